From an optimization exercise on the open Yosys and OpenROAD flow, aimed at small area, a short achievable clock period and few clock cycles per item; shortcuts taken in it are not production practice.
RTL that was checked went through simulation tests only; none was proved equivalent to the original.
Order is by start time. A run may have started before the one above it ended, and the first run may already hold edits.
Some runs may be left out. An edit can pass the tests and still lose a function that they never use.
The RTL of runs 2 to 4 and 9 was laid out without a check of its function.

[flow/config.mk]
export PLATFORM = sky130hd
export DESIGN_NAME = iir_chan_sched
export DESIGN_NICKNAME = iir_chan_sched
export VERILOG_FILES = /design/flow/design.v
export SDC_FILE = /design/flow/constraint.sdc
export NUM_CORES = 4
export LEC_CHECK = 0
export CAP_MARGIN = 20
export CORE_MARGIN = 2
export CORE_UTILIZATION = 40
export SLEW_MARGIN = 20
[flow/constraint.sdc]
create_clock -name core_clock -period 14.0 [get_ports {clk_i}]
set_input_delay 2.8000 -clock core_clock [delete_from_list [all_inputs] [get_ports {clk_i}]]
set_output_delay 2.8000 -clock core_clock [all_outputs]
set_load 0.01 [all_outputs]
[flow/design.v]
module iir_chan_sched #(
    parameter int                 NCH   = 4,
    parameter int                 SHIFT = 27,
    parameter logic signed [31:0] B1    = 32'sd25109419,
    parameter logic signed [31:0] B2    = 32'sd0,
    parameter logic signed [31:0] B3    = -32'sd25109419,
    parameter logic signed [31:0] A2    = -32'sd187539761,
    parameter logic signed [31:0] A3    = 32'sd83998890,
    localparam int                CW    = $clog2(NCH)
) (
    input  logic                 clk_i,
    input  logic                 reset_i,
    input  logic                 clr_valid_i,
    input  logic [CW-1:0]        clr_ch_i,
    input  logic                 in_valid_i,
    output logic                 in_ready_o,
    input  logic signed [31:0]   in_x_i,
    input  logic [CW-1:0]        in_ch_i,
    output logic                 out_valid_o,
    input  logic                 out_ready_i,
    output logic signed [31:0]   out_y_o,
    output logic [CW-1:0]        out_ch_o
);
    typedef enum logic [2:0] {
        IDLE,
        MB1,
        MB2,
        MA2,
        MB3,
        MA3,
        OUT
    } state_e;
    state_e state_q, state_d;
    logic signed [63:0] s1_q [NCH];
    logic signed [63:0] s2_q [NCH];
    logic signed [31:0] x_q, x_d;
    logic [CW-1:0]      ch_q, ch_d;
    logic signed [31:0] y_q, y_d;
    logic signed [63:0] t_q, t_d;        
    logic signed [63:0] s1n_q, s1n_d;    
    logic signed [63:0] s2n;
    logic               out_valid_q, out_valid_d;
    logic signed [31:0] out_y_q, out_y_d;
    logic [CW-1:0]      out_ch_q, out_ch_d;
    logic               wr_en;
    logic               clr_en;
    logic               clr_req;
    logic [CW-1:0]      clr_ch;
    assign clr_req = clr_valid_i;
    assign clr_ch  = clr_ch_i;
    logic signed [31:0] mul_coef;
    logic signed [31:0] mul_opnd;
    logic signed [63:0] prod;
    always_comb begin
        mul_coef = B1;
        mul_opnd = x_q;
        unique case (state_q)
            MB2:     mul_coef = B2;
            MA2: begin
                mul_coef = A2;
                mul_opnd = y_q;
            end
            MB3:     mul_coef = B3;
            MA3: begin
                mul_coef = A3;
                mul_opnd = y_q;
            end
            default: ;
        endcase
    end
    assign prod = 64'(mul_coef) * 64'(mul_opnd);
    assign s2n  = t_q - prod;
    always_comb begin
        state_d     = state_q;
        x_d         = x_q;
        ch_d        = ch_q;
        y_d         = y_q;
        t_d         = t_q;
        s1n_d       = s1n_q;
        out_valid_d = out_valid_q;
        out_y_d     = out_y_q;
        out_ch_d    = out_ch_q;
        wr_en       = 1'b0;
        clr_en      = 1'b0;
        unique case (state_q)
            IDLE: begin
                if (clr_req) begin
                    clr_en = 1'b1;
                end else if (in_valid_i) begin
                    x_d     = in_x_i;
                    ch_d    = in_ch_i;
                    state_d = MB1;
                end
            end
            MB1: begin
                y_d     = 32'((s1_q[ch_q] + prod) >>> SHIFT);
                state_d = MB2;
            end
            MB2: begin
                t_d     = prod + s2_q[ch_q];
                state_d = MA2;
            end
            MA2: begin
                s1n_d   = t_q - prod;
                state_d = MB3;
            end
            MB3: begin
                t_d     = prod;
                state_d = MA3;
            end
            MA3: begin
                wr_en       = 1'b1;
                out_valid_d = 1'b1;
                out_y_d     = y_q;
                out_ch_d    = ch_q;
                state_d     = OUT;
            end
            OUT: begin
                if (out_ready_i) begin
                    out_valid_d = 1'b0;
                    state_d     = IDLE;
                end
            end
            default: state_d = IDLE;
        endcase
    end
    always_ff @(posedge clk_i or posedge reset_i) begin
        if (reset_i) begin
            state_q     <= IDLE;
            x_q         <= '0;
            ch_q        <= '0;
            y_q         <= '0;
            t_q         <= '0;
            s1n_q       <= '0;
            out_valid_q <= 1'b0;
            out_y_q     <= '0;
            out_ch_q    <= '0;
        end else begin
            state_q     <= state_d;
            x_q         <= x_d;
            ch_q        <= ch_d;
            y_q         <= y_d;
            t_q         <= t_d;
            s1n_q       <= s1n_d;
            out_valid_q <= out_valid_d;
            out_y_q     <= out_y_d;
            out_ch_q    <= out_ch_d;
        end
    end
    always_ff @(posedge clk_i or posedge reset_i) begin
        if (reset_i) begin
            for (int i = 0; i < NCH; i++) begin
                s1_q[i] <= '0;
                s2_q[i] <= '0;
            end
        end else if (clr_en) begin
            s1_q[clr_ch] <= '0;
            s2_q[clr_ch] <= '0;
        end else if (wr_en) begin
            s1_q[ch_q] <= s1n_q;
            s2_q[ch_q] <= s2n;
        end
    end
    assign in_ready_o  = (state_q == IDLE);
    assign out_valid_o = out_valid_q;
    assign out_y_o     = out_y_q;
    assign out_ch_o    = out_ch_q;
endmodule
[flow/run.sh]
#!/bin/bash
# synth_recipe.tcl (not shown) runs the flow's synth.tcl, then flattens the netlist and writes it again
# the make line also repeats each setting of config.mk as NAME=value (left out here)
make -C /OpenROAD-flow-scripts/flow DESIGN_CONFIG=/design/flow/config.mk WORK_HOME=/design/flow/orfs CLKGATE_MAP_FILE= SYNTH_SCRIPT=/design/flow/synth_recipe.tcl finish
==> run notes, run 1 <==
synthesized cell area=66,000 µm²; Total Routing Usage GR=0.272; TNS Setup=0 ns; fin area=72,600 µm²; die span in x=410 µm; First DRT Iteration DRCs=4,461; dpl cell area=69,700 µm²; critical path class=flop to flop; Layout Nets=just under 8k; CP most frequent cell=inv_1; worst reg2reg path endpoint=y_q[31]; share of cells above drive strength 1=0.0868; vias per cell=around 5.6; Die Area=168,000 µm²; Hold Fails Final Rpt=0; antenna violations before repair=11; Critical Path Sink=y_q[31]; share of the synthesized area in the top cell type=0.286; crit path time final=13.50 ns; Synth area leader=fa_1; CTS Hold Bufs=0; critical-path maximum fanout=15; RSZ-0062 raised after global routing=false; CTS sink cnt=694; Worst Tran Pin Value=1.09 ns; Initial Util=0.401; Critical Path RT=14.57 ns; Post-synth EDFFs=0; slowest CP cell=a2111oi_0; vias in the first global route=50.2k; Post-Syn Area per Cell=~10 µm²; RePlAce Congestion=1.01; DP HPWL=177,000 µm; max-cap violations=0; reg2reg path depth=48; first-pass GRT wire length=338,000 µm; port bufs=76; Wirelength per Cell=25.8 µm; Fmax achieved=74.1 MHz; Max Slew Vio Count=0; Crit. End Element=flop; YS warnings=3; Setup WS pre-CTS=0.498 ns; asr flop ratio synth=1.00; top-count cell post-synth=inv_1; Reg clk slew, reported paths=0.06 ns; gr busiest metal=met2; drt total wl=223,000 µm; # setup viols final=0; Crit path largest cell delay=about 0.85 ns; Worst-Skew Late Latency=0.74 ns; synthesis-stage register bit count=694; global route overflow=0; Hold WS=0.474 ns; grt met2 use=0.411; Final Skew=0.0626 ns; Cells after Synth=6,360; final cycle utilization of the critical path=0.964; largest cells by area after synthesis=fa_1, dfrtp_1, ha_1; Area Overhead vs Synth=10.0%; CTS Buffer Depth=3; die height=410 µm; antenna viol nets, final=0; IO Count=just under 80; DRC viols=0; row cnt=149; Synth cell types=103; CP arrival=14.07 ns; Hold WC Path Type=flop to flop; most common library cells after synthesis=inv_1, fa_1, nand2_1; Reg2Reg Setup Slack=0.50 ns; Critical R2R Launch=state_q[1]; met3 usage=0.0557; met1 Use GR=0.396; drt pass-1 iters=6; CTS tree=built; total clock buffers created by CTS=82; relative slew slack=0.274; root buffer cell=clkbuf_16; worst setup path startpoint=state_q[1]; total number of vias=48.2k; Critical Path Start Type=flop; layout filler cell count=15.8k; pin count of the biggest net entering global routing=around 170; htree depth=3; status=complete, no violations; sequential element share of the synthesized area=0.263; Primary FF master, synth=dfrtp_1; Core Area=164,000 µm²; setup ws final=0.499 ns
## sequential cells by signal (all words and copies together) (netlist names)
register / flops
ch_q: 2
out_ch_q: 2
out_valid_q: 1
out_y_q: 32
s1_q: 236
s1n_q: 59
s2_q: 236
state_q: 3
t_q: 59
x_q: 32
y_q: 32
## per-layer routing
| metal | wire, µm | vias to the layer above | part of all wire |
|---|---|---|---|
| li1 | - | 20918 | - |
| met1 | 98800 | 25221 | 0.44 |
| met2 | 99900 | 1771 | 0.45 |
| met3 | 18100 | 303 | 0.081 |
| met4 | 6640 | 2 | 0.030 |
| met5 | 13 | - | 0.000058 |
## worst max-delay path: cells and delay by family (launching register included)
family,cells,cell delay (ns)
compound gates,17,4.46
xor+xnor,2,0.49
fa+ha+maj,11,5.00
buf+inv,12,1.79
flops,1,0.53
simple gates,6,1.08
## cell type report
type | count | area (µm²) | area share
timing repair buffer | 207 | 1860 | 0.0256
clock buffer | 114 | 2390 | 0.0330
antenna | 1 | 2.50 | 0.0000345
tap | 2189 | 2740 | 0.0377
multi-input combinational | 4292 | 43600 | 0.601
inverter | 1122 | 4220 | 0.0581
clock inverter | 32 | 415 | 0.00572
sequential | 694 | 17400 | 0.239
## worst min-delay path by stage
stage | cells after the start | slack, ns | from | endpoint
2_1_floorplan | 2 | 0.44 | s2_q[1][13] | s2_q[1][13]
6_report | 2 | 0.47 | s2_q[0][39] | s2_q[0][39]
4_1_cts | 2 | 0.48 | s2_q[1][38] | s2_q[1][38]
3_3_place_gp | 2 | 0.46 | s2_q[0][22] | s2_q[0][22]
5_1_grt | 2 | 0.50 | s2_q[2][23] | s2_q[2][23]
3_5_place_dp | 2 | 0.46 | out_y_q[0] | out_y_q[0]
## cells in the final DEF, fill, tap and decap left out, types with 10 or more instances in the layout
| cell type | instances |
|---|---|
| or2_2 | 15 |
| inv_1 | 1115 |
| a22o_1 | 318 |
| mux2_2 | 68 |
| o211ai_1 | 24 |
| clkinv_2 | 14 |
| a211oi_1 | 40 |
| nor3_1 | 46 |
| clkdlybuf4s50_1 | 76 |
| mux4_2 | 118 |
| buf_4 | 122 |
| nand4_1 | 20 |
| nor2b_1 | 19 |
| clkbuf_1 | 10 |
| nand3_1 | 39 |
| a21oi_1 | 218 |
| mux2i_1 | 31 |
| clkbuf_16 | 82 |
| o21a_1 | 21 |
| nand2b_1 | 35 |
| o21ai_1 | 27 |
| and2_1 | 24 |
| xor2_1 | 76 |
| o31ai_1 | 18 |
| a221oi_1 | 14 |
| ha_1 | 335 |
| fa_1 | 941 |
| a21o_1 | 95 |
| o21bai_1 | 31 |
| o21ai_0 | 312 |
| maj3_1 | 19 |
| nor2_1 | 250 |
| and3_1 | 14 |
| dfrtp_1 | 692 |
| xnor2_1 | 166 |
| nand2_1 | 728 |
| clkbuf_8 | 22 |
| a31oi_1 | 23 |
## through the flow
| step | cells | util |
|---|---|---|
| finish | 8651 | 0.441 |
| global route | 8650 | 0.441 |
| CTS | 8647 | 0.441 |
| detailed placement | 8501 | 0.424 |
| global placement | 8501 | 0.424 |
| floorplan | 6360 | - |
## cells by family (layout without fill, tap and decap cells)
| kind of cell | after synthesis | in the layout | synth area share |
|---|---|---|---|
| mux | 219 | 219 | 0.0569 |
| simple gates | 1255 | 1255 | 0.0812 |
| other cells | 0 | 1 | 0 |
| fa+ha+maj | 1300 | 1300 | 0.353 |
| xor+xnor | 251 | 251 | 0.0346 |
| buf+inv | 1374 | 1475 | 0.0786 |
| flops | 694 | 694 | 0.263 |
| compound gates | 1267 | 1267 | 0.133 |
## repair_timing
item | 4_1_cts | 5_1_grt
gates resized for setup | 0 | 14
setup buffers | 0 | 3
endpoints found under the setup margin | 0 | 34
Testbench counts, summed over its fixed seeds: cycles 22,400, items 3,200.
Power of run 1 is left out: the tool's default activity adds up to more than one toggle a clock period on the data nets, which glitch-free logic cannot reach.
## Run 2: large edit since run 1, in outline
flow/design.v: 168 -> 2048 lines; modules unchanged: 0
  iir_chan_sched: edited, 168 -> 2048 lines, shown in part
==> module iir_chan_sched, changes in run 2, first 53 of 2162 lines <==
@@ -21,148 +21,2028 @@
     output logic signed [31:0]   out_y_o,
     output logic [CW-1:0]        out_ch_o
 );
-    typedef enum logic [2:0] {
-        IDLE,
-        MB1,
-        MB2,
-        MA2,
-        MB3,
-        MA3,
-        OUT
-    } state_e;
-    state_e state_q, state_d;
-    logic signed [63:0] s1_q [NCH];
-    logic signed [63:0] s2_q [NCH];
-    logic signed [31:0] x_q, x_d;
-    logic [CW-1:0]      ch_q, ch_d;
-    logic signed [31:0] y_q, y_d;
-    logic signed [63:0] t_q, t_d;        
-    logic signed [63:0] s1n_q, s1n_d;    
-    logic signed [63:0] s2n;
-    logic               out_valid_q, out_valid_d;
-    logic signed [31:0] out_y_q, out_y_d;
-    logic [CW-1:0]      out_ch_q, out_ch_d;
-    logic               wr_en;
-    logic               clr_en;
-    logic               clr_req;
-    logic [CW-1:0]      clr_ch;
+    localparam int W   = 59;
+    localparam int CAP = 3;
+    logic          clr_req;
+    logic [CW-1:0] clr_ch;
     assign clr_req = clr_valid_i;
     assign clr_ch  = clr_ch_i;
-    logic signed [31:0] mul_coef;
-    logic signed [31:0] mul_opnd;
-    logic signed [63:0] prod;
+    logic [1:0] ph_q;
+    logic        hv_q, hclr_q, in_ready_q;
+    logic [1:0]  hch_q;
+    logic [31:0] hx_q;
+    logic [1:0]  cnt_q;           
+    logic        pop, disp, hold, take_s, take_c;
+    logic        hv_d, hclr_d;
+    logic [1:0]  hch_d, cnt_d;
+    assign take_s = in_valid_i & in_ready_q & ~clr_req;
+    assign take_c = clr_req & in_ready_q;
+    assign disp   = hv_q & (hch_q == ph_q) & (hclr_q | (cnt_q != 2'(CAP)));
+    assign hold   = hv_q & ~disp;
+    assign hv_d   = hold | take_s | take_c;
+    assign hclr_d = hold ? hclr_q : clr_req;
+    assign hch_d  = hold ? hch_q : (clr_req ? clr_ch : in_ch_i);
--- a/flow/config.mk
+++ b/flow/config.mk
@@ -5,6 +5,7 @@
 export SDC_FILE = /design/flow/constraint.sdc
 export NUM_CORES = 4
 export LEC_CHECK = 0
+export ABC_CLOCK_PERIOD_IN_PS = 4000
 export CAP_MARGIN = 20
 export CORE_MARGIN = 2
 export CORE_UTILIZATION = 40
==> run notes, run 2 <==
relative slew slack=0.299 (was 0.274); row cnt=134 (was 149); pin count of the biggest net entering global routing=85 (was 171); total number of vias=35.8k (was 48.2k); n_diodes=0 (was 1); WHS Endpoint=s2_q[0][30] (was s2_q[0][39]); CTS Buffer Depth=3 (unchanged); critical path cell sequence=inv_1 -> fa_1 -> inv_1 -> fa_1 -> inv_1 -> fa_1 -> fa_1 -> inv_1 -> fa_1 -> ha_1 -> nand2_1 -> nor3_1 -> nand3_1 -> a211oi_1 -> o21ai_0 -> nand3_1 -> nand2_1 -> o41ai_1 -> xnor2_1 -> o21ai_0; Buf/Inv on CP=4 (was 12); CTS Hold Bufs=0 (unchanged); Critical R2R Launch=ya_q[24] (was state_q[1]); CTS sink cnt=717 (was 694); Final Skew=0.0408 ns (was 0.0626 ns); First DRT Iteration DRCs=2,934 (was 4,461); Reg clk slew, reported paths=0.06 ns (about the same); Crit path largest cell delay=0.96 ns (was 0.85 ns); IO Count=77 (unchanged); port bufs=76 (unchanged); Critical Path Start Type=flop (unchanged); share of cells above drive strength 1=0.0453 (was 0.0868); Initial Util=0.402 (was 0.401); YS warnings=5 (was 3); Hold WC Path Type=flop to flop (unchanged); largest cells by area after synthesis=fa_1, dfxtp_1, ha_1 (was fa_1, dfrtp_1, ha_1); Worst Tran Pin Value=1.05 ns (was 1.09 ns); # setup viols final=0 (unchanged); Fmax achieved=129 MHz (was 74.1 MHz); slowest CP cell=dfxtp_1 (was a2111oi_0); htree depth=3 (unchanged); Layout Nets=6,594 (was 7,717); worst reg2reg path endpoint=s1_q[2][57] (was y_q[31]); launch point of the worst hold path=s2_q[3][30] (was s2_q[0][39]); critical path class=flop to flop (unchanged); most common library cells after synthesis=inv_1, fa_1, dfxtp_1 (was inv_1, fa_1, nand2_1); most common cell after layout, fill and taps aside=inv_1 (unchanged); antenna violations before repair=4 (was 11); Hold WS=0.308 ns (was 0.474 ns); CP arrival=8.24 ns (was 14.07 ns); vias in the first global route=37.3k (was 50.2k); RSZ-0062 raised after global routing=false (unchanged); Hold Fails Final Rpt=0 (unchanged); asr flop ratio synth=0.0209 (was 1.00); Max Slew Vio Count=0 (unchanged); sequential element share of the synthesized area=0.282 (was 0.263); critical-path maximum fanout=10 (was 15); synthesis-stage register bit count=717 (was 694); CTS tree=built (unchanged); Critical Path RT=14.50 ns (was 14.57 ns); die span in x=370 µm (was 410 µm); Worst-Skew Late Latency=0.68 ns (was 0.74 ns); Primary FF master, synth=dfxtp_1 (was dfrtp_1); Cells after Synth=5,310 (was 6,360); drt pass-1 iters=5 (was 6); global route overflow=0 (unchanged); root buffer cell=clkbuf_16 (unchanged); DP HPWL=119,000 µm (was 177,000 µm); RePlAce Congestion=0.960 (was 1.01); Synth cell types=106 (was 103); Area Overhead vs Synth=10.2% (was 10.0%); worst setup path startpoint=ya_q[24] (was state_q[1]); antenna viol nets, final=0 (unchanged); Post-CTS Setup Inserts=0 (unchanged); top-count cell post-synth=inv_1 (unchanged); max-cap violations=0 (unchanged); drt total wl=147,000 µm (was 223,000 µm); DRC viols=0 (unchanged); first-pass GRT wire length=230,000 µm (was 338,000 µm); status=complete, no violations (unchanged); Synth area leader=fa_1 (unchanged); reg2reg path depth=20 (was 48); die height=370 µm (was 410 µm); total clock buffers created by CTS=78 (was 82); Placed Cells=7,057 (was 8,501); Post-Syn Area per Cell=10.1 µm² (was 10.4 µm²); Total Routing Usage GR=0.222 (was 0.272); post_cts resized=0 (unchanged); vias per cell=4.98 (was 5.57); synthesized cell area=53,600 µm² (was 66,000 µm²); Wirelength per Cell=20.5 µm (was 25.8 µm); hold depth=0 (was 2); Die Area=137,000 µm² (was 168,000 µm²); TNS Setup=0 ns (unchanged); top flop regs=s1_q (236), s2_q (236), oe_q (102) (was s1_q (236), s2_q (236)); fin cells=7,199 (was 8,651); most frequent cells in the layout=inv_1, fa_1, dfxtp_1 (was inv_1, fa_1, nand2_1); final cycle utilization of the critical path=0.553 (was 0.964); Crit. End Element=flop (unchanged); Reg2Reg Setup Slack=6.25 ns (was 0.50 ns); crit path time final=7.75 ns (was 13.50 ns); share of the synthesized area in the top cell type=0.297 (was 0.286); Crit path max-delay family=adder cells (unchanged); CP most frequent cell=fa_1 (was inv_1); Core Area=133,000 µm² (was 164,000 µm²); Post-synth EDFFs=66 (was 0)
[run 2: changes by cell type after synthesis, sizes merged, moves of 118 or more]
cell / change
a22o: -318
dfrtp: -686
dfxtp: +636
fa: -146
mux4: -118
nand2: -457
o21ai: -123
[run 2: area by class of cell]
| cell class | instances | area, µm² |
|---|---|---|
| multi-input combinational | 3280 | 33500 |
| fill | 12722 | 74200 |
| clock buffer | 106 | 2270 |
| timing repair buffer | 131 | 1170 |
| inverter | 1161 | 4360 |
| sequential | 717 | 15100 |
| tap | 1768 | 2210 |
| clock inverter | 36 | 417 |
[run 2: kinds of logic (layout without fill, tap and decap cells)]
family                     count (synthesis)  count (layout)  synth area share
AOI/OAI and AO/OA                        946             946             0.112
xor gates and xnor gates                 199             199            0.0325
adders and majority gates               1184            1184             0.388
buffers and inverters                   1313            1434            0.0934
DFF                                      717             717             0.282
muxes                                     71              71            0.0133
and+or+nand+nor                          880             880            0.0797
[run 2: routing by layer]
layer	track usage	share of wire
met5	0	0
met4	0.0702	0.032
met3	0.0339	0.059
met2	0.329	0.42
met1	0.331	0.49
[run 2: through the flow]
stage | setup slack [ns] | cell area, µm² | utilization
6_report | 6.25 | 59100 | 0.443
3_3_place_gp | 6.38 | 56400 | 0.423
2_1_floorplan | 7.88 | 53600 | -
3_5_place_dp | 6.40 | 56400 | 0.423
4_1_cts | 6.36 | 59100 | 0.443
5_1_grt | 5.99 | 59100 | 0.443
[run 2: how the worst max path moves through the flow]
| stage | to | slack, ns | cells after the start |
|---|---|---|---|
| after floorplan | s1_q[2][55] | 7.88 | 22 |
| after global placement | s1_q[2][57] | 6.38 | 20 |
| after detailed placement | s1_q[2][57] | 6.40 | 20 |
| after CTS | s1_q[2][57] | 6.36 | 20 |
| after global routing | s1_q[2][57] | 5.99 | 20 |
| final | s1_q[2][57] | 6.25 | 20 |
Power of run 2 is left out for the same reason.
## Run 3: large edit since run 2, in outline
flow/design.v: 2048 -> 1115 lines; modules unchanged: 0
  iir_chan_sched: edited, 2048 -> 1096 lines, shown in part
  iir_fa: new, 10 lines
  iir_ha: new, 9 lines
==> module iir_chan_sched as of run 3, first 44 of 1096 lines <==
module iir_chan_sched #(
    parameter int                 NCH   = 4,
    parameter int                 SHIFT = 27,
    parameter logic signed [31:0] B1    = 32'sd25109419,
    parameter logic signed [31:0] B2    = 32'sd0,
    parameter logic signed [31:0] B3    = -32'sd25109419,
    parameter logic signed [31:0] A2    = -32'sd187539761,
    parameter logic signed [31:0] A3    = 32'sd83998890,
    localparam int                CW    = $clog2(NCH)
) (
    input  logic                 clk_i,
    input  logic                 reset_i,
    input  logic                 clr_valid_i,
    input  logic [CW-1:0]        clr_ch_i,
    input  logic                 in_valid_i,
    output logic                 in_ready_o,
    input  logic signed [31:0]   in_x_i,
    input  logic [CW-1:0]        in_ch_i,
    output logic                 out_valid_o,
    input  logic                 out_ready_i,
    output logic signed [31:0]   out_y_o,
    output logic [CW-1:0]        out_ch_o
);
    localparam int W   = 59;
    localparam int CAP = 3;
    logic          clr_req;
    logic [CW-1:0] clr_ch;
    assign clr_req = clr_valid_i;
    assign clr_ch  = clr_ch_i;
    logic [1:0] ph_q;
    logic        hv_q, hclr_q, in_ready_q;
    logic [1:0]  hch_q;
    logic [31:0] hx_q;
    logic [1:0]  cnt_q;           
    logic        pop, disp, hold, take_s, take_c;
    logic        hv_d, hclr_d;
    logic [1:0]  hch_d, cnt_d;
    assign take_s = in_valid_i & in_ready_q & ~clr_req;
    assign take_c = clr_req & in_ready_q;
    assign disp   = hv_q & (hch_q == ph_q) & (hclr_q | (cnt_q != 2'(CAP)));
    assign hold   = hv_q & ~disp;
    assign hv_d   = hold | take_s | take_c;
    assign hclr_d = hold ? hclr_q : clr_req;
    assign hch_d  = hold ? hch_q : (clr_req ? clr_ch : in_ch_i);
==> module iir_fa as of run 3 <==
module iir_fa (
    input  logic a,
    input  logic b,
    input  logic c,
    output logic s,
    output logic co
);
    assign s  = a ^ b ^ c;
    assign co = (a & b) | (a & c) | (b & c);
endmodule
==> module iir_ha as of run 3 <==
module iir_ha (
    input  logic a,
    input  logic b,
    output logic s,
    output logic co
);
    assign s  = a ^ b;
    assign co = a & b;
endmodule
removed: flow/run.sh
==> flow/flow/run.sh (new file) <==
#!/bin/bash
set -o pipefail
bash standard.sh SETUP_SLACK_MARGIN=9.6 finish 2>&1 | tee standard_run.log
==> flow/standard.sh (new file) <==
#!/bin/bash
# synth_recipe.tcl (not shown) runs the flow's synth.tcl, then flattens the netlist and writes it again
# the make line also repeats each setting of config.mk as NAME=value (left out here)
make -C /OpenROAD-flow-scripts/flow DESIGN_CONFIG=/design/flow/config.mk WORK_HOME=/design/flow/orfs CLKGATE_MAP_FILE= SYNTH_SCRIPT=/design/flow/synth_recipe.tcl "${@:-finish}"
--- a/flow/config.mk
+++ b/flow/config.mk
@@ -5,8 +5,8 @@
 export SDC_FILE = /design/flow/constraint.sdc
 export NUM_CORES = 4
 export LEC_CHECK = 0
-export ABC_CLOCK_PERIOD_IN_PS = 4000
 export CAP_MARGIN = 20
 export CORE_MARGIN = 2
 export CORE_UTILIZATION = 40
 export SLEW_MARGIN = 20
+export SYNTH_HIERARCHICAL = 1
==> run notes, run 3 <==
setup ws final=8.05 ns (was 6.25 ns); Crit path max-delay family=adder cells (unchanged); final cycle utilization of the critical path=0.425 (was 0.553); Post-Syn Area per Cell=11.7 µm² (was 10.1 µm²); Buf/Inv on CP=2 (was 4); DRC viols=0 (unchanged); asr flop ratio synth=0.0209 (unchanged); largest cells by area after synthesis=fa_1, dfxtp_1, ha_1 (unchanged); first-pass GRT wire length=238,000 µm (was 230,000 µm); RSZ-0062 raised after global routing=true (was false); synthesis-stage register bit count=717 (unchanged); Synth cell types=95 (was 106); reg2reg path depth=18 (was 20); most common library cells after synthesis=fa_1, dfxtp_1, a21oi_1 (was inv_1, fa_1, dfxtp_1); vias in the first global route=38.3k (was 37.3k); Wirelength per Cell=24.0 µm (was 20.5 µm); critical path cell sequence=buf_12 -> nor2b_1 -> fa_1 -> fa_2 -> fa_2 -> fa_1 -> fa_1 -> ha_4 -> and4_4 -> nand4_1 -> or4b_4 -> a21oi_4 -> buf_12 -> o211ai_1 -> o22ai_1 -> a31oi_1 -> xor2_1 -> a21oi_1 (was inv_1 -> fa_1 -> inv_1 -> fa_1 -> inv_1 -> fa_1 -> fa_1 -> inv_1 -> fa_1 -> ha_1 -> nand2_1 -> nor3_1 -> nand3_1 -> a211oi_1 -> o21ai_0 -> nand3_1 -> nand2_1 -> o41ai_1 -> xnor2_1 -> o21ai_0); Final Skew=0.0524 ns (was 0.0408 ns); CP arrival=6.45 ns (was 8.24 ns); Cells after Synth=4,295 (was 5,310); share of cells above drive strength 1=0.307 (was 0.0453); crit path time final=5.95 ns (was 7.75 ns); die height=358 µm (was 370 µm); htree depth=3 (unchanged); sequential element share of the synthesized area=0.302 (was 0.282); Fmax achieved=168 MHz (was 129 MHz); top-count cell post-synth=fa_1 (was inv_1); Die Area=128,000 µm² (was 137,000 µm²); Synth area leader=fa_1 (unchanged); RePlAce Congestion=0.917 (was 0.960); worst setup path startpoint=z_q[1] (was ya_q[24]); top flop regs=s1_q (236), s2_q (236), oe_q (102) (unchanged); relative slew slack=0.390 (was 0.299); Layout Nets=6,169 (was 6,594); Primary FF master, synth=dfxtp_1 (unchanged); CP most frequent cell=fa_1 (unchanged); most frequent cells in the layout=fa_1, dfxtp_1, buf_4 (was inv_1, fa_1, dfxtp_1); antenna viol nets, final=0 (unchanged); CTS Buffer Depth=3 (unchanged); Worst-Skew Late Latency=0.69 ns (was 0.68 ns); share of the synthesized area in the top cell type=0.344 (was 0.297); total number of vias=35.9k (was 35.8k); Max Slew Vio Count=0 (unchanged); Critical R2R Launch=z_q[1] (was ya_q[24]); Placed Cells=5,968 (was 7,057); critical-path maximum fanout=8 (was 10); fin area=65,800 µm² (was 59,100 µm²); port bufs=76 (unchanged); die span in x=358 µm (was 370 µm); Area Overhead vs Synth=31.5% (was 10.2%); synthesized cell area=50,100 µm² (was 53,600 µm²); Reg clk slew, reported paths=0.06 ns (about the same); drt total wl=160,000 µm (was 147,000 µm); YS warnings=11 (was 5); drt pass-1 iters=6 (was 5); pin count of the biggest net entering global routing=74 (was 85); Critical Path Start Type=flop (unchanged); critical path class=flop to flop (unchanged); launch point of the worst hold path=s1_q[3][12] (was s2_q[3][30]); Initial Util=0.404 (was 0.402); CTS tree=built (unchanged); Hold Fails Final Rpt=0 (unchanged); slowest CP cell=dfstp_2 (was dfxtp_1); Total Routing Usage GR=0.251 (was 0.222); vias per cell=5.40 (was 4.98); hold depth=0 (unchanged); Core Area=124,000 µm² (was 133,000 µm²); fin cells=6,647 (was 7,199); TNS Setup=0 ns (unchanged); antenna violations before repair=6 (was 4); Setup WS pre-CTS=7.21 ns (was 6.40 ns); status=complete, no violations (unchanged); Hold WC Path Type=flop to flop (unchanged); Critical Path RT=14.51 ns (was 14.50 ns); Crit. End Element=flop (unchanged); dpl cell area=54,100 µm² (was 56,400 µm²); First DRT Iteration DRCs=2,595 (was 2,934); DP HPWL=114,000 µm (was 119,000 µm); IO Count=77 (unchanged); Post-synth EDFFs=66 (unchanged); most common cell after layout, fill and taps aside=fa_1 (was inv_1); # setup viols final=0 (unchanged); root buffer cell=clkbuf_16 (unchanged); row cnt=129 (was 134); critical path depth=18 (was 20); Worst Tran Pin Value=0.915 ns (was 1.05 ns); max-cap violations=0 (unchanged); CTS sink cnt=717 (unchanged); total clock buffers created by CTS=77 (was 78); global route overflow=0 (unchanged); Crit path largest cell delay=0.62 ns (was 0.96 ns)
run 3: per-stage QoR:
stage,hold slack [ns],utilization
2_1_floorplan,0.310,-
3_3_place_gp,0.310,0.436
3_5_place_dp,0.312,0.436
4_1_cts,0.280,0.510
5_1_grt,0.297,0.531
6_report,0.293,0.531
run 3: metal layers:
metal	vias up	GRT usage	routed length, µm
li1	15939	-	-
met2	1260	0.396	72800
met1	18376	0.327	66900
met4	2	0.116	8920
met3	335	0.0631	11100
met5	-	0	9
run 3: modules after synthesis, one instance, submodules excluded:
module | copies in the design | cell area [µm²] | flops+latches | cells inside
iir_chan_sched | 1 | 31700 | 717 | 3343
iir_fa | 858 | 20.0 | 0 | 1
iir_ha | 94 | 12.5 | 0 | 1
run 3: repair_timing:
item / CTS / global route
hold buffers: 0 / 0
pin swaps: 320 / 302
gates resized for setup: 713 / 302
setup buffers: 390 / 142
cloned: 4 / 0
endpoints found under the setup margin: 231 / 220
run 3: path summary, 6_finish.rpt:
| path | to | slack, ns |
|---|---|---|
| worst max-delay path | s1_q[2][45] | 8.05 |
| worst min-delay path | s1_q[0][12] | 0.29 |
| min in group asynchronous | ov_q[2] | 2.49 |
| worst min register to register | s1_q[0][12] | 0.29 |
| max in group asynchronous | ov_q[0] | 11.11 |
| worst max register to register | s1_q[2][45] | 8.05 |
run 3: area by class of cell:
type                       count  area [µm²]
clock inverter                34         355
timing repair buffer         628        5740
clock buffer                 106        2250
sequential                   717       15200
inverter                     182         890
antenna                        3        7.51
tap                         1637        2050
multi-input combinational   3340       39300
fill                       10610       58100
run 3: cells by family after synthesis:
kind of cell    share of synthesized area
other cells                      0.000150
flops                               0.302
buf+inv                            0.0254
simple gates                       0.0864
xor+xnor                           0.0331
fa+ha+maj                           0.424
mux                                0.0152
compound gates                      0.114
Power of run 3 is left out for the same reason.
--- run 4: outline of the changes from run 3 ---
flow/design.v: 1115 -> 1036 lines; modules unchanged: 2
  iir_chan_sched: edited, 1096 -> 1017 lines, shown in part
==> module iir_chan_sched, changes in run 4, first 25 of 1939 lines <==
@@ -23,6 +23,8 @@
 );
     localparam int W   = 59;
     localparam int CAP = 3;
+    localparam logic [W-1:0] OFF1 = 59'h449d306fdace012;
+    localparam logic [W-1:0] OFF2 = 59'h3c092667dff0012;
     logic          clr_req;
     logic [CW-1:0] clr_ch;
     assign clr_req = clr_valid_i;
@@ -46,980 +48,894 @@
     logic [W-1:0] s1_q [4];
     logic [W-1:0] s2_q [4];
     logic [3:0]   z_q;            
-    logic [W-1:0] s1_rd, s2_rd;
-    assign s1_rd = z_q[0] ? '0 : s1_q[0];
-    assign s2_rd = z_q[1] ? '0 : s2_q[1];
-    logic          va_q, ca_q;
+    logic [W-1:0] s1_rd, s2_rd, pc_rd;
+    assign s1_rd = z_q[1] ? OFF1 : s1_q[1];
+    assign s2_rd = z_q[2] ? OFF2 : s2_q[2];
+    assign pc_rd = s1_q[2];
+    logic          va_q, ca_q, vb_q, cb_q;
     logic [1:0]    cha_q;
-    logic [31:0]   ya_q;
     logic [W-1:0]  pa_q;
==> run notes, run 4 <==
Final Skew=0.0567 ns (was 0.0524 ns); RSZ-0062 raised after global routing=true (unchanged); antenna violations before repair=4 (was 6); Crit. End Element=flop (unchanged); root buffer cell=clkbuf_16 (unchanged); port bufs=76 (unchanged); Buf/Inv on CP=4 (was 2); Critical Path Start Type=flop (unchanged); most common cell after layout, fill and taps aside=dfxtp_1 (was fa_1); slowest CP cell=dfstp_4 (was dfstp_2); die height=349 µm (was 358 µm); Post-Route M1 WL=63,800 µm (was 66,900 µm); Post-synth EDFFs=66 (unchanged); critical-path maximum fanout=6 (was 8); top-count cell post-synth=dfxtp_1 (was fa_1); CTS Buffer Depth=3 (unchanged); asr flop ratio synth=0.0227 (was 0.0209); max-cap violations=0 (unchanged); Synth area leader=dfxtp_1 (was fa_1); htree depth=3 (unchanged); Highest Signal Layer=met4 (was met5); largest cells by area after synthesis=dfxtp_1, fa_1, ha_1 (was fa_1, dfxtp_1, ha_1); First DRT Iteration DRCs=2,186 (was 2,595); Worst-Skew Late Latency=0.71 ns (was 0.69 ns); Fmax achieved=166 MHz (was 168 MHz); pin count of the biggest net entering global routing=84 (was 74); drt total wl=146,000 µm (was 160,000 µm); vias per cell=5.30 (was 5.40); RePlAce Congestion=0.985 (was 0.917); most common library cells after synthesis=dfxtp_1, fa_1, ha_1 (was fa_1, dfxtp_1, a21oi_1); Wirelength per Cell=23.0 µm (was 24.0 µm); multi-input logic area=34,200 µm² (was 39,300 µm²); synthesis-stage register bit count=749 (was 717); final cycle utilization of the critical path=0.431 (was 0.425); share of the synthesized area in the top cell type=0.280 (was 0.344); drt pass-1 iters=5 (was 6); Reg clk slew, reported paths=0.06 ns (about the same); row cnt=126 (was 129); FF+latch area=15,900 µm² (was 15,200 µm²); Cells after Synth=4,332 (was 4,295); Post-Syn Area per Cell=11.0 µm² (was 11.7 µm²); Worst Tran Pin Value=0.926 ns (was 0.915 ns); WL met2=65,600 µm (was 72,800 µm); total clock buffers created by CTS=80 (was 77); YS warnings=11 (unchanged); antenna viol nets, final=0 (unchanged); sequential element share of the synthesized area=0.331 (was 0.302); global route overflow=0 (unchanged); status=complete, no violations (unchanged); Initial Util=0.403 (was 0.404); relative slew slack=0.382 (was 0.390); Critical Path RT=14.61 ns (was 14.51 ns); first-pass GRT wire length=214,000 µm (was 238,000 µm); Max Slew Vio Count=0 (unchanged); Synth cell types=92 (was 95); Hold WC Path Type=flop to flop (unchanged); share of cells above drive strength 1=0.281 (was 0.307); launch point of the worst hold path=s2_q[3][46] (was s1_q[3][12]); CTS sink cnt=749 (was 717); die span in x=349 µm (was 358 µm); CP arrival=6.64 ns (was 6.45 ns); Area Overhead vs Synth=26.5% (was 31.5%); Crit path largest cell delay=0.75 ns (was 0.62 ns); Die Area=122,000 µm² (was 128,000 µm²); Primary FF master, synth=dfxtp_1 (unchanged); total number of vias=33.7k (was 35.9k); Hold Fails Final Rpt=0 (unchanged); Core Area=118,000 µm² (was 124,000 µm²); vias in the first global route=33.8k (was 38.3k); critical path class=flop to flop (unchanged); DRC viols=0 (unchanged); Layout Nets=5,754 (was 6,169); crit path time final=6.03 ns (was 5.95 ns); layout filler cell count=10.2k (was 10.6k); IO Count=77 (unchanged); Finished Core Util=0.510 (was 0.531); CTS tree=built (unchanged); Crit path max-delay family=compound AO/OA/AOI/OAI gates (was adder cells); metal3 WL=8300 µm (was 11,100 µm); top flop regs=s1_q (236), s2_q (236), oe_q (102) (unchanged); Critical R2R Launch=z_q[1] (unchanged); # setup viols final=0 (unchanged); synthesized cell area=47,600 µm² (was 50,100 µm²); CP most frequent cell=a21oi_2 (was fa_1); TNS Setup=0 ns (unchanged); worst setup path startpoint=z_q[1] (unchanged); DP HPWL=107,000 µm (was 114,000 µm); most frequent cells in the layout=dfxtp_1, fa_1, ha_1 (was fa_1, dfxtp_1, buf_4); Total Routing Usage GR=0.236 (was 0.251)
==> run 4: cell type report <==
class / instances / share of cell area
antenna: 4 / 0.000166
clock buffer: 108 / 0.0386
clock inverter: 41 / 0.00829
inverter: 324 / 0.0229
multi-input combinational: 3153 / 0.568
sequential: 749 / 0.264
tap: 1536 / 0.0319
timing repair buffer: 428 / 0.0656
timing repair inverter: 1 / 0.000145
==> run 4: logic make-up after synthesis <==
family                     Yosys count  synth area share
DFF                                749             0.331
muxes                              135            0.0306
and+or+nand+nor                    906            0.0931
buffers and inverters              430            0.0341
adders and majority gates          976             0.349
xor gates and xnor gates           200            0.0375
AOI/OAI and AO/OA                  936             0.125
==> run 4: repair_timing <==
| item | in CTS | in global routing |
|---|---|---|
| setup buffers | 196 | 123 |
| hold buffers | 0 | 0 |
| setup endpoints to repair | 274 | 205 |
| pin swaps | 188 | 228 |
| cloned | 5 | 6 |
| resized for setup | 453 | 409 |
==> run 4: worst reg2reg max path: cells and delay by family, from the launching register on <==
| family | cells | cell delay (ns) |
|---|---|---|
| compound gates | 14 | 2.52 |
| xor+xnor | 1 | 0.28 |
| fa+ha+maj | 3 | 0.81 |
| buf+inv | 4 | 0.60 |
| flops | 1 | 0.75 |
| simple gates | 6 | 0.96 |
==> run 4: modules after synthesis (local to each module, per instance) <==
module / flops+latches / cells
iir_chan_sched: 749 / 3669
iir_fa: 0 / 1
iir_ha: 0 / 1
==> run 4: routing by layer <==
layer	up-vias	GRT usage
met5	-	0
met4	0	0.110
met3	309	0.0393
met2	1020	0.371
met1	16644	0.317
li1	15677	-
==> run 4: worst paths after layout <==
check                              end  slack (ns)  cells after the start
min reg2reg                s2_q[0][46]        0.32                      0
max in group asynchronous         va_q       10.97                      2
min                        s2_q[0][46]        0.32                      0
max reg2reg                  y3b_q[30]        7.97                     28
min in group asynchronous      ov_q[2]        2.53                      2
max                          y3b_q[30]        7.97                     28
==> run 4: stage by stage <==
| step | instances | cell area (µm²) | setup WS, ns | hold WS, ns |
|---|---|---|---|---|
| after floorplan | 4332 | 48600 | 8.34 | 0.310 |
| after global placement | 5861 | 50900 | 7.28 | 0.310 |
| after CTS | 6211 | 57200 | 7.94 | 0.313 |
| after global routing | 6340 | 60200 | 7.69 | 0.317 |
| final | 6344 | 60200 | 7.97 | 0.315 |
| after detailed placement | 5861 | 50900 | 7.14 | 0.312 |
Power of run 4 is left out for the same reason.
==> inputs of run 5 (changes only) <==
--- a/flow/design.v
+++ b/flow/design.v
@@ -929,15 +929,16 @@
     assign hb_c[57] = s1_rd[57] | pa_q[57];
     assign hb_s[58] = s1_rd[58] ^ pa_q[58];
     assign hb_c[58] = s1_rd[58] & pa_q[58];
-    logic [W-1:0]  p, acc, s1n, s2n;
+    logic [W-1:0]  p, s1n, s2n;
     logic [31:0]   y;
     logic [33:0]   y3;
-    assign p   = tp_a + tp_b;
-    assign acc = hb_s + {hb_c[W-2:0], 1'b0};
-    assign y   = acc[W-1:SHIFT];
-    assign y3  = {{2{y[31]}}, y} + {y[31], y, 1'b0};
-    assign s1n = t1_a + t1_b;
-    assign s2n = t2_a + t2_b;
+    logic [W-1:SHIFT] acc_hi;
+    iir_add59   u_addp  (.a(tp_a), .b(tp_b), .s(p));
+    iir_add59hi u_addy  (.a(hb_s), .b({hb_c[W-2:0], 1'b0}), .s(acc_hi));
+    iir_add34x3 u_addy3 (.a({{2{y[31]}}, y}), .s(y3));
+    iir_add59   u_adds1 (.a(t1_a), .b(t1_b), .s(s1n));
+    iir_add59   u_adds2 (.a(t2_a), .b(t2_b), .s(s2n));
+    assign y = acc_hi;
     logic [2:0]  ov_q;
     logic [33:0] oe_q [3];
     logic [2:0]  ov_d;
@@ -1034,3 +1035,841 @@
     assign s  = a ^ b;
     assign co = a & b;
 endmodule
+module iir_add59 (
+    input  logic [58:0] a,
+    input  logic [58:0] b,
+    output logic [58:0] s
+);
+    logic [58:0] g0, p0;
+    assign g0 = a & b;
+    assign p0 = a ^ b;
+    wire g1 = g0[1] | (p0[1] & g0[0]);
+    wire g2 = g0[3] | (p0[3] & g0[2]);
+    wire p2 = p0[3] & p0[2];
+    wire g3 = g0[5] | (p0[5] & g0[4]);
+    wire p3 = p0[5] & p0[4];
+    wire g4 = g0[7] | (p0[7] & g0[6]);
+    wire p4 = p0[7] & p0[6];
+    wire g5 = g0[9] | (p0[9] & g0[8]);
+    wire p5 = p0[9] & p0[8];
+    wire g6 = g0[11] | (p0[11] & g0[10]);
+    wire p6 = p0[11] & p0[10];
+    wire g7 = g0[13] | (p0[13] & g0[12]);
+    wire p7 = p0[13] & p0[12];
+    wire g8 = g0[15] | (p0[15] & g0[14]);
+    wire p8 = p0[15] & p0[14];
+    wire g9 = g0[17] | (p0[17] & g0[16]);
+    wire p9 = p0[17] & p0[16];
+    wire g10 = g0[19] | (p0[19] & g0[18]);
+    wire p10 = p0[19] & p0[18];
+    wire g11 = g0[21] | (p0[21] & g0[20]);
+    wire p11 = p0[21] & p0[20];
+    wire g12 = g0[23] | (p0[23] & g0[22]);
+    wire p12 = p0[23] & p0[22];
+    wire g13 = g0[25] | (p0[25] & g0[24]);
+    wire p13 = p0[25] & p0[24];
+    wire g14 = g0[27] | (p0[27] & g0[26]);
+    wire p14 = p0[27] & p0[26];
+    wire g15 = g0[29] | (p0[29] & g0[28]);
+    wire p15 = p0[29] & p0[28];
+    wire g16 = g0[31] | (p0[31] & g0[30]);
+    wire p16 = p0[31] & p0[30];
+    wire g17 = g0[33] | (p0[33] & g0[32]);
+    wire p17 = p0[33] & p0[32];
+    wire g18 = g0[35] | (p0[35] & g0[34]);
+    wire p18 = p0[35] & p0[34];
+    wire g19 = g0[37] | (p0[37] & g0[36]);
+    wire p19 = p0[37] & p0[36];
+    wire g20 = g0[39] | (p0[39] & g0[38]);
+    wire p20 = p0[39] & p0[38];
+    wire g21 = g0[41] | (p0[41] & g0[40]);
+    wire p21 = p0[41] & p0[40];
+    wire g22 = g0[43] | (p0[43] & g0[42]);
+    wire p22 = p0[43] & p0[42];
+    wire g23 = g0[45] | (p0[45] & g0[44]);
+    wire p23 = p0[45] & p0[44];
+    wire g24 = g0[47] | (p0[47] & g0[46]);
+    wire p24 = p0[47] & p0[46];
+    wire g25 = g0[49] | (p0[49] & g0[48]);
+    wire p25 = p0[49] & p0[48];
+    wire g26 = g0[51] | (p0[51] & g0[50]);
+    wire p26 = p0[51] & p0[50];
+    wire g27 = g0[53] | (p0[53] & g0[52]);
+    wire p27 = p0[53] & p0[52];
+    wire g28 = g0[55] | (p0[55] & g0[54]);
+    wire p28 = p0[55] & p0[54];
+    wire g29 = g0[57] | (p0[57] & g0[56]);
+    wire p29 = p0[57] & p0[56];
+    wire g30 = g0[2] | (p0[2] & g1);
+    wire g31 = g2 | (p2 & g1);
+    wire g32 = g0[6] | (p0[6] & g3);
+    wire p32 = p0[6] & p3;
+    wire g33 = g4 | (p4 & g3);
+    wire p33 = p4 & p3;
+    wire g34 = g0[10] | (p0[10] & g5);
+    wire p34 = p0[10] & p5;
+    wire g35 = g6 | (p6 & g5);
+    wire p35 = p6 & p5;
+    wire g36 = g0[14] | (p0[14] & g7);
+    wire p36 = p0[14] & p7;
+    wire g37 = g8 | (p8 & g7);
+    wire p37 = p8 & p7;
+    wire g38 = g0[18] | (p0[18] & g9);
+    wire p38 = p0[18] & p9;
+    wire g39 = g10 | (p10 & g9);
+    wire p39 = p10 & p9;
+    wire g40 = g0[22] | (p0[22] & g11);
+    wire p40 = p0[22] & p11;
+    wire g41 = g12 | (p12 & g11);
+    wire p41 = p12 & p11;
+    wire g42 = g0[26] | (p0[26] & g13);
+    wire p42 = p0[26] & p13;
+    wire g43 = g14 | (p14 & g13);
+    wire p43 = p14 & p13;
+    wire g44 = g0[30] | (p0[30] & g15);
+    wire p44 = p0[30] & p15;
+    wire g45 = g16 | (p16 & g15);
+    wire p45 = p16 & p15;
+    wire g46 = g0[34] | (p0[34] & g17);
+    wire p46 = p0[34] & p17;
+    wire g47 = g18 | (p18 & g17);
+    wire p47 = p18 & p17;
+    wire g48 = g0[38] | (p0[38] & g19);
+    wire p48 = p0[38] & p19;
+    wire g49 = g20 | (p20 & g19);
+    wire p49 = p20 & p19;
+    wire g50 = g0[42] | (p0[42] & g21);
+    wire p50 = p0[42] & p21;
+    wire g51 = g22 | (p22 & g21);
+    wire p51 = p22 & p21;
+    wire g52 = g0[46] | (p0[46] & g23);
+    wire p52 = p0[46] & p23;
+    wire g53 = g24 | (p24 & g23);
+    wire p53 = p24 & p23;
+    wire g54 = g0[50] | (p0[50] & g25);
+    wire p54 = p0[50] & p25;
+    wire g55 = g26 | (p26 & g25);
+    wire p55 = p26 & p25;
+    wire g56 = g0[54] | (p0[54] & g27);
+    wire p56 = p0[54] & p27;
+    wire g57 = g28 | (p28 & g27);
+    wire p57 = p28 & p27;
+    wire g58 = g0[58] | (p0[58] & g29);
+    wire p58 = p0[58] & p29;
+    wire g59 = g0[4] | (p0[4] & g31);
+    wire g60 = g3 | (p3 & g31);
+    wire g61 = g32 | (p32 & g31);
+    wire g62 = g33 | (p33 & g31);
+    wire g63 = g0[12] | (p0[12] & g35);
+    wire p63 = p0[12] & p35;
+    wire g64 = g7 | (p7 & g35);
+    wire p64 = p7 & p35;
+    wire g65 = g36 | (p36 & g35);
+    wire p65 = p36 & p35;
+    wire g66 = g37 | (p37 & g35);
+    wire p66 = p37 & p35;
+    wire g67 = g0[20] | (p0[20] & g39);
+    wire p67 = p0[20] & p39;
+    wire g68 = g11 | (p11 & g39);
+    wire p68 = p11 & p39;
+    wire g69 = g40 | (p40 & g39);
+    wire p69 = p40 & p39;
+    wire g70 = g41 | (p41 & g39);
+    wire p70 = p41 & p39;
+    wire g71 = g0[28] | (p0[28] & g43);
+    wire p71 = p0[28] & p43;
+    wire g72 = g15 | (p15 & g43);
+    wire p72 = p15 & p43;
+    wire g73 = g44 | (p44 & g43);
+    wire p73 = p44 & p43;
+    wire g74 = g45 | (p45 & g43);
+    wire p74 = p45 & p43;
+    wire g75 = g0[36] | (p0[36] & g47);
+    wire p75 = p0[36] & p47;
+    wire g76 = g19 | (p19 & g47);
+    wire p76 = p19 & p47;
+    wire g77 = g48 | (p48 & g47);
+    wire p77 = p48 & p47;
+    wire g78 = g49 | (p49 & g47);
+    wire p78 = p49 & p47;
+    wire g79 = g0[44] | (p0[44] & g51);
+    wire p79 = p0[44] & p51;
+    wire g80 = g23 | (p23 & g51);
+    wire p80 = p23 & p51;
+    wire g81 = g52 | (p52 & g51);
+    wire p81 = p52 & p51;
+    wire g82 = g53 | (p53 & g51);
+    wire p82 = p53 & p51;
+    wire g83 = g0[52] | (p0[52] & g55);
+    wire p83 = p0[52] & p55;
+    wire g84 = g27 | (p27 & g55);
+    wire p84 = p27 & p55;
+    wire g85 = g56 | (p56 & g55);
+    wire p85 = p56 & p55;
+    wire g86 = g57 | (p57 & g55);
+    wire p86 = p57 & p55;
+    wire g87 = g0[8] | (p0[8] & g62);
+    wire g88 = g5 | (p5 & g62);
+    wire g89 = g34 | (p34 & g62);
+    wire g90 = g35 | (p35 & g62);
+    wire g91 = g63 | (p63 & g62);
+    wire g92 = g64 | (p64 & g62);
+    wire g93 = g65 | (p65 & g62);
+    wire g94 = g66 | (p66 & g62);
+    wire g95 = g0[24] | (p0[24] & g70);
+    wire p95 = p0[24] & p70;
+    wire g96 = g13 | (p13 & g70);
+    wire p96 = p13 & p70;
+    wire g97 = g42 | (p42 & g70);
+    wire p97 = p42 & p70;
+    wire g98 = g43 | (p43 & g70);
+    wire p98 = p43 & p70;
+    wire g99 = g71 | (p71 & g70);
+    wire p99 = p71 & p70;
+    wire g100 = g72 | (p72 & g70);
+    wire p100 = p72 & p70;
+    wire g101 = g73 | (p73 & g70);
+    wire p101 = p73 & p70;
+    wire g102 = g74 | (p74 & g70);
+    wire p102 = p74 & p70;
+    wire g103 = g0[40] | (p0[40] & g78);
+    wire p103 = p0[40] & p78;
+    wire g104 = g21 | (p21 & g78);
+    wire p104 = p21 & p78;
+    wire g105 = g50 | (p50 & g78);
+    wire p105 = p50 & p78;
+    wire g106 = g51 | (p51 & g78);
+    wire p106 = p51 & p78;
+    wire g107 = g79 | (p79 & g78);
+    wire p107 = p79 & p78;
+    wire g108 = g80 | (p80 & g78);
+    wire p108 = p80 & p78;
+    wire g109 = g81 | (p81 & g78);
+    wire p109 = p81 & p78;
+    wire g110 = g82 | (p82 & g78);
+    wire p110 = p82 & p78;
+    wire g111 = g0[56] | (p0[56] & g86);
+    wire p111 = p0[56] & p86;
+    wire g112 = g29 | (p29 & g86);
+    wire p112 = p29 & p86;
+    wire g113 = g58 | (p58 & g86);
+    wire p113 = p58 & p86;
+    wire g114 = g0[16] | (p0[16] & g94);
+    wire g115 = g9 | (p9 & g94);
+    wire g116 = g38 | (p38 & g94);
+    wire g117 = g39 | (p39 & g94);
+    wire g118 = g67 | (p67 & g94);
+    wire g119 = g68 | (p68 & g94);
+    wire g120 = g69 | (p69 & g94);
+    wire g121 = g70 | (p70 & g94);
+    wire g122 = g95 | (p95 & g94);
+    wire g123 = g96 | (p96 & g94);
+    wire g124 = g97 | (p97 & g94);
+    wire g125 = g98 | (p98 & g94);
+    wire g126 = g99 | (p99 & g94);
+    wire g127 = g100 | (p100 & g94);
+    wire g128 = g101 | (p101 & g94);
+    wire g129 = g102 | (p102 & g94);
+    wire g130 = g0[48] | (p0[48] & g110);
+    wire p130 = p0[48] & p110;
+    wire g131 = g25 | (p25 & g110);
+    wire p131 = p25 & p110;
+    wire g132 = g54 | (p54 & g110);
+    wire p132 = p54 & p110;
+    wire g133 = g55 | (p55 & g110);
+    wire p133 = p55 & p110;
+    wire g134 = g83 | (p83 & g110);
+    wire p134 = p83 & p110;
+    wire g135 = g84 | (p84 & g110);
+    wire p135 = p84 & p110;
+    wire g136 = g85 | (p85 & g110);
+    wire p136 = p85 & p110;
+    wire g137 = g86 | (p86 & g110);
+    wire p137 = p86 & p110;
+    wire g138 = g111 | (p111 & g110);
+    wire p138 = p111 & p110;
+    wire g139 = g112 | (p112 & g110);
+    wire p139 = p112 & p110;
+    wire g140 = g113 | (p113 & g110);
+    wire p140 = p113 & p110;
+    wire g141 = g0[32] | (p0[32] & g129);
+    wire g142 = g17 | (p17 & g129);
+    wire g143 = g46 | (p46 & g129);
+    wire g144 = g47 | (p47 & g129);
+    wire g145 = g75 | (p75 & g129);
+    wire g146 = g76 | (p76 & g129);
+    wire g147 = g77 | (p77 & g129);
+    wire g148 = g78 | (p78 & g129);
+    wire g149 = g103 | (p103 & g129);
+    wire g150 = g104 | (p104 & g129);
+    wire g151 = g105 | (p105 & g129);
+    wire g152 = g106 | (p106 & g129);
+    wire g153 = g107 | (p107 & g129);
+    wire g154 = g108 | (p108 & g129);
+    wire g155 = g109 | (p109 & g129);
+    wire g156 = g110 | (p110 & g129);
+    wire g157 = g130 | (p130 & g129);
+    wire g158 = g131 | (p131 & g129);
+    wire g159 = g132 | (p132 & g129);
+    wire g160 = g133 | (p133 & g129);
+    wire g161 = g134 | (p134 & g129);
+    wire g162 = g135 | (p135 & g129);
+    wire g163 = g136 | (p136 & g129);
+    wire g164 = g137 | (p137 & g129);
+    wire g165 = g138 | (p138 & g129);
+    wire g166 = g139 | (p139 & g129);
+    wire g167 = g140 | (p140 & g129);
+    assign s[0] = p0[0];
+    assign s[1] = p0[1] ^ g0[0];
+    assign s[2] = p0[2] ^ g1;
+    assign s[3] = p0[3] ^ g30;
+    assign s[4] = p0[4] ^ g31;
+    assign s[5] = p0[5] ^ g59;
+    assign s[6] = p0[6] ^ g60;
+    assign s[7] = p0[7] ^ g61;
+    assign s[8] = p0[8] ^ g62;
+    assign s[9] = p0[9] ^ g87;
+    assign s[10] = p0[10] ^ g88;
+    assign s[11] = p0[11] ^ g89;
+    assign s[12] = p0[12] ^ g90;
+    assign s[13] = p0[13] ^ g91;
+    assign s[14] = p0[14] ^ g92;
+    assign s[15] = p0[15] ^ g93;
+    assign s[16] = p0[16] ^ g94;
+    assign s[17] = p0[17] ^ g114;
+    assign s[18] = p0[18] ^ g115;
+    assign s[19] = p0[19] ^ g116;
+    assign s[20] = p0[20] ^ g117;
+    assign s[21] = p0[21] ^ g118;
+    assign s[22] = p0[22] ^ g119;
+    assign s[23] = p0[23] ^ g120;
+    assign s[24] = p0[24] ^ g121;
+    assign s[25] = p0[25] ^ g122;
+    assign s[26] = p0[26] ^ g123;
+    assign s[27] = p0[27] ^ g124;
+    assign s[28] = p0[28] ^ g125;
+    assign s[29] = p0[29] ^ g126;
+    assign s[30] = p0[30] ^ g127;
+    assign s[31] = p0[31] ^ g128;
+    assign s[32] = p0[32] ^ g129;
+    assign s[33] = p0[33] ^ g141;
+    assign s[34] = p0[34] ^ g142;
+    assign s[35] = p0[35] ^ g143;
+    assign s[36] = p0[36] ^ g144;
+    assign s[37] = p0[37] ^ g145;
+    assign s[38] = p0[38] ^ g146;
+    assign s[39] = p0[39] ^ g147;
+    assign s[40] = p0[40] ^ g148;
+    assign s[41] = p0[41] ^ g149;
+    assign s[42] = p0[42] ^ g150;
+    assign s[43] = p0[43] ^ g151;
+    assign s[44] = p0[44] ^ g152;
+    assign s[45] = p0[45] ^ g153;
+    assign s[46] = p0[46] ^ g154;
+    assign s[47] = p0[47] ^ g155;
+    assign s[48] = p0[48] ^ g156;
+    assign s[49] = p0[49] ^ g157;
+    assign s[50] = p0[50] ^ g158;
+    assign s[51] = p0[51] ^ g159;
+    assign s[52] = p0[52] ^ g160;
+    assign s[53] = p0[53] ^ g161;
+    assign s[54] = p0[54] ^ g162;
+    assign s[55] = p0[55] ^ g163;
+    assign s[56] = p0[56] ^ g164;
+    assign s[57] = p0[57] ^ g165;
+    assign s[58] = p0[58] ^ g166;
+endmodule
+module iir_add59hi (
+    input  logic [58:0] a,
+    input  logic [58:0] b,
+    output logic [58:27] s
+);
+    logic [58:0] g0, p0;
+    assign g0 = a & b;
+    assign p0 = a ^ b;
+    wire g1 = g0[1] | (p0[1] & g0[0]);
+    wire g2 = g0[3] | (p0[3] & g0[2]);
+    wire p2 = p0[3] & p0[2];
+    wire g3 = g0[5] | (p0[5] & g0[4]);
+    wire p3 = p0[5] & p0[4];
+    wire g4 = g0[7] | (p0[7] & g0[6]);
+    wire p4 = p0[7] & p0[6];
+    wire g5 = g0[9] | (p0[9] & g0[8]);
+    wire p5 = p0[9] & p0[8];
+    wire g6 = g0[11] | (p0[11] & g0[10]);
+    wire p6 = p0[11] & p0[10];
+    wire g7 = g0[13] | (p0[13] & g0[12]);
+    wire p7 = p0[13] & p0[12];
+    wire g8 = g0[15] | (p0[15] & g0[14]);
+    wire p8 = p0[15] & p0[14];
+    wire g9 = g0[17] | (p0[17] & g0[16]);
+    wire p9 = p0[17] & p0[16];
+    wire g10 = g0[19] | (p0[19] & g0[18]);
+    wire p10 = p0[19] & p0[18];
+    wire g11 = g0[21] | (p0[21] & g0[20]);
+    wire p11 = p0[21] & p0[20];
+    wire g12 = g0[23] | (p0[23] & g0[22]);
+    wire p12 = p0[23] & p0[22];
+    wire g13 = g0[25] | (p0[25] & g0[24]);
+    wire p13 = p0[25] & p0[24];
+    wire g14 = g0[27] | (p0[27] & g0[26]);
+    wire p14 = p0[27] & p0[26];
+    wire g15 = g0[29] | (p0[29] & g0[28]);
+    wire p15 = p0[29] & p0[28];
+    wire g16 = g0[31] | (p0[31] & g0[30]);
+    wire p16 = p0[31] & p0[30];
+    wire g17 = g0[33] | (p0[33] & g0[32]);
+    wire p17 = p0[33] & p0[32];
+    wire g18 = g0[35] | (p0[35] & g0[34]);
+    wire p18 = p0[35] & p0[34];
+    wire g19 = g0[37] | (p0[37] & g0[36]);
+    wire p19 = p0[37] & p0[36];
+    wire g20 = g0[39] | (p0[39] & g0[38]);
+    wire p20 = p0[39] & p0[38];
+    wire g21 = g0[41] | (p0[41] & g0[40]);
+    wire p21 = p0[41] & p0[40];
+    wire g22 = g0[43] | (p0[43] & g0[42]);
+    wire p22 = p0[43] & p0[42];
+    wire g23 = g0[45] | (p0[45] & g0[44]);
+    wire p23 = p0[45] & p0[44];
+    wire g24 = g0[47] | (p0[47] & g0[46]);
+    wire p24 = p0[47] & p0[46];
+    wire g25 = g0[49] | (p0[49] & g0[48]);
+    wire p25 = p0[49] & p0[48];
+    wire g26 = g0[51] | (p0[51] & g0[50]);
+    wire p26 = p0[51] & p0[50];
+    wire g27 = g0[53] | (p0[53] & g0[52]);
+    wire p27 = p0[53] & p0[52];
+    wire g28 = g0[55] | (p0[55] & g0[54]);
+    wire p28 = p0[55] & p0[54];
+    wire g29 = g0[57] | (p0[57] & g0[56]);
+    wire p29 = p0[57] & p0[56];
+    wire g30 = g0[2] | (p0[2] & g1);
+    wire g31 = g2 | (p2 & g1);
+    wire g32 = g0[6] | (p0[6] & g3);
+    wire p32 = p0[6] & p3;
+    wire g33 = g4 | (p4 & g3);
+    wire p33 = p4 & p3;
+    wire g34 = g0[10] | (p0[10] & g5);
+    wire p34 = p0[10] & p5;
+    wire g35 = g6 | (p6 & g5);
+    wire p35 = p6 & p5;
+    wire g36 = g0[14] | (p0[14] & g7);
+    wire p36 = p0[14] & p7;
+    wire g37 = g8 | (p8 & g7);
+    wire p37 = p8 & p7;
+    wire g38 = g0[18] | (p0[18] & g9);
+    wire p38 = p0[18] & p9;
+    wire g39 = g10 | (p10 & g9);
+    wire p39 = p10 & p9;
+    wire g40 = g0[22] | (p0[22] & g11);
+    wire p40 = p0[22] & p11;
+    wire g41 = g12 | (p12 & g11);
+    wire p41 = p12 & p11;
+    wire g42 = g0[26] | (p0[26] & g13);
+    wire p42 = p0[26] & p13;
+    wire g43 = g14 | (p14 & g13);
+    wire p43 = p14 & p13;
+    wire g44 = g0[30] | (p0[30] & g15);
+    wire p44 = p0[30] & p15;
+    wire g45 = g16 | (p16 & g15);
+    wire p45 = p16 & p15;
+    wire g46 = g0[34] | (p0[34] & g17);
+    wire p46 = p0[34] & p17;
+    wire g47 = g18 | (p18 & g17);
+    wire p47 = p18 & p17;
+    wire g48 = g0[38] | (p0[38] & g19);
+    wire p48 = p0[38] & p19;
+    wire g49 = g20 | (p20 & g19);
+    wire p49 = p20 & p19;
+    wire g50 = g0[42] | (p0[42] & g21);
+    wire p50 = p0[42] & p21;
+    wire g51 = g22 | (p22 & g21);
+    wire p51 = p22 & p21;
+    wire g52 = g0[46] | (p0[46] & g23);
+    wire p52 = p0[46] & p23;
+    wire g53 = g24 | (p24 & g23);
+    wire p53 = p24 & p23;
+    wire g54 = g0[50] | (p0[50] & g25);
+    wire p54 = p0[50] & p25;
+    wire g55 = g26 | (p26 & g25);
+    wire p55 = p26 & p25;
+    wire g56 = g0[54] | (p0[54] & g27);
+    wire p56 = p0[54] & p27;
+    wire g57 = g28 | (p28 & g27);
+    wire p57 = p28 & p27;
+    wire g58 = g0[58] | (p0[58] & g29);
+    wire p58 = p0[58] & p29;
+    wire g59 = g0[4] | (p0[4] & g31);
+    wire g60 = g3 | (p3 & g31);
+    wire g61 = g32 | (p32 & g31);
+    wire g62 = g33 | (p33 & g31);
+    wire g63 = g0[12] | (p0[12] & g35);
+    wire p63 = p0[12] & p35;
+    wire g64 = g7 | (p7 & g35);
+    wire p64 = p7 & p35;
+    wire g65 = g36 | (p36 & g35);
+    wire p65 = p36 & p35;
+    wire g66 = g37 | (p37 & g35);
+    wire p66 = p37 & p35;
+    wire g67 = g0[20] | (p0[20] & g39);
+    wire p67 = p0[20] & p39;
+    wire g68 = g11 | (p11 & g39);
+    wire p68 = p11 & p39;
+    wire g69 = g40 | (p40 & g39);
+    wire p69 = p40 & p39;
+    wire g70 = g41 | (p41 & g39);
+    wire p70 = p41 & p39;
+    wire g71 = g0[28] | (p0[28] & g43);
+    wire p71 = p0[28] & p43;
+    wire g72 = g15 | (p15 & g43);
+    wire p72 = p15 & p43;
+    wire g73 = g44 | (p44 & g43);
+    wire p73 = p44 & p43;
+    wire g74 = g45 | (p45 & g43);
+    wire p74 = p45 & p43;
+    wire g75 = g0[36] | (p0[36] & g47);
+    wire p75 = p0[36] & p47;
+    wire g76 = g19 | (p19 & g47);
+    wire p76 = p19 & p47;
+    wire g77 = g48 | (p48 & g47);
+    wire p77 = p48 & p47;
+    wire g78 = g49 | (p49 & g47);
+    wire p78 = p49 & p47;
+    wire g79 = g0[44] | (p0[44] & g51);
+    wire p79 = p0[44] & p51;
+    wire g80 = g23 | (p23 & g51);
+    wire p80 = p23 & p51;
+    wire g81 = g52 | (p52 & g51);
+    wire p81 = p52 & p51;
+    wire g82 = g53 | (p53 & g51);
+    wire p82 = p53 & p51;
+    wire g83 = g0[52] | (p0[52] & g55);
+    wire p83 = p0[52] & p55;
+    wire g84 = g27 | (p27 & g55);
+    wire p84 = p27 & p55;
+    wire g85 = g56 | (p56 & g55);
+    wire p85 = p56 & p55;
+    wire g86 = g57 | (p57 & g55);
+    wire p86 = p57 & p55;
+    wire g87 = g0[8] | (p0[8] & g62);
+    wire g88 = g5 | (p5 & g62);
+    wire g89 = g34 | (p34 & g62);
+    wire g90 = g35 | (p35 & g62);
+    wire g91 = g63 | (p63 & g62);
+    wire g92 = g64 | (p64 & g62);
+    wire g93 = g65 | (p65 & g62);
+    wire g94 = g66 | (p66 & g62);
+    wire g95 = g0[24] | (p0[24] & g70);
+    wire p95 = p0[24] & p70;
+    wire g96 = g13 | (p13 & g70);
+    wire p96 = p13 & p70;
+    wire g97 = g42 | (p42 & g70);
+    wire p97 = p42 & p70;
+    wire g98 = g43 | (p43 & g70);
+    wire p98 = p43 & p70;
+    wire g99 = g71 | (p71 & g70);
+    wire p99 = p71 & p70;
+    wire g100 = g72 | (p72 & g70);
+    wire p100 = p72 & p70;
+    wire g101 = g73 | (p73 & g70);
+    wire p101 = p73 & p70;
+    wire g102 = g74 | (p74 & g70);
+    wire p102 = p74 & p70;
+    wire g103 = g0[40] | (p0[40] & g78);
+    wire p103 = p0[40] & p78;
+    wire g104 = g21 | (p21 & g78);
+    wire p104 = p21 & p78;
+    wire g105 = g50 | (p50 & g78);
+    wire p105 = p50 & p78;
+    wire g106 = g51 | (p51 & g78);
+    wire p106 = p51 & p78;
+    wire g107 = g79 | (p79 & g78);
+    wire p107 = p79 & p78;
+    wire g108 = g80 | (p80 & g78);
+    wire p108 = p80 & p78;
+    wire g109 = g81 | (p81 & g78);
+    wire p109 = p81 & p78;
+    wire g110 = g82 | (p82 & g78);
+    wire p110 = p82 & p78;
+    wire g111 = g0[56] | (p0[56] & g86);
+    wire p111 = p0[56] & p86;
+    wire g112 = g29 | (p29 & g86);
+    wire p112 = p29 & p86;
+    wire g113 = g58 | (p58 & g86);
+    wire p113 = p58 & p86;
+    wire g114 = g0[16] | (p0[16] & g94);
+    wire g115 = g9 | (p9 & g94);
+    wire g116 = g38 | (p38 & g94);
+    wire g117 = g39 | (p39 & g94);
+    wire g118 = g67 | (p67 & g94);
+    wire g119 = g68 | (p68 & g94);
+    wire g120 = g69 | (p69 & g94);
+    wire g121 = g70 | (p70 & g94);
+    wire g122 = g95 | (p95 & g94);
+    wire g123 = g96 | (p96 & g94);
+    wire g124 = g97 | (p97 & g94);
+    wire g125 = g98 | (p98 & g94);
+    wire g126 = g99 | (p99 & g94);
+    wire g127 = g100 | (p100 & g94);
+    wire g128 = g101 | (p101 & g94);
+    wire g129 = g102 | (p102 & g94);
+    wire g130 = g0[48] | (p0[48] & g110);
+    wire p130 = p0[48] & p110;
+    wire g131 = g25 | (p25 & g110);
+    wire p131 = p25 & p110;
+    wire g132 = g54 | (p54 & g110);
+    wire p132 = p54 & p110;
+    wire g133 = g55 | (p55 & g110);
+    wire p133 = p55 & p110;
+    wire g134 = g83 | (p83 & g110);
+    wire p134 = p83 & p110;
+    wire g135 = g84 | (p84 & g110);
+    wire p135 = p84 & p110;
+    wire g136 = g85 | (p85 & g110);
+    wire p136 = p85 & p110;
+    wire g137 = g86 | (p86 & g110);
+    wire p137 = p86 & p110;
+    wire g138 = g111 | (p111 & g110);
+    wire p138 = p111 & p110;
+    wire g139 = g112 | (p112 & g110);
+    wire p139 = p112 & p110;
+    wire g140 = g113 | (p113 & g110);
+    wire p140 = p113 & p110;
+    wire g141 = g0[32] | (p0[32] & g129);
+    wire g142 = g17 | (p17 & g129);
+    wire g143 = g46 | (p46 & g129);
+    wire g144 = g47 | (p47 & g129);
+    wire g145 = g75 | (p75 & g129);
+    wire g146 = g76 | (p76 & g129);
+    wire g147 = g77 | (p77 & g129);
+    wire g148 = g78 | (p78 & g129);
+    wire g149 = g103 | (p103 & g129);
+    wire g150 = g104 | (p104 & g129);
+    wire g151 = g105 | (p105 & g129);
+    wire g152 = g106 | (p106 & g129);
+    wire g153 = g107 | (p107 & g129);
+    wire g154 = g108 | (p108 & g129);
+    wire g155 = g109 | (p109 & g129);
+    wire g156 = g110 | (p110 & g129);
+    wire g157 = g130 | (p130 & g129);
+    wire g158 = g131 | (p131 & g129);
+    wire g159 = g132 | (p132 & g129);
+    wire g160 = g133 | (p133 & g129);
+    wire g161 = g134 | (p134 & g129);
+    wire g162 = g135 | (p135 & g129);
+    wire g163 = g136 | (p136 & g129);
+    wire g164 = g137 | (p137 & g129);
+    wire g165 = g138 | (p138 & g129);
+    wire g166 = g139 | (p139 & g129);
+    wire g167 = g140 | (p140 & g129);
+    assign s[27] = p0[27] ^ g124;
+    assign s[28] = p0[28] ^ g125;
+    assign s[29] = p0[29] ^ g126;
+    assign s[30] = p0[30] ^ g127;
+    assign s[31] = p0[31] ^ g128;
+    assign s[32] = p0[32] ^ g129;
+    assign s[33] = p0[33] ^ g141;
+    assign s[34] = p0[34] ^ g142;
+    assign s[35] = p0[35] ^ g143;
+    assign s[36] = p0[36] ^ g144;
+    assign s[37] = p0[37] ^ g145;
+    assign s[38] = p0[38] ^ g146;
+    assign s[39] = p0[39] ^ g147;
+    assign s[40] = p0[40] ^ g148;
+    assign s[41] = p0[41] ^ g149;
+    assign s[42] = p0[42] ^ g150;
+    assign s[43] = p0[43] ^ g151;
+    assign s[44] = p0[44] ^ g152;
+    assign s[45] = p0[45] ^ g153;
+    assign s[46] = p0[46] ^ g154;
+    assign s[47] = p0[47] ^ g155;
+    assign s[48] = p0[48] ^ g156;
+    assign s[49] = p0[49] ^ g157;
+    assign s[50] = p0[50] ^ g158;
+    assign s[51] = p0[51] ^ g159;
+    assign s[52] = p0[52] ^ g160;
+    assign s[53] = p0[53] ^ g161;
+    assign s[54] = p0[54] ^ g162;
+    assign s[55] = p0[55] ^ g163;
+    assign s[56] = p0[56] ^ g164;
+    assign s[57] = p0[57] ^ g165;
+    assign s[58] = p0[58] ^ g166;
+endmodule
+module iir_add34x3 (
+    input  logic [33:0] a,
+    output logic [33:0] s
+);
+    logic [33:0] b;
+    assign b = {a[32:0], 1'b0};
+    logic [33:0] g0, p0;
+    assign g0 = a & b;
+    assign p0 = a ^ b;
+    wire g1 = g0[1] | (p0[1] & g0[0]);
+    wire g2 = g0[3] | (p0[3] & g0[2]);
+    wire p2 = p0[3] & p0[2];
+    wire g3 = g0[5] | (p0[5] & g0[4]);
+    wire p3 = p0[5] & p0[4];
+    wire g4 = g0[7] | (p0[7] & g0[6]);
+    wire p4 = p0[7] & p0[6];
+    wire g5 = g0[9] | (p0[9] & g0[8]);
+    wire p5 = p0[9] & p0[8];
+    wire g6 = g0[11] | (p0[11] & g0[10]);
+    wire p6 = p0[11] & p0[10];
+    wire g7 = g0[13] | (p0[13] & g0[12]);
+    wire p7 = p0[13] & p0[12];
+    wire g8 = g0[15] | (p0[15] & g0[14]);
+    wire p8 = p0[15] & p0[14];
+    wire g9 = g0[17] | (p0[17] & g0[16]);
+    wire p9 = p0[17] & p0[16];
+    wire g10 = g0[19] | (p0[19] & g0[18]);
+    wire p10 = p0[19] & p0[18];
+    wire g11 = g0[21] | (p0[21] & g0[20]);
+    wire p11 = p0[21] & p0[20];
+    wire g12 = g0[23] | (p0[23] & g0[22]);
+    wire p12 = p0[23] & p0[22];
+    wire g13 = g0[25] | (p0[25] & g0[24]);
+    wire p13 = p0[25] & p0[24];
+    wire g14 = g0[27] | (p0[27] & g0[26]);
+    wire p14 = p0[27] & p0[26];
+    wire g15 = g0[29] | (p0[29] & g0[28]);
+    wire p15 = p0[29] & p0[28];
+    wire g16 = g0[31] | (p0[31] & g0[30]);
+    wire p16 = p0[31] & p0[30];
+    wire g17 = g0[33] | (p0[33] & g0[32]);
+    wire p17 = p0[33] & p0[32];
+    wire g18 = g0[2] | (p0[2] & g1);
+    wire g19 = g2 | (p2 & g1);
+    wire g20 = g0[6] | (p0[6] & g3);
+    wire p20 = p0[6] & p3;
+    wire g21 = g4 | (p4 & g3);
+    wire p21 = p4 & p3;
+    wire g22 = g0[10] | (p0[10] & g5);
+    wire p22 = p0[10] & p5;
+    wire g23 = g6 | (p6 & g5);
+    wire p23 = p6 & p5;
+    wire g24 = g0[14] | (p0[14] & g7);
+    wire p24 = p0[14] & p7;
+    wire g25 = g8 | (p8 & g7);
+    wire p25 = p8 & p7;
+    wire g26 = g0[18] | (p0[18] & g9);
+    wire p26 = p0[18] & p9;
+    wire g27 = g10 | (p10 & g9);
+    wire p27 = p10 & p9;
+    wire g28 = g0[22] | (p0[22] & g11);
+    wire p28 = p0[22] & p11;
+    wire g29 = g12 | (p12 & g11);
+    wire p29 = p12 & p11;
+    wire g30 = g0[26] | (p0[26] & g13);
+    wire p30 = p0[26] & p13;
+    wire g31 = g14 | (p14 & g13);
+    wire p31 = p14 & p13;
+    wire g32 = g0[30] | (p0[30] & g15);
+    wire p32 = p0[30] & p15;
+    wire g33 = g16 | (p16 & g15);
+    wire p33 = p16 & p15;
+    wire g34 = g0[4] | (p0[4] & g19);
+    wire g35 = g3 | (p3 & g19);
+    wire g36 = g20 | (p20 & g19);
+    wire g37 = g21 | (p21 & g19);
+    wire g38 = g0[12] | (p0[12] & g23);
+    wire p38 = p0[12] & p23;
+    wire g39 = g7 | (p7 & g23);
+    wire p39 = p7 & p23;
+    wire g40 = g24 | (p24 & g23);
+    wire p40 = p24 & p23;
+    wire g41 = g25 | (p25 & g23);
+    wire p41 = p25 & p23;
+    wire g42 = g0[20] | (p0[20] & g27);
+    wire p42 = p0[20] & p27;
+    wire g43 = g11 | (p11 & g27);
+    wire p43 = p11 & p27;
+    wire g44 = g28 | (p28 & g27);
+    wire p44 = p28 & p27;
+    wire g45 = g29 | (p29 & g27);
+    wire p45 = p29 & p27;
+    wire g46 = g0[28] | (p0[28] & g31);
+    wire p46 = p0[28] & p31;
+    wire g47 = g15 | (p15 & g31);
+    wire p47 = p15 & p31;
+    wire g48 = g32 | (p32 & g31);
+    wire p48 = p32 & p31;
+    wire g49 = g33 | (p33 & g31);
+    wire p49 = p33 & p31;
+    wire g50 = g0[8] | (p0[8] & g37);
+    wire g51 = g5 | (p5 & g37);
+    wire g52 = g22 | (p22 & g37);
+    wire g53 = g23 | (p23 & g37);
+    wire g54 = g38 | (p38 & g37);
+    wire g55 = g39 | (p39 & g37);
+    wire g56 = g40 | (p40 & g37);
+    wire g57 = g41 | (p41 & g37);
+    wire g58 = g0[24] | (p0[24] & g45);
+    wire p58 = p0[24] & p45;
+    wire g59 = g13 | (p13 & g45);
+    wire p59 = p13 & p45;
+    wire g60 = g30 | (p30 & g45);
+    wire p60 = p30 & p45;
+    wire g61 = g31 | (p31 & g45);
+    wire p61 = p31 & p45;
+    wire g62 = g46 | (p46 & g45);
+    wire p62 = p46 & p45;
+    wire g63 = g47 | (p47 & g45);
+    wire p63 = p47 & p45;
+    wire g64 = g48 | (p48 & g45);
+    wire p64 = p48 & p45;
+    wire g65 = g49 | (p49 & g45);
+    wire p65 = p49 & p45;
+    wire g66 = g0[16] | (p0[16] & g57);
+    wire g67 = g9 | (p9 & g57);
+    wire g68 = g26 | (p26 & g57);
+    wire g69 = g27 | (p27 & g57);
+    wire g70 = g42 | (p42 & g57);
+    wire g71 = g43 | (p43 & g57);
+    wire g72 = g44 | (p44 & g57);
+    wire g73 = g45 | (p45 & g57);
+    wire g74 = g58 | (p58 & g57);
+    wire g75 = g59 | (p59 & g57);
+    wire g76 = g60 | (p60 & g57);
+    wire g77 = g61 | (p61 & g57);
+    wire g78 = g62 | (p62 & g57);
+    wire g79 = g63 | (p63 & g57);
+    wire g80 = g64 | (p64 & g57);
+    wire g81 = g65 | (p65 & g57);
+    wire g82 = g0[32] | (p0[32] & g81);
+    wire g83 = g17 | (p17 & g81);
+    assign s[0] = p0[0];
+    assign s[1] = p0[1] ^ g0[0];
+    assign s[2] = p0[2] ^ g1;
+    assign s[3] = p0[3] ^ g18;
+    assign s[4] = p0[4] ^ g19;
+    assign s[5] = p0[5] ^ g34;
+    assign s[6] = p0[6] ^ g35;
+    assign s[7] = p0[7] ^ g36;
+    assign s[8] = p0[8] ^ g37;
+    assign s[9] = p0[9] ^ g50;
+    assign s[10] = p0[10] ^ g51;
+    assign s[11] = p0[11] ^ g52;
+    assign s[12] = p0[12] ^ g53;
+    assign s[13] = p0[13] ^ g54;
+    assign s[14] = p0[14] ^ g55;
+    assign s[15] = p0[15] ^ g56;
+    assign s[16] = p0[16] ^ g57;
+    assign s[17] = p0[17] ^ g66;
+    assign s[18] = p0[18] ^ g67;
+    assign s[19] = p0[19] ^ g68;
+    assign s[20] = p0[20] ^ g69;
+    assign s[21] = p0[21] ^ g70;
+    assign s[22] = p0[22] ^ g71;
+    assign s[23] = p0[23] ^ g72;
+    assign s[24] = p0[24] ^ g73;
+    assign s[25] = p0[25] ^ g74;
+    assign s[26] = p0[26] ^ g75;
+    assign s[27] = p0[27] ^ g76;
+    assign s[28] = p0[28] ^ g77;
+    assign s[29] = p0[29] ^ g78;
+    assign s[30] = p0[30] ^ g79;
+    assign s[31] = p0[31] ^ g80;
+    assign s[32] = p0[32] ^ g81;
+    assign s[33] = p0[33] ^ g82;
+endmodule
==> flow/run.sh (new file) <==
#!/bin/bash
# synth_recipe.tcl (not shown) runs the flow's synth.tcl, then flattens the netlist and writes it again
# the make line also repeats each setting of config.mk as NAME=value (left out here)
make -C /OpenROAD-flow-scripts/flow DESIGN_CONFIG=/design/flow/config.mk WORK_HOME=/design/flow/orfs CLKGATE_MAP_FILE= SYNTH_SCRIPT=/design/flow/synth_recipe.tcl finish
removed: flow/flow/run.sh
removed: flow/standard.sh
==> run notes, run 5 <==
asr flop ratio synth=0.0226 (was 0.0227); grt met2 use=0.296 (was 0.371); die span in x=340 µm (was 349 µm); Reg clk slew, reported paths=0.06 ns (about the same); row cnt=123 (was 126); total clock buffers created by CTS=80 (unchanged); largest cells by area after synthesis=dfxtp_1, fa_1, ha_1 (unchanged); most common cell after layout, fill and taps aside=dfxtp_1 (unchanged); share of cells above drive strength 1=0.114 (was 0.281); critical path class=flop to flop (unchanged); synthesis-stage register bit count=753 (was 749); crit path time final=7.44 ns (was 6.03 ns); Max Slew Vio Count=0 (unchanged); met1 Use GR=0.289 (was 0.317); CP arrival=7.97 ns (was 6.64 ns); Fmax achieved=134 MHz (was 166 MHz); Crit path max-delay family=compound AO/OA/AOI/OAI gates (unchanged); Wirelength per Cell=21.1 µm (was 23.0 µm); most frequent cells in the layout=dfxtp_1, fa_1, ha_1 (unchanged); Worst Tran Pin Value=1.15 ns (was 0.926 ns); Reg2Reg Setup Slack=6.56 ns (was 7.97 ns); Layout Nets=4,866 (was 5,754); drt total wl=114,000 µm (was 146,000 µm); RSZ-0062 raised after global routing=false (was true); RePlAce Congestion=1.02 (was 0.985); CTS Hold Bufs=0 (unchanged); final cycle utilization of the critical path=0.531 (was 0.431); DRC viols=0 (unchanged); Finished Core Util=0.452 (was 0.510); status=complete, no violations (unchanged); # setup viols final=0 (unchanged); htree depth=3 (unchanged); CTS sink cnt=753 (was 749); global route overflow=0 (unchanged); DP HPWL=91,200 µm (was 107,000 µm); post_cts resized=0 (was 453); critical path cell sequence=buf_4 -> or2_2 -> ha_1 -> ha_1 -> nand4_1 -> nor4_1 -> o2111ai_1 -> a21oi_1 -> nor4_2 -> o31ai_1 -> a21oi_1 -> o311ai_1 -> ha_1 -> a21o_1 -> a21o_1 -> a2111oi_4 -> o21ai_0 -> o211ai_1 -> a21oi_1 -> a21o_1 -> fa_1 -> xnor2_1; Cells after Synth=3,673 (was 4,332); drt pass-1 iters=5 (unchanged); Final Skew=0.0264 ns (was 0.0567 ns); total number of vias=26.8k (was 33.7k); antenna viol nets, final=0 (unchanged); hold depth=0 (unchanged); First DRT Iteration DRCs=1,571 (was 2,186); YS warnings=11 (unchanged); sequential element share of the synthesized area=0.350 (was 0.331); met3 usage=0.0366 (was 0.0393); most common library cells after synthesis=dfxtp_1, fa_1, ha_1 (unchanged); Critical Path RT=14.53 ns (was 14.61 ns); critical-path maximum fanout=59 (was 6); vias per cell=4.97 (was 5.30); vias in the first global route=27.9k (was 33.8k); top-count cell post-synth=dfxtp_1 (unchanged); CTS tree=built (unchanged); slowest CP cell=o311ai_1 (was dfstp_4); Worst-Skew Late Latency=0.65 ns (was 0.71 ns); Buf/Inv on CP=1 (was 4); Crit path largest cell delay=0.85 ns (was 0.75 ns); Core Area=112,000 µm² (was 118,000 µm²); Die Area=116,000 µm² (was 122,000 µm²); Hold WC Path Type=flop to flop (unchanged); Post-CTS Setup Inserts=0 (was 196); relative slew slack=0.230 (was 0.382); first-pass GRT wire length=176,000 µm (was 214,000 µm); IO Count=77 (unchanged); Hold WS=0.321 ns (was 0.315 ns); pin count of the biggest net entering global routing=69 (was 84); top flop regs=s1_q (236), s2_q (236), oe_q (102) (unchanged); Post-synth EDFFs=66 (unchanged); die height=340 µm (was 349 µm); Initial Util=0.403 (about the same); worst reg2reg path endpoint=y3b_q[33] (was y3b_q[30]); n_diodes=0 (was 4); launch point of the worst hold path=s2_q[0][23] (was s2_q[3][46]); Total Routing Usage GR=0.201 (was 0.236); reg2reg path depth=22 (was 28); root buffer cell=clkbuf_16 (unchanged); Synth cell types=95 (was 92); TNS Setup=0 ns (unchanged); max-cap violations=0 (unchanged); Hold Fails Final Rpt=0 (unchanged); Area Overhead vs Synth=12.1% (was 26.5%); Crit. End Element=flop (unchanged); Primary FF master, synth=dfxtp_1 (unchanged); share of the synthesized area in the top cell type=0.296 (was 0.280); Critical R2R Launch=z_q[1] (unchanged); gr busiest metal=met2 (unchanged); WHS Endpoint=s2_q[1][23] (was s2_q[0][46]); port bufs=76 (unchanged); synthesized cell area=45,300 µm² (was 47,600 µm²); Synth area leader=dfxtp_1 (unchanged); Critical Path Start Type=flop (unchanged); antenna violations before repair=1 (was 4); CTS Buffer Depth=3 (unchanged); Post-Syn Area per Cell=12.3 µm² (was 11.0 µm²)
-- run 5: cell count changes in the layout (fill, tap and decap cells not counted), sizes merged, moves of 62 or more --
| cell | change |
|---|---|
| buf | -312 |
| nor2 | -159 |
| a21oi | -184 |
| mux2 | +95 |
| a21o | -80 |
| o21ai | -62 |
| nand2 | -86 |
-- run 5: kinds of logic after synthesis --
logic type	count (synthesis)	share of synthesized area
and+or+nand+nor	546	0.0625
other	1	0.0000828
xor gates and xnor gates	204	0.0395
muxes	249	0.0600
DFF	753	0.350
AOI/OAI and AO/OA	505	0.0745
buffers and inverters	408	0.0348
adders and majority gates	1007	0.379
-- run 5: modules after synthesis, one instance, submodules excluded --
| module | cells inside | copies in the design |
|---|---|---|
| iir_ha | 1 | 79 |
| iir_fa | 1 | 584 |
| iir_add34x3 | 179 | 1 |
| iir_add59 | 308 | 3 |
| iir_chan_sched | 1665 | 1 |
| iir_add59hi | 242 | 1 |
-- run 5: worst max path at each step --
stage,cells after the start,end,startpoint,slack (ns)
6_report,22,y3b_q[33],z_q[1],6.56
2_1_floorplan,24,y3b_q[33],z_q[1],7.66
4_1_cts,22,y3b_q[33],z_q[1],6.54
5_1_grt,22,y3b_q[33],z_q[1],5.89
3_5_place_dp,22,y3b_q[33],z_q[1],6.56
3_3_place_gp,22,y3b_q[33],z_q[1],6.81
-- run 5: worst reg2reg max path, cell delays in order (launching register included) --
cell and delay, ns:
dfstp_2 0.53, buf_4 0.46, or2_2 0.28, ha_1 0.22, ha_1 0.32, nand4_1 0.17, nor4_1 0.46, o2111ai_1 0.29
a21oi_1 0.33, nor4_2 0.15, o31ai_1 0.38, a21oi_1 0.21, o311ai_1 0.85, ha_1 0.43, a21o_1 0.19, a21o_1 0.22
a2111oi_4 0.39, o21ai_0 0.14, o211ai_1 0.40, a21oi_1 0.18, a21o_1 0.22, fa_1 0.37, xnor2_1 0.13
-- run 5: area by class of cell --
class | instances | area [µm²]
clock inverters | 35 | 365
inverters | 351 | 1330
fillers | 10265 | 61600
well taps | 1500 | 1880
clock buffers | 113 | 2400
flip-flops and latches | 753 | 15800
multi-input cells | 2521 | 27900
repair buffers | 112 | 1030
-- run 5: routing by layer --
layer	vias to the layer above	share of wire
met1	13099	0.48
met3	241	0.057
met2	749	0.42
li1	12685	-
met5	-	0
met4	0	0.049
-- run 5: stage by stage --
step / cells / area, µm² / worst slack [ns]
detailed placement: 5237 / 48000 / 6.56
floorplan: 3682 / 45300 / 7.66
global route: 5385 / 50800 / 5.89
CTS: 5385 / 50800 / 6.54
global placement: 5237 / 48000 / 6.81
finish: 5385 / 50800 / 6.56
Testbench counts for the RTL of run 5, summed over its fixed seeds: cycles 3,224, items 3,200.
Power of run 5 is left out for the same reason.
==> inputs of run 6 (changes only) <==
==> flow/flow/run.sh (new file) <==
#!/bin/bash
set -o pipefail
bash standard.sh SETUP_SLACK_MARGIN=9.5 TNS_END_PERCENT=5 finish 2>&1 | tee standard_run.log
==> flow/standard.sh (new file) <==
#!/bin/bash
# synth_recipe.tcl (not shown) runs the flow's synth.tcl, then flattens the netlist and writes it again
# the make line also repeats each setting of config.mk as NAME=value (left out here)
make -C /OpenROAD-flow-scripts/flow DESIGN_CONFIG=/design/flow/config.mk WORK_HOME=/design/flow/orfs CLKGATE_MAP_FILE= SYNTH_SCRIPT=/design/flow/synth_recipe.tcl "${@:-finish}"
removed: flow/run.sh
==> run notes, run 6 <==
FF+latch area=15,900 µm² (was 15,800 µm²); Worst-Skew Late Latency=0.64 ns (was 0.65 ns); most common cell after layout, fill and taps aside=dfxtp_1 (unchanged); die span in x=340 µm (unchanged); drt pass-1 iters=5 (unchanged); Crit path largest cell delay=0.63 ns (was 0.85 ns); root buffer cell=clkbuf_16 (unchanged); Critical Path Start Type=flop (unchanged); YS warnings=11 (unchanged); port bufs=76 (unchanged); vias per cell=4.99 (was 4.97); Synth cell types=95 (unchanged); multi-input logic area=29,400 µm² (was 27,900 µm²); Total Routing Usage GR=0.209 (was 0.201); antenna violations before repair=0 (was 1); pin count of the biggest net entering global routing=69 (unchanged); die height=340 µm (unchanged); largest cells by area after synthesis=dfxtp_1, fa_1, ha_1 (unchanged); share of cells above drive strength 1=0.194 (was 0.114); most frequent cells in the layout=dfxtp_1, fa_1, ha_1 (unchanged); layout filler cell count=10.1k (was 10.3k); Area Overhead vs Synth=18.2% (was 12.1%); top-count cell post-synth=dfxtp_1 (unchanged); Core Area=112,000 µm² (unchanged); vias in the first global route=28.8k (was 27.9k); Crit path max-delay family=compound AO/OA/AOI/OAI gates (unchanged); CTS Buffer Depth=3 (unchanged); DRC viols=0 (unchanged); Reg clk slew, reported paths=0.06 ns (about the same); CP most frequent cell=ha_4; total clock buffers created by CTS=78 (was 80); most common library cells after synthesis=dfxtp_1, fa_1, ha_1 (unchanged); synthesized cell area=45,300 µm² (unchanged); crit path time final=5.86 ns (was 7.44 ns); global route overflow=0 (unchanged); slowest CP cell=fa_2 (was o311ai_1); CTS Hold Bufs=0 (unchanged); Crit. End Element=flop (unchanged); TNS Setup=0 ns (unchanged); max-cap violations=0 (unchanged); CTS sink cnt=753 (unchanged); RePlAce Congestion=0.986 (was 1.02); Cells after Synth=3,673 (unchanged); n_diodes=0 (unchanged); Layout Nets=5,004 (was 4,866); relative slew slack=0.364 (was 0.230); final cycle utilization of the critical path=0.418 (was 0.531); # setup viols final=0 (unchanged); top flop regs=s1_q (236), s2_q (236), oe_q (102) (unchanged); Primary FF master, synth=dfxtp_1 (unchanged); RSZ-0062 raised after global routing=true (was false); row cnt=123 (unchanged); Final Skew=0.0254 ns (was 0.0264 ns); Post-synth EDFFs=66 (unchanged); drt total wl=119,000 µm (was 114,000 µm); Hold Fails Final Rpt=0 (unchanged); htree depth=3 (unchanged); Die Area=116,000 µm² (unchanged); Buf/Inv on CP=6 (was 1); critical path cell sequence=buf_8 -> buf_12 -> or2_4 -> ha_4 -> ha_4 -> and3_4 -> a221o_1 -> a31oi_1 -> nor2b_2 -> nor4_4 -> buf_6 -> clkinvlp_4 -> fa_2 -> buf_6 -> ha_4 -> o21a_1 -> o21a_1 -> o311ai_4 -> a211oi_2 -> o211ai_1 -> buf_4 -> a21oi_4 -> a21o_1 -> fa_2 (was buf_4 -> or2_2 -> ha_1 -> ha_1 -> nand4_1 -> nor4_1 -> o2111ai_1 -> a21oi_1 -> nor4_2 -> o31ai_1 -> a21oi_1 -> o311ai_1 -> ha_1 -> a21o_1 -> a21o_1 -> a2111oi_4 -> o21ai_0 -> o211ai_1 -> a21oi_1 -> a21o_1 -> fa_1 -> xnor2_1); sequential element share of the synthesized area=0.350 (unchanged); antenna viol nets, final=0 (unchanged); CP arrival=6.36 ns (was 7.97 ns); IO Count=77 (unchanged); total number of vias=27.5k (was 26.8k); Initial Util=0.403 (unchanged); share of the synthesized area in the top cell type=0.296 (unchanged); status=complete, no violations (unchanged); critical-path maximum fanout=6 (was 59); Critical Path RT=14.51 ns (was 14.53 ns); synthesis-stage register bit count=753 (unchanged); critical path class=flop to flop (unchanged); Wirelength per Cell=21.6 µm (was 21.1 µm); Max Slew Vio Count=0 (unchanged); asr flop ratio synth=0.0226 (unchanged); Post-Syn Area per Cell=12.3 µm² (unchanged); DP HPWL=92,300 µm (was 91,200 µm); Worst Tran Pin Value=0.954 ns (was 1.15 ns); Synth area leader=dfxtp_1 (unchanged); CTS tree=built (unchanged); Hold WC Path Type=flop to flop (unchanged); first-pass GRT wire length=181,000 µm (was 176,000 µm); First DRT Iteration DRCs=1,625 (was 1,571); Fmax achieved=171 MHz (was 134 MHz)
==> run 6: cell type report <==
type	instances	share of cell area
multi-input combinational	2521	0.550
sequential	753	0.297
timing repair buffer	252	0.0430
clock buffer	103	0.0407
tap	1500	0.0351
inverter	351	0.0265
clock inverter	39	0.00851
==> run 6: path summary, 6_finish.rpt <==
path / slack [ns] / end / cells after the start / start
worst max-delay path: 8.14 / y3b_q[32] / 24 / z_q[1]
worst min-delay path: 0.32 / s2_q[0][6] / 0 / s2_q[3][6]
worst max register to register: 8.14 / y3b_q[32] / 24 / z_q[1]
worst min register to register: 0.32 / s2_q[0][6] / 0 / s2_q[3][6]
max in group asynchronous: 10.95 / va_q / 2 / reset_i
min in group asynchronous: 2.58 / hv_q / 2 / reset_i
==> run 6: kinds of logic after synthesis <==
| logic type | Yosys count | synth area share |
|---|---|---|
| adder cells (fa/ha/maj) | 1007 | 0.379 |
| flip-flops | 753 | 0.350 |
| AND/OR/NAND/NOR | 546 | 0.0625 |
| AO/OA/AOI/OAI | 505 | 0.0745 |
| buffers and inverters | 408 | 0.0348 |
| multiplexers | 249 | 0.0600 |
| XOR/XNOR | 204 | 0.0395 |
| other | 1 | 0.0000828 |
==> run 6: per-module statistics from Yosys, one instance, submodules excluded <==
module	times used	flops+latches	area [µm²]	cells inside
iir_add59	3	0	2390	308
iir_ha	79	0	12.5	1
iir_add59hi	1	0	1930	242
iir_chan_sched	1	753	22100	1665
iir_fa	584	0	20.0	1
iir_add34x3	1	0	1410	179
==> run 6: what timing repair did <==
| item | 4_1_cts | 5_1_grt |
|---|---|---|
| setup buffers | 51 | 89 |
| pin swaps | 45 | 47 |
| hold endpoints to repair | 0 | 0 |
| gates cloned | 3 | 0 |
| gates resized for setup | 144 | 122 |
| setup endpoints to repair | 211 | 177 |
==> run 6: per-layer routing <==
| metal | global-route usage | up-vias | part of all wire |
|---|---|---|---|
| li1 | - | 12939 | - |
| met1 | 0.296 | 13572 | 0.47 |
| met3 | 0.0374 | 248 | 0.057 |
| met2 | 0.314 | 768 | 0.43 |
| met5 | 0 | - | 0 |
| met4 | 0.0873 | 0 | 0.046 |
==> run 6: stage by stage <==
stage	std cells	area, µm²	util	setup slack, ns	hold WS, ns
2_1_floorplan	3682	45600	-	8.73	0.310
3_3_place_gp	5234	48200	0.429	7.30	0.310
3_5_place_dp	5234	48200	0.429	7.19	0.312
4_1_cts	5430	52300	0.465	8.09	0.313
5_1_grt	5519	53500	0.476	7.90	0.320
6_report	5519	53500	0.476	8.14	0.317
Power of run 6 is left out for the same reason.
--- run 7: outline of the changes from run 6 ---
flow/design.v: 1875 -> 1920 lines; modules unchanged: 5
  iir_chan_sched: edited, 1018 -> 1063 lines, shown in part
==> module iir_chan_sched, changes in run 7, first 31 of 1403 lines <==
@@ -23,8 +23,8 @@
 );
     localparam int W   = 59;
     localparam int CAP = 3;
-    localparam logic [W-1:0] OFF1 = 59'h449d306fdace012;
-    localparam logic [W-1:0] OFF2 = 59'h3c092667dff0012;
+    localparam logic [W-1:0] OFF1 = 59'h73f6dd580010055;
+    localparam logic [W-1:0] OFF2 = 59'h6b62d3500532055;
     logic          clr_req;
     logic [CW-1:0] clr_ch;
     assign clr_req = clr_valid_i;
@@ -52,12 +52,11 @@
     assign s1_rd = z_q[1] ? OFF1 : s1_q[1];
     assign s2_rd = z_q[2] ? OFF2 : s2_q[2];
     assign pc_rd = s1_q[2];
-    logic          va_q, ca_q, vb_q, cb_q;
-    logic [1:0]    cha_q;
-    logic [W-1:0]  pa_q;
-    logic [31:0]   yb_q;
-    logic [33:0]   y3b_q;
-    logic [W-1:0]  hb_s, hb_c;
+    logic          vb_q, cb_q, vc_q, cc_q, vd_q, cd_q;
+    logic [1:0]    chb_q;
+    logic [W-1:0]  pa_q, pb_q;            
+    logic [31:0]   yc_q;
+    logic [W-1:0]  t1a_q, t1b_q, t2a_q, t2b_q;    
     logic tp_1, tp_2, tp_3, tp_4, tp_5, tp_6, tp_7, tp_8, tp_9, tp_10, tp_11, tp_12, tp_13, tp_14, tp_15, tp_16;
     logic tp_17, tp_18, tp_19, tp_20, tp_21, tp_22, tp_23, tp_24, tp_25, tp_26, tp_27, tp_28, tp_29, tp_30, tp_31, tp_32;
     logic tp_33, tp_34, tp_35, tp_36, tp_37, tp_38, tp_39, tp_40, tp_41, tp_42, tp_43, tp_44, tp_45, tp_46, tp_47, tp_48;
@@ -288,6 +287,185 @@
     iir_ha u_tp_403 (.a(~hx_q[31]), .b(hx_q[30]), .s(tp_403), .co(tp_404));
==> run notes, run 7 <==
First DRT Iteration DRCs=1,957 (was 1,625); Max Slew Vio Count=0 (unchanged); Final Skew=0.0520 ns (was 0.0254 ns); Fmax achieved=210 MHz (was 171 MHz); Post-Syn Area per Cell=13.2 µm² (was 12.3 µm²); first-pass GRT wire length=207,000 µm (was 181,000 µm); Total Routing Usage GR=0.215 (was 0.209); critical-path maximum fanout=4 (was 6); die span in x=363 µm (was 340 µm); IO Count=77 (unchanged); CTS tree=built (unchanged); Reg clk slew, reported paths=0.06 ns (about the same); reg2reg path depth=10 (was 24); antenna viol nets, final=0 (unchanged); die height=363 µm (was 340 µm); antenna violations before repair=1 (was 0); status=complete, no violations (unchanged); synthesized cell area=51,500 µm² (was 45,300 µm²); RePlAce Congestion=0.968 (was 0.986); DP HPWL=110,000 µm (was 92,300 µm); total clock buffers created by CTS=105 (was 78); global route overflow=0 (unchanged); root buffer cell=clkbuf_16 (unchanged); drt pass-1 iters=6 (was 5); hold depth=0 (unchanged); Critical Path RT=14.59 ns (was 14.51 ns); TNS Setup=0 ns (unchanged); DRC viols=0 (unchanged); vias in the first global route=32.4k (was 28.8k); final cycle utilization of the critical path=0.340 (was 0.418); Cells after Synth=3,915 (was 3,673); most common cell after layout, fill and taps aside=dfxtp_1 (unchanged); CTS Buffer Depth=3 (unchanged); asr flop ratio synth=0.0190 (was 0.0226); most frequent cells in the layout=dfxtp_1, fa_1, ha_1 (unchanged); Die Area=132,000 µm² (was 116,000 µm²); RSZ-0062 raised after global routing=true (unchanged); max-cap violations=0 (unchanged); CTS sink cnt=1,002 (was 753); Wirelength per Cell=23.3 µm (was 21.6 µm); most common library cells after synthesis=dfxtp_1, fa_1, ha_1 (unchanged); Critical Path Start Type=flop (unchanged); n_diodes=0 (unchanged); Layout Nets=5,302 (was 5,004); worst setup path startpoint=yc_q[3] (was z_q[1]); Synth area leader=dfxtp_1 (unchanged); YS warnings=11 (unchanged); Synth cell types=89 (was 95); # setup viols final=0 (unchanged); Hold Fails Final Rpt=0 (unchanged); htree depth=3 (unchanged); Crit. End Element=flop (unchanged); crit path time final=4.76 ns (was 5.86 ns); CP arrival=5.35 ns (was 6.36 ns); port bufs=76 (unchanged); Critical R2R Launch=yc_q[3] (was z_q[1]); relative slew slack=0.174 (was 0.364); top-count cell post-synth=dfxtp_1 (unchanged); Post-synth EDFFs=66 (unchanged); top flop regs=s1_q (236), s2_q (236), oe_q (102) (unchanged); Primary FF master, synth=dfxtp_1 (unchanged); pin count of the biggest net entering global routing=69 (unchanged); Area Overhead vs Synth=15.6% (was 18.2%); Core Area=128,000 µm² (was 112,000 µm²); Hold WC Path Type=flop to flop (unchanged); Critical Path Sink=t1b_q[30] (was y3b_q[32]); share of the synthesized area in the top cell type=0.356 (was 0.296); sequential element share of the synthesized area=0.404 (was 0.350); Worst Tran Pin Value=1.24 ns (was 0.954 ns); Initial Util=0.403 (about the same); Worst-Skew Late Latency=0.74 ns (was 0.64 ns); share of cells above drive strength 1=0.152 (was 0.194); vias per cell=5.06 (was 4.99); critical path class=flop to flop (unchanged); Reg2Reg Setup Slack=9.24 ns (was 8.14 ns); row cnt=131 (was 123); total number of vias=30.0k (was 27.5k); worst reg2reg path endpoint=t1b_q[30] (was y3b_q[32]); largest cells by area after synthesis=dfxtp_1, fa_1, ha_1 (unchanged); synthesis-stage register bit count=1,002 (was 753); drt total wl=138,000 µm (was 119,000 µm)
==> run 7: cell type report <==
type                    instances  area, µm²
clock buffers                 138       3020
clock inverters                59        746
fillers                     11269      68100
inverters                     275       1050
multi-input cells            2626      30200
flip-flops and latches       1002      20900
well taps                    1662       2080
repair buffers                171       1570
==> run 7: worst min-delay path by stage <==
stage | endpoint | slack, ns | startpoint
detailed placement | s1_q[1][26] | 0.31 | s1_q[0][26]
finish | s2_q[1][4] | 0.32 | s2_q[0][4]
global route | s2_q[1][4] | 0.32 | s2_q[0][4]
global placement | s2_q[1][38] | 0.31 | s2_q[0][38]
floorplan | s1_q[1][0] | 0.31 | s1_q[0][0]
CTS | s2_q[1][4] | 0.31 | s2_q[0][4]
==> run 7: logic make-up (layout without fill, tap and decap cells) <==
group,Yosys count,in the layout,synth area share
other cells,2,48,0.000146
mux,249,249,0.0528
fa+ha+maj,1080,1080,0.364
xor+xnor,198,198,0.0338
buf+inv,333,643,0.0249
flops,1002,1002,0.404
compound gates,491,491,0.0632
simple gates,560,560,0.0569
==> run 7: modules after synthesis, one instance, submodules excluded <==
module	flops+latches	copies in the design	cells inside
iir_add34x3	0	1	179
iir_ha	0	124	1
iir_fa	0	671	1
iir_add59	0	3	310
iir_add59hi	0	1	245
iir_chan_sched	1002	1	1766
==> run 7: what timing repair did <==
| item | CTS | global route |
|---|---|---|
| setup buffers | 40 | 18 |
| gates resized for setup | 103 | 52 |
| setup endpoints to repair | 244 | 210 |
| gates cloned | 0 | 1 |
| hold buffers | 0 | 0 |
| pin swaps | 18 | 17 |
==> run 7: critical path, stage by stage, from the launching register on <==
cell	delay, ns
dfxtp_4	0.37
ha_1	0.28
o211ai_1	0.11
o21ai_2	0.32
buf_4	0.20
a21o_1	0.14
xor2_1	0.96
inv_1	0.61
fa_1	0.60
fa_1	0.57
fa_1	0.43
==> run 7: routing by layer <==
layer	track usage	vias to the layer above	share of wire
met4	0.0881	0	0.042
met5	0	-	0
li1	-	13686	-
met2	0.342	811	0.46
met1	0.286	15277	0.44
met3	0.0438	264	0.057
==> run 7: through the flow <==
step	cell area [µm²]	setup WS [ns]	hold WS [ns]	cells	util
after floorplan	51700	9.27	0.310	3961	-
after global placement	54600	8.47	0.310	5677	0.427
after detailed placement	54600	8.56	0.312	5677	0.427
after CTS	59000	9.31	0.310	5914	0.462
after global routing	59600	9.28	0.323	5933	0.466
final	59600	9.24	0.316	5933	0.466
Testbench counts for the RTL of run 7, summed over its fixed seeds: cycles 3,224, items 3,200.
Power of run 7 is left out for the same reason.
==> run 8: too many edits to list; what changed since run 7 <==
flow/design.v: 1920 -> 1883 lines; modules unchanged: 5
  iir_chan_sched: edited, 1063 -> 1026 lines, shown in part
==> module iir_chan_sched, changes in run 8, first 48 of 1267 lines <==
@@ -24,7 +24,7 @@
     localparam int W   = 59;
     localparam int CAP = 3;
     localparam logic [W-1:0] OFF1 = 59'h73f6dd580010055;
-    localparam logic [W-1:0] OFF2 = 59'h6b62d3500532055;
+    localparam logic [W-1:0] OFF2 = 59'h3c092667dff0012;
     logic          clr_req;
     logic [CW-1:0] clr_ch;
     assign clr_req = clr_valid_i;
@@ -37,6 +37,8 @@
     logic        pop, disp, hold, take_s, take_c;
     logic        hv_d, hclr_d;
     logic [1:0]  hch_d, cnt_d;
+    logic [1:0] ph_n;
+    logic       sp_n, rdy_d;
     assign take_s = in_valid_i & in_ready_q & ~clr_req;
     assign take_c = clr_req & in_ready_q;
     assign disp   = hv_q & (hch_q == ph_q) & (hclr_q | (cnt_q != 2'(CAP)));
@@ -45,17 +47,30 @@
     assign hclr_d = hold ? hclr_q : clr_req;
     assign hch_d  = hold ? hch_q : (clr_req ? clr_ch : in_ch_i);
     assign cnt_d  = cnt_q + 2'(disp & ~hclr_q) - 2'(pop);
+    assign ph_n   = ph_q + 2'd1;
+    assign sp_n   = (cnt_d != 2'(CAP));
+    always_comb begin
+        if (hold)
+            rdy_d = (hch_q == ph_n) & (hclr_q | sp_n);
+        else if (clr_req)
+            rdy_d = (clr_ch == ph_n);
+        else if (in_valid_i)
+            rdy_d = (in_ch_i == ph_n) & sp_n;
+        else
+            rdy_d = 1'b1;
+    end
     logic [W-1:0] s1_q [4];
     logic [W-1:0] s2_q [4];
     logic [3:0]   z_q;            
     logic [W-1:0] s1_rd, s2_rd, pc_rd;
-    assign s1_rd = z_q[1] ? OFF1 : s1_q[1];
-    assign s2_rd = z_q[2] ? OFF2 : s2_q[2];
-    assign pc_rd = s1_q[2];
-    logic          vb_q, cb_q, vc_q, cc_q, vd_q, cd_q;
+    assign s1_rd = s1_q[1];
+    assign s2_rd = s2_q[3];
+    assign pc_rd = s1_q[3];
+    logic          vb_q, cb_q, vc_q, cc_q, vd_q, cd_q, ve_q, ce_q;
     logic [1:0]    chb_q;
     logic [W-1:0]  pa_q, pb_q;            
==> flow/flow/run.sh (replaced) <==
#!/bin/bash
set -o pipefail
bash standard.sh SETUP_SLACK_MARGIN=10.0 TNS_END_PERCENT=5 \
  "BUFFER_PORTS_ARGS=-buffer_cell sky130_fd_sc_hd__buf_4" finish 2>&1 | tee standard_run.log
--- a/flow/config.mk
+++ b/flow/config.mk
@@ -7,6 +7,8 @@
 export LEC_CHECK = 0
 export CAP_MARGIN = 20
 export CORE_MARGIN = 2
-export CORE_UTILIZATION = 40
+export CORE_UTILIZATION = 45
+export CTS_CLUSTER_DIAMETER = 100
+export CTS_CLUSTER_SIZE = 24
 export SLEW_MARGIN = 20
 export SYNTH_HIERARCHICAL = 1
==> run notes, run 8 <==
fin area=56,100 µm² (was 59,600 µm²); Crit path largest cell delay=0.47 ns (was 0.96 ns); row cnt=124 (was 131); # setup viols final=0 (unchanged); largest cells by area after synthesis=dfxtp_1, fa_1, ha_1 (unchanged); IO Count=77 (unchanged); Setup WS pre-CTS=8.86 ns (was 8.56 ns); RSZ-0062 raised after global routing=true (unchanged); asr flop ratio synth=0.0196 (was 0.0190); antenna viol nets, final=0 (unchanged); Final Skew=0.0350 ns (was 0.0520 ns); top-count cell post-synth=dfxtp_1 (unchanged); Primary FF master, synth=dfxtp_1 (unchanged); Reg2Reg Setup Slack=10.07 ns (was 9.24 ns); top flop regs=s1_q (236), s2_q (236), oe_q (102) (unchanged); YS warnings=11 (unchanged); Synth cell types=90 (was 89); CTS tree=built (unchanged); Critical R2R Launch=s1_q[1][33] (was yc_q[3]); vias in the first global route=28.8k (was 32.4k); share of the synthesized area in the top cell type=0.352 (was 0.356); Max Slew Vio Count=0 (unchanged); Layout Nets=5,011 (was 5,302); Crit. End Element=output port (was flop); Post-Syn Area per Cell=13.7 µm² (was 13.2 µm²); global route overflow=0 (unchanged); CTS Buffer Depth=3 (unchanged); CP arrival=1.33 ns (was 5.35 ns); Core Area=114,000 µm² (was 128,000 µm²); antenna violations before repair=1 (unchanged); crit path time final=4.13 ns (was 4.76 ns); die height=343 µm (was 363 µm); most common library cells after synthesis=dfxtp_1, fa_1, ha_1 (unchanged); max-cap violations=0 (unchanged); share of cells above drive strength 1=0.0936 (was 0.152); critical path depth=1 (was 10); htree depth=2 (was 3); Area Overhead vs Synth=8.10% (was 15.6%); Total Routing Usage GR=0.220 (was 0.215); Worst-Skew Late Latency=0.69 ns (was 0.74 ns); final cycle utilization of the critical path=0.295 (was 0.340); status=complete, no violations (unchanged); total clock buffers created by CTS=52 (was 105); Hold WS=0.325 ns (was 0.316 ns); launch point of the worst hold path=s1_q[2][1] (was s2_q[0][4]); sequential element share of the synthesized area=0.442 (was 0.404); vias per cell=5.07 (was 5.06); first-pass GRT wire length=190,000 µm (was 207,000 µm); slowest CP cell=edfxtp_1 (was xor2_1); Hold WC Path Type=flop to flop (unchanged); synthesized cell area=51,900 µm² (was 51,500 µm²); Die Area=118,000 µm² (was 132,000 µm²); most common cell after layout, fill and taps aside=dfxtp_1 (unchanged); dpl cell area=54,400 µm² (was 54,600 µm²); DP HPWL=99,500 µm (was 110,000 µm); critical-path maximum fanout=1 (was 4); relative slew slack=0.348 (was 0.174); First DRT Iteration DRCs=2,016 (was 1,957); root buffer cell=clkbuf_16 (unchanged); Fmax achieved=242 MHz (was 210 MHz); Critical Path RT=11.20 ns (was 14.59 ns); Cells after Synth=3,782 (was 3,915); setup ws final=9.87 ns (was 9.24 ns); port bufs=76 (unchanged); reg2reg path depth=12 (was 10); TNS Setup=0 ns (unchanged); most frequent cells in the layout=dfxtp_1, fa_1, ha_1 (unchanged); Reg clk slew, reported paths=0.10 ns (was 0.06 ns); worst reg2reg path endpoint=oe_q[0][30] (was t1b_q[30]); WHS Endpoint=s1_q[3][1] (was s2_q[1][4]); critical path cell sequence=buf_4 (was ha_1 -> o211ai_1 -> o21ai_2 -> buf_4 -> a21o_1 -> xor2_1 -> inv_1 -> fa_1 -> fa_1 -> fa_1); Initial Util=0.453 (was 0.403); CTS sink cnt=1,071 (was 1,002); die span in x=343 µm (was 363 µm); Synth area leader=dfxtp_1 (unchanged); pin count of the biggest net entering global routing=66 (was 69); Hold Fails Final Rpt=0 (unchanged); drt pass-1 iters=5 (was 6); synthesis-stage register bit count=1,071 (was 1,002); Wirelength per Cell=22.9 µm (was 23.3 µm); Crit path max-delay family=flip-flops (was adder cells); Buf/Inv on CP=1 (was 2); Post-synth EDFFs=137 (was 66); drt total wl=125,000 µm (was 138,000 µm); RePlAce Congestion=0.966 (was 0.968); total number of vias=27.7k (was 30.0k); hold depth=0 (unchanged); DRC viols=0 (unchanged); critical path class=flop to output port (was flop to flop); Worst Tran Pin Value=0.974 ns (was 1.24 ns); Critical Path Start Type=flop (unchanged)
## run 8: worst max path at each step
stage	start	to	slack [ns]
finish	oe_q[0][8]	out_y_o[8]	9.87
global route	oe_q[0][6]	out_y_o[6]	9.79
CTS	in_ready_q	in_ready_o	9.81
detailed placement	out_ready_i	oe_q[0][3]	8.86
global placement	out_ready_i	oe_q[0][6]	8.89
floorplan	out_ready_i	oe_q[0][0]	9.95
## run 8: cell type report
| type | instances | area, µm² |
|---|---|---|
| Tap cell | 1512 | 1890 |
| Fill cell | 9906 | 58300 |
| Clock inverter | 7 | 81.3 |
| Sequential cell | 1071 | 22900 |
| Inverter | 321 | 1200 |
| Timing Repair Buffer | 105 | 796 |
| Multi-Input combinational cell | 2383 | 27700 |
| Antenna cell | 1 | 2.50 |
| Clock buffer | 65 | 1390 |
## run 8: routing by layer
| metal | vias up | global-route usage | wire [µm] |
|---|---|---|---|
| met4 | 0 | 0.0739 | 4600 |
| met1 | 13856 | 0.337 | 62300 |
| met2 | 672 | 0.318 | 52100 |
| li1 | 12980 | - | - |
| met3 | 181 | 0.0331 | 6190 |
| met5 | - | 0 | 0 |
## run 8: kinds of logic (layout without fill, tap and decap cells)
group | Yosys count | in the layout | synth area share
AOI/OAI and AO/OA | 535 | 535 | 0.0719
other | 2 | 43 | 0.000145
adders and majority gates | 1036 | 1036 | 0.350
muxes | 132 | 132 | 0.0307
xor gates and xnor gates | 194 | 194 | 0.0331
DFF | 1071 | 1071 | 0.442
and+or+nand+nor | 444 | 444 | 0.0434
buffers and inverters | 368 | 498 | 0.0287
## run 8: metrics by stage
step | utilization | cells
final | 0.490 | 5465
after global placement | 0.476 | 5390
after floorplan | - | 3822
after CTS | 0.490 | 5464
after global routing | 0.490 | 5464
after detailed placement | 0.476 | 5390
## run 8: Yosys stat by module, one instance, submodules excluded
module / cells / flip-flops and latches / cell area (µm²)
iir_add34x3: 179 / 0 / 1410
iir_add59: 310 / 0 / 2390
iir_add59hi: 242 / 0 / 1930
iir_chan_sched: 1680 / 1071 / 27000
iir_fa: 1 / 0 / 20.0
iir_ha: 1 / 0 / 12.5
## run 8: timing repair
item	in CTS	in global routing
hold buffers	0	0
pin swaps	2	4
setup buffers	2	0
setup endpoints to repair	187	162
resized for setup	14	10
Testbench counts for the RTL of run 8, summed over its fixed seeds: cycles 3,224, items 3,200.
Power of run 8 is left out for the same reason.
==> inputs of run 9 (changes only) <==
--- a/flow/design.v
+++ b/flow/design.v
@@ -942,7 +942,6 @@
     logic [2:0]  ov_d;
     logic [33:0] oe_d [3];
     assign pop = ov_q[0] & out_ready_i;
-    logic [2:0] ysel;
     always_comb begin
         if (pop) begin
             ov_d    = {1'b0, ov_q[2:1]};
@@ -955,10 +954,15 @@
             oe_d[1] = oe_q[1];
             oe_d[2] = oe_q[2];
         end
-        ysel[0] = vb_q & ~ov_d[0];
-        ysel[1] = vb_q & ov_d[0] & ~ov_d[1];
-        ysel[2] = vb_q & ov_d[1];
-        ov_d    = ov_d | ysel;
+        if (vb_q) begin
+            if (!ov_d[0]) begin
+                ov_d[0] = 1'b1; oe_d[0] = {chb_q, y};
+            end else if (!ov_d[1]) begin
+                ov_d[1] = 1'b1; oe_d[1] = {chb_q, y};
+            end else begin
+                ov_d[2] = 1'b1; oe_d[2] = {chb_q, y};
+            end
+        end
     end
     always_ff @(posedge clk_i or posedge reset_i) begin
         if (reset_i) begin
@@ -1015,9 +1019,9 @@
         s2_q[1] <= ve_q ? s2n : (ce_q | z_q[0]) ? OFF2 : s2_q[0];
         s2_q[2] <= s2_q[1];
         s2_q[3] <= s2_q[2];
-        oe_q[0] <= ysel[0] ? {chb_q, y} : oe_d[0];
-        oe_q[1] <= ysel[1] ? {chb_q, y} : oe_d[1];
-        oe_q[2] <= ysel[2] ? {chb_q, y} : oe_d[2];
+        oe_q[0] <= oe_d[0];
+        oe_q[1] <= oe_d[1];
+        oe_q[2] <= oe_d[2];
     end
     assign in_ready_o  = in_ready_q;
     assign out_valid_o = ov_q[0];
==> flow/flow/run.sh (replaced) <==
#!/bin/bash
set -o pipefail
bash standard.sh SETUP_SLACK_MARGIN=9.8 TNS_END_PERCENT=5 \
  "BUFFER_PORTS_ARGS=-buffer_cell sky130_fd_sc_hd__buf_4" finish 2>&1 | tee standard_run.log
==> run notes, run 9 <==
row cnt=124 (unchanged); Initial Util=0.452 (was 0.453); port bufs=76 (unchanged); Total Routing Usage GR=0.222 (was 0.220); dpl cell area=53,900 µm² (was 54,400 µm²); fin area=55,500 µm² (was 56,100 µm²); pin count of the biggest net entering global routing=69 (was 66); CTS tree=built (unchanged); Crit. End Element=output port (unchanged); crit path time final=4.18 ns (was 4.13 ns); critical path class=flop to output port (unchanged); relative slew slack=0.391 (was 0.348); final cycle utilization of the critical path=0.298 (was 0.295); Cells after Synth=3,922 (was 3,782); RePlAce Congestion=0.972 (was 0.966); Reg clk slew, reported paths=0.10 ns (about the same); n_diodes=0 (was 1); Critical Path RT=11.20 ns (about the same); total number of vias=29.0k (was 27.7k); Layout Nets=5,118 (was 5,011); DRC viols=0 (unchanged); CTS sink cnt=1,071 (unchanged); share of the synthesized area in the top cell type=0.381 (was 0.352); worst setup path startpoint=ov_q[0] (was oe_q[0][8]); Core Area=114,000 µm² (about the same); global route overflow=0 (unchanged); RSZ-0062 raised after global routing=true (unchanged); Final Skew=0.0480 ns (was 0.0350 ns); Crit path max-delay family=flip-flops (unchanged); asr flop ratio synth=0.0196 (unchanged); CP arrival=1.38 ns (was 1.33 ns); Worst Tran Pin Value=0.913 ns (was 0.974 ns); CTS Hold Bufs=0 (unchanged); antenna viol nets, final=0 (unchanged); vias in the first global route=30.4k (was 28.8k); drt total wl=127,000 µm (was 125,000 µm); CTS Buffer Depth=3 (unchanged); top flop regs=s1_q (236), s2_q (236), oe_q (102) (unchanged); drt pass-1 iters=6 (was 5); DP HPWL=103,000 µm (was 99,500 µm); Critical R2R Launch=t1a_q[0] (was s1_q[1][33]); Placed Cells=5,497 (was 5,390); critical-path maximum fanout=8 (was 1); htree depth=2 (unchanged); Critical Path Start Type=flop (unchanged); TNS Setup=0 ns (unchanged); die span in x=343 µm (about the same); most frequent cells in the layout=dfxtp_1, fa_1, ha_1 (unchanged); # setup viols final=0 (unchanged); sequential element share of the synthesized area=0.431 (was 0.442); total clock buffers created by CTS=53 (was 52); most common library cells after synthesis=dfxtp_1, fa_1, ha_1 (unchanged); Area Overhead vs Synth=7.68% (was 8.10%); Hold WS=0.301 ns (was 0.325 ns); root buffer cell=clkbuf_16 (unchanged); synthesized cell area=51,600 µm² (was 51,900 µm²); die height=343 µm (about the same); Post-synth EDFFs=69 (was 137); Crit path largest cell delay=0.51 ns (was 0.47 ns); launch point of the worst hold path=s2_q[2][23] (was s1_q[2][1]); antenna violations before repair=0 (was 1); Wirelength per Cell=22.8 µm (was 22.9 µm); IO Count=77 (unchanged); First DRT Iteration DRCs=1,942 (was 2,016); Max Slew Vio Count=0 (unchanged); Die Area=117,000 µm² (was 118,000 µm²); status=complete, no violations (unchanged); Worst-Skew Late Latency=0.70 ns (was 0.69 ns); synthesis-stage register bit count=1,071 (unchanged); YS warnings=11 (unchanged); Synth area leader=dfxtp_1 (unchanged); max-cap violations=0 (unchanged); Buf/Inv on CP=1 (unchanged); top-count cell post-synth=dfxtp_1 (unchanged); first-pass GRT wire length=193,000 µm (was 190,000 µm); Post-Syn Area per Cell=13.1 µm² (was 13.7 µm²); Primary FF master, synth=dfxtp_1 (unchanged); Synth cell types=84 (was 90); largest cells by area after synthesis=dfxtp_1, fa_1, ha_1 (unchanged); layout filler cell count=10.1k (was 9,906); fin cells=5,572 (was 5,465); vias per cell=5.21 (was 5.07); most common cell after layout, fill and taps aside=dfxtp_1 (unchanged); Fmax achieved=239 MHz (was 242 MHz); slowest CP cell=dfrtp_2 (was edfxtp_1); Hold Fails Final Rpt=0 (unchanged); Hold WC Path Type=flop to flop (unchanged); critical path cell sequence=buf_4 (unchanged); share of cells above drive strength 1=0.0680 (was 0.0936)
[run 9: changes by cell type after synthesis, moves of 29 or more]
cell	before	now
dfxtp_1	913	981
mux2i_1	3	70
edfxtp_1	137	69
o21ai_0	34	78
nand2_1	77	139
mux2_4	29	0
mux2_2	100	61
[run 9: area by class of cell]
type	count	area (µm²)	area share
Timing Repair Buffer	85	638	0.0115
Multi-Input combinational cell	2515	28000	0.505
Tap cell	1512	1890	0.0341
Inverter	315	1190	0.0214
Clock inverter	9	128	0.00230
Sequential cell	1071	22300	0.401
Clock buffer	65	1390	0.0251
[run 9: final timing paths]
| check | cells past startpoint | end | slack [ns] |
|---|---|---|---|
| max | 1 | out_valid_o | 9.82 |
| min | 0 | s2_q[3][23] | 0.30 |
| max reg2reg | 13 | s1_q[1][55] | 10.11 |
| min reg2reg | 0 | s2_q[3][23] | 0.30 |
| max in group asynchronous | 2 | ve_q | 11.09 |
| min in group asynchronous | 2 | cnt_q[0] | 2.28 |
[run 9: routing by layer]
metal,up-vias,part of all wire,global-route usage
met5,-,0,0
met4,0,0.034,0.0661
li1,13311,-,-
met3,219,0.064,0.0432
met1,14628,0.46,0.317
met2,845,0.44,0.345
[run 9: kinds of logic after synthesis]
logic type / Yosys count / share of synthesized area
AO/OA/AOI/OAI: 603 / 0.0786
XOR/XNOR: 194 / 0.0332
adder cells (fa/ha/maj): 1036 / 0.352
buffers and inverters: 376 / 0.0295
flip-flops: 1071 / 0.431
multiplexers: 131 / 0.0269
other: 2 / 0.000146
AND/OR/NAND/NOR: 509 / 0.0483
[run 9: stage by stage]
step | util | setup slack (ns)
detailed placement | 0.473 | 8.98
global route | 0.487 | 9.77
floorplan | - | 9.71
global placement | 0.473 | 9.01
finish | 0.487 | 9.82
CTS | 0.487 | 9.75
[run 9: modules after synthesis (local to each module, per instance)]
module	area [µm²]	flops+latches	times used	cells
iir_add34x3	1410	0	1	179
iir_add59	2390	0	3	310
iir_add59hi	1870	0	1	235
iir_chan_sched	26700	1071	1	1827
iir_fa	20.0	0	667	1
iir_ha	12.5	0	84	1
[run 9: repair_timing]
action,4_1_cts,5_1_grt
setup buffers,0,1
setup endpoints to repair,78,30
resized for setup,5,6
pin swaps,1,1
Power of run 9 is left out for the same reason.
==> inputs of run 10 (changes only) <==
--- a/flow/design.v
+++ b/flow/design.v
@@ -46,9 +46,18 @@
     assign hv_d   = hold | take_s | take_c;
     assign hclr_d = hold ? hclr_q : clr_req;
     assign hch_d  = hold ? hch_q : (clr_req ? clr_ch : in_ch_i);
-    assign cnt_d  = cnt_q + 2'(disp & ~hclr_q) - 2'(pop);
+    logic       inc, full_np;
+    assign inc     = disp & ~hclr_q;
+    assign full_np = inc ? (cnt_q == 2'(CAP - 1)) : (cnt_q == 2'(CAP));
+    always_comb begin
+        case ({inc, pop})
+            2'b10:   cnt_d = cnt_q + 2'd1;
+            2'b01:   cnt_d = cnt_q - 2'd1;
+            default: cnt_d = cnt_q;
+        endcase
+    end
     assign ph_n   = ph_q + 2'd1;
-    assign sp_n   = (cnt_d != 2'(CAP));
+    assign sp_n   = pop | ~full_np;
     always_comb begin
         if (hold)
             rdy_d = (hch_q == ph_n) & (hclr_q | sp_n);
==> run notes, run 10 <==
drt total wl=127,000 µm (about the same); Crit path largest cell delay=0.51 ns (about the same); total clock buffers created by CTS=54 (was 53); Reg clk slew, reported paths=0.10 ns (about the same); largest cells by area after synthesis=dfxtp_1, fa_1, ha_1 (unchanged); critical path class=flop to output port (unchanged); Synth area leader=dfxtp_1 (unchanged); Critical Path RT=11.20 ns (about the same); Primary FF master, synth=dfxtp_1 (unchanged); top-count cell post-synth=dfxtp_1 (unchanged); antenna viol nets, final=0 (unchanged); CTS Hold Bufs=0 (unchanged); Final Skew=0.0405 ns (was 0.0480 ns); synthesized cell area=51,500 µm² (was 51,600 µm²); Post-Syn Area per Cell=13.1 µm² (about the same); sequential element share of the synthesized area=0.432 (was 0.431); DRC viols=0 (unchanged); Die Area=117,000 µm² (about the same); slowest CP cell=dfrtp_2 (unchanged); Core Area=114,000 µm² (about the same); root buffer cell=clkbuf_16 (unchanged); Total Routing Usage GR=0.223 (was 0.222); most common library cells after synthesis=dfxtp_1, fa_1, ha_1 (unchanged); crit path time final=4.19 ns (was 4.18 ns); Buf/Inv on CP=1 (unchanged); critical-path maximum fanout=9 (was 8); CTS tree=built (unchanged); First DRT Iteration DRCs=2,309 (was 1,942); Critical Path Start Type=flop (unchanged); vias in the first global route=30.4k (about the same); Critical R2R Launch=pb_q[4] (was t1a_q[0]); Worst Tran Pin Value=1.02 ns (was 0.913 ns); die span in x=342 µm (was 343 µm); antenna violations before repair=1 (was 0); RSZ-0062 raised after global routing=true (unchanged); Synth cell types=80 (was 84); TNS Setup=0 ns (unchanged); worst setup path startpoint=ov_q[0] (unchanged); most common cell after layout, fill and taps aside=dfxtp_1 (unchanged); share of the synthesized area in the top cell type=0.381 (about the same); Post-synth EDFFs=69 (unchanged); RePlAce Congestion=0.967 (was 0.972); critical path cell sequence=buf_4 (unchanged); pin count of the biggest net entering global routing=69 (unchanged); Layout Nets=5,127 (was 5,118); Initial Util=0.452 (about the same); Finished Core Util=0.488 (was 0.487); YS warnings=11 (unchanged); htree depth=2 (unchanged); global route overflow=0 (unchanged); top flop regs=s1_q (236), s2_q (236), oe_q (102) (unchanged); total number of vias=28.9k (was 29.0k); synthesis-stage register bit count=1,071 (unchanged); Reg2Reg Setup Slack=9.93 ns (was 10.11 ns); Placed Cells=5,505 (was 5,497); Crit. End Element=output port (unchanged); share of cells above drive strength 1=0.0695 (was 0.0680); critical path depth=1 (unchanged); fin cells=5,585 (was 5,572); CP arrival=1.39 ns (was 1.38 ns); drt pass-1 iters=5 (was 6); vias per cell=5.17 (was 5.21); Hold WS=0.321 ns (was 0.301 ns); worst reg2reg path endpoint=oe_q[1][30] (was s1_q[1][55]); row cnt=124 (unchanged); CTS Buffer Depth=3 (unchanged); port bufs=76 (unchanged); DP HPWL=103,000 µm (about the same); # setup viols final=0 (unchanged); Wirelength per Cell=22.7 µm (was 22.8 µm); Hold Fails Final Rpt=0 (unchanged); relative slew slack=0.318 (was 0.391); IO Count=77 (unchanged); Fmax achieved=239 MHz (about the same); max-cap violations=0 (unchanged); asr flop ratio synth=0.0196 (unchanged); Critical Path Sink=out_valid_o (unchanged); reg2reg path depth=14 (was 13); Hold WC Path Type=flop to flop (unchanged); CTS sink cnt=1,071 (unchanged); final cycle utilization of the critical path=0.299 (was 0.298); first-pass GRT wire length=194,000 µm (was 193,000 µm); Max Slew Vio Count=0 (unchanged); status=complete, no violations (unchanged); most frequent cells in the layout=dfxtp_1, fa_1, ha_1 (unchanged); Area Overhead vs Synth=7.97% (was 7.68%); die height=342 µm (was 343 µm); Cells after Synth=3,927 (was 3,922); Crit path max-delay family=flip-flops (unchanged); Worst-Skew Late Latency=0.69 ns (was 0.70 ns)
## run 10: stage by stage
stage | cell area, µm² | setup slack [ns]
2_1_floorplan | 51700 | 10.06
3_3_place_gp | 54000 | 9.07
3_5_place_dp | 54000 | 9.06
4_1_cts | 55600 | 9.77
5_1_grt | 55600 | 9.75
6_report | 55600 | 9.81
## run 10: how the worst min path moves through the flow
stage,start,endpoint,slack (ns),cells past startpoint
floorplan,s1_q[2][0],s1_q[3][0],0.31,0
global placement,s2_q[1][54],s2_q[2][54],0.31,0
detailed placement,s1_q[2][29],s1_q[3][29],0.31,0
CTS,s2_q[1][22],s2_q[2][22],0.32,0
global route,s2_q[1][22],s2_q[2][22],0.32,0
finish,s2_q[1][22],s2_q[2][22],0.32,0
## run 10: logic make-up after synthesis
kind of cell | Yosys count | synth area share
mux | 131 | 0.0269
compound gates | 608 | 0.0790
fa+ha+maj | 1035 | 0.352
buf+inv | 376 | 0.0288
simple gates | 508 | 0.0481
flops | 1071 | 0.432
other cells | 2 | 0.000146
xor+xnor | 196 | 0.0333
## run 10: per-module statistics from Yosys (local to each module, per instance)
module / cell area (µm²) / cells / copies in the design / flops+latches
iir_add34x3: 1410 / 179 / 1 / 0
iir_add59: 2390 / 310 / 3 / 0
iir_add59hi: 1870 / 235 / 1 / 0
iir_chan_sched: 26700 / 1832 / 1 / 1071
iir_fa: 20.0 / 1 / 667 / 0
iir_ha: 12.5 / 1 / 84 / 0
## run 10: repair_timing
| action | 4_1_cts | 5_1_grt |
|---|---|---|
| setup buffers | 0 | 2 |
| endpoints found under the setup margin | 67 | 14 |
| pin swaps | 0 | 4 |
| resized for setup | 6 | 3 |
| gates cloned | 0 | 0 |
## run 10: cell type report
class / instances / area [µm²]
Sequential cell: 1071 / 22300
Fill cell: 10190 / 58300
Clock buffer: 63 / 1420
Antenna cell: 1 / 2.50
Tap cell: 1512 / 1890
Clock inverter: 14 / 189
Multi-Input combinational cell: 2520 / 28000
Timing Repair Buffer: 88 / 664
Inverter: 316 / 1190
## run 10: layer usage
metal,GRT usage,vias to the layer above,part of all wire,wire [µm]
met5,0,-,0,0
met4,0.0669,0,0.034,4300
met3,0.0352,208,0.050,6330
met2,0.351,747,0.45,57300
met1,0.319,14609,0.47,59000
li1,-,13328,-,-
Testbench counts for the RTL of run 10, summed over its fixed seeds: cycles 3,224, items 3,200.
Power of run 10 is left out for the same reason.
==> inputs of run 11 (changes only) <==
==> flow/flow/run.sh (replaced) <==
#!/bin/bash
set -o pipefail
bash standard.sh SETUP_SLACK_MARGIN=9.9 TNS_END_PERCENT=5 \
  "BUFFER_PORTS_ARGS=-buffer_cell sky130_fd_sc_hd__buf_4" finish 2>&1 | tee standard_run.log
--- a/flow/config.mk
+++ b/flow/config.mk
@@ -7,7 +7,7 @@
 export LEC_CHECK = 0
 export CAP_MARGIN = 20
 export CORE_MARGIN = 2
-export CORE_UTILIZATION = 45
+export CORE_UTILIZATION = 50
 export CTS_CLUSTER_DIAMETER = 100
 export CTS_CLUSTER_SIZE = 24
 export SLEW_MARGIN = 20
==> run notes, run 11 <==
total clock buffers created by CTS=51 (was 54); slowest CP cell=dfstp_2 (was dfrtp_2); YS warnings=11 (unchanged); hold depth=0 (unchanged); DRC viols=0 (unchanged); Layout Nets=5,137 (was 5,127); antenna viol nets, final=0 (unchanged); row cnt=117 (was 124); TNS Setup=0 ns (unchanged); reg2reg path depth=13 (was 14); vias per cell=5.18 (was 5.17); CTS tree=built (unchanged); Reg clk slew, reported paths=0.10 ns (about the same); Synth area leader=dfxtp_1 (unchanged); top-count cell post-synth=dfxtp_1 (unchanged); dpl cell area=53,900 µm² (was 54,000 µm²); CTS sink cnt=1,071 (unchanged); die height=325 µm (was 342 µm); drt total wl=124,000 µm (was 127,000 µm); Crit. End Element=output port (unchanged); max-cap violations=0 (unchanged); critical path depth=1 (unchanged); Post-Syn Area per Cell=13.1 µm² (unchanged); Buf/Inv on CP=1 (unchanged); most common cell after layout, fill and taps aside=dfxtp_1 (unchanged); Core Area=102,000 µm² (was 114,000 µm²); synthesis-stage register bit count=1,071 (unchanged); synthesized cell area=51,500 µm² (unchanged); Worst-Skew Late Latency=0.68 ns (was 0.69 ns); RePlAce Congestion=1.02 (was 0.967); Post-synth EDFFs=69 (unchanged); relative slew slack=0.384 (was 0.318); Cells after Synth=3,927 (unchanged); Max Slew Vio Count=0 (unchanged); CTS Buffer Depth=3 (unchanged); # setup viols final=0 (unchanged); critical-path maximum fanout=2 (was 9); share of cells above drive strength 1=0.0694 (was 0.0695); Primary FF master, synth=dfxtp_1 (unchanged); Reg2Reg Setup Slack=10.05 ns (was 9.93 ns); final cycle utilization of the critical path=0.296 (was 0.299); Hold Fails Final Rpt=0 (unchanged); Die Area=106,000 µm² (was 117,000 µm²); Synth cell types=80 (unchanged); Critical Path Start Type=flop (unchanged); htree depth=2 (unchanged); Total Routing Usage GR=0.241 (was 0.223); critical path class=flop to output port (unchanged); DP HPWL=99,300 µm (was 103,000 µm); Fmax achieved=241 MHz (was 239 MHz); Initial Util=0.505 (was 0.452); CP arrival=1.35 ns (was 1.39 ns); first-pass GRT wire length=189,000 µm (was 194,000 µm); status=complete, no violations (unchanged); Area Overhead vs Synth=7.52% (was 7.97%); most common library cells after synthesis=dfxtp_1, fa_1, ha_1 (unchanged); fin area=55,400 µm² (was 55,600 µm²); total number of vias=28.2k (was 28.9k); Worst Tran Pin Value=0.925 ns (was 1.02 ns); FF+latch area=22,300 µm² (about the same); fin cells=5,447 (was 5,585); Finished Core Util=0.543 (was 0.488); largest cells by area after synthesis=dfxtp_1, fa_1, ha_1 (unchanged); root buffer cell=clkbuf_16 (unchanged); Crit path max-delay family=flip-flops (unchanged); most frequent cells in the layout=dfxtp_1, fa_1, ha_1 (unchanged); Crit path largest cell delay=0.57 ns (was 0.51 ns); RSZ-0062 raised after global routing=true (unchanged); Hold WC Path Type=flop to flop (unchanged); port bufs=76 (unchanged); critical path cell sequence=buf_6 (was buf_4); First DRT Iteration DRCs=2,155 (was 2,309); top flop regs=s1_q (236), s2_q (236), oe_q (102) (unchanged); multi-input logic area=28,000 µm² (about the same); vias in the first global route=28.8k (was 30.4k); Critical Path RT=11.20 ns (about the same); die span in x=325 µm (was 342 µm); antenna violations before repair=2 (was 1); pin count of the biggest net entering global routing=69 (unchanged); crit path time final=4.15 ns (was 4.19 ns); layout filler cell count=8,647 (was 10.2k); sequential element share of the synthesized area=0.432 (unchanged); Placed Cells=5,374 (was 5,505); IO Count=77 (unchanged); share of the synthesized area in the top cell type=0.381 (unchanged); Wirelength per Cell=22.8 µm (was 22.7 µm); drt pass-1 iters=5 (unchanged); asr flop ratio synth=0.0196 (unchanged); global route overflow=0 (unchanged); Final Skew=0.0230 ns (was 0.0405 ns)
[run 11: cell types whose count changed in the layout (fill, tap and decap cells not counted), moves of 2 or more]
cell	before	now
inv_6	2	0
clkinv_2	4	1
clkbuf_16	55	53
buf_4	87	99
clkbuf_1	7	13
[run 11: per-module statistics from Yosys (local to each module, per instance)]
module,cells inside,copies in the design,flops+latches,area [µm²]
iir_chan_sched,1832,1,1071,26700
iir_add59,310,3,0,2390
iir_add34x3,179,1,0,1410
iir_add59hi,235,1,0,1870
iir_ha,1,84,0,12.5
iir_fa,1,667,0,20.0
[run 11: cell families after synthesis]
family | synth area share
flops | 0.432
other cells | 0.000146
fa+ha+maj | 0.352
xor+xnor | 0.0333
buf+inv | 0.0288
simple gates | 0.0481
mux | 0.0269
compound gates | 0.0790
[run 11: layout make-up]
cell class                 instances  area share
antenna                            1   0.0000452
inverter                         316      0.0214
clock buffer                      67      0.0251
tap                             1368      0.0309
multi-input combinational       2520       0.506
sequential                      1071       0.402
timing repair buffer             101      0.0140
clock inverter                     3     0.00104
[run 11: path summary, 6_finish.rpt]
path / from / to
min: s1_q[2][14] / s1_q[3][14]
max reg2reg: pb_q[4] / oe_q[1][30]
max in group asynchronous: reset_i / ve_q
min reg2reg: s1_q[2][14] / s1_q[3][14]
max: in_ready_q / in_ready_o
min in group asynchronous: reset_i / cnt_q[0]
[run 11: what timing repair did]
action                                  in CTS  in global routing
cloned                                       0                  0
setup buffers                                0                  1
endpoints found under the setup margin      13                 43
hold buffers                                 0                  0
gates resized for setup                      3                  4
[run 11: routing by layer]
| layer | up-vias | part of all wire | global-route usage |
|---|---|---|---|
| met3 | 197 | 0.050 | 0.0370 |
| li1 | 13332 | - | - |
| met2 | 743 | 0.41 | 0.342 |
| met5 | - | 0 | 0 |
| met1 | 13919 | 0.51 | 0.377 |
| met4 | 0 | 0.036 | 0.0746 |
[run 11: per-stage QoR]
stage               worst slack [ns]  hold WS (ns)
CTS                             9.79         0.331
floorplan                      10.06         0.310
detailed placement              9.33         0.312
finish                          9.85         0.328
global route                    9.79         0.334
global placement                9.35         0.310
Power of run 11 is left out for the same reason.
==> inputs of run 12 (changes only) <==
--- a/flow/config.mk
+++ b/flow/config.mk
@@ -7,7 +7,7 @@
 export LEC_CHECK = 0
 export CAP_MARGIN = 20
 export CORE_MARGIN = 2
-export CORE_UTILIZATION = 50
+export CORE_UTILIZATION = 55
 export CTS_CLUSTER_DIAMETER = 100
 export CTS_CLUSTER_SIZE = 24
 export SLEW_MARGIN = 20
==> run notes, run 12 <==
final cycle utilization of the critical path=0.295 (was 0.296); Buf/Inv on CP=1 (unchanged); CTS tree=built (unchanged); asr flop ratio synth=0.0196 (unchanged); total clock buffers created by CTS=51 (unchanged); die height=310 µm (was 325 µm); Post-Syn Area per Cell=13.1 µm² (unchanged); Placed Cells=5,261 (was 5,374); drt total wl=122,000 µm (was 124,000 µm); Worst-Skew Late Latency=0.69 ns (was 0.68 ns); critical path class=flop to output port (unchanged); root buffer cell=clkbuf_16 (unchanged); Synth cell types=80 (unchanged); die span in x=310 µm (was 325 µm); antenna viol nets, final=0 (unchanged); met3 usage=0.0532 (was 0.0370); htree depth=2 (unchanged); Crit path largest cell delay=0.55 ns (was 0.57 ns); TNS Setup=0 ns (unchanged); IO Count=77 (unchanged); critical path cell sequence=buf_6 (unchanged); Layout Nets=5,137 (unchanged); port bufs=76 (unchanged); antenna violations before repair=2 (unchanged); worst reg2reg path endpoint=oe_q[1][16] (was oe_q[1][30]); vias in the first global route=29.4k (was 28.8k); Cells after Synth=3,927 (unchanged); CTS sink cnt=1,071 (unchanged); drt pass-1 iters=5 (unchanged); Crit path max-delay family=flip-flops (unchanged); most frequent cells in the layout=dfxtp_1, fa_1, ha_1 (unchanged); slowest CP cell=dfstp_2 (unchanged); Synth area leader=dfxtp_1 (unchanged); Wirelength per Cell=22.9 µm (was 22.8 µm); Finished Core Util=0.593 (was 0.543); share of cells above drive strength 1=0.0696 (was 0.0694); most common cell after layout, fill and taps aside=dfxtp_1 (unchanged); first-pass GRT wire length=188,000 µm (was 189,000 µm); total number of vias=28.3k (was 28.2k); CTS Hold Bufs=0 (unchanged); Reg clk slew, reported paths=0.09 ns (was 0.10 ns); pin count of the biggest net entering global routing=69 (unchanged); Hold Fails Final Rpt=0 (unchanged); DRC viols=0 (unchanged); crit path time final=4.12 ns (was 4.15 ns); reg2reg path depth=13 (unchanged); Fmax achieved=242 MHz (was 241 MHz); Hold WS=0.320 ns (was 0.328 ns); most common library cells after synthesis=dfxtp_1, fa_1, ha_1 (unchanged); row cnt=112 (was 117); Critical Path RT=11.20 ns (about the same); worst setup path startpoint=in_ready_q (unchanged); Primary FF master, synth=dfxtp_1 (unchanged); relative slew slack=0.330 (was 0.384); Hold WC Path Type=flop to flop (unchanged); Die Area=96,100 µm² (was 106,000 µm²); CP arrival=1.32 ns (was 1.35 ns); sequential element share of the synthesized area=0.432 (unchanged); global route overflow=0 (unchanged); fin cells=5,338 (was 5,447); synthesized cell area=51,500 µm² (unchanged); YS warnings=11 (unchanged); # setup viols final=0 (unchanged); RSZ-0062 raised after global routing=true (unchanged); Critical R2R Launch=pb_q[4] (unchanged); max-cap violations=0 (unchanged); DP HPWL=96,700 µm (was 99,300 µm); largest cells by area after synthesis=dfxtp_1, fa_1, ha_1 (unchanged); Crit. End Element=output port (unchanged); WHS Endpoint=s2_q[3][34] (was s1_q[3][14]); Critical Path Start Type=flop (unchanged); synthesis-stage register bit count=1,071 (unchanged); gr busiest metal=met1 (unchanged); Total Routing Usage GR=0.267 (was 0.241); met1 Use GR=0.420 (was 0.377); Worst Tran Pin Value=1.00 ns (was 0.925 ns); Core Area=93,000 µm² (was 102,000 µm²); top-count cell post-synth=dfxtp_1 (unchanged); Max Slew Vio Count=0 (unchanged); status=complete, no violations (unchanged); launch point of the worst hold path=s2_q[2][34] (was s1_q[2][14]); grt met2 use=0.363 (was 0.342); Area Overhead vs Synth=7.18% (was 7.52%); critical-path maximum fanout=2 (unchanged); Post-synth EDFFs=69 (unchanged); hold depth=0 (unchanged); RePlAce Congestion=1.03 (was 1.02); CTS Buffer Depth=3 (unchanged); Final Skew=0.0261 ns (was 0.0230 ns); top flop regs=s1_q (236), s2_q (236), oe_q (102) (unchanged); vias per cell=5.30 (was 5.18); Reg2Reg Setup Slack=10.18 ns (was 10.05 ns); First DRT Iteration DRCs=1,901 (was 2,155); Initial Util=0.554 (was 0.505); share of the synthesized area in the top cell type=0.381 (unchanged)
[run 12: cell count changes in the layout (fill, tap and decap cells not counted), sizes merged]
cell,previous run,this run
bufinv,1,0
clkinv,1,3
diode,1,4
inv,317,318
[run 12: final cells by class]
cell class	instances	area, µm²
Fill cell	7555	37800
Multi-Input combinational cell	2520	28000
Tap cell	1254	1570
Antenna cell	4	10.0
Clock inverter	5	61.3
Clock buffer	67	1360
Sequential cell	1071	22300
Inverter	316	1190
Timing Repair Buffer	101	774
[run 12: logic make-up after synthesis]
| group | after synthesis | synth area share |
|---|---|---|
| DFF | 1071 | 0.432 |
| adders and majority gates | 1035 | 0.352 |
| AOI/OAI and AO/OA | 608 | 0.0790 |
| and+or+nand+nor | 508 | 0.0481 |
| buffers and inverters | 376 | 0.0288 |
| xor gates and xnor gates | 196 | 0.0333 |
| muxes | 131 | 0.0269 |
| other | 2 | 0.000146 |
[run 12: how the worst max path moves through the flow]
stage / end / slack (ns) / cells after the start
2_1_floorplan: oe_q[2][0] / 10.06 / 3
3_3_place_gp: oe_q[1][4] / 9.27 / 6
3_5_place_dp: oe_q[1][4] / 9.24 / 6
4_1_cts: oe_q[1][19] / 9.78 / 13
5_1_grt: in_ready_o / 9.83 / 1
6_report: in_ready_o / 9.88 / 1
[run 12: what timing repair did]
| item | CTS | global route |
|---|---|---|
| endpoints found under the setup margin | 17 | 66 |
| hold endpoints to repair | 0 | 0 |
| setup buffers | 1 | 0 |
| resized for setup | 2 | 6 |
| cloned | 0 | 0 |
[run 12: per-stage QoR]
step | cell area [µm²] | setup slack [ns]
after CTS | 55200 | 9.78
after global routing | 55200 | 9.83
after detailed placement | 53700 | 9.24
final | 55200 | 9.88
after floorplan | 51700 | 10.06
after global placement | 53700 | 9.27
[run 12: routing by layer]
metal,routed length (µm),share of wire
met1,60600,0.49
met2,48200,0.39
met3,8540,0.070
met4,5090,0.042
met5,0,0
[run 12: per-module statistics from Yosys, one instance, submodules excluded]
module	area [µm²]	flip-flops and latches
iir_add59hi	1870	0
iir_fa	20.0	0
iir_add59	2390	0
iir_chan_sched	26700	1071
iir_ha	12.5	0
iir_add34x3	1410	0
Power of run 12 is left out for the same reason.
==> inputs of run 13 (changes only) <==
--- a/flow/design.v
+++ b/flow/design.v
@@ -30,13 +30,14 @@
     assign clr_req = clr_valid_i;
     assign clr_ch  = clr_ch_i;
     logic [1:0] ph_q;
-    logic        hv_q, hclr_q, in_ready_q;
+    logic        hv_q, hclr_q, busy_q, in_ready_q;
     logic [1:0]  hch_q;
     logic [31:0] hx_q;
     logic [1:0]  cnt_q;           
     logic        pop, disp, hold, take_s, take_c;
     logic        hv_d, hclr_d;
     logic [1:0]  hch_d, cnt_d;
+    assign in_ready_q = ~busy_q;
     logic [1:0] ph_n;
     logic       sp_n, rdy_d;
     assign take_s = in_valid_i & in_ready_q & ~clr_req;
@@ -977,7 +978,7 @@
         if (reset_i) begin
             ph_q       <= 2'd3;
             hv_q       <= 1'b0;
-            in_ready_q <= 1'b1;
+            busy_q     <= 1'b0;
             cnt_q      <= '0;
             vb_q       <= 1'b0;
             cb_q       <= 1'b0;
@@ -992,7 +993,7 @@
         end else begin
             ph_q       <= ph_q + 2'd1;
             hv_q       <= hv_d;
-            in_ready_q <= rdy_d;
+            busy_q     <= ~rdy_d;
             cnt_q      <= cnt_d;
             vb_q       <= disp & ~hclr_q;
             cb_q       <= disp & hclr_q;
==> run notes, run 13 <==
share of the synthesized area in the top cell type=0.381 (about the same); Layout Nets=5,139 (was 5,137); grt met2 use=0.360 (was 0.363); Synth cell types=84 (was 80); Crit path largest cell delay=0.44 ns (was 0.55 ns); DP HPWL=96,800 µm (was 96,700 µm); # setup viols final=0 (unchanged); Hold Fails Final Rpt=0 (unchanged); htree depth=2 (unchanged); Final Skew=0.0232 ns (was 0.0261 ns); Area Overhead vs Synth=7.30% (was 7.18%); CP arrival=1.26 ns (was 1.32 ns); asr flop ratio synth=0.0196 (unchanged); drt total wl=123,000 µm (was 122,000 µm); First DRT Iteration DRCs=1,902 (was 1,901); row cnt=112 (unchanged); Max Slew Vio Count=0 (unchanged); DRC viols=0 (unchanged); relative slew slack=0.361 (was 0.330); synthesis-stage register bit count=1,071 (unchanged); Cells after Synth=3,926 (was 3,927); most frequent cells in the layout=dfxtp_1, fa_1, ha_1 (unchanged); Total Routing Usage GR=0.267 (about the same); Crit path max-delay family=flip-flops (unchanged); critical path cell sequence=buf_4 (was buf_6); root buffer cell=clkbuf_16 (unchanged); top-count cell post-synth=dfxtp_1 (unchanged); YS warnings=11 (unchanged); Critical Path RT=11.20 ns (about the same); Die Area=96,200 µm² (was 96,100 µm²); synthesized cell area=51,500 µm² (about the same); slowest CP cell=dfrtp_2 (was dfstp_2); antenna violations before repair=3 (was 2); sequential element share of the synthesized area=0.432 (about the same); Post-synth EDFFs=69 (unchanged); total number of vias=28.4k (was 28.3k); most common library cells after synthesis=dfxtp_1, fa_1, ha_1 (unchanged); status=complete, no violations (unchanged); Wirelength per Cell=23.1 µm (was 22.9 µm); crit path time final=4.06 ns (was 4.12 ns); critical path class=flop to output port (unchanged); drt pass-1 iters=5 (unchanged); Synth area leader=dfxtp_1 (unchanged); port bufs=76 (unchanged); met3 usage=0.0578 (was 0.0532); share of cells above drive strength 1=0.0711 (was 0.0696); IO Count=77 (unchanged); first-pass GRT wire length=188,000 µm (about the same); gr busiest metal=met1 (unchanged); Initial Util=0.554 (about the same); Critical Path Start Type=flop (unchanged); Worst Tran Pin Value=0.958 ns (was 1.00 ns); top flop regs=s1_q (236), s2_q (236), oe_q (102) (unchanged); antenna viol nets, final=0 (unchanged); CTS Buffer Depth=3 (unchanged); TNS Setup=0 ns (unchanged); critical-path maximum fanout=2 (unchanged); die height=310 µm (about the same); vias per cell=5.32 (was 5.30); largest cells by area after synthesis=dfxtp_1, fa_1, ha_1 (unchanged); total clock buffers created by CTS=52 (was 51); Core Area=93,000 µm² (unchanged); Crit. End Element=output port (unchanged); final cycle utilization of the critical path=0.290 (was 0.295); met1 Use GR=0.422 (was 0.420); RePlAce Congestion=1.02 (was 1.03); CTS tree=built (unchanged); Buf/Inv on CP=1 (unchanged); global route overflow=0 (unchanged); CTS sink cnt=1,071 (unchanged); Reg clk slew, reported paths=0.10 ns (was 0.09 ns); Placed Cells=5,261 (unchanged); pin count of the biggest net entering global routing=69 (unchanged); Hold WC Path Type=flop to flop (unchanged); die span in x=310 µm (about the same); fin cells=5,335 (was 5,338); max-cap violations=0 (unchanged); Fmax achieved=246 MHz (was 242 MHz); vias in the first global route=29.3k (was 29.4k); most common cell after layout, fill and taps aside=dfxtp_1 (unchanged); Worst-Skew Late Latency=0.68 ns (was 0.69 ns); Post-Syn Area per Cell=13.1 µm² (about the same); RSZ-0062 raised after global routing=true (unchanged); Primary FF master, synth=dfxtp_1 (unchanged)
[run 13: routing by layer]
metal	part of all wire	vias to the layer above
met5	0	-
met4	0.041	0
met3	0.068	229
met2	0.39	819
met1	0.50	13956
li1	-	13356
[run 13: worst reg2reg max path, stage by stage, from the launching register on]
cell	delay, ns
dfxtp_2	0.45
fa_1	0.45
ha_1	0.30
a211oi_1	0.07
a2111oi_1	0.46
o2111ai_2	0.30
a31oi_4	0.32
o2111ai_2	0.19
a21oi_2	0.25
o21ai_2	0.12
o211a_1	0.24
a311oi_2	0.41
nor2_1	0.09
a21oi_1	0.15
[run 13: what timing repair did]
action,4_1_cts,5_1_grt
resized for setup,3,4
pin swaps,0,0
setup buffers,1,0
hold buffers,0,0
setup endpoints to repair,7,46
gates cloned,0,0
[run 13: modules after synthesis (local to each module, per instance)]
module          copies in the design  cell area [µm²]  flip-flops and latches  cells inside
iir_add34x3                        1             1410                       0           179
iir_fa                           667             20.0                       0             1
iir_ha                            84             12.5                       0             1
iir_add59                          3             2390                       0           310
iir_add59hi                        1             1870                       0           235
iir_chan_sched                     1            26700                    1071          1831
[run 13: per-stage QoR]
stage / hold slack (ns) / worst slack, ns / utilization / cell area (µm²)
detailed placement: 0.312 / 9.25 / 0.578 / 53800
finish: 0.326 / 9.94 / 0.594 / 55300
floorplan: 0.310 / 9.79 / - / 51700
global route: 0.332 / 9.88 / 0.594 / 55300
global placement: 0.310 / 9.31 / 0.578 / 53800
CTS: 0.325 / 9.90 / 0.594 / 55300
[run 13: layout make-up]
class | count | area, µm²
antenna | 1 | 2.50
clock buffer | 63 | 1370
clock inverter | 8 | 95.1
fill | 7596 | 37800
inverter | 315 | 1180
multi-input combinational | 2520 | 28000
sequential | 1071 | 22300
tap | 1254 | 1570
timing repair buffer | 103 | 790
[run 13: cells by family after synthesis]
family | synth area share
xor+xnor | 0.0333
compound gates | 0.0794
mux | 0.0267
buf+inv | 0.0288
flops | 0.432
fa+ha+maj | 0.352
simple gates | 0.0480
other cells | 0.000146
[run 13: path summary, 6_finish.rpt]
path / start / endpoint / slack [ns] / depth (start not counted)
max: ov_q[0] / out_valid_o / 9.94 / 1
min: s2_q[1][10] / s2_q[2][10] / 0.33 / 0
max reg2reg: pb_q[4] / oe_q[1][31] / 10.14 / 13
min reg2reg: s2_q[1][10] / s2_q[2][10] / 0.33 / 0
max in group asynchronous: reset_i / ve_q / 11.09 / 2
min in group asynchronous: reset_i / cc_q / 2.29 / 2
Testbench counts for the RTL of run 13, summed over its fixed seeds: cycles 3,224, items 3,200.
Power of run 13 is left out for the same reason.
==> inputs of run 14 (changes only) <==
--- a/flow/config.mk
+++ b/flow/config.mk
@@ -7,7 +7,7 @@
 export LEC_CHECK = 0
 export CAP_MARGIN = 20
 export CORE_MARGIN = 2
-export CORE_UTILIZATION = 55
+export CORE_UTILIZATION = 60
 export CTS_CLUSTER_DIAMETER = 100
 export CTS_CLUSTER_SIZE = 24
 export SLEW_MARGIN = 20
==> run notes, run 14 <==
status=complete, no violations (unchanged); root buffer cell=clkbuf_16 (unchanged); row cnt=107 (was 112); Core Area=85,100 µm² (was 93,000 µm²); Hold WC Path Type=flop to flop (unchanged); YS warnings=11 (unchanged); Critical Path Start Type=flop (unchanged); Layout Nets=5,141 (was 5,139); most common library cells after synthesis=dfxtp_1, fa_1, ha_1 (unchanged); Post-Syn Area per Cell=13.1 µm² (unchanged); Synth cell types=84 (unchanged); Fmax achieved=248 MHz (was 246 MHz); total number of vias=28.4k (about the same); Primary FF master, synth=dfxtp_1 (unchanged); CTS sink cnt=1,071 (unchanged); synthesis-stage register bit count=1,071 (unchanged); critical path class=flop to output port (unchanged); TNS Setup=0 ns (unchanged); vias in the first global route=29.4k (was 29.3k); first-pass GRT wire length=187,000 µm (was 188,000 µm); vias per cell=5.43 (was 5.32); synthesized cell area=51,500 µm² (unchanged); crit path time final=4.04 ns (was 4.06 ns); most common cell after layout, fill and taps aside=dfxtp_1 (unchanged); Wirelength per Cell=23.2 µm (was 23.1 µm); Post-synth EDFFs=69 (unchanged); Die Area=88,200 µm² (was 96,200 µm²); top-count cell post-synth=dfxtp_1 (unchanged); sequential element share of the synthesized area=0.432 (unchanged); Synth area leader=dfxtp_1 (unchanged); Buf/Inv on CP=1 (unchanged); drt pass-1 iters=5 (unchanged); max-cap violations=0 (unchanged); largest cells by area after synthesis=dfxtp_1, fa_1, ha_1 (unchanged); Worst-Skew Late Latency=0.65 ns (was 0.68 ns); worst setup path startpoint=ov_q[0] (unchanged); global route overflow=0 (unchanged); Initial Util=0.605 (was 0.554); IO Count=77 (unchanged); Max Slew Vio Count=0 (unchanged); die span in x=297 µm (was 310 µm); Hold Fails Final Rpt=0 (unchanged); RePlAce Congestion=1.05 (was 1.02); DP HPWL=95,400 µm (was 96,800 µm); total clock buffers created by CTS=52 (unchanged); Critical R2R Launch=pb_q[4] (unchanged); CP arrival=1.24 ns (was 1.26 ns); slowest CP cell=dfrtp_2 (unchanged); pin count of the biggest net entering global routing=69 (unchanged); htree depth=2 (unchanged); Final Skew=0.0330 ns (was 0.0232 ns); share of the synthesized area in the top cell type=0.381 (unchanged); top flop regs=s1_q (236), s2_q (236), oe_q (102) (unchanged); Cells after Synth=3,926 (unchanged); antenna violations before repair=1 (was 3); Area Overhead vs Synth=7.03% (was 7.30%); Crit path max-delay family=flip-flops (unchanged); Crit. End Element=output port (unchanged); final cycle utilization of the critical path=0.288 (was 0.290); # setup viols final=0 (unchanged); asr flop ratio synth=0.0196 (unchanged); DRC viols=0 (unchanged); RSZ-0062 raised after global routing=true (unchanged); critical path cell sequence=buf_4 (unchanged); drt total wl=121,000 µm (was 123,000 µm); Finished Core Util=0.648 (was 0.594); CTS Buffer Depth=3 (unchanged); relative slew slack=0.320 (was 0.361); antenna viol nets, final=0 (unchanged); Critical Path RT=11.20 ns (about the same); Worst Tran Pin Value=1.02 ns (was 0.958 ns); n_diodes=0 (was 1); Crit path largest cell delay=0.45 ns (was 0.44 ns); launch point of the worst hold path=s2_q[2][34] (was s2_q[1][10]); CTS tree=built (unchanged); die height=297 µm (was 310 µm); share of cells above drive strength 1=0.0713 (was 0.0711); Reg clk slew, reported paths=0.10 ns (about the same); port bufs=76 (unchanged); critical-path maximum fanout=5 (was 2); First DRT Iteration DRCs=1,925 (was 1,902); most frequent cells in the layout=dfxtp_1, fa_1, ha_1 (unchanged); Total Routing Usage GR=0.284 (was 0.267)
## run 14: cell counts after synthesis
No cell type changed its count.
## run 14: worst paths after layout
check | end | slack [ns] | depth (start not counted)
max | out_valid_o | 9.96 | 1
min | s2_q[3][34] | 0.32 | 0
max reg2reg | oe_q[1][31] | 10.13 | 13
min reg2reg | s2_q[3][34] | 0.32 | 0
max in group asynchronous | ve_q | 11.02 | 2
min in group asynchronous | ve_q | 2.34 | 2
## run 14: through the flow
step                      hold WS [ns]  area (µm²)  cells  setup slack, ns
after floorplan                  0.310       51700   3966             9.79
after detailed placement         0.312       53600   5151             9.04
after global routing             0.334       55200   5224             9.88
final                            0.315       55200   5224             9.96
after CTS                        0.323       55100   5220             9.76
after global placement           0.309       53600   5151             9.04
## run 14: what timing repair did
action	in CTS	in global routing
gates resized for setup	2	7
setup buffers	0	3
endpoints found under the setup margin	7	37
hold endpoints to repair	0	0
hold buffers	0	0
## run 14: final cells by class
class / instances / area (µm²)
Clock buffer: 63 / 1370
Sequential cell: 1071 / 22300
Timing Repair Buffer: 105 / 805
Clock inverter: 6 / 67.6
Tap cell: 1144 / 1430
Multi-Input combinational cell: 2520 / 28000
Fill cell: 6535 / 30000
Inverter: 315 / 1180
## run 14: modules after synthesis (local to each module, per instance)
module	times used	area, µm²
iir_ha	84	12.5
iir_chan_sched	1	26700
iir_add59	3	2390
iir_add59hi	1	1870
iir_fa	667	20.0
iir_add34x3	1	1410
## run 14: routing by layer
layer / GRT usage / up-vias / share of wire
li1: - / 13348 / -
met1: 0.444 / 13888 / 0.49
met2: 0.395 / 890 / 0.40
met3: 0.0603 / 228 / 0.077
met4: 0.0909 / 0 / 0.039
met5: 0 / - / 0
## run 14: kinds of logic (layout without fill, tap and decap cells)
group | after synthesis | in the layout | synth area share
flip-flops | 1071 | 1071 | 0.432
adder cells (fa/ha/maj) | 1035 | 1035 | 0.352
AO/OA/AOI/OAI | 610 | 610 | 0.0794
AND/OR/NAND/NOR | 507 | 507 | 0.0480
buffers and inverters | 375 | 489 | 0.0288
XOR/XNOR | 196 | 196 | 0.0333
multiplexers | 130 | 130 | 0.0267
other | 2 | 42 | 0.000146
Power of run 14 is left out for the same reason.
==> inputs of run 15 (changes only) <==
==> flow/flow/run.sh (replaced) <==
#!/bin/bash
set -o pipefail
bash standard.sh SETUP_SLACK_MARGIN=10.1 TNS_END_PERCENT=5 \
  "BUFFER_PORTS_ARGS=-buffer_cell sky130_fd_sc_hd__buf_4" finish 2>&1 | tee standard_run.log
--- a/flow/config.mk
+++ b/flow/config.mk
@@ -7,7 +7,7 @@
 export LEC_CHECK = 0
 export CAP_MARGIN = 20
 export CORE_MARGIN = 2
-export CORE_UTILIZATION = 60
+export CORE_UTILIZATION = 55
 export CTS_CLUSTER_DIAMETER = 100
 export CTS_CLUSTER_SIZE = 24
 export SLEW_MARGIN = 20
==> run notes, run 15 <==
sequential element share of the synthesized area=0.432 (unchanged); CTS Hold Bufs=0 (unchanged); status=complete, no violations (unchanged); synthesized cell area=51,500 µm² (unchanged); worst reg2reg path endpoint=oe_q[1][31] (unchanged); Post-synth EDFFs=69 (unchanged); Initial Util=0.554 (was 0.605); TNS Setup=0 ns (unchanged); YS warnings=11 (unchanged); Placed Cells=5,262 (was 5,151); crit path time final=4.03 ns (was 4.04 ns); Area Overhead vs Synth=7.36% (was 7.03%); fin cells=5,336 (was 5,224); first-pass GRT wire length=186,000 µm (was 187,000 µm); Critical Path Start Type=flop (unchanged); Worst Tran Pin Value=0.975 ns (was 1.02 ns); Final Skew=0.0214 ns (was 0.0330 ns); reg2reg path depth=13 (unchanged); Hold Fails Final Rpt=0 (unchanged); Synth area leader=dfxtp_1 (unchanged); DP HPWL=96,700 µm (was 95,400 µm); Critical Path Sink=in_ready_o (was out_valid_o); worst setup path startpoint=busy_q (was ov_q[0]); IO Count=77 (unchanged); Critical Path RT=11.20 ns (about the same); htree depth=2 (unchanged); most frequent cells in the layout=dfxtp_1, fa_1, ha_1 (unchanged); launch point of the worst hold path=s1_q[2][56] (was s2_q[2][34]); Reg clk slew, reported paths=0.10 ns (about the same); Reg2Reg Setup Slack=10.15 ns (was 10.13 ns); Primary FF master, synth=dfxtp_1 (unchanged); critical-path maximum fanout=2 (was 5); CTS sink cnt=1,071 (unchanged); drt total wl=123,000 µm (was 121,000 µm); top flop regs=s1_q (236), s2_q (236), oe_q (102) (unchanged); drt pass-1 iters=5 (unchanged); Post-Syn Area per Cell=13.1 µm² (unchanged); Wirelength per Cell=23.0 µm (was 23.2 µm); Hold WC Path Type=flop to flop (unchanged); # setup viols final=0 (unchanged); RePlAce Congestion=1.02 (was 1.05); total number of vias=28.3k (was 28.4k); max-cap violations=0 (unchanged); share of cells above drive strength 1=0.0730 (was 0.0713); Crit path largest cell delay=0.41 ns (was 0.45 ns); Fmax achieved=248 MHz (about the same); Layout Nets=5,141 (unchanged); Die Area=96,200 µm² (was 88,200 µm²); synthesis-stage register bit count=1,071 (unchanged); top-count cell post-synth=dfxtp_1 (unchanged); DRC viols=0 (unchanged); share of the synthesized area in the top cell type=0.381 (unchanged); most common cell after layout, fill and taps aside=dfxtp_1 (unchanged); Synth cell types=84 (unchanged); slowest CP cell=dfrtp_1 (was dfrtp_2); Max Slew Vio Count=0 (unchanged); vias per cell=5.30 (was 5.43); Total Routing Usage GR=0.266 (was 0.284); die height=310 µm (was 297 µm); layout filler cell count=7,627 (was 6,535); global route overflow=0 (unchanged); critical path cell sequence=inv_2 -> buf_6 (was buf_4); Critical R2R Launch=pb_q[4] (unchanged); Crit. End Element=output port (unchanged); antenna violations before repair=4 (was 1); Worst-Skew Late Latency=0.67 ns (was 0.65 ns); CP arrival=1.23 ns (was 1.24 ns); total clock buffers created by CTS=52 (unchanged); multi-input logic area=28,100 µm² (was 28,000 µm²); final cycle utilization of the critical path=0.288 (about the same); largest cells by area after synthesis=dfxtp_1, fa_1, ha_1 (unchanged); row cnt=112 (was 107); FF+latch area=22,300 µm² (about the same); port bufs=76 (unchanged); relative slew slack=0.350 (was 0.320); hold depth=0 (unchanged); CTS tree=built (unchanged); CTS Buffer Depth=3 (unchanged); most common library cells after synthesis=dfxtp_1, fa_1, ha_1 (unchanged); asr flop ratio synth=0.0196 (unchanged); Core Area=93,000 µm² (was 85,100 µm²); root buffer cell=clkbuf_16 (unchanged); vias in the first global route=28.9k (was 29.4k); First DRT Iteration DRCs=1,866 (was 1,925); pin count of the biggest net entering global routing=69 (unchanged); RSZ-0062 raised after global routing=true (unchanged); die span in x=310 µm (was 297 µm); critical path class=flop to output port (unchanged); antenna viol nets, final=0 (unchanged); Cells after Synth=3,926 (unchanged)
-- run 15: kinds of logic after synthesis --
kind of cell,synth area share
flip-flops,0.432
adder cells (fa/ha/maj),0.352
AO/OA/AOI/OAI,0.0794
AND/OR/NAND/NOR,0.0480
buffers and inverters,0.0288
XOR/XNOR,0.0333
multiplexers,0.0267
other,0.000146
-- run 15: area by class of cell --
type / count / area share
antenna: 2 / 0.0000905
clock buffer: 62 / 0.0248
clock inverter: 7 / 0.00127
inverter: 315 / 0.0214
multi-input combinational: 2520 / 0.507
sequential: 1071 / 0.402
tap: 1254 / 0.0284
timing repair buffer: 105 / 0.0147
-- run 15: modules after synthesis (local to each module, per instance) --
module | flops+latches | copies in the design | cell area, µm²
iir_add34x3 | 0 | 1 | 1410
iir_ha | 0 | 84 | 12.5
iir_fa | 0 | 667 | 20.0
iir_add59 | 0 | 3 | 2390
iir_add59hi | 0 | 1 | 1870
iir_chan_sched | 1071 | 1 | 26700
-- run 15: worst min path at each step --
stage,endpoint
4_1_cts,s2_q[3][16]
2_1_floorplan,s1_q[3][0]
3_3_place_gp,s2_q[3][48]
5_1_grt,s1_q[3][25]
3_5_place_dp,s2_q[3][15]
6_report,s1_q[3][56]
-- run 15: metrics by stage --
step	hold slack, ns	setup slack [ns]	area [µm²]	util
3_5_place_dp	0.312	9.39	53800	0.578
2_1_floorplan	0.310	10.09	51700	-
3_3_place_gp	0.310	9.41	53800	0.578
6_report	0.322	9.97	55300	0.595
4_1_cts	0.331	9.92	55300	0.594
5_1_grt	0.336	9.90	55300	0.595
-- run 15: metal layers --
layer,vias to the layer above,global-route usage,part of all wire
li1,13369,-,-
met1,13902,0.418,0.50
met2,799,0.363,0.40
met3,194,0.0588,0.068
met4,0,0.0835,0.036
met5,-,0,0
-- run 15: critical path: cells and delay by family (launching register included) --
kind	cells	cell delay, ns
buf+inv	2	0.15
flops	1	0.41
-- run 15: what timing repair did --
item	in CTS	in global routing
resized for setup	6	8
setup buffers	2	0
pin swaps	1	0
setup endpoints to repair	72	127
Power of run 15 is left out for the same reason.

port drivers added, routing unchanged:
The results above use ideal ports. As a check the final layouts listed here were re-extracted and re-timed, cells and wires unchanged. Step 1: set_driving_cell puts a clkbuf_16 on clk_i and a buf_2 on each other input, an assumption about the parent block. Step 2 adds t to the input delays and takes it off the output delays; t is the mean of the earliest and latest rising clock arrival at the registers after step 1. Input paths then give back, and output paths get back, about the clock's delay inside the block. Three values: no drivers, after step 1, after step 2; two values: the first two.
run	t (ns)	slack for setup (ns)	worst register clock-pin slew, ns
run 1	0.781	0.499 / 0.499 / 0.499	0.08 / 0.08
run 2	0.735	6.254 / 6.254 / 6.254	0.08 / 0.08
run 3	0.728	8.054 / 8.054 / 8.054	0.08 / 0.08
run 4	0.751	7.970 / 7.970 / 7.970	0.07 / 0.07
run 5	0.697	6.561 / 6.561 / 6.561	0.07 / 0.07
run 6	0.692	8.144 / 8.144 / 8.144	0.07 / 0.07
run 7	0.791	9.243 / 9.243 / 8.809	0.08 / 0.08
run 8	0.736	9.866 / 9.800 / 9.223	0.11 / 0.11
run 9	0.751	9.823 / 9.751 / 9.179	0.10 / 0.10
run 10	0.738	9.814 / 9.744 / 9.357	0.10 / 0.10
run 11	0.734	9.849 / 9.779 / 9.362	0.10 / 0.10
run 12	0.746	9.875 / 9.804 / 9.248	0.10 / 0.10
run 13	0.736	9.940 / 9.871 / 9.490	0.10 / 0.10
run 14	0.700	9.963 / 9.894 / 9.321	0.10 / 0.10
run 15	0.734	9.972 / 9.898 / 9.626	0.10 / 0.10
After both steps every run listed still meets setup and hold. The setup slack of run 9, which loses most, moves by -0.072 ns with the drivers and by -0.644 ns with both steps.
